Context: an optimization exercise on an open-source flow, tuned for small area, a short achievable clock period and few clock cycles. The choices shown serve that exercise and are no tape-out recipe. Only simulation tests tie the RTL to the original design; equivalence was not proved. Order is by start time. A run may have started before the one above it ended, and the first run may already hold edits. Not every run is shown, and edits may drop behaviour that the tests do not exercise.

[flow/run.sh]
#!/bin/bash
# synth_recipe.tcl (not shown) runs the flow's synth.tcl, then flattens the netlist and writes it again
# the make line also repeats each setting of config.mk as NAME=value (left out here)
make -C /OpenROAD-flow-scripts/flow DESIGN_CONFIG=/design/flow/config.mk WORK_HOME=/design/flow/orfs CLKGATE_MAP_FILE= SYNTH_SCRIPT=/design/flow/synth_recipe.tcl finish
[flow/config.mk]
export PLATFORM = sky130hd
export DESIGN_NAME = sparse_polynomial_add_subtract
export DESIGN_NICKNAME = sparse_polynomial_add_subtract
export VERILOG_FILES = /design/flow/design.v
export SDC_FILE = /design/flow/constraint.sdc
export NUM_CORES = 4
export LEC_CHECK = 0
export CAP_MARGIN = 20
export CORE_MARGIN = 2
export CORE_UTILIZATION = 40
export SLEW_MARGIN = 20
[flow/constraint.sdc]
create_clock -name core_clock -period 10.5 [get_ports {clock}]
set_input_delay 2.1000 -clock core_clock [delete_from_list [all_inputs] [get_ports {clock}]]
set_output_delay 2.1000 -clock core_clock [all_outputs]
set_load 0.01 [all_outputs]
[flow/design.v]
package spa_pkg;
   localparam int MAX_TERMS = 16;
   localparam int CNT_W     = $clog2(MAX_TERMS + 1);
   localparam int ADDR_W    = (MAX_TERMS > 1) ? $clog2(MAX_TERMS) : 1;
   localparam int COEF_W    = 32;
   localparam int EXPO_W    = 16;
   typedef enum logic [2:0] {
      CMD_CLEAR    = 3'd0,
      CMD_APPEND_A = 3'd1,
      CMD_APPEND_B = 3'd2,
      CMD_ADD      = 3'd3,
      CMD_SUB      = 3'd4
   } cmd_type;
   typedef enum logic [2:0] {
      STATUS_OK         = 3'd0,
      STATUS_A_EMPTY    = 3'd1,
      STATUS_B_EMPTY    = 3'd2,
      STATUS_BOTH_EMPTY = 3'd3,
      STATUS_FULL       = 3'd4
   } status_type;
   typedef enum logic [2:0] {
      ST_IDLE,
      ST_MERGE,
      ST_PASS_A,
      ST_PASS_B,
      ST_FINISH
   } state_type;
   typedef struct packed {
      logic signed [EXPO_W-1:0] expo;
      logic signed [COEF_W-1:0] coef;
   } term_type;
   localparam int TERM_W = EXPO_W + COEF_W;
   typedef struct packed {
      logic              en;
      logic [ADDR_W-1:0] addr;
      term_type          data;
   } wr_type;
   typedef struct packed {
      logic       valid;
      term_type   term;
      status_type status;
      logic       last;
   } item_type;
   function automatic logic signed [COEF_W-1:0] sat32(input logic signed [COEF_W:0] v);
      if (v[COEF_W] != v[COEF_W-1]) begin
         sat32 = v[COEF_W] ? {1'b1, {(COEF_W-1){1'b0}}} : {1'b0, {(COEF_W-1){1'b1}}};
      end else begin
         sat32 = v[COEF_W-1:0];
      end
   endfunction
endpackage
module spa_ram #(
   parameter int DEPTH = 16,
   parameter int WIDTH = 48
) (
   input  logic                                       clock,
   input  logic                                       wr_en,
   input  logic [((DEPTH > 1) ? $clog2(DEPTH) : 1)-1:0] wr_addr,
   input  logic [WIDTH-1:0]                           wr_data,
   input  logic [((DEPTH > 1) ? $clog2(DEPTH) : 1)-1:0] rd_addr,
   output logic [WIDTH-1:0]                           rd_data
);
   logic [WIDTH-1:0] mem_ff [DEPTH];
   logic [WIDTH-1:0] rd_data_ff;
   always_ff @(posedge clock) begin
      if (wr_en) begin
         mem_ff[wr_addr] <= wr_data;
      end
      rd_data_ff <= mem_ff[rd_addr];
   end
   assign rd_data = rd_data_ff;
endmodule
module spa_ctrl (
   input  logic                     clock,
   input  logic                     reset,
   input  logic                     req_tvalid,
   output logic                     req_tready,
   input  logic [2:0]               req_command,
   input  spa_pkg::term_type                 req_term,
   input  logic                     out_ready,
   output logic [spa_pkg::ADDR_W-1:0]        a_rd_addr,
   output logic [spa_pkg::ADDR_W-1:0]        b_rd_addr,
   input  spa_pkg::term_type                 a_rd_data,
   input  spa_pkg::term_type                 b_rd_data,
   output spa_pkg::wr_type                   a_wr,
   output spa_pkg::wr_type                   b_wr,
   output spa_pkg::item_type                 push
);
   spa_pkg::state_type        state_ff, state_in;
   logic [spa_pkg::CNT_W-1:0] count_a_ff, count_a_in;
   logic [spa_pkg::CNT_W-1:0] count_b_ff, count_b_in;
   logic [spa_pkg::CNT_W-1:0] ia_ff, ia_in;
   logic [spa_pkg::CNT_W-1:0] ib_ff, ib_in;
   logic             neg_ff, neg_in;
   logic             hold_valid_ff, hold_valid_in;
   spa_pkg::term_type         hold_ff, hold_in;
   logic             fire;
   logic             a_valid, b_valid;
   logic             a_full, b_full;
   spa_pkg::term_type         b_term;
   logic signed [spa_pkg::COEF_W:0] a_ext, b_ext, comb_sum;
   logic signed [spa_pkg::COEF_W-1:0] comb_sat;
   logic             produce, adv_a, adv_b, go_pass_a, go_pass_b, go_finish;
   spa_pkg::term_type         prod_term;
   logic             stall;
   assign req_tready = (state_ff == spa_pkg::ST_IDLE) && out_ready;
   assign fire       = req_tvalid && req_tready;
   assign a_valid = ia_ff < count_a_ff;
   assign b_valid = ib_ff < count_b_ff;
   assign a_full  = count_a_ff == spa_pkg::CNT_W'(spa_pkg::MAX_TERMS);
   assign b_full  = count_b_ff == spa_pkg::CNT_W'(spa_pkg::MAX_TERMS);
   assign a_ext       = {a_rd_data.coef[spa_pkg::COEF_W-1], a_rd_data.coef};
   assign b_ext       = {b_rd_data.coef[spa_pkg::COEF_W-1], b_rd_data.coef};
   assign b_term.expo = b_rd_data.expo;
   assign b_term.coef = neg_ff ? spa_pkg::sat32(-b_ext) : b_rd_data.coef;
   assign comb_sum    = neg_ff ? (a_ext - b_ext) : (a_ext + b_ext);
   assign comb_sat    = spa_pkg::sat32(comb_sum);
   always_comb begin
      produce   = 1'b0;
      adv_a     = 1'b0;
      adv_b     = 1'b0;
      go_pass_a = 1'b0;
      go_pass_b = 1'b0;
      go_finish = 1'b0;
      prod_term = a_rd_data;
      case (state_ff)
         spa_pkg::ST_MERGE: begin
            if (!a_valid || a_rd_data.coef == '0) begin
               go_pass_b = 1'b1;
            end else if (!b_valid || b_rd_data.coef == '0) begin
               go_pass_a = 1'b1;
            end else if (a_rd_data.expo > b_rd_data.expo) begin
               produce = 1'b1;
               adv_a   = 1'b1;
            end else if (a_rd_data.expo < b_rd_data.expo) begin
               produce   = 1'b1;
               adv_b     = 1'b1;
               prod_term = b_term;
            end else begin
               produce        = comb_sat != '0;
               adv_a          = 1'b1;
               adv_b          = 1'b1;
               prod_term.coef = comb_sat;
            end
         end
         spa_pkg::ST_PASS_A: begin
            if (a_valid) begin
               produce = 1'b1;
               adv_a   = 1'b1;
            end else begin
               go_finish = 1'b1;
            end
         end
         spa_pkg::ST_PASS_B: begin
            if (b_valid) begin
               produce   = 1'b1;
               adv_b     = 1'b1;
               prod_term = b_term;
            end else begin
               go_finish = 1'b1;
            end
         end
         default: begin
         end
      endcase
   end
   assign stall = produce && hold_valid_ff && !out_ready;
   always_comb begin
      state_in = state_ff;
      case (state_ff)
         spa_pkg::ST_IDLE: begin
            if (fire && (req_command == spa_pkg::CMD_ADD || req_command == spa_pkg::CMD_SUB) &&
                count_a_ff != '0 && count_b_ff != '0) begin
               state_in = spa_pkg::ST_MERGE;
            end
         end
         spa_pkg::ST_MERGE: begin
            if (go_pass_b) begin
               state_in = spa_pkg::ST_PASS_B;
            end else if (go_pass_a) begin
               state_in = spa_pkg::ST_PASS_A;
            end
         end
         spa_pkg::ST_PASS_A, spa_pkg::ST_PASS_B: begin
            if (go_finish) begin
               state_in = spa_pkg::ST_FINISH;
            end
         end
         spa_pkg::ST_FINISH: begin
            if (out_ready) begin
               state_in = spa_pkg::ST_IDLE;
            end
         end
         default: begin
            state_in = spa_pkg::ST_IDLE;
         end
      endcase
   end
   always_comb begin
      count_a_in    = count_a_ff;
      count_b_in    = count_b_ff;
      neg_in        = neg_ff;
      hold_valid_in = hold_valid_ff;
      hold_in       = hold_ff;
      ia_in         = ia_ff;
      ib_in         = ib_ff;
      a_wr.en       = 1'b0;
      a_wr.addr     = count_a_ff[spa_pkg::ADDR_W-1:0];
      a_wr.data     = req_term;
      b_wr.en       = 1'b0;
      b_wr.addr     = count_b_ff[spa_pkg::ADDR_W-1:0];
      b_wr.data     = req_term;
      push.valid    = 1'b0;
      push.term     = '0;
      push.status   = spa_pkg::STATUS_OK;
      push.last     = 1'b1;
      case (state_ff)
         spa_pkg::ST_IDLE: begin
            ia_in = '0;
            ib_in = '0;
            if (fire) begin
               case (req_command)
                  spa_pkg::CMD_CLEAR: begin
                     count_a_in = '0;
                     count_b_in = '0;
                  end
                  spa_pkg::CMD_APPEND_A: begin
                     push.valid = 1'b1;
                     if (a_full) begin
                        push.status = spa_pkg::STATUS_FULL;
                     end else begin
                        a_wr.en    = 1'b1;
                        count_a_in = count_a_ff + 1'b1;
                     end
                  end
                  spa_pkg::CMD_APPEND_B: begin
                     push.valid = 1'b1;
                     if (b_full) begin
                        push.status = spa_pkg::STATUS_FULL;
                     end else begin
                        b_wr.en    = 1'b1;
                        count_b_in = count_b_ff + 1'b1;
                     end
                  end
                  spa_pkg::CMD_ADD, spa_pkg::CMD_SUB: begin
                     neg_in = req_command == spa_pkg::CMD_SUB;
                     if (count_a_ff == '0 && count_b_ff == '0) begin
                        push.valid  = 1'b1;
                        push.status = spa_pkg::STATUS_BOTH_EMPTY;
                     end else if (count_a_ff == '0) begin
                        push.valid  = 1'b1;
                        push.status = spa_pkg::STATUS_A_EMPTY;
                     end else if (count_b_ff == '0) begin
                        push.valid  = 1'b1;
                        push.status = spa_pkg::STATUS_B_EMPTY;
                     end
                  end
                  default: begin
                  end
               endcase
            end
         end
         spa_pkg::ST_FINISH: begin
            if (out_ready) begin
               push.valid    = 1'b1;
               push.term     = hold_valid_ff ? hold_ff : '0;
               hold_valid_in = 1'b0;
            end
         end
         default: begin
            if (!stall) begin
               if (adv_a) begin
                  ia_in = ia_ff + 1'b1;
               end
               if (adv_b) begin
                  ib_in = ib_ff + 1'b1;
               end
               if (produce) begin
                  push.valid    = hold_valid_ff;
                  push.term     = hold_ff;
                  push.last     = 1'b0;
                  hold_in       = prod_term;
                  hold_valid_in = 1'b1;
               end
            end
         end
      endcase
   end
   assign a_rd_addr = ia_in[spa_pkg::ADDR_W-1:0];
   assign b_rd_addr = ib_in[spa_pkg::ADDR_W-1:0];
   always_ff @(posedge clock) begin
      if (reset) begin
         state_ff      <= spa_pkg::ST_IDLE;
         count_a_ff    <= '0;
         count_b_ff    <= '0;
         ia_ff         <= '0;
         ib_ff         <= '0;
         hold_valid_ff <= 1'b0;
      end else begin
         state_ff      <= state_in;
         count_a_ff    <= count_a_in;
         count_b_ff    <= count_b_in;
         ia_ff         <= ia_in;
         ib_ff         <= ib_in;
         hold_valid_ff <= hold_valid_in;
      end
   end
   always_ff @(posedge clock) begin
      neg_ff  <= neg_in;
      hold_ff <= hold_in;
   end
endmodule
module sparse_polynomial_add_subtract (
   input  logic        clock,
   input  logic        reset,
   input  logic        req_tvalid,
   output logic        req_tready,
   input  logic [47:0] req_tdata,    
   input  logic [2:0]  req_tuser,    
   output logic        rsp_tvalid,
   input  logic        rsp_tready,
   output logic [47:0] rsp_tdata,    
   output logic [2:0]  rsp_tuser,    
   output logic        rsp_tlast
);
   spa_pkg::term_type          req_term;
   logic [spa_pkg::ADDR_W-1:0] a_rd_addr, b_rd_addr;
   spa_pkg::term_type          a_rd_data, b_rd_data;
   spa_pkg::wr_type            a_wr, b_wr;
   spa_pkg::item_type          push;
   logic              out_ready;
   logic              rsp_valid_ff, rsp_valid_in;
   spa_pkg::item_type          rsp_item_ff, rsp_item_in;
   assign req_term = req_tdata;
   spa_ram #(.DEPTH(spa_pkg::MAX_TERMS), .WIDTH(spa_pkg::TERM_W)) u_store_a (
      .clock   (clock),
      .wr_en   (a_wr.en),
      .wr_addr (a_wr.addr),
      .wr_data (a_wr.data),
      .rd_addr (a_rd_addr),
      .rd_data (a_rd_data)
   );
   spa_ram #(.DEPTH(spa_pkg::MAX_TERMS), .WIDTH(spa_pkg::TERM_W)) u_store_b (
      .clock   (clock),
      .wr_en   (b_wr.en),
      .wr_addr (b_wr.addr),
      .wr_data (b_wr.data),
      .rd_addr (b_rd_addr),
      .rd_data (b_rd_data)
   );
   spa_ctrl u_ctrl (
      .clock       (clock),
      .reset       (reset),
      .req_tvalid  (req_tvalid),
      .req_tready  (req_tready),
      .req_command (req_tuser),
      .req_term    (req_term),
      .out_ready   (out_ready),
      .a_rd_addr   (a_rd_addr),
      .b_rd_addr   (b_rd_addr),
      .a_rd_data   (a_rd_data),
      .b_rd_data   (b_rd_data),
      .a_wr        (a_wr),
      .b_wr        (b_wr),
      .push        (push)
   );
   assign out_ready = !rsp_valid_ff || rsp_tready;
   always_comb begin
      rsp_valid_in = rsp_valid_ff;
      rsp_item_in  = rsp_item_ff;
      if (push.valid) begin
         rsp_valid_in = 1'b1;
         rsp_item_in  = push;
      end else if (rsp_tready) begin
         rsp_valid_in = 1'b0;
      end
   end
   always_ff @(posedge clock) begin
      if (reset) begin
         rsp_valid_ff <= 1'b0;
      end else begin
         rsp_valid_ff <= rsp_valid_in;
      end
   end
   always_ff @(posedge clock) begin
      rsp_item_ff <= rsp_item_in;
   end
   assign rsp_tvalid = rsp_valid_ff;
   assign rsp_tdata  = rsp_item_ff.term;
   assign rsp_tuser  = rsp_item_ff.status;
   assign rsp_tlast  = rsp_item_ff.last;
endmodule
==> impl_metrics.csv, run 1 <==
group,metric,value,unit
routing,ant_nets,0,
timing,fin_setup_tns,0,ns
timing,rsz0062_at_grt,"true",
yosys,synth.top_cell.area_share,67.71,%
yosys,yosys-top-cells-area,"edfxtp_1, mux4_2, dfxtp_1",
worst_hold_path,hp-class,"register to register",
timing,period_needed,9.906,ns
global_routing,grt_max_degree,193,
global_routing,grt_pass1_wl,298200,microns
cells_and_area,drive_gt1_share,14.76,%
yosys,synth_area,0.07260,sq mm
setup_path,cpPeakStageDelay,0.69,ns
worst_hold_path,hold_depth,2,
cts,clk_latency,0.83,ns
routing,first_iter_violations,4513,
worst_hold_path,hold_end,"u_ctrl.count_b_ff[4]",
setup_path,required,11.12,ns
cts,htree_levels,4,
yosys,ys.warnings.count,3,
yosys,ys_ff_latch,1758,
global_routing,track_usage,21.96,%
yosys,synth_async_sr_flop_share,0,%
cells_and_area,seqCellArea,0.05158,sq mm
floorplan,initial_core_util,40.21,%
global_routing,antenna_found_initial,10,
timing,setup_ws,0.5942,ns
placement,place_ws,0.6395,ns
yosys,synth-edff-count,1637,
cells_and_area,final_core_util,46.00,%
placement,port_buffers,108,
timing,slew_viol_final,0,
cts,ctsHoldBuffers,0,
cells_and_area,finalNetCount,4949,
setup_path,critPathCaptureType,"register",
timing,period_share,94.34,%
routing,num_vias,43530,
worst_hold_path,hold_start,"u_ctrl.count_b_ff[4]",
timing,setup_violations,0,
timing,max_freq,0.1010,GHz
routing,firstDrtPassIters,6,
run,cap_viol_max_count,0,
floorplan,die_area,0.1849,sq mm
floorplan,io_pins,109,
yosys,ys.flop_type,"edfxtp_1",
floorplan,num_rows,156,
cts,clock_path_buffers,3,
floorplan,die_x,430.0,microns
timing,hold_viol,0,
status,status,"no timing/DRC/antenna violations",
cts,cts_tree,"done",
cts,cts.sinks,1758,
yosys,synth.largest_area_cell,"edfxtp_1",
cells_and_area,area_growth,14.39,%
yosys,yosysMostFrequentCell,"edfxtp_1",
placement,globalplace.congestion,0.8940,
setup_path,ff2ff_setup_slack,0.59,ns
cts,post-cts-setup-buffers,0,
setup_path,worstPathArrival,10.53,ns
floorplan,die_y,430.0,microns
setup_path,r2r_cells,35,
yosys,syn-num-nets,4846,
yosys,synth_top_cells_by_count,"edfxtp_1, nand2_1, o21ai_0",
floorplan,core_area,0.1805,sq mm
yosys,yosysSeqAreaShare,71.04,%
yosys,syn_avg_cell_area,15.38,sq um
setup_path,crit_type,"register to register",
setup_path,rr_endpoint,"u_store_b.rd_data_ff[12]",
timing,relSlewSlack,16.07,%
setup_path,r2r-start,"u_store_b.rd_data_ff[1]",
routing,wirelength,206100,microns
setup_path,setup.worst_path.start_class,"register",
routing,drc,0,
global_routing,grt_overflow,0,
cts,clkTransAtPathRegs,0.06,ns
global_routing,grt_pass1_vias,42340,
timing,skew,0.04765,ns
cells_and_area,multiInputGateArea,0.01981,sq mm
yosys,yosysUniqueCellTypes,90,
cells_and_area,nFillCells,15450,
setup_path,crit_slowest_cell,"mux2_8",
cts,cts_buffers,180,
setup_path,critPathMaxFanout,39,
routing,viasPerCell,5.920,
yosys,synthCells,4721,
timing,worst_pin_slew,1.259,ns
routing,wire_per_inst,28.03,microns
placement,dpl.hpwl,120400,microns
cts,cts-root-buf,"clkbuf_16",
-- stage by stage --
step           cells  instance area, sq um  hold WS, ns
6_report        7353                 83050       0.5030
5_1_grt         7352                 83050       0.5331
4_1_cts         7350                 83190       0.5030
3_5_place_dp    7011                 77090       0.4959
3_3_place_gp    7003                 76930       0.4827
2_1_floorplan   4721                 72600       0.4666
-- timing repair --
item / 4_1_cts / 5_1_grt
endpoints found under the hold margin: 0 / 0
endpoints found under the setup margin: 0 / 5
resized for setup: 0 / 2
-- final cells by class --
cell class / count / share of cell area [%]
clock inverters: 100 / 1.404
diodes: 2 / 0.006026
well taps: 2370 / 3.571
repair buffers: 244 / 2.902
multi-input cells: 2594 / 23.86
flip-flops and latches: 1758 / 62.11
inverters: 46 / 0.2079
clock buffers: 239 / 5.946
-- critical path: cells and delay by family (launching register included) --
family,cells,cell delay (ns)
buf+inv,4,0.80
xor+xnor,2,0.29
compound gates,9,2.30
simple gates,15,3.34
fa+ha+maj,3,1.20
flops,1,0.39
mux,2,1.20
-- routing by layer --
layer	part of all wire (%)	vias to the layer above	global-route usage, %
li1	-	18920	-
met1	42	22500	30.16
met2	48	1769	35.98
met3	7.1	343	3.508
met4	3.1	0	6.650
met5	0	-	0
-- cell usage in the layout (no fill, tap or decap), types with 17 or more instances in the layout --
cell type | synthesis | layout
dfxtp_1 | 121 | 121
ha_1 | 69 | 69
nand2_1 | 349 | 348
clkdlybuf4s50_1 | 0 | 73
a32o_1 | 48 | 48
edfxtp_1 | 1637 | 1637
buf_12 | 0 | 38
clkinv_2 | 0 | 29
clkbuf_1 | 196 | 40
mux2i_1 | 206 | 204
nor2_1 | 161 | 136
mux4_2 | 144 | 144
a211oi_1 | 199 | 199
nor4_1 | 67 | 67
mux2_2 | 74 | 74
buf_2 | 71 | 35
nor3_1 | 38 | 31
a22oi_1 | 56 | 54
nor2_4 | 0 | 26
and2_1 | 58 | 58
o22a_1 | 48 | 48
nand2b_1 | 21 | 21
inv_1 | 45 | 44
o211ai_1 | 111 | 111
nand3_1 | 217 | 217
bufinv_16 | 0 | 20
clkbuf_16 | 0 | 182
a21oi_1 | 136 | 135
a21o_1 | 31 | 30
buf_4 | 14 | 97
xnor2_1 | 43 | 43
o21ai_0 | 261 | 260
nand4_1 | 21 | 21
nor2b_1 | 19 | 19
clkbuf_8 | 0 | 17
clkinv_1 | 1 | 28
-- kinds of logic (layout without fill, tap and decap cells) --
logic type,after synthesis,after routing,synth area share (%)
adders and majority gates,71,71,1.230
and+or+nand+nor,1022,1022,6.730
xor gates and xnor gates,54,54,0.6514
buffers and inverters,369,629,2.258
DFF,1758,1758,71.04
other,0,2,0
AOI/OAI and AO/OA,1020,1020,9.575
muxes,427,427,8.515
-- worst max-delay path by stage --
stage / start / end / slack [ns] / cells after the start
6_report: u_store_b.rd_data_ff[1] / u_store_b.rd_data_ff[12] / 0.59 / 35
5_1_grt: u_store_b.rd_data_ff[1] / u_store_b.rd_data_ff[5] / -0.004 / 35
4_1_cts: u_store_b.rd_data_ff[1] / u_store_b.rd_data_ff[5] / 0.57 / 35
3_5_place_dp: u_store_b.rd_data_ff[1] / u_store_b.rd_data_ff[12] / 0.64 / 35
3_3_place_gp: u_store_b.rd_data_ff[1] / u_store_b.rd_data_ff[12] / 0.78 / 35
2_1_floorplan: u_store_b.rd_data_ff[0] / rsp_item_ff[0] / 0.24 / 34
-- sequential cells by signal, indices dropped and copies added (netlist names) --
| signal | flops |
|---|---|
| u_ctrl.count_b_ff | 5 |
| u_store_a.mem_ff | 768 |
| u_ctrl.count_a_ff | 5 |
| u_ctrl.hold_valid_ff | 1 |
| u_ctrl.ia_ff | 5 |
| u_store_b.mem_ff | 768 |
| u_ctrl.ib_ff | 5 |
| u_ctrl.hold_ff | 48 |
| rsp_valid_ff | 1 |
| u_store_b.rd_data_ff | 48 |
| u_ctrl.neg_ff | 1 |
| rsp_item_ff | 52 |
| u_store_a.rd_data_ff | 48 |
| u_ctrl.state_ff | 3 |
Testbench counts, summed over its fixed seeds: cycles 35,931.
Power of run 1 is not shown: the default activity estimate is doubtful for this run.
==> run 2: changes to the inputs <==
==> flow/design.v (replaced) <==
package spa_pkg;
   localparam int MAX_TERMS = 16;
   localparam int CNT_W     = $clog2(MAX_TERMS + 1);
   localparam int ADDR_W    = (MAX_TERMS > 1) ? $clog2(MAX_TERMS) : 1;
   localparam int COEF_W    = 32;
   localparam int EXPO_W    = 16;
   localparam int TERM_W    = EXPO_W + COEF_W;
   localparam logic [2:0] CMD_CLEAR    = 3'd0;
   localparam logic [2:0] CMD_APPEND_A = 3'd1;
   localparam logic [2:0] CMD_APPEND_B = 3'd2;
   localparam logic [2:0] CMD_ADD      = 3'd3;
   localparam logic [2:0] CMD_SUB      = 3'd4;
   localparam logic [2:0] STATUS_OK         = 3'd0;
   localparam logic [2:0] STATUS_A_EMPTY    = 3'd1;
   localparam logic [2:0] STATUS_B_EMPTY    = 3'd2;
   localparam logic [2:0] STATUS_BOTH_EMPTY = 3'd3;
   localparam logic [2:0] STATUS_FULL       = 3'd4;
   localparam logic [1:0] MD_IDLE   = 2'd0;
   localparam logic [1:0] MD_MERGE  = 2'd1;
   localparam logic [1:0] MD_PASS_A = 2'd2;
   localparam logic [1:0] MD_PASS_B = 2'd3;
   function automatic logic signed [COEF_W-1:0] sat32(input logic signed [COEF_W:0] v);
      if (v[COEF_W] != v[COEF_W-1]) begin
         sat32 = v[COEF_W] ? {1'b1, {(COEF_W-1){1'b0}}} : {1'b0, {(COEF_W-1){1'b1}}};
      end else begin
         sat32 = v[COEF_W-1:0];
      end
   endfunction
endpackage
module spa_ram #(
   parameter int DEPTH = 16,
   parameter int WIDTH = 48
) (
   input  logic                                       clock,
   input  logic                                       wr_en,
   input  logic [((DEPTH > 1) ? $clog2(DEPTH) : 1)-1:0] wr_addr,
   input  logic [WIDTH-1:0]                           wr_data,
   input  logic [((DEPTH > 1) ? $clog2(DEPTH) : 1)-1:0] rd_addr,
   output logic [WIDTH-1:0]                           rd_data,
   output logic [WIDTH-1:0]                           word0
);
   logic [WIDTH-1:0] mem_ff [DEPTH];
   always_ff @(posedge clock) begin
      if (wr_en) begin
         mem_ff[wr_addr] <= wr_data;
      end
   end
   assign rd_data = mem_ff[rd_addr];
   assign word0   = mem_ff[0];
endmodule
module spa_ctrl (
   input  logic                        clock,
   input  logic                        reset,
   input  logic                        req_tvalid,
   output logic                        req_tready,
   input  logic [2:0]                  req_command,
   input  logic [spa_pkg::TERM_W-1:0]  req_term,
   input  logic                        rsp_tready,
   output logic                        rsp_tvalid,
   output logic [spa_pkg::TERM_W-1:0]  rsp_term,
   output logic [2:0]                  rsp_status,
   output logic                        rsp_last,
   output logic                        a_wr_en,
   output logic                        b_wr_en,
   output logic [spa_pkg::ADDR_W-1:0]  a_wr_addr,
   output logic [spa_pkg::ADDR_W-1:0]  b_wr_addr,
   output logic [spa_pkg::TERM_W-1:0]  wr_data,
   output logic [spa_pkg::ADDR_W-1:0]  a_rd_addr,
   output logic [spa_pkg::ADDR_W-1:0]  b_rd_addr,
   input  logic [spa_pkg::TERM_W-1:0]  a_rd_data,
   input  logic [spa_pkg::TERM_W-1:0]  b_rd_data,
   input  logic [spa_pkg::TERM_W-1:0]  a_word0,
   input  logic [spa_pkg::TERM_W-1:0]  b_word0
);
   localparam int TW = spa_pkg::TERM_W;
   localparam int CW = spa_pkg::COEF_W;
   localparam int NW = spa_pkg::CNT_W;
   logic                 rdy_ff;
   logic                 i_valid_ff;
   logic [2:0]           i_cmd_ff;
   logic [TW-1:0]        i_data_ff;
   logic [NW-1:0]        cnt_a_ff, cnt_b_ff;
   logic [1:0]           mode_ff;
   logic                 neg_ff;
   logic [NW-1:0]        ia_ff, ib_ff;      
   logic [NW-1:0]        pa_ff, pb_ff;      
   logic                 a_use0_ff, b_use0_ff;  
   logic [TW-1:0]        a_cur_ff, b_cur_ff;
   logic                 any_ff;            
   logic                 p_valid_ff, p_dec_ff;
   logic [TW-1:0]        p_data_ff;
   logic [2:0]           p_status_ff;
   logic                 o_valid_ff, o_last_ff;
   logic [TW-1:0]        o_data_ff;
   logic [2:0]           o_status_ff;
   logic                 s_valid_ff, s_last_ff;
   logic [TW-1:0]        s_data_ff;
   logic [2:0]           s_status_ff;
   logic                 go, idle, consume;
   logic                 is_add, is_sub, is_merge_cmd;
   logic                 start, active, neg_eff;
   logic [1:0]           step_mode;
   logic [TW-1:0]        op_a, op_b;
   logic                 va0, va1, vb0, vb1;
   logic                 za0, za1, zb0, zb1;
   logic signed [spa_pkg::EXPO_W-1:0] ea, eb;
   logic                 a_gt, b_gt;
   logic                 cancel;
   logic                 prod, adv_a, adv_b, final_step, sel_b, sel_s;
   logic [1:0]           next_mode;
   logic signed [CW:0]   a_ext, b_ext, sum;
   logic [CW-1:0]        b_coef_eff, sum_sat;
   logic [TW-1:0]        item;
   assign go      = !s_valid_ff;
   assign idle    = mode_ff == spa_pkg::MD_IDLE;
   assign consume = go && idle && i_valid_ff;
   assign is_add       = i_cmd_ff == spa_pkg::CMD_ADD;
   assign is_sub       = i_cmd_ff == spa_pkg::CMD_SUB;
   assign is_merge_cmd = is_add || is_sub;
   assign start        = consume && is_merge_cmd && cnt_a_ff != '0 && cnt_b_ff != '0;
   assign active       = start || (go && !idle);
   assign neg_eff      = idle ? is_sub : neg_ff;
   assign step_mode    = idle ? spa_pkg::MD_MERGE : mode_ff;
   assign op_a = a_use0_ff ? a_word0 : a_cur_ff;
   assign op_b = b_use0_ff ? b_word0 : b_cur_ff;
   assign va0 = ia_ff < cnt_a_ff;
   assign va1 = pa_ff < cnt_a_ff;
   assign vb0 = ib_ff < cnt_b_ff;
   assign vb1 = pb_ff < cnt_b_ff;
   assign za0 = op_a[CW-1:0] == '0;
   assign zb0 = op_b[CW-1:0] == '0;
   assign za1 = a_rd_data[CW-1:0] == '0;
   assign zb1 = b_rd_data[CW-1:0] == '0;
   assign ea   = op_a[TW-1:CW];
   assign eb   = op_b[TW-1:CW];
   assign a_gt = ea > eb;
   assign b_gt = eb > ea;
   assign cancel = neg_eff ? (op_a[CW-1:0] == op_b[CW-1:0])
                           : (((op_a[CW-1:0] ^ op_b[CW-1:0]) ==
                               {(op_a[CW-2:0] | op_b[CW-2:0]), 1'b0}) &&
                              !(op_a[CW-1] && op_b[CW-1]));
   always_comb begin
      prod       = 1'b0;
      adv_a      = 1'b0;
      adv_b      = 1'b0;
      final_step = 1'b0;
      sel_b      = 1'b0;
      sel_s      = 1'b0;
      next_mode  = step_mode;
      case (step_mode)
         spa_pkg::MD_PASS_A: begin
            prod       = 1'b1;
            adv_a      = 1'b1;
            final_step = !va1;
         end
         spa_pkg::MD_PASS_B: begin
            prod       = 1'b1;
            adv_b      = 1'b1;
            sel_b      = 1'b1;
            final_step = !vb1;
         end
         default: begin
            if (!va0 || za0) begin
               next_mode = spa_pkg::MD_PASS_B;
               sel_b     = 1'b1;
               if (vb0) begin
                  prod       = 1'b1;
                  adv_b      = 1'b1;
                  final_step = !vb1;
               end else begin
                  final_step = 1'b1;
               end
            end else if (!vb0 || zb0) begin
               next_mode  = spa_pkg::MD_PASS_A;
               prod       = 1'b1;
               adv_a      = 1'b1;
               final_step = !va1;
            end else if (a_gt) begin
               prod  = 1'b1;
               adv_a = 1'b1;
            end else if (b_gt) begin
               prod  = 1'b1;
               adv_b = 1'b1;
               sel_b = 1'b1;
            end else begin
               prod       = !cancel;
               adv_a      = 1'b1;
               adv_b      = 1'b1;
               sel_s      = 1'b1;
               final_step = (!va1 || za1) && !vb1;
            end
         end
      endcase
   end
   assign a_ext      = {op_a[CW-1], op_a[CW-1:0]};
   assign b_ext      = {op_b[CW-1], op_b[CW-1:0]};
   assign b_coef_eff = neg_eff ? spa_pkg::sat32(-b_ext) : op_b[CW-1:0];
   assign sum        = neg_eff ? (a_ext - b_ext) : (a_ext + b_ext);
   assign sum_sat    = spa_pkg::sat32(sum);
   assign item       = sel_s ? {op_a[TW-1:CW], sum_sat} :
                       sel_b ? {op_b[TW-1:CW], b_coef_eff} : op_a;
   logic       direct;
   logic [2:0] direct_status;
   logic       app_a, app_b;
   logic       a_full, b_full;
   assign a_full = cnt_a_ff == NW'(spa_pkg::MAX_TERMS);
   assign b_full = cnt_b_ff == NW'(spa_pkg::MAX_TERMS);
   assign app_a  = consume && i_cmd_ff == spa_pkg::CMD_APPEND_A && !a_full;
   assign app_b  = consume && i_cmd_ff == spa_pkg::CMD_APPEND_B && !b_full;
   always_comb begin
      direct        = 1'b0;
      direct_status = spa_pkg::STATUS_OK;
      if (consume) begin
         case (i_cmd_ff)
            spa_pkg::CMD_APPEND_A: begin
               direct        = 1'b1;
               direct_status = a_full ? spa_pkg::STATUS_FULL : spa_pkg::STATUS_OK;
            end
            spa_pkg::CMD_APPEND_B: begin
               direct        = 1'b1;
               direct_status = b_full ? spa_pkg::STATUS_FULL : spa_pkg::STATUS_OK;
            end
            spa_pkg::CMD_ADD, spa_pkg::CMD_SUB: begin
               if (cnt_a_ff == '0 && cnt_b_ff == '0) begin
                  direct        = 1'b1;
                  direct_status = spa_pkg::STATUS_BOTH_EMPTY;
               end else if (cnt_a_ff == '0) begin
                  direct        = 1'b1;
                  direct_status = spa_pkg::STATUS_A_EMPTY;
               end else if (cnt_b_ff == '0) begin
                  direct        = 1'b1;
                  direct_status = spa_pkg::STATUS_B_EMPTY;
               end
            end
            default: begin
            end
         endcase
      end
   end
   assign a_wr_en   = app_a;
   assign b_wr_en   = app_b;
   assign a_wr_addr = cnt_a_ff[spa_pkg::ADDR_W-1:0];
   assign b_wr_addr = cnt_b_ff[spa_pkg::ADDR_W-1:0];
   assign wr_data   = i_data_ff;
   assign a_rd_addr = pa_ff[spa_pkg::ADDR_W-1:0];
   assign b_rd_addr = pb_ff[spa_pkg::ADDR_W-1:0];
   logic          m_prod, m_zero, any_prev;
   logic          new_valid, new_dec;
   logic [TW-1:0] new_data;
   logic [2:0]    new_status;
   logic          p_rel, rel_last, p_load;
   logic          push;
   logic [TW-1:0] push_data;
   logic [2:0]    push_status;
   logic          push_last;
   assign any_prev   = !idle && any_ff;
   assign m_prod     = active && prod;
   assign m_zero     = active && final_step && !prod && !any_prev;
   assign new_valid  = m_prod || m_zero || direct;
   assign new_dec    = (m_prod && final_step) || m_zero || direct;
   assign new_data   = m_prod ? item : '0;
   assign new_status = direct ? direct_status : spa_pkg::STATUS_OK;
   assign p_rel    = go && p_valid_ff && (p_dec_ff || (active && (prod || final_step)));
   assign rel_last = p_dec_ff || !prod;
   assign p_load   = new_valid && (p_rel || (!p_valid_ff && !new_dec));
   assign push        = p_rel || (!p_valid_ff && new_valid && new_dec);
   assign push_data   = p_rel ? p_data_ff : new_data;
   assign push_status = p_rel ? p_status_ff : new_status;
   assign push_last   = p_rel ? rel_last : 1'b1;
   logic          o_free;
   logic          i_valid_in, s_valid_in, o_valid_in, p_valid_in;
   logic [1:0]    mode_in;
   assign o_free     = !o_valid_ff || rsp_tready;
   assign i_valid_in = rdy_ff ? req_tvalid : i_valid_ff;
   assign s_valid_in = o_free ? 1'b0 : (s_valid_ff || push);
   assign o_valid_in = o_free ? (s_valid_ff || push) : 1'b1;
   assign p_valid_in = p_load ? 1'b1 : (p_rel ? 1'b0 : p_valid_ff);
   assign mode_in    = active ? (final_step ? spa_pkg::MD_IDLE : next_mode) : mode_ff;
   always_ff @(posedge clock) begin
      if (reset) begin
         rdy_ff     <= 1'b1;
         i_valid_ff <= 1'b0;
         cnt_a_ff   <= '0;
         cnt_b_ff   <= '0;
         mode_ff    <= spa_pkg::MD_IDLE;
         ia_ff      <= '0;
         ib_ff      <= '0;
         pa_ff      <= NW'(1);
         pb_ff      <= NW'(1);
         a_use0_ff  <= 1'b1;
         b_use0_ff  <= 1'b1;
         any_ff     <= 1'b0;
         p_valid_ff <= 1'b0;
         o_valid_ff <= 1'b0;
         s_valid_ff <= 1'b0;
      end else begin
         rdy_ff     <= !i_valid_in || (mode_in == spa_pkg::MD_IDLE && !s_valid_in);
         i_valid_ff <= i_valid_in;
         mode_ff    <= mode_in;
         p_valid_ff <= p_valid_in;
         o_valid_ff <= o_valid_in;
         s_valid_ff <= s_valid_in;
         if (consume && i_cmd_ff == spa_pkg::CMD_CLEAR) begin
            cnt_a_ff <= '0;
            cnt_b_ff <= '0;
         end else begin
            if (app_a) cnt_a_ff <= cnt_a_ff + 1'b1;
            if (app_b) cnt_b_ff <= cnt_b_ff + 1'b1;
         end
         if (active) begin
            any_ff <= !final_step && (any_prev || prod);
            if (final_step) begin
               ia_ff     <= '0;
               ib_ff     <= '0;
               pa_ff     <= NW'(1);
               pb_ff     <= NW'(1);
               a_use0_ff <= 1'b1;
               b_use0_ff <= 1'b1;
            end else begin
               if (adv_a) begin
                  ia_ff     <= ia_ff + 1'b1;
                  pa_ff     <= pa_ff + 1'b1;
                  a_use0_ff <= 1'b0;
               end
               if (adv_b) begin
                  ib_ff     <= ib_ff + 1'b1;
                  pb_ff     <= pb_ff + 1'b1;
                  b_use0_ff <= 1'b0;
               end
            end
         end
      end
   end
   always_ff @(posedge clock) begin
      if (rdy_ff) begin
         i_cmd_ff  <= req_command;
         i_data_ff <= req_term;
      end
      if (start) begin
         neg_ff <= is_sub;
      end
      if (active && adv_a) begin
         a_cur_ff <= a_rd_data;
      end
      if (active && adv_b) begin
         b_cur_ff <= b_rd_data;
      end
      if (p_load) begin
         p_data_ff   <= new_data;
         p_status_ff <= new_status;
         p_dec_ff    <= new_dec;
      end
      if (o_free) begin
         if (s_valid_ff) begin
            o_data_ff   <= s_data_ff;
            o_status_ff <= s_status_ff;
            o_last_ff   <= s_last_ff;
         end else if (push) begin
            o_data_ff   <= push_data;
            o_status_ff <= push_status;
            o_last_ff   <= push_last;
         end
      end else if (push) begin
         s_data_ff   <= push_data;
         s_status_ff <= push_status;
         s_last_ff   <= push_last;
      end
   end
   assign req_tready = rdy_ff;
   assign rsp_tvalid = o_valid_ff;
   assign rsp_term   = o_data_ff;
   assign rsp_status = o_status_ff;
   assign rsp_last   = o_last_ff;
endmodule
module sparse_polynomial_add_subtract (
   input  logic        clock,
   input  logic        reset,
   input  logic        req_tvalid,
   output logic        req_tready,
   input  logic [47:0] req_tdata,    
   input  logic [2:0]  req_tuser,    
   output logic        rsp_tvalid,
   input  logic        rsp_tready,
   output logic [47:0] rsp_tdata,    
   output logic [2:0]  rsp_tuser,    
   output logic        rsp_tlast
);
   logic                       a_wr_en, b_wr_en;
   logic [spa_pkg::ADDR_W-1:0] a_wr_addr, b_wr_addr, a_rd_addr, b_rd_addr;
   logic [spa_pkg::TERM_W-1:0] wr_data, a_rd_data, b_rd_data, a_word0, b_word0;
   spa_ram #(.DEPTH(spa_pkg::MAX_TERMS), .WIDTH(spa_pkg::TERM_W)) u_store_a (
      .clock   (clock),
      .wr_en   (a_wr_en),
      .wr_addr (a_wr_addr),
      .wr_data (wr_data),
      .rd_addr (a_rd_addr),
      .rd_data (a_rd_data),
      .word0   (a_word0)
   );
   spa_ram #(.DEPTH(spa_pkg::MAX_TERMS), .WIDTH(spa_pkg::TERM_W)) u_store_b (
      .clock   (clock),
      .wr_en   (b_wr_en),
      .wr_addr (b_wr_addr),
      .wr_data (wr_data),
      .rd_addr (b_rd_addr),
      .rd_data (b_rd_data),
      .word0   (b_word0)
   );
   spa_ctrl u_ctrl (
      .clock       (clock),
      .reset       (reset),
      .req_tvalid  (req_tvalid),
      .req_tready  (req_tready),
      .req_command (req_tuser),
      .req_term    (req_tdata),
      .rsp_tready  (rsp_tready),
      .rsp_tvalid  (rsp_tvalid),
      .rsp_term    (rsp_tdata),
      .rsp_status  (rsp_tuser),
      .rsp_last    (rsp_tlast),
      .a_wr_en     (a_wr_en),
      .b_wr_en     (b_wr_en),
      .a_wr_addr   (a_wr_addr),
      .b_wr_addr   (b_wr_addr),
      .wr_data     (wr_data),
      .a_rd_addr   (a_rd_addr),
      .b_rd_addr   (b_rd_addr),
      .a_rd_data   (a_rd_data),
      .b_rd_data   (b_rd_data),
      .a_word0     (a_word0),
      .b_word0     (b_word0)
   );
endmodule
==> run 2 against run 1 <==
Against the previous run:
- global-route usage grew 1.2 points
- first-iteration DRC count rose by 11%
- final area up 7.8%
==> impl_metrics.csv, run 2 <==
group,metric,value,unit
yosys,synthCells,4212,
yosys,synth_area,0.07861,sq mm
worst_hold_path,hold_start,"u_ctrl.ia_ff[4]",
cts,ctsHoldBuffers,0,
cts,cts.sinks,1884,
global_routing,grt_max_degree,93,
routing,num_vias,42310,
yosys,yosysUniqueCellTypes,89,
cts,cts_tree,"done",
placement,port_buffers,108,
yosys,ys.warnings.count,2,
setup_path,critPathMaxFanout,53,
timing,rsz0062_at_grt,"false",
setup_path,worstPathArrival,8.35,ns
routing,firstDrtPassIters,7,
cts,clock_path_buffers,3,
cells_and_area,final_core_util,45.89,%
global_routing,antenna_found_initial,8,
floorplan,core_area,0.1952,sq mm
worst_hold_path,hold_end,"u_ctrl.ia_ff[4]",
routing,first_iter_violations,5031,
run,cap_viol_max_count,0,
setup_path,r2r-start,"u_ctrl.b_use0_ff",
routing,wirelength,232000,microns
cts,post_cts_resized,0,
routing,ant_nets,0,
setup_path,r2r_cells,24,
timing,period_needed,7.820,ns
cts,cts-root-buf,"clkbuf_16",
cts,htree_levels,4,
timing,relSlewSlack,23.11,%
setup_path,crit_type,"register to register",
yosys,yosysSeqAreaShare,71.41,%
yosys,synth_top_cells_by_count,"edfxtp_1, mux4_2, nor2_1",
floorplan,num_rows,162,
setup_path,ff2ff_setup_slack,2.68,ns
yosys,syn_avg_cell_area,18.66,sq um
cells_and_area,layout_common_cells,"edfxtp_1, mux4_2, clkbuf_16, nand2_1, ha_1",
timing,hold_viol,0,
global_routing,grt_pass1_wl,324600,microns
yosys,syn-num-nets,4411,
yosys,synth.largest_area_cell,"edfxtp_1",
yosys,synth-edff-count,1840,
cells_and_area,finalNetCount,4613,
floorplan,initial_core_util,40.27,%
cts,clk_latency,0.84,ns
timing,fin_setup_tns,0,ns
global_routing,grt_overflow,0,
floorplan,io_pins,109,
yosys,ys_ff_latch,1884,
worst_hold_path,hold_depth,2,
floorplan,die_area,0.2001,sq mm
yosys,synth.top_cell.area_share,70.29,%
setup_path,rr_endpoint,"u_ctrl.o_data_ff[1]",
status,status,"no timing/DRC/antenna violations",
cells_and_area,largestRegisters,"u_store_a.mem_ff x768, u_store_b.mem_ff x768",
global_routing,grt_pass1_vias,41940,
placement,globalplace.congestion,0.9604,
worst_hold_path,hp-class,"register to register",
routing,drc,0,
setup_path,setup.worst_path.start_class,"register",
cells_and_area,drive_gt1_share,21.90,%
timing,slew_viol_final,0,
timing,setup_violations,0,
yosys,yosys-top-cells-area,"edfxtp_1, mux4_2, ha_1",
routing,wire_per_inst,32.22,microns
timing,skew,0.07217,ns
yosys,synth_async_sr_flop_share,0,%
global_routing,track_usage,23.13,%
timing,worst_pin_slew,1.153,ns
yosys,ys.flop_type,"edfxtp_1",
cells_and_area,final_common_cell,"edfxtp_1",
timing,period_share,74.48,%
cts,clkTransAtPathRegs,0.06,ns
floorplan,die_x,447.3,microns
setup_path,required,11.03,ns
setup_path,critPathCaptureType,"register",
timing,max_freq,0.1279,GHz
placement,dpl.hpwl,145700,microns
cells_and_area,area_growth,13.94,%
routing,viasPerCell,5.876,
cells_and_area,nFillCells,16420,
yosys,yosysMostFrequentCell,"edfxtp_1",
cts,cts_buffers,188,
cts,post-cts-setup-buffers,0,
floorplan,die_y,447.3,microns
[run 2: kinds of logic (layout without fill, tap and decap cells)]
family                   count (synthesis)  after routing  synth area share (%)
multiplexers                           592            592                 14.78
adder cells (fa/ha/maj)                144            144                 2.311
other                                    0              1                     0
flip-flops                            1884           1884                 71.41
XOR/XNOR                                82             82                0.9136
AND/OR/NAND/NOR                        589            589                 3.673
buffers and inverters                  339            702                 1.810
AO/OA/AOI/OAI                          582            582                 5.106
[run 2: cell type report]
cell class                 instances  area [sq um]  area share [%]
clock buffer                     241          5016           5.600
antenna                            1         2.502        0.002794
tap                             2624          3283           3.666
multi-input combinational       1989         21310           23.80
timing repair buffer             232          2192           2.447
sequential                      1884         56170           62.71
inverter                         119         446.7          0.4987
clock inverter                   110          1141           1.274
[run 2: through the flow]
stage	hold slack, ns	cells	setup slack, ns	area (sq um)
final	0.4968	7200	2.680	89570
after floorplan	0.4624	4212	3.300	78610
after detailed placement	0.4910	6831	2.821	83140
after global placement	0.4792	6829	2.854	83110
after CTS	0.5011	7182	2.716	89300
after global routing	0.5309	7200	2.276	89570
[run 2: layer usage]
layer,global-route usage (%),wire [microns],vias to the layer above
li1,-,-,17660
met1,31.95,96510,22560
met2,38.14,113400,1776
met3,3.462,15400,306
met4,6.703,6653,4
met5,0,44,-
[run 2: how the worst max path moves through the flow]
stage                           startpoint                   to  cells past startpoint  slack (ns)
after detailed placement  u_ctrl.b_use0_ff  u_ctrl.o_data_ff[1]                     24        2.82
after global placement    u_ctrl.b_use0_ff  u_ctrl.o_data_ff[1]                     24        2.85
after floorplan           u_ctrl.b_use0_ff  u_ctrl.s_data_ff[0]                     18        3.30
final                     u_ctrl.b_use0_ff  u_ctrl.o_data_ff[1]                     24        2.68
after global routing      u_ctrl.b_use0_ff  u_ctrl.o_data_ff[1]                     24        2.28
after CTS                 u_ctrl.b_use0_ff  u_ctrl.o_data_ff[1]                     24        2.72
[run 2: worst max-delay path: stages, from the launching register on]
cell	delay [ns]
dfxtp_4	0.58
buf_4	0.70
mux2i_1	0.30
ha_1	0.56
inv_1	0.10
o311ai_0	0.11
a21oi_1	0.24
o311ai_0	0.82
buf_4	0.27
nand4_1	0.10
nand3_1	0.18
o221ai_1	0.18
a21oi_1	0.18
nor2_1	0.05
o41ai_1	0.62
xnor2_1	0.13
ha_1	0.58
inv_1	0.31
nor2_1	0.19
mux2i_1	0.19
o21ai_1	0.18
buf_4	0.22
a211oi_1	0.08
mux2_2	0.34
mux2_2	0.27
Testbench counts for the RTL of run 2, summed over its fixed seeds: cycles 30,259.
Power of run 2 is not shown: the default activity estimate is doubtful for this run.
==> run 3: changes to the inputs <==
--- a/flow/design.v
+++ b/flow/design.v
@@ -37,3 +37,3 @@
    input  logic [WIDTH-1:0]                           wr_data,
-   input  logic [((DEPTH > 1) ? $clog2(DEPTH) : 1)-1:0] rd_addr,
+   input  logic [DEPTH-1:0]                           rd_sel,    
    output logic [WIDTH-1:0]                           rd_data,
@@ -47,3 +47,8 @@
    end
-   assign rd_data = mem_ff[rd_addr];
+   always_comb begin
+      rd_data = '0;
+      for (int k = 0; k < DEPTH; k++) begin
+         rd_data = rd_data | (mem_ff[k] & {WIDTH{rd_sel[k]}});
+      end
+   end
    assign word0   = mem_ff[0];
@@ -51,24 +56,24 @@
 module spa_ctrl (
-   input  logic                        clock,
-   input  logic                        reset,
-   input  logic                        req_tvalid,
-   output logic                        req_tready,
-   input  logic [2:0]                  req_command,
-   input  logic [spa_pkg::TERM_W-1:0]  req_term,
-   input  logic                        rsp_tready,
-   output logic                        rsp_tvalid,
-   output logic [spa_pkg::TERM_W-1:0]  rsp_term,
-   output logic [2:0]                  rsp_status,
-   output logic                        rsp_last,
-   output logic                        a_wr_en,
-   output logic                        b_wr_en,
-   output logic [spa_pkg::ADDR_W-1:0]  a_wr_addr,
-   output logic [spa_pkg::ADDR_W-1:0]  b_wr_addr,
-   output logic [spa_pkg::TERM_W-1:0]  wr_data,
-   output logic [spa_pkg::ADDR_W-1:0]  a_rd_addr,
-   output logic [spa_pkg::ADDR_W-1:0]  b_rd_addr,
-   input  logic [spa_pkg::TERM_W-1:0]  a_rd_data,
-   input  logic [spa_pkg::TERM_W-1:0]  b_rd_data,
-   input  logic [spa_pkg::TERM_W-1:0]  a_word0,
-   input  logic [spa_pkg::TERM_W-1:0]  b_word0
+   input  logic                          clock,
+   input  logic                          reset,
+   input  logic                          req_tvalid,
+   output logic                          req_tready,
+   input  logic [2:0]                    req_command,
+   input  logic [spa_pkg::TERM_W-1:0]    req_term,
+   input  logic                          rsp_tready,
+   output logic                          rsp_tvalid,
+   output logic [spa_pkg::TERM_W-1:0]    rsp_term,
+   output logic [2:0]                    rsp_status,
+   output logic                          rsp_last,
+   output logic                          a_wr_en,
+   output logic                          b_wr_en,
+   output logic [spa_pkg::ADDR_W-1:0]    a_wr_addr,
+   output logic [spa_pkg::ADDR_W-1:0]    b_wr_addr,
+   output logic [spa_pkg::TERM_W-1:0]    wr_data,
+   output logic [spa_pkg::MAX_TERMS-1:0] a_rd_sel,
+   output logic [spa_pkg::MAX_TERMS-1:0] b_rd_sel,
+   input  logic [spa_pkg::TERM_W-1:0]    a_rd_data,
+   input  logic [spa_pkg::TERM_W-1:0]    b_rd_data,
+   input  logic [spa_pkg::TERM_W-1:0]    a_word0,
+   input  logic [spa_pkg::TERM_W-1:0]    b_word0
 );
@@ -76,3 +81,5 @@
    localparam int CW = spa_pkg::COEF_W;
+   localparam int EW = spa_pkg::EXPO_W;
    localparam int NW = spa_pkg::CNT_W;
+   localparam int MT = spa_pkg::MAX_TERMS;
    logic                 rdy_ff;
@@ -82,2 +89,3 @@
    logic [NW-1:0]        cnt_a_ff, cnt_b_ff;
+   logic                 clr_pend_ff;       
    logic [1:0]           mode_ff;
@@ -86,2 +94,3 @@
    logic [NW-1:0]        pa_ff, pb_ff;      
+   logic [MT-1:0]        a_sel_ff, b_sel_ff;  
    logic                 a_use0_ff, b_use0_ff;  
@@ -89,4 +98,5 @@
    logic                 any_ff;            
-   logic                 p_valid_ff, p_dec_ff;
-   logic [TW-1:0]        p_data_ff;
+   logic                 p_valid_ff, p_dec_ff, p_sub_ff;
+   logic [EW-1:0]        p_expo_ff;
+   logic [CW-1:0]        p_l_ff, p_r_ff;
    logic [2:0]           p_status_ff;
@@ -98,4 +108,4 @@
    logic [2:0]           s_status_ff;
-   logic                 go, idle, consume;
-   logic                 is_add, is_sub, is_merge_cmd;
+   logic                 go, idle, consume, consume_clear;
+   logic                 is_add, is_sub, is_merge_cmd, is_clear;
    logic                 start, active, neg_eff;
@@ -105,3 +115,3 @@
    logic                 za0, za1, zb0, zb1;
-   logic signed [spa_pkg::EXPO_W-1:0] ea, eb;
+   logic signed [EW-1:0] ea, eb;
    logic                 a_gt, b_gt;
@@ -110,11 +120,10 @@
    logic [1:0]           next_mode;
-   logic signed [CW:0]   a_ext, b_ext, sum;
-   logic [CW-1:0]        b_coef_eff, sum_sat;
-   logic [TW-1:0]        item;
    assign go      = !s_valid_ff;
    assign idle    = mode_ff == spa_pkg::MD_IDLE;
-   assign consume = go && idle && i_valid_ff;
    assign is_add       = i_cmd_ff == spa_pkg::CMD_ADD;
    assign is_sub       = i_cmd_ff == spa_pkg::CMD_SUB;
+   assign is_clear     = i_cmd_ff == spa_pkg::CMD_CLEAR;
    assign is_merge_cmd = is_add || is_sub;
+   assign consume       = go && idle && i_valid_ff;
+   assign consume_clear = go && !idle && i_valid_ff && is_clear;
    assign start        = consume && is_merge_cmd && cnt_a_ff != '0 && cnt_b_ff != '0;
@@ -194,9 +203,2 @@
    end
-   assign a_ext      = {op_a[CW-1], op_a[CW-1:0]};
-   assign b_ext      = {op_b[CW-1], op_b[CW-1:0]};
-   assign b_coef_eff = neg_eff ? spa_pkg::sat32(-b_ext) : op_b[CW-1:0];
-   assign sum        = neg_eff ? (a_ext - b_ext) : (a_ext + b_ext);
-   assign sum_sat    = spa_pkg::sat32(sum);
-   assign item       = sel_s ? {op_a[TW-1:CW], sum_sat} :
-                       sel_b ? {op_b[TW-1:CW], b_coef_eff} : op_a;
    logic       direct;
@@ -205,4 +207,4 @@
    logic       a_full, b_full;
-   assign a_full = cnt_a_ff == NW'(spa_pkg::MAX_TERMS);
-   assign b_full = cnt_b_ff == NW'(spa_pkg::MAX_TERMS);
+   assign a_full = cnt_a_ff == NW'(MT);
+   assign b_full = cnt_b_ff == NW'(MT);
    assign app_a  = consume && i_cmd_ff == spa_pkg::CMD_APPEND_A && !a_full;
@@ -244,34 +246,36 @@
    assign wr_data   = i_data_ff;
-   assign a_rd_addr = pa_ff[spa_pkg::ADDR_W-1:0];
-   assign b_rd_addr = pb_ff[spa_pkg::ADDR_W-1:0];
+   assign a_rd_sel  = a_sel_ff;
+   assign b_rd_sel  = b_sel_ff;
    logic          m_prod, m_zero, any_prev;
    logic          new_valid, new_dec;
-   logic [TW-1:0] new_data;
-   logic [2:0]    new_status;
+   logic [EW-1:0] new_expo;
+   logic [CW-1:0] new_l, new_r;
+   logic          new_sub;
    logic          p_rel, rel_last, p_load;
-   logic          push;
-   logic [TW-1:0] push_data;
-   logic [2:0]    push_status;
-   logic          push_last;
-   assign any_prev   = !idle && any_ff;
-   assign m_prod     = active && prod;
-   assign m_zero     = active && final_step && !prod && !any_prev;
-   assign new_valid  = m_prod || m_zero || direct;
-   assign new_dec    = (m_prod && final_step) || m_zero || direct;
-   assign new_data   = m_prod ? item : '0;
-   assign new_status = direct ? direct_status : spa_pkg::STATUS_OK;
+   logic signed [CW:0] p_sum;
+   logic [TW-1:0] p_item;
+   assign any_prev  = !idle && any_ff;
+   assign m_prod    = active && prod;
+   assign m_zero    = active && final_step && !prod && !any_prev;
+   assign new_valid = m_prod || m_zero || direct;
+   assign new_dec   = final_step || direct;
+   assign new_expo  = !m_prod ? '0 : sel_b ? op_b[TW-1:CW] : op_a[TW-1:CW];
+   assign new_l     = (m_prod && !sel_b) ? op_a[CW-1:0] : '0;
+   assign new_r     = (m_prod && (sel_b || sel_s)) ? op_b[CW-1:0] : '0;
+   assign new_sub   = neg_eff && (sel_b || sel_s);
    assign p_rel    = go && p_valid_ff && (p_dec_ff || (active && (prod || final_step)));
    assign rel_last = p_dec_ff || !prod;
-   assign p_load   = new_valid && (p_rel || (!p_valid_ff && !new_dec));
-   assign push        = p_rel || (!p_valid_ff && new_valid && new_dec);
-   assign push_data   = p_rel ? p_data_ff : new_data;
-   assign push_status = p_rel ? p_status_ff : new_status;
-   assign push_last   = p_rel ? rel_last : 1'b1;
+   assign p_load   = new_valid;
+   assign p_sum  = p_sub_ff ? ({p_l_ff[CW-1], p_l_ff} - {p_r_ff[CW-1], p_r_ff})
+                            : ({p_l_ff[CW-1], p_l_ff} + {p_r_ff[CW-1], p_r_ff});
+   assign p_item = {p_expo_ff, spa_pkg::sat32(p_sum)};
    logic          o_free;
    logic          i_valid_in, s_valid_in, o_valid_in, p_valid_in;
+   logic [2:0]    i_cmd_in;
    logic [1:0]    mode_in;
    assign o_free     = !o_valid_ff || rsp_tready;
-   assign i_valid_in = rdy_ff ? req_tvalid : i_valid_ff;
-   assign s_valid_in = o_free ? 1'b0 : (s_valid_ff || push);
-   assign o_valid_in = o_free ? (s_valid_ff || push) : 1'b1;
+   assign i_valid_in = rdy_ff ? req_tvalid : (i_valid_ff && !consume_clear);
+   assign i_cmd_in   = rdy_ff ? req_command : i_cmd_ff;
+   assign s_valid_in = o_free ? 1'b0 : (s_valid_ff || p_rel);
+   assign o_valid_in = o_free ? (s_valid_ff || p_rel) : 1'b1;
    assign p_valid_in = p_load ? 1'b1 : (p_rel ? 1'b0 : p_valid_ff);
@@ -280,19 +284,23 @@
       if (reset) begin
-         rdy_ff     <= 1'b1;
-         i_valid_ff <= 1'b0;
-         cnt_a_ff   <= '0;
-         cnt_b_ff   <= '0;
-         mode_ff    <= spa_pkg::MD_IDLE;
-         ia_ff      <= '0;
-         ib_ff      <= '0;
-         pa_ff      <= NW'(1);
-         pb_ff      <= NW'(1);
-         a_use0_ff  <= 1'b1;
-         b_use0_ff  <= 1'b1;
-         any_ff     <= 1'b0;
-         p_valid_ff <= 1'b0;
-         o_valid_ff <= 1'b0;
-         s_valid_ff <= 1'b0;
+         rdy_ff      <= 1'b1;
+         i_valid_ff  <= 1'b0;
+         cnt_a_ff    <= '0;
+         cnt_b_ff    <= '0;
+         clr_pend_ff <= 1'b0;
+         mode_ff     <= spa_pkg::MD_IDLE;
+         ia_ff       <= '0;
+         ib_ff       <= '0;
+         pa_ff       <= NW'(1);
+         pb_ff       <= NW'(1);
+         a_sel_ff    <= MT'(2);
+         b_sel_ff    <= MT'(2);
+         a_use0_ff   <= 1'b1;
+         b_use0_ff   <= 1'b1;
+         any_ff      <= 1'b0;
+         p_valid_ff  <= 1'b0;
+         o_valid_ff  <= 1'b0;
+         s_valid_ff  <= 1'b0;
       end else begin
-         rdy_ff     <= !i_valid_in || (mode_in == spa_pkg::MD_IDLE && !s_valid_in);
+         rdy_ff     <= !i_valid_in || !s_valid_in &&
+                       (mode_in == spa_pkg::MD_IDLE || i_cmd_in == spa_pkg::CMD_CLEAR);
          i_valid_ff <= i_valid_in;
@@ -302,3 +310,3 @@
          s_valid_ff <= s_valid_in;
-         if (consume && i_cmd_ff == spa_pkg::CMD_CLEAR) begin
+         if ((consume && is_clear) || (active && final_step && (clr_pend_ff || consume_clear))) begin
             cnt_a_ff <= '0;
@@ -309,2 +317,3 @@
          end
+         clr_pend_ff <= (clr_pend_ff || consume_clear) && !(active && final_step);
          if (active) begin
@@ -316,2 +325,4 @@
                pb_ff     <= NW'(1);
+               a_sel_ff  <= MT'(2);
+               b_sel_ff  <= MT'(2);
                a_use0_ff <= 1'b1;
@@ -322,2 +333,3 @@
                   pa_ff     <= pa_ff + 1'b1;
+                  a_sel_ff  <= a_sel_ff << 1;
                   a_use0_ff <= 1'b0;
@@ -327,2 +339,3 @@
                   pb_ff     <= pb_ff + 1'b1;
+                  b_sel_ff  <= b_sel_ff << 1;
                   b_use0_ff <= 1'b0;
@@ -348,4 +361,7 @@
       if (p_load) begin
-         p_data_ff   <= new_data;
-         p_status_ff <= new_status;
+         p_expo_ff   <= new_expo;
+         p_l_ff      <= new_l;
+         p_r_ff      <= new_r;
+         p_sub_ff    <= new_sub;
+         p_status_ff <= direct ? direct_status : spa_pkg::STATUS_OK;
          p_dec_ff    <= new_dec;
@@ -357,11 +373,11 @@
             o_last_ff   <= s_last_ff;
-         end else if (push) begin
-            o_data_ff   <= push_data;
-            o_status_ff <= push_status;
-            o_last_ff   <= push_last;
+         end else if (p_rel) begin
+            o_data_ff   <= p_item;
+            o_status_ff <= p_status_ff;
+            o_last_ff   <= rel_last;
          end
-      end else if (push) begin
-         s_data_ff   <= push_data;
-         s_status_ff <= push_status;
-         s_last_ff   <= push_last;
+      end else if (p_rel) begin
+         s_data_ff   <= p_item;
+         s_status_ff <= p_status_ff;
+         s_last_ff   <= rel_last;
       end
@@ -388,3 +404,4 @@
    logic                       a_wr_en, b_wr_en;
-   logic [spa_pkg::ADDR_W-1:0] a_wr_addr, b_wr_addr, a_rd_addr, b_rd_addr;
+   logic [spa_pkg::ADDR_W-1:0] a_wr_addr, b_wr_addr;
+   logic [spa_pkg::MAX_TERMS-1:0] a_rd_sel, b_rd_sel;
    logic [spa_pkg::TERM_W-1:0] wr_data, a_rd_data, b_rd_data, a_word0, b_word0;
@@ -395,3 +412,3 @@
       .wr_data (wr_data),
-      .rd_addr (a_rd_addr),
+      .rd_sel  (a_rd_sel),
       .rd_data (a_rd_data),
@@ -404,3 +421,3 @@
       .wr_data (wr_data),
-      .rd_addr (b_rd_addr),
+      .rd_sel  (b_rd_sel),
       .rd_data (b_rd_data),
@@ -425,4 +442,4 @@
       .wr_data     (wr_data),
-      .a_rd_addr   (a_rd_addr),
-      .b_rd_addr   (b_rd_addr),
+      .a_rd_sel    (a_rd_sel),
+      .b_rd_sel    (b_rd_sel),
       .a_rd_data   (a_rd_data),
==> run 3 against run 2 <==
Against the previous run:
- clock skew is 0.020 ns lower
- sequential cell count increased by 58
- first-iteration DRC count rose by 26%
- via count is 2.0% higher
- final area down 5.7%
- critical path type unchanged
- synthesized cell count up 0.66%
- final cell count is 2.3% lower
- synthesized area shrank 6.6%
- die area fell by 6.6%
- still clean on timing, DRC and antenna
- critical path depth shrank 13
==> impl_metrics.csv, run 3 <==
group,metric,value,unit
floorplan,die_y,432.4,microns
setup_path,path_common_cell,"buf_4",
floorplan,core_area,0.1827,sq mm
cells_and_area,largestRegisters,"u_store_a.mem_ff x768, u_store_b.mem_ff x768",
timing,period_needed,6.088,ns
routing,num_vias,43140,
setup_path,crit_type,"register to register",
timing,fin_setup_tns,0,ns
yosys,syn-num-nets,4405,
cells_and_area,drive_gt1_share,11.68,%
routing,first_iter_violations,6348,
floorplan,die_x,432.4,microns
cts,post-cts-setup-buffers,0,
cts,clkTransAtPathRegs,0.06,ns
timing,max_freq,0.1643,GHz
cts,cts-root-buf,"clkbuf_16",
placement,port_buffers,108,
yosys,syn_avg_cell_area,17.32,sq um
yosys,synth_fa_ha_area_share,1.885,%
global_routing,grt_overflow,0,
setup_path,required,10.91,ns
yosys,synth_area,0.07342,sq mm
timing,period_share,57.98,%
yosys,synth-edff-count,1870,
routing,wire_per_inst,31.77,microns
timing,relSlewSlack,19.99,%
cells_and_area,final_core_util,46.21,%
worst_hold_path,hp-class,"register to register",
setup_path,critPathMaxFanout,86,
placement,globalplace.congestion,0.8977,
routing,wirelength,223400,microns
yosys,ys.warnings.count,2,
cts,post_cts_resized,0,
timing,hold_viol,0,
yosys,synthXorXnorAreaFrac,1.241,%
floorplan,initial_core_util,40.19,%
yosys,yosysSeqAreaShare,78.45,%
cts,clk_latency,0.84,ns
yosys,yosys.area_share.simple,5.092,%
setup_path,worstPathArrival,6.50,ns
floorplan,num_rows,157,
routing,met3_length,21840,microns
cells_and_area,nFillCells,15530,
cts,ctsHoldBuffers,0,
routing,wl_met1,94300,microns
setup_path,cp_cell_sequence,"buf_4 > buf_4 > nor4b_1 > nand4_1 > o22ai_1 > a21oi_1 > and3_1 > a32oi_1 > nand2_1 > nand3_4 > buf_6",
yosys,synthMuxAreaShare,1.924,%
yosys,synthCells,4240,
placement,dpl.hpwl,131400,microns
yosys,yosysUniqueCellTypes,68,
yosys,synth.top_cell.area_share,76.49,%
yosys,yosysMostFrequentCell,"edfxtp_1",
setup_path,cpPeakStageDelay,0.75,ns
cells_and_area,final_common_cell,"edfxtp_1",
yosys,synth_top_cells_by_count,"edfxtp_1, a22oi_1, nor2_1",
routing,viasPerCell,6.134,
global_routing,antenna_found_initial,17,
yosys,ys.flop_type,"edfxtp_1",
timing,skew,0.05237,ns
routing,top_layer,"met5",
yosys,yosys-top-cells-area,"edfxtp_1, a22oi_1, dfxtp_1",
timing,rsz0062_at_grt,"false",
cts,cts_buffers,194,
setup_path,setup.worst_path.start_class,"register",
yosys,ys_ff_latch,1942,
yosys,synth_compound_area_share,10.12,%
yosys,synth_async_sr_flop_share,0,%
floorplan,io_pins,109,
yosys,synth.largest_area_cell,"edfxtp_1",
cts,clock_path_buffers,3,
yosys,synth_comb_area_leader,"compound AO/OA/AOI/OAI gates",
cells_and_area,finalNetCount,4648,
routing,drc,0,
routing,route.met2.wl,102900,microns
cts,cts.sinks,1942,
global_routing,track_usage,23.46,%
global_routing,grt_max_degree,87,
cells_and_area,area_growth,15.00,%
routing,ant_nets,0,
routing,firstDrtPassIters,8,
global_routing,grt_pass1_wl,313200,microns
timing,hold-worst-slack,0.4387,ns
timing,setup_violations,0,
run,cap_viol_max_count,0,
global_routing,grt_pass1_vias,41030,
cts,cts_tree,"done",
cts,htree_levels,4,
timing,slew_viol_final,0,
setup_path,crit_slowest_cell,"o22ai_1",
status,status,"no timing/DRC/antenna violations",
setup_path,critPathCaptureType,"register",
timing,worst_pin_slew,1.200,ns
floorplan,die_area,0.1870,sq mm
cells_and_area,layout_common_cells,"edfxtp_1, a22oi_1, nor2_1, clkbuf_16, buf_4",
-- run 3: changes by cell type after synthesis, moves of 52 or more --
| cell | before | now |
|---|---|---|
| nor2_1 | 157 | 252 |
| inv_1 | 118 | 35 |
| a22o_1 | 10 | 113 |
| a21oi_1 | 123 | 71 |
| and3_1 | 21 | 104 |
| nand4_1 | 25 | 125 |
| a22oi_1 | 73 | 404 |
| mux4_2 | 448 | 0 |
| clkbuf_1 | 117 | 181 |
| a222oi_1 | 1 | 96 |
| a221oi_1 | 4 | 98 |
-- run 3: per-stage QoR --
step	instance area, sq um	instances	worst slack, ns
3_3_place_gp	78020	6660	4.438
3_5_place_dp	78120	6664	4.575
6_report	84430	7032	4.412
4_1_cts	84270	7017	4.536
5_1_grt	84410	7025	4.145
2_1_floorplan	73420	4240	4.033
-- run 3: final timing paths --
kind | start | to | slack [ns] | cells after the start
setup / recovery | u_ctrl.b_sel_ff[1] | u_ctrl.p_r_ff[23] | 4.41 | 11
hold / removal | u_ctrl.p_expo_ff[9] | u_ctrl.s_data_ff[41] | 0.44 | 0
setup reg to reg | u_ctrl.b_sel_ff[1] | u_ctrl.p_r_ff[23] | 4.41 | 11
hold reg to reg | u_ctrl.p_expo_ff[9] | u_ctrl.s_data_ff[41] | 0.44 | 0
-- run 3: cell families after synthesis --
kind of cell	count (synthesis)
AO/OA/AOI/OAI	961
XOR/XNOR	104
adder cells (fa/ha/maj)	110
buffers and inverters	247
flip-flops	1942
multiplexers	135
AND/OR/NAND/NOR	741
-- run 3: cell type report --
class / count / area, sq um / area share, %
timing repair buffer: 259 / 2351 / 2.785
clock buffer: 257 / 5236 / 6.202
sequential: 1942 / 57640 / 68.28
inverter: 35 / 131.4 / 0.1556
antenna: 7 / 17.52 / 0.02075
multi-input combinational: 2051 / 15150 / 17.94
clock inverter: 96 / 915.9 / 1.085
tap: 2385 / 2984 / 3.535
-- run 3: critical path: cells and delay by family (launching register included) --
kind / cells / cell delay (ns)
compound gates: 3 / 1.29
simple gates: 5 / 1.48
buf+inv: 3 / 1.88
flops: 1 / 0.71
-- run 3: metal layers --
layer / track usage, % / vias to the layer above
met4: 4.958 / 6
met3: 3.866 / 274
met1: 34.52 / 22390
met5: 0 / -
met2: 36.74 / 2496
li1: - / 17970
Testbench counts for the RTL of run 3, summed over its fixed seeds: cycles 29,309.
Power of run 3 is not shown: the default activity estimate is doubtful for this run.
==> run 4: changes to the inputs <==
--- a/flow/config.mk
+++ b/flow/config.mk
@@ -10,2 +10,3 @@
 export CORE_UTILIZATION = 40
+export SETUP_SLACK_MARGIN = 5
 export SLEW_MARGIN = 20
==> run 4 against run 3 <==
Against the previous run:
- still clean on timing, DRC and antenna
- synthesized cell count unchanged
- sequential share of layout area down 0.11 points
- die area unchanged
- clock skew down 0.011 ns
- via count down 0.50%
- hold slack better by 0.018 ns
- routed wire length down 0.50%
- critical path depth unchanged
- first-iteration DRC count up 5.9%
- register-to-register slack better by 0.82 ns
- critical endpoint is now u_ctrl.p_l_ff[1]
==> impl_metrics.csv, run 4 <==
group,metric,value,unit
yosys,ys_ff_latch,1942,
timing,relSlewSlack,21.66,%
setup_path,worstPathArrival,5.74,ns
floorplan,core_area,0.1827,sq mm
routing,ant_nets,0,
timing,worst_pin_slew,1.175,ns
cells_and_area,largestRegisters,"u_store_a.mem_ff x768, u_store_b.mem_ff x768",
timing,skew,0.04180,ns
placement,dpl.hpwl,129300,microns
worst_hold_path,hp-class,"register to register",
yosys,synth_fa_ha_area_share,1.885,%
yosys,syn-num-nets,4405,
setup_path,cp.buffers_inverters,2,
yosys,synth_area,0.07342,sq mm
timing,rsz0062_at_grt,"false",
yosys,synth_top_cells_by_count,"edfxtp_1, a22oi_1, nor2_1",
yosys,synth_compound_area_share,10.12,%
floorplan,num_rows,157,
routing,viasPerCell,6.108,
yosys,synth_async_sr_flop_share,0,%
yosys,ys.flop_type,"edfxtp_1",
yosys,synthMuxAreaShare,1.924,%
yosys,yosysMostFrequentCell,"edfxtp_1",
setup_path,critPathMaxFanout,65,
routing,num_vias,42920,
cts,clock_path_buffers,3,
yosys,syn_avg_cell_area,17.32,sq um
yosys,yosys.area_share.simple,5.092,%
cells_and_area,layout_common_cells,"edfxtp_1, a22oi_1, nor2_1, clkbuf_16, buf_4",
cts,htree_levels,4,
setup_path,cp_cell_sequence,"buf_4 > a222oi_1 > and3_1 > nand4_1 > nor4_1 > nand2_1 > or4_1 > o211ai_1 > nand4_1 > nand3_4 > buf_12",
yosys,synth_comb_area_leader,"compound AO/OA/AOI/OAI gates",
global_routing,grt_pass1_vias,40960,
setup_path,cpPeakStageDelay,0.71,ns
cts,cts_buffers,192,
cts,cts-root-buf,"clkbuf_16",
global_routing,grt_max_degree,66,
cells_and_area,area_growth,15.18,%
timing,max_freq,0.1898,GHz
cells_and_area,seqCellArea,0.05764,sq mm
routing,first_iter_violations,6723,
global_routing,grt_pass1_wl,311800,microns
setup_path,crit_slowest_cell,"or4_1",
routing,wirelength,222300,microns
timing,hold_viol,0,
routing,wire_per_inst,31.63,microns
yosys,synth.largest_area_cell,"edfxtp_1",
setup_path,critPathCaptureType,"register",
global_routing,antenna_found_initial,12,
routing,drc,0,
cells_and_area,drive_gt1_share,11.86,%
setup_path,setup.worst_path.start_class,"register",
floorplan,die_x,432.4,microns
cts,cts_tree,"done",
setup_path,required,10.97,ns
placement,port_buffers,108,
timing,period_share,50.17,%
cells_and_area,nFillCells,15440,
placement,globalplace.congestion,0.9891,
timing,period_needed,5.268,ns
yosys,yosys-top-cells-area,"edfxtp_1, a22oi_1, dfxtp_1",
floorplan,die_y,432.4,microns
cts,cts.sinks,1942,
cells_and_area,finalNetCount,4653,
cells_and_area,finalNonFillerCells,7027,
setup_path,crit_type,"register to register",
yosys,synthXorXnorAreaFrac,1.241,%
global_routing,track_usage,23.41,%
cts,clkTransAtPathRegs,0.06,ns
floorplan,io_pins,109,
yosys,synth-edff-count,1870,
cells_and_area,multiInputGateArea,0.01521,sq mm
cells_and_area,final_common_cell,"edfxtp_1",
floorplan,initial_core_util,40.19,%
cts,clk_latency,0.85,ns
yosys,synthCells,4240,
setup_path,crit_family,"simple AND/OR/NAND/NOR gates",
setup_path,path_common_cell,"nand4_1",
timing,fin_setup_tns,0,ns
floorplan,die_area,0.1870,sq mm
global_routing,grt_overflow,0,
timing,setup_violations,0,
yosys,yosysUniqueCellTypes,68,
timing,slew_viol_final,0,
placement,place_inst,6671,
routing,firstDrtPassIters,6,
yosys,ys.warnings.count,2,
status,status,"no timing/DRC/antenna violations",
yosys,synth.top_cell.area_share,76.49,%
yosys,yosysSeqAreaShare,78.45,%
run,cap_viol_max_count,0,
-- run 4: changes by cell type in the layout (fill, tap and decap cells not counted), moves of 2 or more --
cell / before / now
clkbuf_1: 53 / 45
nor3_4: 1 / 7
nor3_2: 6 / 1
buf_16: 3 / 7
diode_2: 7 / 3
buf_12: 1 / 4
buf_4: 138 / 135
clkinv_1: 43 / 46
buf_8: 8 / 10
clkinv_16: 3 / 1
clkinv_2: 24 / 26
clkinv_4: 2 / 0
inv_16: 5 / 3
-- run 4: layout make-up --
cell class	instances	area share, %
tap	2385	3.529
inverter	35	0.1554
multi-input combinational	2051	17.99
antenna	3	0.008878
timing repair buffer	266	3.004
clock inverter	96	0.9928
sequential	1942	68.17
clock buffer	249	6.157
-- run 4: cell families after synthesis --
family | count (synthesis)
buf+inv | 247
flops | 1942
mux | 135
xor+xnor | 104
fa+ha+maj | 110
compound gates | 961
simple gates | 741
-- run 4: worst min-delay path, stage by stage (launching register included) --
cell and delay, ns:
dfxtp_1 0.31, nand2_1 0.05, a21oi_1 0.05
-- run 4: worst paths after layout --
path                             from               end  slack [ns]  depth (start not counted)
setup reg to reg  u_ctrl.a_sel_ff[10]  u_ctrl.p_l_ff[1]        5.23                         11
hold / removal          u_ctrl.any_ff     u_ctrl.any_ff        0.46                          2
setup / recovery  u_ctrl.a_sel_ff[10]  u_ctrl.p_l_ff[1]        5.23                         11
hold reg to reg         u_ctrl.any_ff     u_ctrl.any_ff        0.46                          2
-- run 4: layer usage --
layer  global-route usage, %  share of wire, %
met2                   35.71                45
met4                   6.374               2.5
met5                       0             0.012
met1                   34.20                42
met3                   4.636                10
-- run 4: through the flow --
step / utilization, % / setup WS [ns] / instance area, sq um / hold slack [ns]
CTS: 46.20 / 5.126 / 84410 / 0.4544
global placement: 42.74 / 4.329 / 78070 / 0.4352
finish: 46.29 / 5.232 / 84560 / 0.4570
floorplan: - / 4.976 / 73470 / 0.4222
detailed placement: 42.87 / 4.235 / 78310 / 0.4372
global route: 46.28 / 4.992 / 84550 / 0.4764
-- run 4: repair_timing --
| item | CTS | global route |
|---|---|---|
| pin swaps | 0 | 0 |
| setup endpoints to repair | 347 | 148 |
| setup buffers | 1 | 0 |
| endpoints found under the hold margin | 0 | 0 |
| hold buffers | 0 | 0 |
| resized for setup | 9 | 8 |
Power of run 4 is not shown: the default activity estimate is doubtful for this run.
==> run 5: changes to the inputs <==
--- a/flow/design.v
+++ b/flow/design.v
@@ -98,5 +98,5 @@
    logic                 any_ff;            
-   logic                 p_valid_ff, p_dec_ff, p_sub_ff;
+   logic                 p_valid_ff, p_dec_ff;
    logic [EW-1:0]        p_expo_ff;
-   logic [CW-1:0]        p_l_ff, p_r_ff;
+   logic [CW:0]          p_val_ff;
    logic [2:0]           p_status_ff;
@@ -251,6 +251,4 @@
    logic [EW-1:0] new_expo;
-   logic [CW-1:0] new_l, new_r;
-   logic          new_sub;
+   logic signed [CW:0] a_ext, b_ext, b_neg, ab_sum, new_val;
    logic          p_rel, rel_last, p_load;
-   logic signed [CW:0] p_sum;
    logic [TW-1:0] p_item;
@@ -261,6 +259,8 @@
    assign new_dec   = final_step || direct;
+   assign a_ext     = {op_a[CW-1], op_a[CW-1:0]};
+   assign b_ext     = {op_b[CW-1], op_b[CW-1:0]};
+   assign b_neg     = -b_ext;
+   assign ab_sum    = neg_eff ? (a_ext - b_ext) : (a_ext + b_ext);
    assign new_expo  = !m_prod ? '0 : sel_b ? op_b[TW-1:CW] : op_a[TW-1:CW];
-   assign new_l     = (m_prod && !sel_b) ? op_a[CW-1:0] : '0;
-   assign new_r     = (m_prod && (sel_b || sel_s)) ? op_b[CW-1:0] : '0;
-   assign new_sub   = neg_eff && (sel_b || sel_s);
+   assign new_val   = !m_prod ? '0 : sel_s ? ab_sum : !sel_b ? a_ext : neg_eff ? b_neg : b_ext;
    assign p_rel    = go && p_valid_ff && (p_dec_ff || (active && (prod || final_step)));
@@ -268,5 +268,3 @@
    assign p_load   = new_valid;
-   assign p_sum  = p_sub_ff ? ({p_l_ff[CW-1], p_l_ff} - {p_r_ff[CW-1], p_r_ff})
-                            : ({p_l_ff[CW-1], p_l_ff} + {p_r_ff[CW-1], p_r_ff});
-   assign p_item = {p_expo_ff, spa_pkg::sat32(p_sum)};
+   assign p_item = {p_expo_ff, spa_pkg::sat32(p_val_ff)};
    logic          o_free;
@@ -362,5 +360,3 @@
          p_expo_ff   <= new_expo;
-         p_l_ff      <= new_l;
-         p_r_ff      <= new_r;
-         p_sub_ff    <= new_sub;
+         p_val_ff    <= new_val;
          p_status_ff <= direct ? direct_status : spa_pkg::STATUS_OK;
==> run 5 against run 4 <==
Against the previous run:
- critical path depth is 2 higher
- die area increased by 2.3%
- routed wire length increased by 3.1%
- largest cell class unchanged
- highest routed layer unchanged
==> impl_metrics.csv, run 5 <==
group,metric,value,unit
routing,first_iter_violations,6328,
yosys,yosysSeqAreaShare,75.42,%
placement,placed_area,0.07958,sq mm
cells_and_area,area_growth,14.72,%
timing,setup_violations,0,
yosys,ys.warnings.count,2,
yosys,syn-num-nets,4766,
routing,ant_nets,0,
yosys,yosys-top-cells-area,"edfxtp_1, a22oi_1, ha_1",
floorplan,die_y,437.3,microns
cells_and_area,final_common_cell,"edfxtp_1",
timing,skew,0.05431,ns
run,cap_viol_max_count,0,
cells_and_area,nFillCells,15850,
floorplan,core_area,0.1872,sq mm
cells_and_area,finalInstanceArea,0.08615,sq mm
global_routing,grt_max_degree,64,
yosys,synth_area,0.07509,sq mm
floorplan,num_rows,159,
yosys,synth_top_cells_by_count,"edfxtp_1, a22oi_1, clkbuf_1",
yosys,synth_async_sr_flop_share,0,%
routing,viasPerCell,6.077,
cts,clock_path_buffers,3,
routing,wire_per_inst,30.97,microns
setup_path,cp_cell_sequence,"buf_8 > mux2_2 > inv_1 > ha_1 > nor4_1 > nand3_1 > or3_1 > o41a_1 > o21ai_4 > buf_4 > nand2_1 > a221o_1 > and2_2",
cts,cts_tree,"done",
global_routing,grt_overflow,0,
global_routing,grt_pass1_vias,42390,
floorplan,die_x,437.3,microns
yosys,ys.flop_type,"edfxtp_1",
timing,period_share,51.18,%
timing,fin_setup_tns,0,ns
yosys,yosysUniqueCellTypes,87,
cts,cts-root-buf,"clkbuf_16",
routing,drc,0,
yosys,synth.largest_area_cell,"edfxtp_1",
status,status,"no timing/DRC/antenna violations",
timing,relSlewSlack,25.57,%
cells_and_area,layout_common_cells,"edfxtp_1, a22oi_1, clkbuf_16, nor2_1, ha_1",
timing,period_needed,5.373,ns
yosys,syn_avg_cell_area,16.44,sq um
global_routing,track_usage,23.24,%
routing,num_vias,44960,
cells_and_area,drive_gt1_share,12.45,%
timing,max_freq,0.1861,GHz
cts,clk_latency,0.85,ns
yosys,synth-edff-count,1838,
timing,worst_pin_slew,1.117,ns
cells_and_area,finalNetCount,4944,
placement,globalplace.congestion,0.9348,
setup_path,worstPathArrival,5.91,ns
routing,firstDrtPassIters,8,
floorplan,initial_core_util,40.11,%
setup_path,critPathCaptureType,"register",
setup_path,crit_type,"register to register",
global_routing,antenna_found_initial,11,
setup_path,crit_slowest_cell,"o41a_1",
routing,wirelength,229100,microns
setup_path,critPathMaxFanout,46,
timing,hold_viol,0,
timing,slew_viol_final,0,
yosys,synthCells,4567,
global_routing,grt_pass1_wl,320400,microns
timing,rsz0062_at_grt,"false",
floorplan,io_pins,109,
placement,dpl.hpwl,127800,microns
cts,cts.sinks,1910,
cts,cts_buffers,189,
cts,htree_levels,4,
floorplan,die_area,0.1912,sq mm
cells_and_area,largestRegisters,"u_store_a.mem_ff x768, u_store_b.mem_ff x768",
placement,port_buffers,108,
setup_path,required,11.04,ns
yosys,yosysMostFrequentCell,"edfxtp_1",
worst_hold_path,hp-class,"register to register",
yosys,synth.top_cell.area_share,73.50,%
setup_path,setup.worst_path.start_class,"register",
cts,clkTransAtPathRegs,0.06,ns
setup_path,cpPeakStageDelay,0.60,ns
yosys,ys_ff_latch,1910,
-- run 5: changes by cell type after synthesis, moves of 23 or more --
cell      previous run  this run
inv_1               35       131
a211oi_1            21        82
nor2_1             252       195
mux2_2              48        91
a21o_1              20        59
a21oi_1             71       104
ha_1               109       142
edfxtp_1          1870      1838
nand3_1             16        42
clkbuf_1           181       204
-- run 5: cell families (layout without fill, tap and decap cells) --
| kind of cell | Yosys count | after routing | share of synthesized area, % |
|---|---|---|---|
| simple gates | 730 | 732 | 5.115 |
| xor+xnor | 105 | 105 | 1.225 |
| other cells | 0 | 4 | 0 |
| flops | 1910 | 1910 | 75.42 |
| compound gates | 1125 | 1127 | 11.47 |
| buf+inv | 393 | 721 | 2.051 |
| fa+ha+maj | 144 | 144 | 2.419 |
| mux | 160 | 160 | 2.299 |
-- run 5: area by class of cell --
class,count,area [sq um],area share [%]
well taps,2495,3122,3.624
diodes,4,10.01,0.01162
inverters,132,499.2,0.5795
repair buffers,244,2272,2.638
flip-flops and latches,1910,56680,65.80
multi-input cells,2268,17330,20.12
clock inverters,110,1226,1.423
clock buffers,235,5006,5.811
-- run 5: layer usage --
metal | part of all wire [%] | wire length (microns) | global-route usage (%) | vias up
met5 | 0.0087 | 20 | 0 | -
met4 | 2.5 | 5720 | 5.968 | 2
met3 | 9.8 | 22430 | 3.921 | 303
met2 | 46 | 105600 | 36.41 | 2505
met1 | 42 | 95310 | 33.69 | 23200
li1 | - | - | - | 18950
-- run 5: worst paths after layout --
kind	cells after the start	endpoint	slack (ns)	from
worst max register to register	13	u_ctrl.o_data_ff[46]	5.13	u_ctrl.a_sel_ff[1]
worst max-delay path	13	u_ctrl.o_data_ff[46]	5.13	u_ctrl.a_sel_ff[1]
worst min register to register	0	u_ctrl.s_data_ff[37]	0.44	u_ctrl.p_expo_ff[5]
worst min-delay path	0	u_ctrl.s_data_ff[37]	0.44	u_ctrl.p_expo_ff[5]
-- run 5: through the flow --
step | worst slack (ns) | hold WS (ns) | utilization (%) | instances
after floorplan | 5.007 | 0.4222 | - | 4567
after global placement | 4.055 | 0.4314 | 42.48 | 7026
after detailed placement | 4.058 | 0.4321 | 42.51 | 7029
after CTS | 5.033 | 0.4342 | 45.89 | 7378
after global routing | 5.001 | 0.4607 | 46.01 | 7394
final | 5.127 | 0.4354 | 46.02 | 7398
-- run 5: timing repair --
item | 4_1_cts | 5_1_grt
setup buffers | 2 | 4
cloned | 2 | 3
gates resized for setup | 8 | 12
pin swaps | 1 | 4
setup endpoints to repair | 260 | 230
hold buffers | 0 | 0
-- run 5: critical path, delay by kind of cell (launching register included) --
kind | cells | cell delay [ns]
adder cells (fa/ha/maj) | 1 | 0.38
multiplexers | 1 | 0.44
AO/OA/AOI/OAI | 3 | 1.43
buffers and inverters | 3 | 0.78
flip-flops | 1 | 0.46
AND/OR/NAND/NOR | 5 | 1.55
Testbench counts for the RTL of run 5, summed over its fixed seeds: cycles 29,309.
Power of run 5 is not shown: the default activity estimate is doubtful for this run.
==> run 6: changes to the inputs <==
==> flow/flow/run.sh (new file) <==
#!/bin/bash
set -euo pipefail
bash standard.sh SETUP_SLACK_MARGIN=6.5 finish > standard.log 2>&1
==> flow/standard.sh (new file) <==
#!/bin/bash
# synth_recipe.tcl (not shown) runs the flow's synth.tcl, then flattens the netlist and writes it again
# the make line also repeats each setting of config.mk as NAME=value (left out here)
make -C /OpenROAD-flow-scripts/flow DESIGN_CONFIG=/design/flow/config.mk WORK_HOME=/design/flow/orfs CLKGATE_MAP_FILE= SYNTH_SCRIPT=/design/flow/synth_recipe.tcl "${@:-finish}"
--- a/flow/config.mk
+++ b/flow/config.mk
@@ -10,3 +10,2 @@
 export CORE_UTILIZATION = 40
-export SETUP_SLACK_MARGIN = 5
 export SLEW_MARGIN = 20
removed: flow/run.sh
==> run 6 against run 5 <==
Against the previous run:
- still clean on timing, DRC and antenna
- via count grew 3.3%
- synthesized area is the same
- critical path depth fell by 1
- final cell count rose by 1.9%
- register-to-register slack better by 1.2 ns
- non-clock buffer count increased by 134
- sequential cell count is the same
- global-route usage increased by 0.65 points
- worst setup slack better by 1.2 ns
- hold slack better by 0.016 ns
- largest cell class unchanged
==> impl_metrics.csv, run 6 <==
group,metric,value,unit
floorplan,core_area,0.1872,sq mm
cts,htree_levels,4,
global_routing,grt_overflow,0,
global_routing,track_usage,23.89,%
floorplan,die_y,437.3,microns
timing,slew_viol_final,0,
global_routing,grt_pass1_vias,43900,
yosys,ys.warnings.count,2,
cells_and_area,largestRegisters,"u_store_a.mem_ff x768, u_store_b.mem_ff x768",
setup_path,r2r_cells,12,
timing,skew,0.05117,ns
floorplan,die_x,437.3,microns
timing,fin_setup_tns,0,ns
setup_path,cp.buffers_inverters,3,
setup_path,cpPeakStageDelay,0.63,ns
placement,dpl.hpwl,124900,microns
yosys,yosysMostFrequentCell,"edfxtp_1",
cts,clk_latency,0.83,ns
cells_and_area,layout_common_cells,"edfxtp_1, a22oi_1, clkbuf_16, buf_4, nor2_1",
setup_path,crit_slowest_cell,"or4_4",
timing,setup_violations,0,
placement,globalplace.congestion,0.8714,
cells_and_area,area_growth,19.11,%
cts,cts.sinks,1910,
setup_path,cp.depth,12,
floorplan,io_pins,109,
cts,cts-root-buf,"clkbuf_16",
routing,wirelength,237500,microns
global_routing,antenna_found_initial,12,
yosys,yosysSeqAreaShare,75.42,%
floorplan,num_rows,159,
setup_path,worstPathArrival,4.75,ns
placement,place_ws,4.647,ns
yosys,ys_ff_latch,1910,
setup_path,critPathMaxFanout,8,
cells_and_area,drive_gt1_share,18.33,%
yosys,synth_top_cells_by_count,"edfxtp_1, a22oi_1, clkbuf_1",
cts,cts_buffers,186,
routing,firstDrtPassIters,7,
worst_hold_path,hold_depth,0,
yosys,yosysUniqueCellTypes,87,
yosys,ys.flop_type,"edfxtp_1",
yosys,syn_avg_cell_area,16.44,sq um
worst_hold_path,hp-class,"register to register",
timing,setup_ws,6.286,ns
yosys,synth.largest_area_cell,"edfxtp_1",
cells_and_area,nFillCells,15530,
yosys,synth_async_sr_flop_share,0,%
routing,first_iter_violations,6522,
yosys,yosys-top-cells-area,"edfxtp_1, a22oi_1, ha_1",
setup_path,crit_type,"register to register",
cts,clock_path_buffers,3,
timing,hold_viol,0,
yosys,synth_area,0.07509,sq mm
timing,period_needed,4.214,ns
routing,num_vias,46440,
cts,ctsHoldBuffers,0,
timing,max_freq,0.2373,GHz
timing,period_share,40.13,%
timing,relSlewSlack,22.43,%
setup_path,setup.worst_path.start_class,"register",
floorplan,initial_core_util,40.11,%
yosys,synth-edff-count,1838,
cells_and_area,multiInputGateArea,0.01928,sq mm
routing,wire_per_inst,31.50,microns
timing,rsz0062_at_grt,"true",
setup_path,crit_family,"simple AND/OR/NAND/NOR gates",
cells_and_area,finalNetCount,5088,
placement,port_buffers,108,
cts,clkTransAtPathRegs,0.07,ns
yosys,syn-num-nets,4766,
yosys,synth.top_cell.area_share,73.50,%
yosys,synthCells,4567,
cts,cts_tree,"done",
global_routing,grt_max_degree,62,
routing,viasPerCell,6.159,
run,cap_viol_max_count,0,
global_routing,grt_pass1_wl,329000,microns
routing,ant_nets,0,
timing,worst_pin_slew,1.164,ns
cells_and_area,seqCellArea,0.05669,sq mm
status,status,"no timing/DRC/antenna violations",
routing,drc,0,
setup_path,critPathCaptureType,"register",
floorplan,die_area,0.1912,sq mm
setup_path,cp_cell_sequence,"buf_12 > buf_12 > buf_16 > mux2i_4 > ha_1 > nand4_1 > or4_4 > or4b_4 > o21ai_4 > nand2_2 > a221o_4 > and2_4",
setup_path,required,11.03,ns
cells_and_area,final_common_cell,"edfxtp_1",
setup_path,path_common_cell,"buf_12",
[run 6: what timing repair did]
item                                   4_1_cts  5_1_grt
setup endpoints to repair                 1628     1432
resized for setup                          349      103
setup buffers                               97       29
endpoints found under the hold margin        0        0
pin swaps                                   53       42
gates cloned                                26        8
[run 6: through the flow]
stage | instances | utilization, % | hold slack, ns | area [sq um]
after global routing | 7535 | 47.77 | 0.4664 | 89430
after CTS | 7489 | 47.26 | 0.4539 | 88480
after detailed placement | 7027 | 42.53 | 0.4429 | 79620
after floorplan | 4567 | - | 0.4222 | 75500
final | 7541 | 47.78 | 0.4515 | 89440
after global placement | 7025 | 42.51 | 0.4346 | 79590
[run 6: metal layers]
| metal | vias up | share of wire (%) | global-route usage, % |
|---|---|---|---|
| li1 | 19260 | - | - |
| met1 | 23970 | 41 | 34.49 |
| met2 | 2855 | 46 | 37.37 |
| met3 | 361 | 11 | 3.794 |
| met4 | 6 | 2.9 | 6.980 |
| met5 | - | 0.013 | 0 |
[run 6: path summary, 6_finish.rpt]
kind,slack (ns),start,end
worst max-delay path,6.29,u_ctrl.b_sel_ff[1],u_ctrl.o_data_ff[7]
worst min register to register,0.45,u_ctrl.p_status_ff[0],u_ctrl.s_status_ff[0]
worst max register to register,6.29,u_ctrl.b_sel_ff[1],u_ctrl.o_data_ff[7]
worst min-delay path,0.45,u_ctrl.p_status_ff[0],u_ctrl.s_status_ff[0]
[run 6: logic make-up after synthesis]
family | count (synthesis) | share of synthesized area, %
AO/OA/AOI/OAI | 1125 | 11.47
multiplexers | 160 | 2.299
XOR/XNOR | 105 | 1.225
buffers and inverters | 393 | 2.051
AND/OR/NAND/NOR | 730 | 5.115
adder cells (fa/ha/maj) | 144 | 2.419
flip-flops | 1910 | 75.42
[run 6: cell type report]
class	count	share of cell area [%]
Inverter	132	0.5582
Multi-Input combinational cell	2281	21.56
Timing Repair Buffer	378	4.588
Clock buffer	242	5.486
Tap cell	2495	3.490
Antenna cell	6	0.01679
Clock inverter	97	0.9205
Sequential cell	1910	63.38
Power of run 6 is not shown: the default activity estimate is doubtful for this run.
==> run 7: changes to the inputs <==
--- a/flow/design.v
+++ b/flow/design.v
@@ -7,2 +7,3 @@
    localparam int TERM_W    = EXPO_W + COEF_W;
+   localparam int SLOT_W    = TERM_W + 1;     
    localparam logic [2:0] CMD_CLEAR    = 3'd0;
@@ -71,9 +72,9 @@
    output logic [spa_pkg::ADDR_W-1:0]    b_wr_addr,
-   output logic [spa_pkg::TERM_W-1:0]    wr_data,
+   output logic [spa_pkg::SLOT_W-1:0]    wr_data,
    output logic [spa_pkg::MAX_TERMS-1:0] a_rd_sel,
    output logic [spa_pkg::MAX_TERMS-1:0] b_rd_sel,
-   input  logic [spa_pkg::TERM_W-1:0]    a_rd_data,
-   input  logic [spa_pkg::TERM_W-1:0]    b_rd_data,
-   input  logic [spa_pkg::TERM_W-1:0]    a_word0,
-   input  logic [spa_pkg::TERM_W-1:0]    b_word0
+   input  logic [spa_pkg::SLOT_W-1:0]    a_rd_data,
+   input  logic [spa_pkg::SLOT_W-1:0]    b_rd_data,
+   input  logic [spa_pkg::SLOT_W-1:0]    a_word0,
+   input  logic [spa_pkg::SLOT_W-1:0]    b_word0
 );
@@ -95,4 +96,4 @@
    logic [MT-1:0]        a_sel_ff, b_sel_ff;  
-   logic                 a_use0_ff, b_use0_ff;  
-   logic [TW-1:0]        a_cur_ff, b_cur_ff;
+   logic                 a_stale_ff, b_stale_ff;  
+   logic [TW:0]          a_cur_ff, b_cur_ff;   
    logic                 any_ff;            
@@ -126,3 +127,3 @@
    assign is_merge_cmd = is_add || is_sub;
-   assign consume       = go && idle && i_valid_ff;
+   assign consume       = go && idle && i_valid_ff && !(is_merge_cmd && (a_stale_ff || b_stale_ff));
    assign consume_clear = go && !idle && i_valid_ff && is_clear;
@@ -132,4 +133,4 @@
    assign step_mode    = idle ? spa_pkg::MD_MERGE : mode_ff;
-   assign op_a = a_use0_ff ? a_word0 : a_cur_ff;
-   assign op_b = b_use0_ff ? b_word0 : b_cur_ff;
+   assign op_a = a_cur_ff[TW-1:0];
+   assign op_b = b_cur_ff[TW-1:0];
    assign va0 = ia_ff < cnt_a_ff;
@@ -138,6 +139,6 @@
    assign vb1 = pb_ff < cnt_b_ff;
-   assign za0 = op_a[CW-1:0] == '0;
-   assign zb0 = op_b[CW-1:0] == '0;
-   assign za1 = a_rd_data[CW-1:0] == '0;
-   assign zb1 = b_rd_data[CW-1:0] == '0;
+   assign za0 = a_cur_ff[TW];
+   assign zb0 = b_cur_ff[TW];
+   assign za1 = a_rd_data[TW];
+   assign zb1 = b_rd_data[TW];
    assign ea   = op_a[TW-1:CW];
@@ -245,3 +246,3 @@
    assign b_wr_addr = cnt_b_ff[spa_pkg::ADDR_W-1:0];
-   assign wr_data   = i_data_ff;
+   assign wr_data   = {i_data_ff[CW-1:0] == '0, i_data_ff};
    assign a_rd_sel  = a_sel_ff;
@@ -273,2 +274,3 @@
    logic [1:0]    mode_in;
+   logic          merge_cmd_in, stale_in, reload;
    assign o_free     = !o_valid_ff || rsp_tready;
@@ -280,2 +282,5 @@
    assign mode_in    = active ? (final_step ? spa_pkg::MD_IDLE : next_mode) : mode_ff;
+   assign merge_cmd_in = i_cmd_in == spa_pkg::CMD_ADD || i_cmd_in == spa_pkg::CMD_SUB;
+   assign stale_in   = (app_a && cnt_a_ff == '0) || (app_b && cnt_b_ff == '0);
+   assign reload     = (idle && !start) || (active && final_step);
    always_ff @(posedge clock) begin
@@ -294,4 +299,4 @@
          b_sel_ff    <= MT'(2);
-         a_use0_ff   <= 1'b1;
-         b_use0_ff   <= 1'b1;
+         a_stale_ff  <= 1'b0;
+         b_stale_ff  <= 1'b0;
          any_ff      <= 1'b0;
@@ -302,3 +307,6 @@
          rdy_ff     <= !i_valid_in || !s_valid_in &&
-                       (mode_in == spa_pkg::MD_IDLE || i_cmd_in == spa_pkg::CMD_CLEAR);
+                       (mode_in == spa_pkg::MD_IDLE && !(merge_cmd_in && stale_in) ||
+                        i_cmd_in == spa_pkg::CMD_CLEAR);
+         a_stale_ff <= app_a && cnt_a_ff == '0;
+         b_stale_ff <= app_b && cnt_b_ff == '0;
          i_valid_ff <= i_valid_in;
@@ -325,4 +333,2 @@
                b_sel_ff  <= MT'(2);
-               a_use0_ff <= 1'b1;
-               b_use0_ff <= 1'b1;
             end else begin
@@ -332,3 +338,2 @@
                   a_sel_ff  <= a_sel_ff << 1;
-                  a_use0_ff <= 1'b0;
                end
@@ -338,3 +343,2 @@
                   b_sel_ff  <= b_sel_ff << 1;
-                  b_use0_ff <= 1'b0;
                end
@@ -352,7 +356,12 @@
       end
-      if (active && adv_a) begin
-         a_cur_ff <= a_rd_data;
-      end
-      if (active && adv_b) begin
-         b_cur_ff <= b_rd_data;
+      if (reload) begin
+         a_cur_ff <= a_word0;
+         b_cur_ff <= b_word0;
+      end else begin
+         if (active && adv_a) begin
+            a_cur_ff <= a_rd_data;
+         end
+         if (active && adv_b) begin
+            b_cur_ff <= b_rd_data;
+         end
       end
@@ -369,3 +378,3 @@
             o_last_ff   <= s_last_ff;
-         end else if (p_rel) begin
+         end else begin
             o_data_ff   <= p_item;
@@ -374,3 +383,3 @@
          end
-      end else if (p_rel) begin
+      end else if (!s_valid_ff) begin
          s_data_ff   <= p_item;
@@ -402,4 +411,4 @@
    logic [spa_pkg::MAX_TERMS-1:0] a_rd_sel, b_rd_sel;
-   logic [spa_pkg::TERM_W-1:0] wr_data, a_rd_data, b_rd_data, a_word0, b_word0;
-   spa_ram #(.DEPTH(spa_pkg::MAX_TERMS), .WIDTH(spa_pkg::TERM_W)) u_store_a (
+   logic [spa_pkg::SLOT_W-1:0] wr_data, a_rd_data, b_rd_data, a_word0, b_word0;
+   spa_ram #(.DEPTH(spa_pkg::MAX_TERMS), .WIDTH(spa_pkg::SLOT_W)) u_store_a (
       .clock   (clock),
@@ -412,3 +421,3 @@
    );
-   spa_ram #(.DEPTH(spa_pkg::MAX_TERMS), .WIDTH(spa_pkg::TERM_W)) u_store_b (
+   spa_ram #(.DEPTH(spa_pkg::MAX_TERMS), .WIDTH(spa_pkg::SLOT_W)) u_store_b (
       .clock   (clock),
==> flow/flow/run.sh (replaced) <==
#!/bin/bash
set -euo pipefail
bash standard.sh SETUP_SLACK_MARGIN=6.8 finish > standard.log 2>&1
==> run 7 against run 6 <==
Against the previous run:
- clock skew increased by 0.0027 ns
- highest routed layer unchanged
- fmax increased by 13%
- critical endpoint is now u_ctrl.p_valid_ff
- clock-buffer cell count increased by 7
- via count increased by 2.5%
- sequential share of layout area increased by 2.4 points
- critical path depth decreased by 3
- largest cell class unchanged
- global-route usage increased by 0.44 points
- synthesized cell count increased by 6.5%
- utilization decreased by 1.5 points
- critical path type unchanged
- register-to-register slack improved by 0.50 ns
- worst setup slack improved by 0.50 ns
==> impl_metrics.csv, run 7 <==
group,metric,value,unit
status,status,"no timing/DRC/antenna violations",
routing,first_iter_violations,8247,
cells_and_area,finalNetCount,5258,
timing,period_share,35.39,%
floorplan,die_area,0.1936,sq mm
routing,firstDrtPassIters,8,
worst_hold_path,hold_end,"u_ctrl.any_ff",
setup_path,critPathCaptureType,"register",
placement,globalplace.congestion,0.9097,
setup_path,ff2ff_setup_slack,6.78,ns
setup_path,worstPathArrival,4.44,ns
setup_path,crit_family,"compound AO/OA/AOI/OAI gates",
yosys,synth_async_sr_flop_share,0,%
cts,ctsHoldBuffers,0,
floorplan,initial_core_util,40.12,%
cts,cts_tree,"done",
yosys,synth-edff-count,1872,
setup_path,critPathMaxFanout,27,
routing,wirelength,243500,microns
timing,slew_viol_final,0,
global_routing,grt_max_degree,92,
global_routing,track_usage,24.33,%
placement,port_buffers,108,
routing,drc,0,
timing,period_needed,3.716,ns
floorplan,num_rows,160,
yosys,synth_area,0.07605,sq mm
floorplan,die_x,440.0,microns
setup_path,cp_cell_sequence,"inv_1 > ha_1 > or3b_2 > o22ai_1 > o21ai_2 > nand2_1 > a2111o_1 > nand3_4 > o31a_1",
cells_and_area,drive_gt1_share,13.17,%
timing,skew,0.05391,ns
cells_and_area,layout_common_cells,"edfxtp_1, a22oi_1, nor2_1, nand3_1, a21oi_1",
timing,setup_violations,0,
yosys,ys.warnings.count,2,
yosys,yosysSeqAreaShare,75.86,%
run,cap_viol_max_count,0,
global_routing,antenna_found_initial,10,
timing,rsz0062_at_grt,"true",
setup_path,cp.buffers_inverters,1,
setup_path,critPathLaunch,"u_ctrl.cnt_a_ff[1]",
setup_path,rr_endpoint,"u_ctrl.p_valid_ff",
cells_and_area,largestRegisters,"u_store_a.mem_ff x784, u_store_b.mem_ff x784",
floorplan,core_area,0.1896,sq mm
setup_path,cpPeakStageDelay,0.56,ns
floorplan,die_y,440.0,microns
setup_path,r2r-start,"u_ctrl.cnt_a_ff[1]",
yosys,yosysUniqueCellTypes,88,
timing,hold_viol,0,
yosys,synth.top_cell.area_share,73.91,%
setup_path,r2r_cells,9,
cts,cts-root-buf,"clkbuf_16",
worst_hold_path,hold_depth,2,
timing,max_freq,0.2691,GHz
cells_and_area,final_common_cell,"edfxtp_1",
setup_path,crit_slowest_cell,"or3b_2",
yosys,synth_top_cells_by_count,"edfxtp_1, a22oi_1, nor2_1",
cells_and_area,area_growth,15.47,%
worst_hold_path,hold_start,"u_ctrl.any_ff",
cells_and_area,final_core_util,46.32,%
routing,wire_per_inst,31.51,microns
setup_path,setup.worst_path.start_class,"register",
placement,dpl.hpwl,141200,microns
cts,clk_latency,0.84,ns
cts,htree_levels,4,
timing,worst_pin_slew,1.196,ns
routing,viasPerCell,6.157,
cts,clock_path_buffers,3,
yosys,syn-num-nets,5062,
yosys,synthCells,4865,
yosys,ys_ff_latch,1946,
timing,fin_setup_tns,0,ns
worst_hold_path,hp-class,"register to register",
floorplan,io_pins,109,
yosys,yosys-top-cells-area,"edfxtp_1, a22oi_1, ha_1",
cts,cts_buffers,190,
setup_path,crit_type,"register to register",
global_routing,grt_pass1_wl,336500,microns
routing,num_vias,47590,
yosys,yosysMostFrequentCell,"edfxtp_1",
yosys,synth.largest_area_cell,"edfxtp_1",
cts,cts.sinks,1946,
yosys,ys.flop_type,"edfxtp_1",
global_routing,grt_pass1_vias,44300,
setup_path,required,11.23,ns
global_routing,grt_overflow,0,
yosys,syn_avg_cell_area,15.63,sq um
timing,relSlewSlack,20.26,%
routing,ant_nets,0,
cts,clkTransAtPathRegs,0.06,ns
-- run 7: changes by cell type in the layout (fill, tap and decap cells not counted), sizes merged, moves of 56 or more --
cell	before	now
nor2	200	339
a211oi	82	26
buf	261	182
mux2i	69	8
o21ai	56	115
a21oi	105	252
and3	92	11
nand4	129	26
nand3	42	241
nand2	97	196
mux2	91	25
-- run 7: metal layers --
metal  vias to the layer above  GRT usage [%]  wire (microns)
li1                      19780              -               -
met1                     24280          36.27          100300
met2                      3118          36.14          106000
met3                       400          5.019           30440
met4                         6          6.579            6697
met5                         -              0              34
-- run 7: final cells by class --
cell class,instances,area [sq um]
clock buffer,249,5037
multi-input combinational,2502,17670
sequential,1946,57750
clock inverter,97,1003
fill,16190,101800
inverter,130,490.5
antenna,2,5.005
timing repair buffer,291,2726
tap,2511,3142
-- run 7: worst max-delay path by stage --
stage	endpoint	slack (ns)	depth (start not counted)
floorplan	u_ctrl.rdy_ff	6.01	5
global placement	u_ctrl.p_val_ff[25]	5.93	10
detailed placement	u_ctrl.p_val_ff[22]	5.81	10
CTS	u_store_a.mem_ff[6][28]	6.36	8
global route	u_ctrl.p_valid_ff	6.57	9
finish	u_ctrl.p_valid_ff	6.78	9
-- run 7: cell families (layout without fill, tap and decap cells) --
family / after synthesis / after routing / share of synthesized area [%]
other: 0 / 2 / 0
muxes: 33 / 33 / 0.4755
and+or+nand+nor: 944 / 952 / 5.668
adders and majority gates: 142 / 142 / 2.356
buffers and inverters: 426 / 767 / 2.223
AOI/OAI and AO/OA: 1269 / 1270 / 12.21
DFF: 1946 / 1946 / 75.86
xor gates and xnor gates: 105 / 105 / 1.209
-- run 7: what timing repair did --
| action | 4_1_cts | 5_1_grt |
|---|---|---|
| setup buffers | 19 | 15 |
| gates cloned | 3 | 6 |
| hold endpoints to repair | 0 | 0 |
| endpoints found under the setup margin | 1160 | 980 |
| pin swaps | 22 | 13 |
| gates resized for setup | 173 | 78 |
-- run 7: tightest hold or removal path, cell delays in order, from the launching register on --
cell and delay [ns]:
dfxtp_1 0.31, o21ai_0 0.07, a21oi_1 0.07
-- run 7: stage by stage --
stage	hold slack [ns]	setup WS [ns]	std cells	area, sq um
final	0.5006	6.784	7728	87820
after global routing	0.5149	6.570	7726	87810
after CTS	0.4806	6.363	7693	87160
after detailed placement	0.4748	5.809	7325	80470
after global placement	0.4645	5.933	7325	80470
after floorplan	0.4516	6.007	4865	76210
Testbench counts for the RTL of run 7, summed over its fixed seeds: cycles 29,326.
Power of run 7 is not shown: the default activity estimate is doubtful for this run.
==> run 8: changes to the inputs <==
--- a/flow/config.mk
+++ b/flow/config.mk
@@ -9,3 +9,3 @@
 export CORE_MARGIN = 2
-export CORE_UTILIZATION = 40
+export CORE_UTILIZATION = 60
 export SLEW_MARGIN = 20
==> run 8 against run 7 <==
Against the previous run:
- synthesized area did not move
- utilization rose by 22 points
- final cell count fell by 11%
- hold slack got worse by 0.0038 ns
- register-to-register slack improved by 0.04 ns
- largest cell class unchanged
==> impl_metrics.csv, run 8 <==
group,metric,value,unit
global_routing,grt_max_degree,92,
yosys,synth.top_cell.area_share,73.91,%
timing,rsz0062_at_grt,"true",
routing,ant_nets,0,
setup_path,critPathLaunch,"u_ctrl.b_cur_ff[9]",
setup_path,setup.worst_path.start_class,"register",
yosys,syn_avg_cell_area,15.63,sq um
routing,wirelength,229700,microns
routing,num_vias,47380,
floorplan,core_area,0.1257,sq mm
timing,slew_viol_final,0,
cts,clock_path_buffers,3,
timing,relSlewSlack,23.25,%
placement,globalplace.congestion,0.9324,
cts,clkTransAtPathRegs,0.06,ns
timing,setup_violations,0,
floorplan,die_x,360.0,microns
placement,dpl.hpwl,126300,microns
yosys,synth.largest_area_cell,"edfxtp_1",
routing,drc,0,
cts,cts_buffers,190,
cells_and_area,final_common_cell,"edfxtp_1",
cells_and_area,finalNonFillerCells,6852,
placement,port_buffers,108,
yosys,yosysSeqAreaShare,75.86,%
routing,viasPerCell,6.914,
setup_path,ff2ff_setup_slack,6.82,ns
yosys,syn-num-nets,5062,
routing,wire_per_inst,33.52,microns
timing,hold_viol,0,
yosys,synthCells,4865,
cts,cts.sinks,1946,
cells_and_area,finalNetCount,5236,
timing,fin_setup_tns,0,ns
global_routing,track_usage,34.92,%
yosys,synth_area,0.07605,sq mm
yosys,ys_ff_latch,1946,
cts,cts-root-buf,"clkbuf_16",
timing,period_share,35.05,%
cells_and_area,drive_gt1_share,12.55,%
yosys,synth_async_sr_flop_share,0,%
global_routing,antenna_found_initial,10,
worst_hold_path,hold_end,"u_ctrl.any_ff",
cts,clk_latency,0.83,ns
run,cap_viol_max_count,0,
setup_path,rr_endpoint,"u_ctrl.p_val_ff[30]",
timing,max_freq,0.2717,GHz
routing,first_iter_violations,7703,
cells_and_area,area_growth,13.77,%
floorplan,die_area,0.1296,sq mm
yosys,synth-edff-count,1872,
timing,skew,0.03211,ns
floorplan,num_rows,130,
timing,worst_pin_slew,1.150,ns
cts,cts_tree,"done",
placement,place_inst,6450,
floorplan,initial_core_util,60.49,%
yosys,yosysUniqueCellTypes,88,
setup_path,required,11.02,ns
routing,firstDrtPassIters,9,
setup_path,critPathMaxFanout,11,
yosys,ys.warnings.count,2,
cts,htree_levels,4,
setup_path,r2r_cells,12,
floorplan,io_pins,109,
cells_and_area,largestRegisters,"u_store_a.mem_ff x784, u_store_b.mem_ff x784",
yosys,synth_top_cells_by_count,"edfxtp_1, a22oi_1, nor2_1",
global_routing,grt_pass1_vias,44340,
yosys,yosys-top-cells-area,"edfxtp_1, a22oi_1, ha_1",
yosys,yosysMostFrequentCell,"edfxtp_1",
timing,period_needed,3.680,ns
setup_path,critPathCaptureType,"register",
worst_hold_path,hp-class,"register to register",
cells_and_area,layout_common_cells,"edfxtp_1, a22oi_1, nor2_1, nand3_1, a21oi_1",
global_routing,grt_overflow,0,
setup_path,crit_type,"register to register",
floorplan,die_y,360.0,microns
global_routing,grt_pass1_wl,323500,microns
yosys,ys.flop_type,"edfxtp_1",
setup_path,worstPathArrival,4.20,ns
status,status,"no timing/DRC/antenna violations",
cells_and_area,nFillCells,8486,
worst_hold_path,hold_depth,2,
setup_path,r2r-start,"u_ctrl.b_cur_ff[9]",
cts,ctsHoldBuffers,0,
worst_hold_path,hold_start,"u_ctrl.any_ff",
[run 8: cell counts after synthesis]
No cell type changed its count.
[run 8: per-stage QoR]
step           setup slack [ns]  hold WS, ns  util, %  area [sq um]
5_1_grt                   6.765       0.5140    68.80         86510
3_3_place_gp              5.456       0.4705    63.04         79260
2_1_floorplan             6.007       0.4516        -         76210
6_report                  6.820       0.4969    68.81         86520
3_5_place_dp              5.451       0.4804    63.07         79300
4_1_cts                   6.597       0.4931    68.23         85790
[run 8: worst max-delay path by stage]
stage | end | slack [ns]
floorplan | u_ctrl.rdy_ff | 6.01
global placement | u_ctrl.b_cur_ff[21] | 5.46
detailed placement | u_ctrl.b_cur_ff[20] | 5.45
CTS | u_store_b.mem_ff[4][29] | 6.60
global route | u_ctrl.p_val_ff[30] | 6.77
finish | u_ctrl.p_val_ff[30] | 6.82
[run 8: repair_timing]
item,4_1_cts,5_1_grt
gates cloned,4,4
setup buffers,7,21
pin swaps,9,17
resized for setup,166,69
setup endpoints to repair,629,868
[run 8: logic make-up after synthesis]
kind of cell	Yosys count	synth area share, %
flops	1946	75.86
simple gates	944	5.668
buf+inv	426	2.223
fa+ha+maj	142	2.356
mux	33	0.4755
xor+xnor	105	1.209
compound gates	1269	12.21
[run 8: metal layers]
layer	up-vias	part of all wire, %	GRT usage [%]
met3	385	11	5.700
met2	3165	46	53.24
met5	-	0	0
li1	19730	-	-
met4	0	2.9	9.993
met1	24100	40	52.60
[run 8: critical path: stages (launching register included)]
cell and delay (ns):
edfxtp_1 0.47, inv_2 0.15, ha_2 0.37, a211oi_1 0.27, a211oi_1 0.08, a311o_1 0.40
o41ai_4 0.36, buf_4 0.21, a211o_1 0.22, a21oi_1 0.09, o21ai_1 0.29, xor2_1 0.28
o21ai_1 0.19
[run 8: layout make-up]
cell class | count | area, sq um | area share, %
multi-input combinational | 2499 | 17710 | 20.47
timing repair buffer | 272 | 2606 | 3.012
inverter | 130 | 490.5 | 0.5669
sequential | 1946 | 57750 | 66.74
clock buffer | 251 | 5109 | 5.904
antenna | 6 | 15.01 | 0.01735
clock inverter | 98 | 778.2 | 0.8995
tap | 1650 | 2064 | 2.386
Power of run 8 is not shown: the default activity estimate is doubtful for this run.
==> run 9: changes to the inputs <==
--- a/flow/design.v
+++ b/flow/design.v
@@ -207,2 +207,3 @@
    logic       app_a, app_b;
+   logic       app_a_ff, app_b_ff;
    logic       a_full, b_full;
@@ -210,4 +211,4 @@
    assign b_full = cnt_b_ff == NW'(MT);
-   assign app_a  = consume && i_cmd_ff == spa_pkg::CMD_APPEND_A && !a_full;
-   assign app_b  = consume && i_cmd_ff == spa_pkg::CMD_APPEND_B && !b_full;
+   assign app_a  = app_a_ff;
+   assign app_b  = app_b_ff;
    always_comb begin
@@ -275,2 +276,4 @@
    logic          merge_cmd_in, stale_in, reload;
+   logic          clr_now, consume_in;
+   logic [NW-1:0] cnt_a_in, cnt_b_in;
    assign o_free     = !o_valid_ff || rsp_tready;
@@ -285,2 +288,7 @@
    assign reload     = (idle && !start) || (active && final_step);
+   assign clr_now    = (consume && is_clear) || (active && final_step && (clr_pend_ff || consume_clear));
+   assign cnt_a_in   = clr_now ? '0 : cnt_a_ff + NW'(app_a);
+   assign cnt_b_in   = clr_now ? '0 : cnt_b_ff + NW'(app_b);
+   assign consume_in = !s_valid_in && mode_in == spa_pkg::MD_IDLE && i_valid_in &&
+                       !(merge_cmd_in && stale_in);
    always_ff @(posedge clock) begin
@@ -301,2 +309,4 @@
          b_stale_ff  <= 1'b0;
+         app_a_ff    <= 1'b0;
+         app_b_ff    <= 1'b0;
          any_ff      <= 1'b0;
@@ -316,9 +326,6 @@
          s_valid_ff <= s_valid_in;
-         if ((consume && is_clear) || (active && final_step && (clr_pend_ff || consume_clear))) begin
-            cnt_a_ff <= '0;
-            cnt_b_ff <= '0;
-         end else begin
-            if (app_a) cnt_a_ff <= cnt_a_ff + 1'b1;
-            if (app_b) cnt_b_ff <= cnt_b_ff + 1'b1;
-         end
+         cnt_a_ff   <= cnt_a_in;
+         cnt_b_ff   <= cnt_b_in;
+         app_a_ff   <= consume_in && i_cmd_in == spa_pkg::CMD_APPEND_A && cnt_a_in != NW'(MT);
+         app_b_ff   <= consume_in && i_cmd_in == spa_pkg::CMD_APPEND_B && cnt_b_in != NW'(MT);
          clr_pend_ff <= (clr_pend_ff || consume_clear) && !(active && final_step);
@@ -383,3 +390,4 @@
          end
-      end else if (!s_valid_ff) begin
+      end
+      if (!s_valid_ff) begin
          s_data_ff   <= p_item;
==> run 9 against run 8 <==
Against the previous run:
- synthesized cell count is essentially flat
- global-route usage grew 0.54 points
- final cell count grew 1.1%
- clock-buffer cell count shrank 4
- critical endpoint is now u_ctrl.p_val_ff[3]
- largest cell class unchanged
==> impl_metrics.csv, run 9 <==
group,metric,value,unit
yosys,synth_area,0.07557,sq mm
global_routing,grt_pass1_wl,327300,microns
global_routing,grt_overflow,0,
global_routing,grt_max_degree,75,
yosys,synth_async_sr_flop_share,0,%
setup_path,cpPeakStageDelay,0.60,ns
timing,slew_viol_final,0,
setup_path,crit_slowest_cell,"or4_4",
placement,globalplace.congestion,0.9382,
routing,ant_nets,0,
yosys,yosysSeqAreaShare,75.71,%
cells_and_area,layout_common_cells,"edfxtp_1, a22oi_1, nand2_1, nand3_1, nor2_1",
timing,relSlewSlack,23.37,%
yosys,ys.flop_type,"edfxtp_1",
floorplan,die_y,358.9,microns
cts,clkTransAtPathRegs,0.06,ns
setup_path,critPathCaptureType,"register",
cts,cts_buffers,188,
setup_path,crit_type,"register to register",
worst_hold_path,hp-class,"register to register",
yosys,synth-edff-count,1820,
floorplan,num_rows,130,
yosys,yosysUniqueCellTypes,85,
setup_path,required,11.02,ns
yosys,synth_top_cells_by_count,"edfxtp_1, a22oi_1, nor2_1",
floorplan,core_area,0.1252,sq mm
timing,worst_pin_slew,1.150,ns
routing,drc,0,
yosys,ys_ff_latch,1948,
routing,wirelength,230100,microns
routing,viasPerCell,6.841,
run,cap_viol_max_count,0,
routing,first_iter_violations,7151,
timing,hold_viol,0,
setup_path,critPathMaxFanout,7,
cells_and_area,final_core_util,69.34,%
routing,wire_per_inst,33.23,microns
yosys,yosysMostFrequentCell,"edfxtp_1",
cts,cts.sinks,1948,
timing,period_needed,3.765,ns
cts,cts-root-buf,"clkbuf_16",
yosys,syn_avg_cell_area,15.53,sq um
cells_and_area,drive_gt1_share,13.61,%
cells_and_area,final_common_cell,"edfxtp_1",
floorplan,die_area,0.1288,sq mm
setup_path,setup.worst_path.start_class,"register",
floorplan,io_pins,109,
yosys,syn-num-nets,5059,
placement,place_inst,6461,
global_routing,track_usage,35.46,%
timing,rsz0062_at_grt,"true",
cts,clock_path_buffers,3,
placement,port_buffers,108,
timing,setup_violations,0,
cts,ctsHoldBuffers,0,
timing,skew,0.05453,ns
cts,cts_tree,"done",
placement,dpl.hpwl,123100,microns
yosys,yosys-top-cells-area,"edfxtp_1, a22oi_1, dfxtp_1",
cells_and_area,largestRegisters,"u_store_a.mem_ff x784, u_store_b.mem_ff x784",
timing,setup_ws,6.735,ns
timing,period_share,35.85,%
routing,num_vias,47370,
global_routing,grt_pass1_vias,45500,
yosys,synthCells,4866,
cells_and_area,finalNetCount,5301,
yosys,synth.top_cell.area_share,72.32,%
setup_path,cp_cell_sequence,"inv_2 > ha_4 > or2_4 > nor4b_4 > nand2_2 > or4_4 > a2111oi_4 > buf_4 > nor3_2 > buf_4 > nor2_4 > buf_12 > nand2_8",
routing,firstDrtPassIters,8,
cells_and_area,area_growth,14.92,%
timing,fin_setup_tns,0,ns
cts,clk_latency,0.85,ns
cts,htree_levels,4,
placement,place_ws,5.358,ns
cells_and_area,nFillCells,8579,
floorplan,die_x,358.9,microns
global_routing,antenna_found_initial,5,
timing,max_freq,0.2656,GHz
setup_path,worstPathArrival,4.29,ns
yosys,synth.largest_area_cell,"edfxtp_1",
floorplan,initial_core_util,60.34,%
cells_and_area,finalNonFillerCells,6924,
setup_path,path_common_cell,"buf_4",
yosys,ys.warnings.count,2,
status,status,"no timing/DRC/antenna violations",
run 9: changes by cell type after synthesis, moves of 20 or more:
cell / delta
xor2_1: +20
dfxtp_1: +54
nand2_1: +52
a22o_1: +33
nor2_1: -63
o21ai_0: +112
a21oi_1: -109
edfxtp_1: -52
xnor2_1: -25
run 9: worst max-delay path, delay by kind of cell, from the launching register on:
| kind | cells | cell delay [ns] |
|---|---|---|
| AOI/OAI and AO/OA | 1 | 0.34 |
| adders and majority gates | 1 | 0.22 |
| buffers and inverters | 4 | 0.73 |
| DFF | 1 | 0.55 |
| and+or+nand+nor | 7 | 1.63 |
run 9: final timing paths:
kind | from | end | slack, ns | depth (start not counted)
max | u_ctrl.b_cur_ff[21] | u_ctrl.p_val_ff[3] | 6.74 | 13
min | u_ctrl.s_last_ff | u_ctrl.s_last_ff | 0.47 | 2
max reg2reg | u_ctrl.b_cur_ff[21] | u_ctrl.p_val_ff[3] | 6.74 | 13
min reg2reg | u_ctrl.s_last_ff | u_ctrl.s_last_ff | 0.47 | 2
run 9: cell families after synthesis:
logic type,count (synthesis),share of synthesized area (%)
flops,1948,75.71
buf+inv,412,2.128
fa+ha+maj,138,2.305
compound gates,1292,12.45
simple gates,944,5.782
mux,32,0.4653
xor+xnor,100,1.159
run 9: per-stage QoR:
| stage | area [sq um] | hold slack [ns] |
|---|---|---|
| final | 86840 | 0.4656 |
| after CTS | 86110 | 0.4590 |
| after global routing | 86830 | 0.4875 |
| after detailed placement | 78840 | 0.4498 |
| after global placement | 78810 | 0.4356 |
| after floorplan | 75580 | 0.4261 |
run 9: layout make-up:
type / count / area (sq um) / area share (%)
clock buffers: 247 / 5086 / 5.857
diodes: 5 / 12.51 / 0.01441
well taps: 1650 / 2064 / 2.377
clock inverters: 104 / 1211 / 1.395
repair buffers: 327 / 3009 / 3.465
flip-flops and latches: 1948 / 57260 / 65.94
inverters: 127 / 476.7 / 0.5489
multi-input cells: 2516 / 17720 / 20.41
run 9: metal layers:
metal	part of all wire [%]	routed length (microns)	vias up	global-route usage, %
met2	46	106300	3053	55.10
li1	-	-	19870	-
met1	39	89070	24010	51.32
met3	11	26350	430	6.378
met4	3.6	8321	2	12.03
met5	0.0043	10	-	0
run 9: repair_timing:
action,in CTS,in global routing
resized for setup,167,51
pin swaps,19,16
setup buffers,45,36
gates cloned,12,2
setup endpoints to repair,405,328
Testbench counts for the RTL of run 9, summed over its fixed seeds: cycles 29,326.
Power of run 9 is not shown: the default activity estimate is doubtful for this run.
==> run 10: changes to the inputs <==
--- a/flow/design.v
+++ b/flow/design.v
@@ -93,3 +93,2 @@
    logic                 neg_ff;
-   logic [NW-1:0]        ia_ff, ib_ff;      
    logic [NW-1:0]        pa_ff, pb_ff;      
@@ -101,3 +100,7 @@
    logic [EW-1:0]        p_expo_ff;
-   logic [CW:0]          p_val_ff;
+   localparam int LW = 16;                   
+   localparam int HW = CW + 1 - LW;          
+   logic [LW-1:0]        p_lo_ff;
+   logic                 p_c_ff;
+   logic [HW-1:0]        p_h0_ff, p_h1_ff;   
    logic [2:0]           p_status_ff;
@@ -115,2 +118,3 @@
    logic                 va0, va1, vb0, vb1;
+   logic                 va0_ff, va1_ff, vb0_ff, vb1_ff;
    logic                 za0, za1, zb0, zb1;
@@ -135,6 +139,6 @@
    assign op_b = b_cur_ff[TW-1:0];
-   assign va0 = ia_ff < cnt_a_ff;
-   assign va1 = pa_ff < cnt_a_ff;
-   assign vb0 = ib_ff < cnt_b_ff;
-   assign vb1 = pb_ff < cnt_b_ff;
+   assign va0 = va0_ff;
+   assign va1 = va1_ff;
+   assign vb0 = vb0_ff;
+   assign vb1 = vb1_ff;
    assign za0 = a_cur_ff[TW];
@@ -253,3 +257,8 @@
    logic [EW-1:0] new_expo;
-   logic signed [CW:0] a_ext, b_ext, b_neg, ab_sum, new_val;
+   logic [CW:0]   a_ext, b_ext, b_inv;
+   logic [LW:0]   lo_ab, lo_b;
+   logic [LW-1:0] new_lo;
+   logic          new_c;
+   logic [HW-1:0] a_hi, bi_hi, s_hi0, s_hi1, b_hi1;
+   logic [HW-1:0] new_h0, new_h1, p_hi;
    logic          p_rel, rel_last, p_load;
@@ -263,6 +272,15 @@
    assign b_ext     = {op_b[CW-1], op_b[CW-1:0]};
-   assign b_neg     = -b_ext;
-   assign ab_sum    = neg_eff ? (a_ext - b_ext) : (a_ext + b_ext);
+   assign b_inv     = neg_eff ? ~b_ext : b_ext;
+   assign lo_ab     = {1'b0, a_ext[LW-1:0]} + {1'b0, b_inv[LW-1:0]} + (LW+1)'(neg_eff);
+   assign lo_b      = {1'b0, b_inv[LW-1:0]} + (LW+1)'(neg_eff);
    assign new_expo  = !m_prod ? '0 : sel_b ? op_b[TW-1:CW] : op_a[TW-1:CW];
-   assign new_val   = !m_prod ? '0 : sel_s ? ab_sum : !sel_b ? a_ext : neg_eff ? b_neg : b_ext;
+   assign new_lo    = !m_prod ? '0 : sel_s ? lo_ab[LW-1:0] : sel_b ? lo_b[LW-1:0] : a_ext[LW-1:0];
+   assign new_c     = m_prod && (sel_s ? lo_ab[LW] : sel_b && lo_b[LW]);
+   assign a_hi      = a_ext[CW:LW];
+   assign bi_hi     = b_inv[CW:LW];
+   assign s_hi0     = a_hi + bi_hi;
+   assign s_hi1     = a_hi + bi_hi + 1'b1;
+   assign b_hi1     = bi_hi + 1'b1;
+   assign new_h0    = !m_prod ? '0 : sel_s ? s_hi0 : sel_b ? bi_hi : a_hi;
+   assign new_h1    = !m_prod ? '0 : sel_s ? s_hi1 : sel_b ? b_hi1 : a_hi;
    assign p_rel    = go && p_valid_ff && (p_dec_ff || (active && (prod || final_step)));
@@ -270,3 +288,4 @@
    assign p_load   = new_valid;
-   assign p_item = {p_expo_ff, spa_pkg::sat32(p_val_ff)};
+   assign p_hi   = p_c_ff ? p_h1_ff : p_h0_ff;
+   assign p_item = {p_expo_ff, spa_pkg::sat32({p_hi, p_lo_ff})};
    logic          o_free;
@@ -301,8 +320,2 @@
          mode_ff     <= spa_pkg::MD_IDLE;
-         ia_ff       <= '0;
-         ib_ff       <= '0;
-         pa_ff       <= NW'(1);
-         pb_ff       <= NW'(1);
-         a_sel_ff    <= MT'(2);
-         b_sel_ff    <= MT'(2);
          a_stale_ff  <= 1'b0;
@@ -311,2 +324,6 @@
          app_b_ff    <= 1'b0;
+         va0_ff      <= 1'b0;
+         va1_ff      <= 1'b0;
+         vb0_ff      <= 1'b0;
+         vb1_ff      <= 1'b0;
          any_ff      <= 1'b0;
@@ -328,2 +345,17 @@
          cnt_b_ff   <= cnt_b_in;
+         if (reload) begin
+            va0_ff <= cnt_a_in != '0;
+            va1_ff <= cnt_a_in > NW'(1);
+            vb0_ff <= cnt_b_in != '0;
+            vb1_ff <= cnt_b_in > NW'(1);
+         end else if (active) begin
+            if (adv_a) begin
+               va0_ff <= va1_ff;
+               va1_ff <= ({1'b0, pa_ff} + 1'b1) < {1'b0, cnt_a_ff};
+            end
+            if (adv_b) begin
+               vb0_ff <= vb1_ff;
+               vb1_ff <= ({1'b0, pb_ff} + 1'b1) < {1'b0, cnt_b_ff};
+            end
+         end
          app_a_ff   <= consume_in && i_cmd_in == spa_pkg::CMD_APPEND_A && cnt_a_in != NW'(MT);
@@ -333,21 +365,2 @@
             any_ff <= !final_step && (any_prev || prod);
-            if (final_step) begin
-               ia_ff     <= '0;
-               ib_ff     <= '0;
-               pa_ff     <= NW'(1);
-               pb_ff     <= NW'(1);
-               a_sel_ff  <= MT'(2);
-               b_sel_ff  <= MT'(2);
-            end else begin
-               if (adv_a) begin
-                  ia_ff     <= ia_ff + 1'b1;
-                  pa_ff     <= pa_ff + 1'b1;
-                  a_sel_ff  <= a_sel_ff << 1;
-               end
-               if (adv_b) begin
-                  ib_ff     <= ib_ff + 1'b1;
-                  pb_ff     <= pb_ff + 1'b1;
-                  b_sel_ff  <= b_sel_ff << 1;
-               end
-            end
          end
@@ -356,2 +369,17 @@
    always_ff @(posedge clock) begin
+      if (reload) begin
+         pa_ff    <= NW'(1);
+         pb_ff    <= NW'(1);
+         a_sel_ff <= MT'(2);
+         b_sel_ff <= MT'(2);
+      end else if (active) begin
+         if (adv_a) begin
+            pa_ff    <= pa_ff + 1'b1;
+            a_sel_ff <= a_sel_ff << 1;
+         end
+         if (adv_b) begin
+            pb_ff    <= pb_ff + 1'b1;
+            b_sel_ff <= b_sel_ff << 1;
+         end
+      end
       if (rdy_ff) begin
@@ -376,3 +404,6 @@
          p_expo_ff   <= new_expo;
-         p_val_ff    <= new_val;
+         p_lo_ff     <= new_lo;
+         p_c_ff      <= new_c;
+         p_h0_ff     <= new_h0;
+         p_h1_ff     <= new_h1;
          p_status_ff <= direct ? direct_status : spa_pkg::STATUS_OK;
==> flow/flow/run.sh (replaced) <==
#!/bin/bash
set -euo pipefail
bash standard.sh SETUP_SLACK_MARGIN=6.9 finish > standard.log 2>&1
--- a/flow/config.mk
+++ b/flow/config.mk
@@ -10,2 +10,4 @@
 export CORE_UTILIZATION = 60
+export CTS_CLUSTER_DIAMETER = 60
+export CTS_CLUSTER_SIZE = 20
 export SLEW_MARGIN = 20
==> run 10 against run 9 <==
Against the previous run:
- fmax shrank 1.7%
- global-route usage fell by 0.87 points
- first-iteration DRC count fell by 0.14%
- die area shrank 0.91%
- critical path type unchanged
- critical endpoint is now u_ctrl.p_h1_ff[15]
- utilization decreased by 0.94 points
- still clean
- register-to-register slack worse by 0.07 ns
- critical path depth grew 4
- final area shrank 2.5%
- clock-buffer cell count decreased by 88
- synthesized cell count down 6.9%
- final cell count is 6.8% lower
- via count decreased by 4.6%
==> impl_metrics.csv, run 10 <==
group,metric,value,unit
run,cap_viol_max_count,0,
cells_and_area,area_growth,13.09,%
yosys,ys.warnings.count,2,
setup_path,crit_type,"register to register",
floorplan,die_x,357.3,microns
setup_path,cp.depth,17,
setup_path,cp-endpoint,"u_ctrl.p_h1_ff[15]",
placement,port_buffers,108,
cts,cts-root-buf,"clkbuf_16",
floorplan,die_area,0.1276,sq mm
floorplan,die_y,357.3,microns
setup_path,setup.worst_path.start_class,"register",
timing,worst_pin_slew,1.208,ns
worst_hold_path,hp-class,"register to register",
yosys,synth-edff-count,1838,
cells_and_area,final_core_util,68.40,%
routing,first_iter_violations,7141,
timing,hold_viol,0,
yosys,ys.flop_type,"edfxtp_1",
routing,viasPerCell,7.003,
global_routing,grt_pass1_wl,311400,microns
setup_path,cpPeakStageDelay,0.37,ns
global_routing,grt_pass1_vias,42590,
setup_path,rr_endpoint,"u_ctrl.p_h1_ff[15]",
yosys,syn-num-nets,4682,
yosys,yosys-top-cells-area,"edfxtp_1, dfxtp_1, a22o_1",
yosys,synthCells,4530,
routing,num_vias,45190,
yosys,synth_async_sr_flop_share,0,%
timing,period_needed,3.830,ns
yosys,yosysUniqueCellTypes,84,
setup_path,critPathMaxFanout,8,
floorplan,num_rows,129,
floorplan,core_area,0.1238,sq mm
setup_path,critPathLaunch,"u_ctrl.i_cmd_ff[0]",
cts,cts_tree,"done",
timing,max_freq,0.2611,GHz
setup_path,cp.buffers_inverters,3,
global_routing,grt_max_degree,78,
routing,ant_nets,0,
cts,cts_buffers,134,
cts,cts.sinks,1960,
status,status,"no timing/DRC/antenna violations",
setup_path,cp_cell_sequence,"nor3b_4 > a21oi_4 > buf_12 > xnor2_4 > ha_2 > inv_2 > fa_2 > nor2b_2 > o31a_1 > o41ai_4 > xor2_2 > nor3_2 > nand4_1 > buf_4 > nor4_4 > xnor2_1 > a211oi_1",
yosys,yosysMostFrequentCell,"edfxtp_1",
cts,ctsHoldBuffers,0,
yosys,synth.largest_area_cell,"edfxtp_1",
timing,slew_viol_final,0,
global_routing,track_usage,34.59,%
cts,clkTransAtPathRegs,0.08,ns
timing,setup_violations,0,
routing,wire_per_inst,34.65,microns
setup_path,crit_slowest_cell,"o31a_1",
floorplan,initial_core_util,60.48,%
yosys,synth_area,0.07488,sq mm
cts,clk_latency,0.80,ns
global_routing,grt_overflow,0,
global_routing,antenna_found_initial,3,
timing,rsz0062_at_grt,"true",
yosys,synth_top_cells_by_count,"edfxtp_1, nor2_1, clkbuf_1",
cells_and_area,finalNetCount,4885,
cells_and_area,nFillCells,8222,
setup_path,r2r-start,"u_ctrl.i_cmd_ff[0]",
floorplan,io_pins,109,
setup_path,crit_family,"simple AND/OR/NAND/NOR gates",
timing,relSlewSlack,19.44,%
cts,clock_path_buffers,3,
placement,dpl.hpwl,117700,microns
timing,skew,0.03564,ns
routing,drc,0,
yosys,ys_ff_latch,1960,
setup_path,ff2ff_setup_slack,6.67,ns
setup_path,required,11.02,ns
timing,period_share,36.48,%
yosys,syn_avg_cell_area,16.53,sq um
routing,wirelength,223600,microns
cells_and_area,layout_common_cells,"edfxtp_1, nor2_1, a22oi_1, a22o_1, a221oi_1",
setup_path,worstPathArrival,4.35,ns
cells_and_area,drive_gt1_share,13.19,%
setup_path,r2r_cells,17,
routing,firstDrtPassIters,26,
cells_and_area,largestRegisters,"u_store_a.mem_ff x784, u_store_b.mem_ff x784",
cts,htree_levels,4,
placement,globalplace.congestion,0.8858,
yosys,yosysSeqAreaShare,76.97,%
setup_path,critPathCaptureType,"register",
timing,fin_setup_tns,0,ns
cells_and_area,final_common_cell,"edfxtp_1",
yosys,synth.top_cell.area_share,73.71,%
==> run 10: cell families after synthesis <==
| kind of cell | after synthesis | share of synthesized area [%] |
|---|---|---|
| muxes | 59 | 0.8288 |
| adders and majority gates | 97 | 1.641 |
| xor gates and xnor gates | 147 | 1.719 |
| buffers and inverters | 374 | 1.994 |
| AOI/OAI and AO/OA | 1123 | 11.98 |
| and+or+nand+nor | 770 | 4.864 |
| DFF | 1960 | 76.97 |
==> run 10: stage by stage <==
stage | worst slack [ns] | hold WS, ns | instance area (sq um) | instances
after floorplan | 6.273 | 0.4289 | 75070 | 4530
final | 6.670 | 0.4744 | 84680 | 6453
after detailed placement | 5.790 | 0.4583 | 78370 | 6130
after global placement | 5.865 | 0.4535 | 78300 | 6125
after CTS | 6.757 | 0.4792 | 83600 | 6404
after global routing | 6.502 | 0.4900 | 84670 | 6450
==> run 10: worst min path at each step <==
stage                                     start               endpoint  depth (start not counted)
after floorplan                   u_ctrl.any_ff          u_ctrl.any_ff                          2
after global placement    u_ctrl.s_status_ff[0]  u_ctrl.s_status_ff[0]                          1
after detailed placement   u_ctrl.s_data_ff[41]   u_ctrl.s_data_ff[41]                          1
after CTS                  u_ctrl.s_data_ff[34]   u_ctrl.s_data_ff[34]                          1
after global routing       u_ctrl.s_data_ff[32]   u_ctrl.s_data_ff[32]                          1
final                      u_ctrl.s_data_ff[39]   u_ctrl.s_data_ff[39]                          1
==> run 10: what timing repair did <==
action	4_1_cts	5_1_grt
cloned	9	8
setup buffers	49	23
endpoints found under the setup margin	397	307
gates resized for setup	143	74
pin swaps	24	27
==> run 10: area by class of cell <==
class / count / area, sq um / area share [%]
diodes: 3 / 7.507 / 0.008866
repair buffers: 337 / 3492 / 4.124
clock inverters: 57 / 701.9 / 0.8289
well taps: 1637 / 2048 / 2.419
inverters: 104 / 392.9 / 0.4640
clock buffers: 159 / 3520 / 4.157
multi-input cells: 2196 / 16810 / 19.86
flip-flops and latches: 1960 / 57700 / 68.14
==> run 10: worst register-to-register path: stages, from the launching register on <==
cell	delay, ns
dfxtp_4	0.35
nor3b_4	0.29
a21oi_4	0.11
buf_12	0.17
xnor2_4	0.14
ha_2	0.22
inv_2	0.06
fa_2	0.22
nor2b_2	0.05
o31a_1	0.37
o41ai_4	0.31
xor2_2	0.13
nor3_2	0.25
nand4_1	0.19
buf_4	0.19
nor4_4	0.29
xnor2_1	0.15
a211oi_1	0.09
==> run 10: routing by layer <==
layer,vias up,track usage (%),wire [microns]
met4,0,8.193,4537
met1,23270,51.18,88980
met5,-,0,0
met3,333,7.082,26970
li1,18720,-,-
met2,2871,53.50,103100
Testbench counts for the RTL of run 10, summed over its fixed seeds: cycles 29,326.
Power of run 10 is not shown: the default activity estimate is doubtful for this run.
==> run 11: changes to the inputs <==
--- a/flow/design.v
+++ b/flow/design.v
@@ -320,2 +320,6 @@
          mode_ff     <= spa_pkg::MD_IDLE;
+         pa_ff       <= NW'(1);
+         pb_ff       <= NW'(1);
+         a_sel_ff    <= MT'(2);
+         b_sel_ff    <= MT'(2);
          a_stale_ff  <= 1'b0;
@@ -365,2 +369,17 @@
             any_ff <= !final_step && (any_prev || prod);
+            if (final_step) begin
+               pa_ff     <= NW'(1);
+               pb_ff     <= NW'(1);
+               a_sel_ff  <= MT'(2);
+               b_sel_ff  <= MT'(2);
+            end else begin
+               if (adv_a) begin
+                  pa_ff     <= pa_ff + 1'b1;
+                  a_sel_ff  <= a_sel_ff << 1;
+               end
+               if (adv_b) begin
+                  pb_ff     <= pb_ff + 1'b1;
+                  b_sel_ff  <= b_sel_ff << 1;
+               end
+            end
          end
@@ -369,17 +388,2 @@
    always_ff @(posedge clock) begin
-      if (reload) begin
-         pa_ff    <= NW'(1);
-         pb_ff    <= NW'(1);
-         a_sel_ff <= MT'(2);
-         b_sel_ff <= MT'(2);
-      end else if (active) begin
-         if (adv_a) begin
-            pa_ff    <= pa_ff + 1'b1;
-            a_sel_ff <= a_sel_ff << 1;
-         end
-         if (adv_b) begin
-            pb_ff    <= pb_ff + 1'b1;
-            b_sel_ff <= b_sel_ff << 1;
-         end
-      end
       if (rdy_ff) begin
==> run 11 against run 10 <==
Against the previous run:
- final area fell by 0.28%
- utilization down 0.19 points
- sequential cell count unchanged
- fmax down 1.3%
- synthesized area increased by 0.12%
- final cell count grew 2.5%
- clock-buffer cell count rose by 11
- via count down 0.22%
- die area increased by 0.12%
- critical path type unchanged
- largest cell class unchanged
==> impl_metrics.csv, run 11 <==
group,metric,value,unit
status,status,"no timing/DRC/antenna violations",
yosys,synth_async_sr_flop_share,0,%
floorplan,initial_core_util,60.56,%
yosys,synth.largest_area_cell,"edfxtp_1",
timing,setup_violations,0,
cells_and_area,area_growth,12.64,%
routing,drc,0,
yosys,yosysMostFrequentCell,"edfxtp_1",
setup_path,crit_type,"register to register",
routing,ant_nets,0,
cells_and_area,largestRegisters,"u_store_a.mem_ff x784, u_store_b.mem_ff x784",
routing,wirelength,220400,microns
cts,ctsHoldBuffers,0,
setup_path,required,11.01,ns
setup_path,critPathMaxFanout,7,
routing,first_iter_violations,7434,
yosys,ys_ff_latch,1960,
placement,globalplace.congestion,0.9188,
yosys,synthCells,4703,
cells_and_area,layout_common_cells,"edfxtp_1, a22oi_1, nor2_1, nand2_1, nand3_1",
yosys,synth.top_cell.area_share,73.62,%
global_routing,grt_pass1_wl,310200,microns
yosys,syn-num-nets,4855,
global_routing,track_usage,34.45,%
timing,skew,0.04189,ns
cells_and_area,drive_gt1_share,12.74,%
floorplan,core_area,0.1238,sq mm
floorplan,num_rows,129,
cts,cts.sinks,1960,
cts,cts-root-buf,"clkbuf_16",
cells_and_area,finalNetCount,5025,
floorplan,io_pins,109,
cts,clock_path_buffers,3,
timing,worst_pin_slew,1.138,ns
placement,port_buffers,108,
timing,fin_setup_tns,0,ns
yosys,synth_top_cells_by_count,"edfxtp_1, a22oi_1, nor2_1",
routing,wire_per_inst,33.32,microns
setup_path,worstPathArrival,4.39,ns
yosys,yosys-top-cells-area,"edfxtp_1, a22oi_1, dfxtp_1",
timing,relSlewSlack,24.14,%
setup_path,critPathCaptureType,"register",
routing,viasPerCell,6.817,
worst_hold_path,hp-class,"register to register",
yosys,synth-edff-count,1838,
timing,max_freq,0.2578,GHz
yosys,syn_avg_cell_area,15.94,sq um
yosys,ys.flop_type,"edfxtp_1",
routing,num_vias,45090,
floorplan,die_y,357.5,microns
setup_path,setup.worst_path.start_class,"register",
routing,firstDrtPassIters,8,
floorplan,die_x,357.5,microns
cts,cts_buffers,138,
cts,clk_latency,0.78,ns
cts,clkTransAtPathRegs,0.08,ns
global_routing,grt_pass1_vias,42450,
cts,cts_tree,"done",
global_routing,antenna_found_initial,10,
placement,dpl.hpwl,122000,microns
timing,rsz0062_at_grt,"true",
floorplan,die_area,0.1278,sq mm
timing,hold_viol,0,
timing,slew_viol_final,0,
yosys,synth_area,0.07497,sq mm
run,cap_viol_max_count,0,
yosys,yosysSeqAreaShare,76.88,%
cts,htree_levels,4,
yosys,ys.warnings.count,2,
timing,period_share,36.94,%
yosys,yosysUniqueCellTypes,95,
global_routing,grt_max_degree,84,
cells_and_area,final_common_cell,"edfxtp_1",
global_routing,grt_overflow,0,
timing,period_needed,3.879,ns
## run 11: cell count changes after synthesis, moves of 94 or more
cell / change
a22o_1: -100
a221oi_1: -98
a22oi_1: +229
o21ai_0: +94
a41oi_1: -97
and3_1: -95
nand3_1: +198
## run 11: worst paths after layout
kind | slack, ns | cells past startpoint | endpoint | start
min reg2reg | 0.47 | 2 | u_ctrl.any_ff | u_ctrl.any_ff
max reg2reg | 6.62 | 16 | u_ctrl.p_h1_ff[11] | u_ctrl.i_cmd_ff[1]
min | 0.47 | 2 | u_ctrl.any_ff | u_ctrl.any_ff
max | 6.62 | 16 | u_ctrl.p_h1_ff[11] | u_ctrl.i_cmd_ff[1]
## run 11: area by class of cell
class | count | area [sq um]
timing repair buffer | 290 | 2736
sequential | 1960 | 57690
multi-input combinational | 2377 | 17050
tap | 1637 | 2048
clock buffer | 170 | 3775
antenna | 3 | 7.507
clock inverter | 72 | 730.7
fill | 8324 | 39360
inverter | 106 | 397.9
## run 11: logic make-up (layout without fill, tap and decap cells)
family	after synthesis	after routing	synth area share, %
flops	1960	1960	76.88
fa+ha+maj	98	98	1.652
xor+xnor	139	139	1.644
other cells	0	3	0
buf+inv	367	638	1.934
simple gates	965	966	5.907
mux	48	48	0.7010
compound gates	1126	1126	11.28
## run 11: repair_timing
item                                    in CTS  in global routing
pin swaps                                   21                 29
endpoints found under the setup margin     333                277
resized for setup                          136                118
cloned                                       3                  4
setup buffers                               24                 20
## run 11: routing by layer
metal | track usage [%] | up-vias | part of all wire [%]
met5 | 0 | - | 0.026
met4 | 8.866 | 6 | 2.6
met3 | 6.760 | 324 | 12
met2 | 52.60 | 2835 | 46
met1 | 51.56 | 22880 | 40
li1 | - | 19050 | -
## run 11: critical path: stages (launching register included)
cell      delay (ns)
dfxtp_4         0.37
nor3b_4         0.27
mux2i_4         0.13
buf_12          0.17
xnor2_4         0.20
ha_2            0.23
inv_2           0.05
fa_2            0.37
buf_4           0.16
buf_12          0.12
xnor2_4         0.14
nand3_2         0.10
or4b_4          0.52
nor3_4          0.26
nand2_1         0.11
xor2_1          0.16
o2111a_1        0.26
## run 11: through the flow
stage | hold slack [ns] | area (sq um) | utilization [%] | instances | setup WS (ns)
detailed placement | 0.4589 | 78430 | 63.35 | 6309 | 5.771
floorplan | 0.4307 | 75110 | - | 4703 | 6.033
global placement | 0.4395 | 78400 | 63.33 | 6308 | 5.847
global route | 0.4838 | 84430 | 68.20 | 6613 | 6.531
CTS | 0.4674 | 83500 | 67.45 | 6578 | 6.689
finish | 0.4704 | 84440 | 68.21 | 6615 | 6.621
Testbench counts for the RTL of run 11, summed over its fixed seeds: cycles 29,326.
Power of run 11 is not shown: the default activity estimate is doubtful for this run.
==> run 12: changes to the inputs <==
--- a/flow/design.v
+++ b/flow/design.v
@@ -92,3 +92,3 @@
    logic [1:0]           mode_ff;
-   logic                 neg_ff;
+   logic                 neg_ff;            
    logic [NW-1:0]        pa_ff, pb_ff;      
@@ -135,3 +135,3 @@
    assign active       = start || (go && !idle);
-   assign neg_eff      = idle ? is_sub : neg_ff;
+   assign neg_eff      = neg_ff;
    assign step_mode    = idle ? spa_pkg::MD_MERGE : mode_ff;
@@ -320,6 +320,2 @@
          mode_ff     <= spa_pkg::MD_IDLE;
-         pa_ff       <= NW'(1);
-         pb_ff       <= NW'(1);
-         a_sel_ff    <= MT'(2);
-         b_sel_ff    <= MT'(2);
          a_stale_ff  <= 1'b0;
@@ -369,17 +365,2 @@
             any_ff <= !final_step && (any_prev || prod);
-            if (final_step) begin
-               pa_ff     <= NW'(1);
-               pb_ff     <= NW'(1);
-               a_sel_ff  <= MT'(2);
-               b_sel_ff  <= MT'(2);
-            end else begin
-               if (adv_a) begin
-                  pa_ff     <= pa_ff + 1'b1;
-                  a_sel_ff  <= a_sel_ff << 1;
-               end
-               if (adv_b) begin
-                  pb_ff     <= pb_ff + 1'b1;
-                  b_sel_ff  <= b_sel_ff << 1;
-               end
-            end
          end
@@ -388,2 +369,17 @@
    always_ff @(posedge clock) begin
+      if (reload) begin
+         pa_ff    <= NW'(1);
+         pb_ff    <= NW'(1);
+         a_sel_ff <= MT'(2);
+         b_sel_ff <= MT'(2);
+      end else if (active) begin
+         if (adv_a) begin
+            pa_ff    <= pa_ff + 1'b1;
+            a_sel_ff <= a_sel_ff << 1;
+         end
+         if (adv_b) begin
+            pb_ff    <= pb_ff + 1'b1;
+            b_sel_ff <= b_sel_ff << 1;
+         end
+      end
       if (rdy_ff) begin
@@ -392,4 +388,4 @@
       end
-      if (start) begin
-         neg_ff <= is_sub;
+      if (reset || mode_in == spa_pkg::MD_IDLE) begin
+         neg_ff <= i_cmd_in == spa_pkg::CMD_SUB;
       end
==> flow/flow/run.sh (replaced) <==
#!/bin/bash
set -euo pipefail
bash standard.sh SETUP_SLACK_MARGIN=7.0 finish > standard.log 2>&1
==> run 12 against run 11 <==
Against the previous run:
- still clean
- routed wire length up 3.5%
- hold slack got worse by 0.0086 ns
- global-route usage is 0.84 points higher
- clock-buffer cell count decreased by 4
- sequential cell count is the same
- synthesized cell count shrank 4.0%
- critical path depth down 2
- non-clock buffer count up 55
- sequential share of layout area fell by 1.1 points
- die area hardly changed
- critical endpoint is now u_ctrl.p_h1_ff[15]
==> impl_metrics.csv, run 12 <==
group,metric,value,unit
status,status,"no timing/DRC/antenna violations",
cts,htree_levels,4,
timing,relSlewSlack,18.85,%
cts,cts.sinks,1960,
setup_path,crit_type,"register to register",
cells_and_area,multiInputGateArea,0.01759,sq mm
setup_path,critPathMaxFanout,5,
cells_and_area,layout_common_cells,"edfxtp_1, nor2_1, a22oi_1, a221oi_1, a22o_1",
cts,cts_buffers,142,
cts,cts_tree,"done",
yosys,synth.largest_area_cell,"edfxtp_1",
global_routing,grt_pass1_wl,315500,microns
global_routing,grt_max_degree,57,
setup_path,crit_family,"compound AO/OA/AOI/OAI gates",
yosys,synth.top_cell.area_share,73.65,%
yosys,yosys-top-cells-area,"edfxtp_1, dfxtp_1, a221oi_1",
timing,hold-worst-slack,0.4619,ns
global_routing,antenna_found_initial,6,
setup_path,setup.worst_path.start_class,"register",
cts,cts-root-buf,"clkbuf_16",
routing,drc,0,
yosys,synth-edff-count,1838,
setup_path,critPathCaptureType,"register",
timing,period_share,34.99,%
cts,clk_latency,0.79,ns
yosys,yosysUniqueCellTypes,88,
routing,viasPerCell,7.001,
setup_path,worstPathArrival,4.25,ns
timing,rsz0062_at_grt,"true",
global_routing,track_usage,35.29,%
floorplan,io_pins,109,
floorplan,num_rows,129,
yosys,synth_async_sr_flop_share,0,%
cts,clkTransAtPathRegs,0.08,ns
global_routing,use_met2,53.62,%
placement,port_buffers,108,
yosys,yosysMostFrequentCell,"edfxtp_1",
placement,globalplace.congestion,0.9251,
global_routing,grt_overflow,0,
setup_path,ff2ff_setup_slack,6.83,ns
setup_path,crit_slowest_cell,"a2111o_1",
timing,skew,0.03218,ns
timing,slew_viol_final,0,
worst_hold_path,hp-class,"register to register",
run,cap_viol_max_count,0,
routing,firstDrtPassIters,9,
global_routing,busiest_layer,"met2",
routing,wire_per_inst,35.28,microns
timing,fin_setup_tns,0,ns
floorplan,die_area,0.1277,sq mm
cells_and_area,finalInstanceArea,0.08575,sq mm
cells_and_area,finalNetCount,4897,
global_routing,grt_pass1_vias,42490,
yosys,syn-num-nets,4670,
yosys,ys.flop_type,"edfxtp_1",
floorplan,die_x,357.4,microns
floorplan,core_area,0.1238,sq mm
setup_path,cpPeakStageDelay,0.49,ns
cells_and_area,largestRegisters,"u_store_a.mem_ff x784, u_store_b.mem_ff x784",
cells_and_area,area_growth,14.42,%
setup_path,required,11.08,ns
yosys,synthCells,4516,
yosys,syn_avg_cell_area,16.59,sq um
cts,clock_path_buffers,3,
timing,max_freq,0.2722,GHz
cells_and_area,final_common_cell,"edfxtp_1",
yosys,synth_top_cells_by_count,"edfxtp_1, nor2_1, clkbuf_1",
timing,worst_pin_slew,1.217,ns
routing,first_iter_violations,7336,
routing,num_vias,45300,
floorplan,die_y,357.4,microns
yosys,synth_area,0.07494,sq mm
floorplan,initial_core_util,60.54,%
routing,ant_nets,0,
placement,placed_area,0.07856,sq mm
timing,setup_violations,0,
yosys,ys_ff_latch,1960,
cells_and_area,drive_gt1_share,16.08,%
yosys,ys.warnings.count,2,
placement,dpl.hpwl,118500,microns
cells_and_area,seqCellArea,0.05768,sq mm
yosys,yosysSeqAreaShare,76.91,%
cells_and_area,nFillCells,8253,
setup_path,cp_cell_sequence,"buf_6 > buf_12 > xor2_4 > inv_1 > fa_2 > nor2b_4 > o21ai_1 > a21oi_2 > nand3_2 > nand4b_1 > a2111o_1 > nor4_4 > xnor2_1 > a221oi_2",
timing,hold_viol,0,
setup_path,cp.buffers_inverters,3,
cts,ctsHoldBuffers,0,
global_routing,met3_usage,7.235,%
global_routing,met1_usage,52.03,%
timing,period_needed,3.674,ns
routing,wirelength,228200,microns
-- run 12: cell count changes in the layout (fill, tap and decap cells not counted), moves of 24 or more --
cell | previous run | this run
nand2_1 | 257 | 139
nand3_1 | 232 | 39
dlygate4sd2_1 | 53 | 0
buf_4 | 152 | 176
a41oi_1 | 0 | 48
a221oi_1 | 99 | 196
a22oi_1 | 427 | 207
a22o_1 | 98 | 195
xor2_1 | 49 | 73
and3_1 | 13 | 112
buf_2 | 1 | 40
mux2i_1 | 22 | 51
a41oi_2 | 0 | 36
o21ai_0 | 115 | 47
-- run 12: worst min-delay path, cell delays in order (launching register included) --
cell and delay (ns):
dfxtp_1 0.30, inv_1 0.04, a21oi_1 0.07
-- run 12: final timing paths --
kind | from | to | cells past startpoint
worst max-delay path | u_ctrl.neg_ff | u_ctrl.p_h1_ff[15] | 14
worst min-delay path | u_ctrl.s_last_ff | u_ctrl.s_last_ff | 2
worst max register to register | u_ctrl.neg_ff | u_ctrl.p_h1_ff[15] | 14
worst min register to register | u_ctrl.s_last_ff | u_ctrl.s_last_ff | 2
-- run 12: cell families (layout without fill, tap and decap cells) --
logic type | count (synthesis) | count (layout) | share of synthesized area (%)
adders and majority gates | 99 | 99 | 1.673
and+or+nand+nor | 767 | 768 | 4.912
other | 0 | 1 | 0
xor gates and xnor gates | 146 | 146 | 1.706
muxes | 78 | 78 | 1.084
DFF | 1960 | 1960 | 76.91
buffers and inverters | 374 | 689 | 1.938
AOI/OAI and AO/OA | 1092 | 1092 | 11.78
-- run 12: layout make-up --
| cell class | count | share of cell area, % |
|---|---|---|
| Sequential cell | 1960 | 67.26 |
| Multi-Input combinational cell | 2183 | 20.52 |
| Clock buffer | 166 | 4.324 |
| Timing Repair Buffer | 345 | 4.089 |
| Tap cell | 1637 | 2.389 |
| Clock inverter | 67 | 0.9208 |
| Inverter | 110 | 0.4859 |
| Timing Repair inverter | 1 | 0.005837 |
| Antenna cell | 1 | 0.002918 |
-- run 12: per-layer routing --
| layer | share of wire, % | wire (microns) | vias up |
|---|---|---|---|
| met3 | 11 | 25860 | 344 |
| met1 | 40 | 90850 | 23290 |
| li1 | - | - | 18770 |
| met2 | 46 | 104400 | 2891 |
| met5 | 0.032 | 73 | - |
| met4 | 3.1 | 7036 | 10 |
-- run 12: timing repair --
action	CTS	global route
pin swaps	33	36
gates resized for setup	371	88
setup buffers	40	27
endpoints found under the setup margin	368	299
hold endpoints to repair	0	0
cloned	17	7
-- run 12: stage by stage --
step / utilization [%] / std cells / setup slack (ns)
after floorplan: - / 4516 / 5.778
after global placement: 63.41 / 6132 / 5.633
after detailed placement: 63.46 / 6134 / 5.543
after CTS: 68.55 / 6424 / 6.915
after global routing: 69.26 / 6469 / 6.727
final: 69.26 / 6470 / 6.826
Testbench counts for the RTL of run 12, summed over its fixed seeds: cycles 29,326.
Power of run 12 is not shown: the default activity estimate is doubtful for this run.
==> run 13: changes to the inputs <==
--- a/flow/design.v
+++ b/flow/design.v
@@ -259,2 +259,4 @@
    logic [LW:0]   lo_ab, lo_b;
+   logic [LW+1:0] lo_ab_c;
+   logic [HW:0]   s_hi1_c;
    logic [LW-1:0] new_lo;
@@ -273,3 +275,4 @@
    assign b_inv     = neg_eff ? ~b_ext : b_ext;
-   assign lo_ab     = {1'b0, a_ext[LW-1:0]} + {1'b0, b_inv[LW-1:0]} + (LW+1)'(neg_eff);
+   assign lo_ab_c   = {1'b0, a_ext[LW-1:0], neg_eff} + {1'b0, b_inv[LW-1:0], neg_eff};
+   assign lo_ab     = lo_ab_c[LW+1:1];
    assign lo_b      = {1'b0, b_inv[LW-1:0]} + (LW+1)'(neg_eff);
@@ -281,3 +284,4 @@
    assign s_hi0     = a_hi + bi_hi;
-   assign s_hi1     = a_hi + bi_hi + 1'b1;
+   assign s_hi1_c   = {a_hi, 1'b1} + {bi_hi, 1'b1};
+   assign s_hi1     = s_hi1_c[HW:1];
    assign b_hi1     = bi_hi + 1'b1;
==> run 13 against run 12 <==
Against the previous run:
- still clean on timing, DRC and antenna
- critical path depth down 1
- die area about the same
- first-iteration DRC count about the same
- hold slack better by 0.013 ns
- via count up 0.30%
- register-to-register slack better by 0.05 ns
- synthesized cell count up 4.4%
- non-clock buffer count down 49
- sequential cell count unchanged
- worst setup slack better by 0.048 ns
==> impl_metrics.csv, run 13 <==
group,metric,value,unit
routing,first_iter_violations,7329,
cts,cts_buffers,139,
routing,wirelength,224300,microns
global_routing,use_met2,52.88,%
setup_path,critPathCaptureType,"register",
global_routing,met1_usage,51.76,%
floorplan,core_area,0.1238,sq mm
yosys,ys_ff_latch,1960,
routing,wire_per_inst,33.86,microns
setup_path,critPathMaxFanout,7,
cts,clk_latency,0.79,ns
global_routing,track_usage,34.40,%
placement,place_inst,6308,
setup_path,crit_family,"simple AND/OR/NAND/NOR gates",
global_routing,met3_usage,5.399,%
floorplan,die_area,0.1278,sq mm
timing,max_freq,0.2758,GHz
yosys,syn_avg_cell_area,15.91,sq um
yosys,yosysSeqAreaShare,76.85,%
cells_and_area,finalNetCount,5043,
cts,cts_tree,"done",
routing,viasPerCell,6.858,
setup_path,setup.worst_path.start_class,"register",
setup_path,r2r_cells,13,
floorplan,io_pins,109,
cells_and_area,layout_common_cells,"edfxtp_1, a22oi_1, nand2_1, nor2_1, nand3_1",
yosys,yosysMostFrequentCell,"edfxtp_1",
yosys,yosys-top-cells-area,"edfxtp_1, a22oi_1, dfxtp_1",
global_routing,busiest_layer,"met2",
yosys,synth.largest_area_cell,"edfxtp_1",
cts,ctsHoldBuffers,0,
cts,clock_path_buffers,3,
setup_path,cp_cell_sequence,"inv_1 > ha_1 > nand4_1 > or4_4 > or2_4 > a311o_2 > buf_12 > o21ai_4 > nand2_2 > o311ai_4 > buf_12 > buf_8 > buf_16",
worst_hold_path,hold_depth,1,
global_routing,grt_pass1_wl,311100,microns
yosys,synthCells,4715,
placement,dpl.hpwl,118300,microns
global_routing,grt_max_degree,69,
cells_and_area,finalInstanceArea,0.08421,sq mm
worst_hold_path,hp-class,"register to register",
yosys,ys.warnings.count,2,
routing,num_vias,45430,
cts,cts.sinks,1960,
global_routing,antenna_found_initial,9,
run,cap_viol_max_count,0,
cts,cts-root-buf,"clkbuf_16",
yosys,synth_area,0.07499,sq mm
status,status,"no timing/DRC/antenna violations",
setup_path,r2r-start,"u_ctrl.b_cur_ff[42]",
yosys,syn-num-nets,4870,
setup_path,worstPathArrival,4.10,ns
setup_path,rr_endpoint,"u_ctrl.p_status_ff[0]",
routing,firstDrtPassIters,10,
cells_and_area,finalNonFillerCells,6625,
cells_and_area,seqCellArea,0.05768,sq mm
cells_and_area,nFillCells,8401,
timing,fin_setup_tns,0,ns
floorplan,die_y,357.5,microns
cells_and_area,area_growth,12.29,%
timing,setup_violations,0,
floorplan,die_x,357.5,microns
worst_hold_path,hold_end,"u_ctrl.s_status_ff[2]",
yosys,synth-edff-count,1838,
cts,htree_levels,4,
placement,port_buffers,108,
cts,clkTransAtPathRegs,0.08,ns
global_routing,grt_pass1_vias,42460,
placement,placed_area,0.07835,sq mm
cells_and_area,final_common_cell,"edfxtp_1",
worst_hold_path,hold_start,"u_ctrl.s_status_ff[2]",
setup_path,crit_slowest_cell,"or4_4",
cells_and_area,largestRegisters,"u_store_a.mem_ff x784, u_store_b.mem_ff x784",
setup_path,cp.buffers_inverters,5,
setup_path,path_common_cell,"buf_12",
yosys,ys.flop_type,"edfxtp_1",
timing,worst_pin_slew,1.164,ns
yosys,synth_async_sr_flop_share,0,%
yosys,synth_top_cells_by_count,"edfxtp_1, a22oi_1, nor2_1",
global_routing,grt_overflow,0,
yosys,synth.top_cell.area_share,73.60,%
setup_path,crit_type,"register to register",
routing,drc,0,
timing,hold_viol,0,
placement,globalplace.congestion,0.9185,
cells_and_area,drive_gt1_share,12.38,%
setup_path,ff2ff_setup_slack,6.87,ns
timing,period_share,34.53,%
timing,skew,0.04161,ns
cells_and_area,multiInputGateArea,0.01661,sq mm
floorplan,num_rows,129,
yosys,yosysUniqueCellTypes,81,
timing,relSlewSlack,22.20,%
timing,rsz0062_at_grt,"true",
setup_path,required,10.98,ns
routing,ant_nets,0,
floorplan,initial_core_util,60.58,%
setup_path,cpPeakStageDelay,0.60,ns
timing,period_needed,3.626,ns
timing,slew_viol_final,0,
run 13: cell types whose count changed after synthesis, moves of 11 or more:
cell      delta
o21ai_0     +79
a22o_1      -98
nand2_1    +109
a41oi_1     -97
nor2_1      -26
and3_1     -106
a22oi_1    +187
a211oi_1    +17
nor2b_1     -11
a221oi_1    -99
o21ai_1     +26
o211ai_1    +11
nand3_1    +195
run 13: cell type report:
class                      instances  share of cell area, %
tap                             1637                  2.432
clock buffer                     168                  4.371
sequential                      1960                  68.50
antenna                            4                0.01189
multi-input combinational       2374                  19.73
timing repair buffer             296                  3.487
inverter                         117                 0.5215
clock inverter                    69                 0.9480
run 13: worst register-to-register path, stage by stage (launching register included):
cell and delay (ns):
edfxtp_1 0.36, inv_1 0.08, ha_1 0.30, nand4_1 0.17, or4_4 0.60, or2_4 0.25
a311o_2 0.40, buf_12 0.14, o21ai_4 0.17, nand2_2 0.10, o311ai_4 0.26, buf_12 0.22
buf_8 0.15, buf_16 0.13
run 13: per-stage QoR:
| step | worst slack, ns | hold WS, ns | util [%] |
|---|---|---|---|
| CTS | 6.888 | 0.4618 | 67.31 |
| global route | 6.833 | 0.4905 | 68.01 |
| finish | 6.874 | 0.4745 | 68.02 |
| global placement | 5.683 | 0.4435 | 63.26 |
| floorplan | 5.779 | 0.4298 | - |
| detailed placement | 5.626 | 0.4505 | 63.29 |
run 13: worst max-delay path by stage:
stage / start / to / cells after the start
after floorplan: u_ctrl.cnt_a_ff[3] / u_store_a.mem_ff[12][0] / 3
after global placement: u_ctrl.a_cur_ff[45] / u_ctrl.p_h0_ff[13] / 11
after detailed placement: u_ctrl.b_cur_ff[45] / u_ctrl.p_h1_ff[9] / 12
after CTS: u_ctrl.o_data_ff[46] / rsp_tdata[46] / 1
after global routing: u_ctrl.b_cur_ff[42] / u_ctrl.p_status_ff[2] / 13
final: u_ctrl.b_cur_ff[42] / u_ctrl.p_status_ff[0] / 13
run 13: layer usage:
layer,wire length (microns),share of wire [%],vias up
li1,-,-,19070
met1,90310,40,23110
met2,102700,46,2890
met3,24950,11,356
met4,6370,2.8,4
met5,28,0.012,-
run 13: what timing repair did:
| item | in CTS | in global routing |
|---|---|---|
| pin swaps | 7 | 11 |
| cloned | 17 | 18 |
| endpoints found under the hold margin | 0 | 0 |
| gates resized for setup | 272 | 77 |
| setup endpoints to repair | 389 | 375 |
| setup buffers | 19 | 8 |
run 13: logic make-up after synthesis:
| family | after synthesis | share of synthesized area (%) |
|---|---|---|
| AO/OA/AOI/OAI | 1112 | 11.05 |
| XOR/XNOR | 147 | 1.717 |
| multiplexers | 71 | 0.9794 |
| AND/OR/NAND/NOR | 930 | 5.656 |
| adder cells (fa/ha/maj) | 100 | 1.688 |
| flip-flops | 1960 | 76.85 |
| buffers and inverters | 395 | 2.060 |
Testbench counts for the RTL of run 13, summed over its fixed seeds: cycles 29,326.
Power of run 13 is not shown: the default activity estimate is doubtful for this run.
==> run 14: changes to the inputs <==
--- a/flow/config.mk
+++ b/flow/config.mk
@@ -10,4 +10,4 @@
 export CORE_UTILIZATION = 60
-export CTS_CLUSTER_DIAMETER = 60
-export CTS_CLUSTER_SIZE = 20
+export CTS_CLUSTER_DIAMETER = 80
+export CTS_CLUSTER_SIZE = 25
 export SLEW_MARGIN = 20
==> run 14 against run 13 <==
Against the previous run:
- routed wire length increased by 0.74%
- global-route usage decreased by 0.24 points
- worst setup slack got worse by 0.079 ns
- final cell count decreased by 0.68%
- synthesized cell count unchanged
- hold slack got worse by 0.0073 ns
- still clean on timing, DRC and antenna
- clock-buffer cell count decreased by 20
- largest cell class unchanged
==> impl_metrics.csv, run 14 <==
group,metric,value,unit
setup_path,required,10.94,ns
cells_and_area,finalNetCount,5024,
floorplan,initial_core_util,60.58,%
cts,cts_tree,"done",
routing,viasPerCell,6.903,
floorplan,die_area,0.1278,sq mm
routing,first_iter_violations,7480,
yosys,yosys-top-cells-area,"edfxtp_1, a22oi_1, dfxtp_1",
timing,relSlewSlack,24.78,%
cts,cts-root-buf,"clkbuf_16",
timing,worst_pin_slew,1.126,ns
routing,num_vias,45430,
yosys,yosysSeqAreaShare,76.85,%
setup_path,crit_type,"register to register",
routing,ant_nets,0,
worst_hold_path,hp-class,"register to register",
placement,dpl.hpwl,118300,microns
cells_and_area,area_growth,10.97,%
global_routing,grt_pass1_vias,42090,
cts,cts.sinks,1960,
cells_and_area,finalNonFillerCells,6580,
global_routing,grt_overflow,0,
placement,place_inst,6308,
yosys,synthCells,4715,
cts,clk_latency,0.75,ns
timing,hold-worst-slack,0.4672,ns
routing,firstDrtPassIters,7,
routing,drc,0,
routing,wirelength,226000,microns
yosys,syn-num-nets,4870,
floorplan,core_area,0.1238,sq mm
timing,period_needed,3.705,ns
cells_and_area,largestRegisters,"u_store_a.mem_ff x784, u_store_b.mem_ff x784",
placement,placed_area,0.07835,sq mm
timing,hold_viol,0,
placement,port_buffers,108,
floorplan,num_rows,129,
yosys,synth.largest_area_cell,"edfxtp_1",
cts,cts_buffers,93,
yosys,syn_avg_cell_area,15.91,sq um
cts,clkTransAtPathRegs,0.10,ns
timing,max_freq,0.2699,GHz
cells_and_area,layout_common_cells,"edfxtp_1, a22oi_1, nand2_1, nor2_1, nand3_1",
timing,rsz0062_at_grt,"true",
global_routing,antenna_found_initial,14,
timing,skew,0.04562,ns
status,status,"no timing/DRC/antenna violations",
cells_and_area,finalInstanceArea,0.08322,sq mm
yosys,synth_top_cells_by_count,"edfxtp_1, a22oi_1, nor2_1",
yosys,ys.flop_type,"edfxtp_1",
setup_path,setup.worst_path.start_class,"register",
routing,wire_per_inst,34.35,microns
cells_and_area,final_common_cell,"edfxtp_1",
yosys,yosysUniqueCellTypes,81,
setup_path,critPathCaptureType,"register",
setup_path,worstPathArrival,4.15,ns
global_routing,track_usage,34.15,%
timing,slew_viol_final,0,
yosys,yosysMostFrequentCell,"edfxtp_1",
run,cap_viol_max_count,0,
timing,fin_setup_tns,0,ns
cts,clock_path_buffers,3,
global_routing,grt_pass1_wl,310100,microns
floorplan,io_pins,109,
global_routing,grt_max_degree,113,
yosys,synth-edff-count,1838,
timing,setup_violations,0,
floorplan,die_y,357.5,microns
yosys,ys_ff_latch,1960,
yosys,ys.warnings.count,2,
cts,htree_levels,3,
placement,globalplace.congestion,0.9185,
timing,period_share,35.28,%
yosys,synth_async_sr_flop_share,0,%
yosys,synth_area,0.07499,sq mm
cts,ctsHoldBuffers,0,
floorplan,die_x,357.5,microns
setup_path,critPathMaxFanout,7,
cells_and_area,drive_gt1_share,10.87,%
yosys,synth.top_cell.area_share,73.60,%
==> run 14: path summary, 6_finish.rpt <==
check / slack, ns / depth (start not counted) / startpoint / end
setup reg to reg: 6.80 / 13 / u_ctrl.a_cur_ff[44] / u_ctrl.p_h1_ff[8]
setup / recovery: 6.80 / 13 / u_ctrl.a_cur_ff[44] / u_ctrl.p_h1_ff[8]
hold / removal: 0.47 / 2 / u_ctrl.s_last_ff / u_ctrl.s_last_ff
hold reg to reg: 0.47 / 2 / u_ctrl.s_last_ff / u_ctrl.s_last_ff
==> run 14: cell families (layout without fill, tap and decap cells) <==
family / count (synthesis) / after routing / share of synthesized area (%)
other cells: 0 / 2 / 0
simple gates: 930 / 942 / 5.656
buf+inv: 395 / 609 / 2.060
fa+ha+maj: 100 / 100 / 1.688
compound gates: 1112 / 1112 / 11.05
flops: 1960 / 1960 / 76.85
xor+xnor: 147 / 147 / 1.717
mux: 71 / 71 / 0.9794
==> run 14: routing by layer <==
| metal | global-route usage [%] | up-vias | share of wire [%] |
|---|---|---|---|
| met3 | 5.181 | 342 | 11 |
| li1 | - | 18980 | - |
| met1 | 51.65 | 23130 | 40 |
| met2 | 52.93 | 2965 | 46 |
| met5 | 0 | - | 0.017 |
| met4 | 8.345 | 6 | 2.9 |
==> run 14: final cells by class <==
| class | count | area, sq um |
|---|---|---|
| inverters | 117 | 439.2 |
| multi-input cells | 2372 | 16610 |
| well taps | 1637 | 2048 |
| repair buffers | 325 | 3610 |
| flip-flops and latches | 1960 | 57680 |
| clock inverters | 19 | 235.2 |
| fillers | 8507 | 40570 |
| clock buffers | 148 | 2597 |
| diodes | 2 | 5.005 |
==> run 14: per-stage QoR <==
stage,setup WS [ns],utilization [%]
after detailed placement,5.626,63.29
after global placement,5.683,63.26
after CTS,6.831,66.31
after floorplan,5.779,-
final,6.795,67.23
after global routing,6.712,67.22
==> run 14: worst max-delay path: stages (launching register included) <==
cell	delay (ns)
edfxtp_1	0.41
ha_1	0.32
nand4_1	0.17
or4_4	0.59
or2_4	0.25
a311o_2	0.40
buf_12	0.15
o21ai_4	0.17
nand2_2	0.10
o311ai_4	0.31
buf_12	0.17
buf_12	0.12
buf_4	0.14
buf_16	0.12
==> run 14: repair_timing <==
action                                  4_1_cts  5_1_grt
gates cloned                                 23       22
pin swaps                                    10       11
hold endpoints to repair                      0        0
setup buffers                                24       20
endpoints found under the setup margin      390      383
gates resized for setup                     203      109
Power of run 14 is not shown: the default activity estimate is doubtful for this run.
==> run 15: changes to the inputs <==
==> flow/flow/run.sh (replaced) <==
#!/bin/bash
set -euo pipefail
bash standard.sh SETUP_SLACK_MARGIN=7.2 finish > standard.log 2>&1
--- a/flow/config.mk
+++ b/flow/config.mk
@@ -10,4 +10,4 @@
 export CORE_UTILIZATION = 60
-export CTS_CLUSTER_DIAMETER = 80
-export CTS_CLUSTER_SIZE = 25
+export CTS_CLUSTER_DIAMETER = 60
+export CTS_CLUSTER_SIZE = 20
 export SLEW_MARGIN = 20
==> run 15 against run 14 <==
Against the previous run:
- register-to-register slack got worse by 0.13 ns
- critical endpoint is now u_ctrl.p_expo_ff[5]
- critical path type unchanged
- die area stayed put
- still clean
- synthesized area did not move
- largest cell class unchanged
==> impl_metrics.csv, run 15 <==
group,metric,value,unit
status,status,"no timing/DRC/antenna violations",
floorplan,initial_core_util,60.58,%
cells_and_area,drive_gt1_share,17.90,%
timing,period_needed,3.832,ns
yosys,synth.largest_area_cell,"edfxtp_1",
yosys,synthMuxAreaShare,0.9793,%
routing,first_iter_violations,7856,
global_routing,grt_pass1_vias,43720,
yosys,yosys.area_share.simple,5.656,%
global_routing,grt_overflow,0,
cells_and_area,layout_common_cells,"edfxtp_1, a22oi_1, nand3_1, nor2_1, nand2_1",
yosys,synth_fa_ha_area_share,1.688,%
timing,skew,0.03182,ns
timing,worst_pin_slew,1.192,ns
setup_path,r2r_cells,12,
placement,dpl.hpwl,115000,microns
cts,cts-root-buf,"clkbuf_16",
yosys,yosys-top-cells-area,"edfxtp_1, a22oi_1, dfxtp_1",
worst_hold_path,hold_depth,2,
yosys,synth_area,0.07499,sq mm
cells_and_area,area_growth,16.23,%
yosys,syn_avg_cell_area,15.91,sq um
global_routing,track_usage,35.11,%
timing,max_freq,0.2610,GHz
setup_path,crit_slowest_cell,"or4_4",
global_routing,grt_pass1_wl,317600,microns
yosys,synth_compound_area_share,11.05,%
yosys,synth-edff-count,1838,
floorplan,die_x,357.5,microns
floorplan,core_area,0.1238,sq mm
setup_path,crit_type,"register to register",
cells_and_area,finalNetCount,5128,
cells_and_area,largestRegisters,"u_store_a.mem_ff x784, u_store_b.mem_ff x784",
cts,cts.sinks,1960,
cts,clk_latency,0.80,ns
run,cap_viol_max_count,0,
cells_and_area,final_common_cell,"edfxtp_1",
timing,hold_viol,0,
cells_and_area,final_core_util,70.41,%
timing,relSlewSlack,20.51,%
routing,viasPerCell,6.914,
routing,num_vias,46420,
setup_path,path_common_cell,"buf_12",
setup_path,required,10.99,ns
setup_path,cp_cell_sequence,"ha_1 > nand4_1 > or4_4 > or2_4 > a311o_2 > buf_12 > o21ai_4 > nand2_2 > o311ai_4 > buf_4 > buf_12 > buf_16",
setup_path,critPathCaptureType,"register",
yosys,synth_top_cells_by_count,"edfxtp_1, a22oi_1, nor2_1",
setup_path,cpPeakStageDelay,0.65,ns
yosys,yosysMostFrequentCell,"edfxtp_1",
cts,cts_tree,"done",
yosys,synth.top_cell.area_share,73.60,%
yosys,yosysSeqAreaShare,76.85,%
routing,wirelength,229500,microns
routing,ant_nets,0,
routing,wire_per_inst,34.19,microns
cts,htree_levels,4,
cts,clkTransAtPathRegs,0.08,ns
timing,rsz0062_at_grt,"true",
timing,period_share,36.50,%
floorplan,io_pins,109,
global_routing,antenna_found_initial,2,
cts,ctsHoldBuffers,0,
yosys,syn-num-nets,4870,
routing,firstDrtPassIters,8,
placement,globalplace.congestion,0.8883,
yosys,synthCells,4715,
yosys,yosysUniqueCellTypes,81,
cts,clock_path_buffers,3,
worst_hold_path,hp-class,"register to register",
placement,port_buffers,108,
global_routing,grt_max_degree,56,
timing,slew_viol_final,0,
yosys,ys.flop_type,"edfxtp_1",
floorplan,die_area,0.1278,sq mm
yosys,synthXorXnorAreaFrac,1.717,%
timing,setup_violations,0,
routing,drc,0,
setup_path,worstPathArrival,4.32,ns
cts,cts_buffers,135,
yosys,ys_ff_latch,1960,
floorplan,die_y,357.5,microns
setup_path,setup.worst_path.start_class,"register",
yosys,synth_async_sr_flop_share,0,%
setup_path,critPathMaxFanout,5,
timing,fin_setup_tns,0,ns
yosys,ys.warnings.count,2,
yosys,synth_comb_area_leader,"compound AO/OA/AOI/OAI gates",
floorplan,num_rows,129,
## run 15: cell families after synthesis
family / Yosys count
AO/OA/AOI/OAI: 1112
XOR/XNOR: 147
adder cells (fa/ha/maj): 100
buffers and inverters: 395
flip-flops: 1960
multiplexers: 71
AND/OR/NAND/NOR: 930
## run 15: final timing paths
check,to,from,slack (ns)
worst max-delay path,u_ctrl.p_expo_ff[5],u_ctrl.a_cur_ff[34],6.67
worst min register to register,u_ctrl.s_last_ff,u_ctrl.s_last_ff,0.46
worst min-delay path,u_ctrl.s_last_ff,u_ctrl.s_last_ff,0.46
worst max register to register,u_ctrl.p_expo_ff[5],u_ctrl.a_cur_ff[34],6.67
## run 15: what timing repair did
| item | in CTS | in global routing |
|---|---|---|
| gates cloned | 41 | 34 |
| setup buffers | 51 | 27 |
| pin swaps | 11 | 129 |
| gates resized for setup | 372 | 373 |
| setup endpoints to repair | 454 | 428 |
## run 15: worst max-delay path: cells and delay by family (launching register included)
| family | cells | cell delay (ns) |
|---|---|---|
| buf+inv | 4 | 0.69 |
| fa+ha+maj | 1 | 0.34 |
| simple gates | 4 | 1.19 |
| compound gates | 3 | 0.84 |
| flops | 1 | 0.44 |
## run 15: layout make-up
cell class | count | area [sq um]
sequential | 1960 | 57680
fill | 7876 | 36630
multi-input combinational | 2370 | 17680
timing repair buffer | 389 | 4886
clock buffer | 174 | 3712
tap | 1637 | 2048
clock inverter | 63 | 711.9
inverter | 117 | 439.2
antenna | 3 | 7.507
## run 15: through the flow
| stage | hold slack, ns | worst slack, ns | area [sq um] | cells |
|---|---|---|---|---|
| 3_3_place_gp | 0.4395 | 6.147 | 78340 | 6308 |
| 2_1_floorplan | 0.4298 | 5.779 | 75080 | 4715 |
| 3_5_place_dp | 0.4478 | 6.072 | 78340 | 6308 |
| 6_report | 0.4591 | 6.668 | 87170 | 6713 |
| 5_1_grt | 0.4802 | 6.665 | 87160 | 6710 |
| 4_1_cts | 0.4584 | 6.879 | 84780 | 6637 |
## run 15: metal layers
| layer | track usage [%] | vias up | routed length [microns] |
|---|---|---|---|
| li1 | - | 19250 | - |
| met1 | 50.97 | 23660 | 88370 |
| met2 | 54.86 | 3121 | 105800 |
| met3 | 5.985 | 389 | 27780 |
| met4 | 11.53 | 0 | 7593 |
| met5 | 0 | - | 0 |
Power of run 15 is not shown: the default activity estimate is doubtful for this run.
==> run 16: changes to the inputs <==
==> flow/flow/run.sh (replaced) <==
#!/bin/bash
set -euo pipefail
bash standard.sh SETUP_SLACK_MARGIN=7.0 finish > standard.log 2>&1
--- a/flow/config.mk
+++ b/flow/config.mk
@@ -9,5 +9,6 @@
 export CORE_MARGIN = 2
-export CORE_UTILIZATION = 60
+export CORE_UTILIZATION = 65
 export CTS_CLUSTER_DIAMETER = 60
 export CTS_CLUSTER_SIZE = 20
+export PLACE_DENSITY = 0.68
 export SLEW_MARGIN = 20
==> run 16 against run 15 <==
Against the previous run:
- still clean
- hold slack improved by 0.018 ns
- final cell count fell by 3.4%
- synthesized area stayed put
- synthesized cell count stayed put
- clock-buffer cell count fell by 6
- via count is 1.6% lower
- critical path depth unchanged
- die area is 7.6% lower
- fmax up 4.8%
- utilization grew 2.8 points
==> impl_metrics.csv, run 16 <==
group,metric,value,unit
status,status,"no timing/DRC/antenna violations",
routing,wirelength,218800,microns
yosys,synthXorXnorAreaFrac,1.717,%
setup_path,critPathCaptureType,"register",
timing,worst_pin_slew,1.292,ns
cells_and_area,drive_gt1_share,11.69,%
cts,cts_buffers,134,
cts,clkTransAtPathRegs,0.08,ns
placement,port_buffers,108,
routing,drc,0,
cells_and_area,finalNetCount,5029,
yosys,ys_ff_latch,1960,
placement,globalplace.congestion,0.9703,
global_routing,antenna_found_initial,1,
floorplan,die_area,0.1181,sq mm
global_routing,track_usage,36.88,%
setup_path,cp.depth,12,
routing,num_vias,45680,
timing,rsz0062_at_grt,"true",
setup_path,cpPeakStageDelay,0.60,ns
run,cap_viol_max_count,0,
setup_path,setup.worst_path.start_class,"register",
yosys,syn-num-nets,4870,
timing,fin_setup_tns,0,ns
timing,relSlewSlack,13.22,%
timing,setup_ws,6.844,ns
cells_and_area,area_growth,11.69,%
setup_path,r2r_cells,12,
yosys,synth_top_cells_by_count,"edfxtp_1, a22oi_1, nor2_1",
cells_and_area,final_common_cell,"edfxtp_1",
cts,htree_levels,4,
setup_path,crit_type,"register to register",
cts,clock_path_buffers,3,
yosys,yosysUniqueCellTypes,81,
routing,wire_per_inst,33.74,microns
timing,period_share,34.82,%
setup_path,critPathLaunch,"u_ctrl.a_cur_ff[43]",
yosys,synth.top_cell.area_share,73.60,%
cts,cts.sinks,1960,
cts,ctsHoldBuffers,0,
yosys,synth_async_sr_flop_share,0,%
routing,ant_nets,0,
setup_path,required,10.98,ns
global_routing,grt_pass1_vias,42740,
timing,hold_viol,0,
global_routing,grt_max_degree,69,
floorplan,core_area,0.1143,sq mm
timing,period_needed,3.656,ns
cts,cts-root-buf,"clkbuf_16",
yosys,syn_avg_cell_area,15.91,sq um
floorplan,initial_core_util,65.59,%
yosys,synthCells,4715,
setup_path,cp_cell_sequence,"ha_4 > nand4_1 > or4_4 > or2_4 > a311o_2 > buf_12 > o21ai_4 > nand2_2 > o311ai_4 > buf_6 > buf_16 > clkbuf_16",
setup_path,cp.buffers_inverters,4,
setup_path,cp-endpoint,"u_ctrl.p_h1_ff[13]",
yosys,synth_compound_area_share,11.05,%
floorplan,die_x,343.7,microns
routing,firstDrtPassIters,9,
timing,max_freq,0.2735,GHz
yosys,yosys.area_share.simple,5.656,%
placement,place_ws,5.062,ns
timing,setup_violations,0,
routing,route.met2.wl,100500,microns
cts,cts_tree,"done",
setup_path,crit_family,"simple AND/OR/NAND/NOR gates",
yosys,ys.flop_type,"edfxtp_1",
setup_path,crit_slowest_cell,"or4_4",
yosys,synth_fa_ha_area_share,1.688,%
routing,wl_met1,83830,microns
routing,viasPerCell,7.045,
placement,dpl.hpwl,116000,microns
floorplan,die_y,343.7,microns
global_routing,grt_pass1_wl,307200,microns
routing,first_iter_violations,8044,
worst_hold_path,hp-class,"register to register",
yosys,yosysMostFrequentCell,"edfxtp_1",
setup_path,rr_endpoint,"u_ctrl.p_h1_ff[13]",
yosys,ys.warnings.count,2,
setup_path,critPathMaxFanout,7,
cells_and_area,layout_common_cells,"edfxtp_1, a22oi_1, nand2_1, nor2_1, nand3_1",
setup_path,r2r-start,"u_ctrl.a_cur_ff[43]",
yosys,yosysSeqAreaShare,76.85,%
routing,met3_length,27420,microns
floorplan,io_pins,109,
setup_path,ff2ff_setup_slack,6.84,ns
timing,slew_viol_final,0,
routing,top_layer,"met5",
yosys,synth_area,0.07499,sq mm
floorplan,num_rows,124,
yosys,synth.largest_area_cell,"edfxtp_1",
cells_and_area,largestRegisters,"u_store_a.mem_ff x784, u_store_b.mem_ff x784",
global_routing,grt_overflow,0,
cts,clk_latency,0.78,ns
timing,skew,0.04317,ns
yosys,synth-edff-count,1838,
setup_path,worstPathArrival,4.13,ns
yosys,synth_comb_area_leader,"compound AO/OA/AOI/OAI gates",
yosys,yosys-top-cells-area,"edfxtp_1, a22oi_1, dfxtp_1",
yosys,synthMuxAreaShare,0.9793,%
## run 16: cell counts after synthesis
No cell type changed its count.
## run 16: what timing repair did
action,4_1_cts,5_1_grt
setup buffers,18,7
gates resized for setup,240,38
pin swaps,5,7
gates cloned,23,8
setup endpoints to repair,425,335
## run 16: cell families after synthesis
logic type | Yosys count
adder cells (fa/ha/maj) | 100
buffers and inverters | 395
AO/OA/AOI/OAI | 1112
flip-flops | 1960
multiplexers | 71
XOR/XNOR | 147
AND/OR/NAND/NOR | 930
## run 16: metrics by stage
step	area (sq um)	util [%]	cells	hold WS [ns]
after CTS	83240	72.80	6454	0.4668
after global placement	78140	68.34	6178	0.4465
after detailed placement	78200	68.39	6181	0.4563
after floorplan	75050	-	4715	0.4298
final	83760	73.25	6484	0.4768
after global routing	83760	73.25	6482	0.5013
## run 16: metal layers
metal,vias to the layer above,global-route usage [%]
li1,19020,-
met1,22830,54.91
met4,2,12.40
met2,3409,56.53
met5,-,0
met3,427,5.918
## run 16: area by class of cell
class	count	area, sq um
repair buffers	290	2875
diodes	2	5.005
well taps	1512	1892
inverters	117	439.2
fillers	7019	30580
flip-flops and latches	1960	57680
clock inverters	64	643.1
multi-input cells	2371	16510
clock buffers	168	3724
## run 16: worst min path at each step
stage                         startpoint              endpoint  slack, ns  depth (start not counted)
floorplan               u_ctrl.s_last_ff      u_ctrl.s_last_ff       0.43                          2
global placement           u_ctrl.any_ff         u_ctrl.any_ff       0.45                          2
detailed placement         u_ctrl.any_ff         u_ctrl.any_ff       0.46                          2
CTS                        u_ctrl.any_ff         u_ctrl.any_ff       0.47                          2
global route        u_ctrl.s_data_ff[37]  u_ctrl.s_data_ff[37]       0.50                          1
finish              u_ctrl.s_data_ff[39]  u_ctrl.s_data_ff[39]       0.48                          1
Power of run 16 is not shown: the default activity estimate is doubtful for this run.

## port drivers added, routing unchanged
The flow's constraints put no driver on any port. The routed layouts listed below were extracted and timed again, unchanged, in two steps. Step 1 sets driving cells, clkbuf_16 on the clock port and buf_2 on the other inputs (assumed; they add their load-dependent delay and slew). Step 2 moves the port delays by t, midway between the first and last clock arrival at a register: inputs arrive t later, outputs are due t later. That takes back most of the time a late clock gives input paths. Three values: ideal ports, drivers, drivers and shift; two values: the first two.
| run | t, ns | setup slack, ns | hold WS [ns] | latest minus earliest clock arrival (ns) | slew at the worst register clock pin (ns) |
|---|---|---|---|---|---|
| run 1 | 0.886 | 0.594 / 0.594 / 0.594 | 0.503 / 0.503 / 0.503 | 0.048 / 0.048 | 0.07 / 0.07 |
| run 2 | 0.899 | 2.680 / 2.680 / 2.680 | 0.497 / 0.497 / 0.497 | 0.072 / 0.073 | 0.07 / 0.07 |
| run 3 | 0.887 | 4.412 / 4.412 / 4.412 | 0.439 / 0.439 / 0.439 | 0.059 / 0.059 | 0.07 / 0.07 |
| run 4 | 0.905 | 5.232 / 5.232 / 5.232 | 0.457 / 0.457 / 0.457 | 0.042 / 0.042 | 0.07 / 0.07 |
| run 5 | 0.907 | 5.127 / 5.127 / 5.127 | 0.435 / 0.435 / 0.435 | 0.055 / 0.054 | 0.07 / 0.07 |
| run 6 | 0.897 | 6.286 / 6.286 / 5.997 | 0.451 / 0.451 / 0.451 | 0.051 / 0.051 | 0.07 / 0.07 |
| run 7 | 0.897 | 6.784 / 6.784 / 6.226 | 0.501 / 0.501 / 0.501 | 0.054 / 0.054 | 0.07 / 0.07 |
| run 8 | 0.884 | 6.820 / 6.769 / 6.097 | 0.497 / 0.497 / 0.497 | 0.034 / 0.034 | 0.07 / 0.07 |
| run 9 | 0.897 | 6.735 / 6.705 / 6.161 | 0.466 / 0.466 / 0.466 | 0.058 / 0.058 | 0.07 / 0.07 |
| run 10 | 0.869 | 6.670 / 6.670 / 6.555 | 0.474 / 0.474 / 0.474 | 0.037 / 0.037 | 0.08 / 0.08 |
| run 11 | 0.845 | 6.621 / 6.621 / 6.547 | 0.470 / 0.470 / 0.470 | 0.049 / 0.049 | 0.08 / 0.08 |
| run 12 | 0.853 | 6.826 / 6.826 / 6.328 | 0.462 / 0.462 / 0.462 | 0.033 / 0.033 | 0.08 / 0.08 |
| run 13 | 0.855 | 6.874 / 6.846 / 6.415 | 0.474 / 0.474 / 0.474 | 0.042 / 0.042 | 0.09 / 0.09 |
| run 14 | 0.812 | 6.795 / 6.795 / 6.403 | 0.467 / 0.467 / 0.467 | 0.047 / 0.048 | 0.11 / 0.11 |
| run 15 | 0.860 | 6.668 / 6.668 / 6.249 | 0.459 / 0.459 / 0.459 | 0.035 / 0.036 | 0.08 / 0.08 |
| run 16 | 0.832 | 6.844 / 6.844 / 6.535 | 0.477 / 0.477 / 0.477 | 0.043 / 0.043 | 0.08 / 0.08 |
After both steps every run listed still meets setup and hold. For run 8, which loses most, drivers alone change the setup slack by -0.051 ns; drivers and shift together by -0.723 ns.
